Background: an optimization exercise with open tools, aiming at small area. Do not read the settings as production practice. Only simulation tests tie the RTL to the original design; equivalence was not proved. Runs are listed by start time; runs that overlapped did not see each other's results, and the first one shown may already differ from the original design. The series may have gaps, and a smaller design here may also do less where the tests do not look. The clock port is modelled as an ideal driver; clocking choices that lean on that would not hold on a real chip.

===== flow/run.sh =====
#!/bin/bash
# synth_recipe.tcl (not shown) runs the flow's synth.tcl, then flattens the netlist and writes it again
# the make line also repeats each setting of config.mk as NAME=value (left out here)
make -C /OpenROAD-flow-scripts/flow DESIGN_CONFIG=/design/flow/config.mk WORK_HOME=/design/flow/orfs CLKGATE_MAP_FILE= SYNTH_SCRIPT=/design/flow/synth_recipe.tcl finish

===== flow/config.mk =====
export PLATFORM = sky130hd
export DESIGN_NAME = conv_window_gen
export DESIGN_NICKNAME = conv_window_gen
export VERILOG_FILES = /design/flow/design.v
export SDC_FILE = /design/flow/constraint.sdc
export NUM_CORES = 4
export LEC_CHECK = 0
export CAP_MARGIN = 20
export CORE_MARGIN = 2
export CORE_UTILIZATION = 40
export SLEW_MARGIN = 20

===== flow/constraint.sdc =====
create_clock -name core_clock -period 6.0 [get_ports {clk}]
set_input_delay 1.2000 -clock core_clock [delete_from_list [all_inputs] [get_ports {clk}]]
set_output_delay 1.2000 -clock core_clock [all_outputs]
set_load 0.01 [all_outputs]

===== flow/design.v =====
module conv_window_gen #(
    parameter int IMG_WIDTH  = 224,
    parameter int IMG_HEIGHT = 224,
    parameter int DATA_WIDTH = 8
) (
    input  logic                    clk,
    input  logic                    reset,
    input  logic                    start,
    input  logic [DATA_WIDTH-1:0]   pixel_in,
    input  logic                    pixel_in_valid,
    output logic                    pixel_in_ready,
    output logic [9*DATA_WIDTH-1:0] window_out,
    output logic                    window_valid,
    input  logic                    window_ready,
    output logic                    frame_done,
    output logic                    busy
);
    localparam int AW = (IMG_WIDTH > 1) ? $clog2(IMG_WIDTH) : 1;
    localparam logic [10:0] LAST_COL = 11'(IMG_WIDTH - 1);
    localparam logic [10:0] LAST_ROW = 11'(IMG_HEIGHT - 1);
    typedef enum logic [1:0] {IDLE, RUN, DRAIN, DONE} state_t;
    state_t                  state_q;
    logic [10:0]             col_q;
    logic [10:0]             row_q;
    logic [DATA_WIDTH-1:0]   lb0_mem [IMG_WIDTH];
    logic [DATA_WIDTH-1:0]   lb1_mem [IMG_WIDTH];
    logic [DATA_WIDTH-1:0]   col_new [3];
    logic [9*DATA_WIDTH-1:0] window_d;
    logic [9*DATA_WIDTH-1:0] window_q;
    logic                    window_valid_q;
    logic [AW-1:0]           addr;
    logic                    acc;
    logic                    emit;
    assign pixel_in_ready = (state_q == RUN) && (!window_valid_q || window_ready);
    assign acc            = pixel_in_valid && pixel_in_ready;
    assign emit           = acc && (row_q >= 11'd2) && (col_q >= 11'd2);
    assign addr           = col_q[AW-1:0];
    assign window_out     = window_q;
    assign window_valid   = window_valid_q;
    assign frame_done     = (state_q == DONE);
    assign busy           = (state_q == RUN) || (state_q == DRAIN);
    assign col_new[0] = lb1_mem[addr];
    assign col_new[1] = lb0_mem[addr];
    assign col_new[2] = pixel_in;
    always_ff @(posedge clk) begin
        if (acc) begin
            lb1_mem[addr] <= lb0_mem[addr];
            lb0_mem[addr] <= pixel_in;
        end
    end
    for (genvar gi = 0; gi < 3; gi++) begin : g_row
        logic [DATA_WIDTH-1:0] tap_q [2];
        always_ff @(posedge clk) begin
            if (reset) begin
                tap_q[0] <= '0;
                tap_q[1] <= '0;
            end else if (acc) begin
                tap_q[0] <= tap_q[1];
                tap_q[1] <= col_new[gi];
            end
        end
        assign window_d[(3*gi+0)*DATA_WIDTH +: DATA_WIDTH] = tap_q[0];
        assign window_d[(3*gi+1)*DATA_WIDTH +: DATA_WIDTH] = tap_q[1];
        assign window_d[(3*gi+2)*DATA_WIDTH +: DATA_WIDTH] = col_new[gi];
    end
    always_ff @(posedge clk) begin
        if (reset) begin
            window_q       <= '0;
            window_valid_q <= 1'b0;
        end else if (emit) begin
            window_q       <= window_d;
            window_valid_q <= 1'b1;
        end else if (window_ready) begin
            window_valid_q <= 1'b0;
        end
    end
    always_ff @(posedge clk) begin
        if (reset) begin
            state_q <= IDLE;
            col_q   <= '0;
            row_q   <= '0;
        end else begin
            case (state_q)
                IDLE: begin
                    col_q <= '0;
                    row_q <= '0;
                    if (start) begin
                        state_q <= RUN;
                    end
                end
                RUN: begin
                    if (acc) begin
                        if (col_q == LAST_COL) begin
                            col_q <= '0;
                            if (row_q == LAST_ROW) begin
                                state_q <= DRAIN;
                            end else begin
                                row_q <= row_q + 11'd1;
                            end
                        end else begin
                            col_q <= col_q + 11'd1;
                        end
                    end
                end
                DRAIN: begin
                    if (!window_valid_q || window_ready) begin
                        state_q <= DONE;
                    end
                end
                DONE:    state_q <= IDLE;
                default: state_q <= IDLE;
            endcase
        end
    end
endmodule

==> impl_summary.log, run 1 <==
[metrics] final design instance area without fill: 166,000 um^2
[metrics] leading post-synthesis cells by cell area: sky130_fd_sc_hd__edfxtp_1, sky130_fd_sc_hd__mux4_2, sky130_fd_sc_hd__dfxtp_1
[metrics] count of state elements after synthesis: 3,737
[metrics] clock tree from TritonCTS: done
[metrics] leading cell types by count after synthesis: sky130_fd_sc_hd__edfxtp_1, sky130_fd_sc_hd__mux4_2, sky130_fd_sc_hd__nand2_1
[metrics] synth unique cells: 84
[metrics] wire length of the first global-routing pass: between 600,000 and 700,000 um
[metrics] layout net count: 7,611
[metrics] area growth from synthesis to layout: 15.0%
[metrics] max-slew headroom at the worst pin: approximately 14%
[metrics] launching element type of the critical path: register
[metrics] area of the core region: ~360,000 um^2
[metrics] Final ANT Viol Nets: 0
[metrics] clock buffers created by TritonCTS: 367
[metrics] Area after DPL: 154,000 um^2
[metrics] placed cells: around 12,000
[metrics] GRT Residual Overflow: 0
[metrics] antenna violations before repair: 36
[metrics] global placer's final weighted congestion: approximately 0.94
[metrics] DR WL/cell: between 30 and 40 um
[metrics] outcome: no timing/DRC/antenna violations
[metrics] WS Path Type: register to register
[metrics] share of flip-flops with an asynchronous set or reset: 0%
[metrics] maximum number of pins on one net before global-route repair: 171
[metrics] Fmax achieved: 191 MHz
[metrics] Clock Skew: 0.0722 ns
[metrics] Post CTS Setup Buffer Count: 0
[metrics] clock root buffer: sky130_fd_sc_hd__clkbuf_16
[metrics] Worst-path clk slew: 0.07 ns
[metrics] proportion of synthesized chip area in sequential cells: 76.9%
[metrics] unrepaired setup endpoints after global routing: no
[metrics] share of cells above drive strength 1: 27.3%
[metrics] Initial Util: 40.2%
[metrics] transition time at the pin with the least slew margin: about 1.3 ns
[metrics] detailed placer's ending HPWL: between 200,000 and 300,000 um
[metrics] required time of the critical path: ~6.5 ns
[metrics] count of vias placed by the detailed router: 77,000
[metrics] min cycle time layout: 5.25 ns
[metrics] horizontal die dimension: 604 um
[metrics] post-synthesis average cell area: ~21 um^2
[metrics] H-tree Lvls: 5
[metrics] number of setup violations in the final report: 0
[metrics] most area-hungry cell type in the Yosys netlist: sky130_fd_sc_hd__edfxtp_1
[metrics] final sum of negative setup slack: 0 ns
[metrics] synthesized area: around 140,000 um^2
[metrics] number of warnings printed during yosys synthesis: 5
[metrics] sort of element at the end of the critical path: register
[metrics] Fin. Hold Viols: 0
[metrics] Clk Latency, worst-skew pair: ~0.95 ns
[metrics] Placement Rows: 220
[metrics] via count of the first global-routing pass: 74,100
[metrics] number of gates resized after CTS: 0
[metrics] number of buffers inserted by port buffering: 88
[metrics] area occupied by multi-input gates: 31,400 um^2
[metrics] final count of pins violating max slew: 0
[metrics] total DRC errors in the routed layout: 0
[metrics] library cell with the highest instance count after synthesis: sky130_fd_sc_hd__edfxtp_1
[metrics] area enclosed by the die boundary: 365,000 um^2
[metrics] number of synthesized flops with an enable pin: 3,584
[metrics] final setup margin: roughly 0.75 ns
[metrics] synthesized net count: 7,008
[metrics] top flip-flop cell by instance count after synthesis: sky130_fd_sc_hd__edfxtp_1
[metrics] hold buffer count at cts: 0
[metrics] crit path max fanout: between 80 and 90
[metrics] period utilisation layout: 87.5%
[metrics] sum of routed wire length over all layers: 446,000 um
[metrics] I/O pins: 89
[metrics] number of buffers on the longest clock path: 4
[metrics] worst slack at placement: 0.895 ns
[metrics] number of cells produced by synthesis: 6,985
[metrics] area occupied by registers: 111,000 um^2
[metrics] clock net sink count: 3,737
[metrics] Filler Cell Count: 29,700
[metrics] vertical extent of the die: 604 um
[metrics] post-synth top area share: 74.7%
[metrics] Final Non-Filler Cells: 12,700
[metrics] length of the first detailed-routing pass in iterations: 6
[metrics] type of the most critical hold path: register to register
[metrics] Via-to-Cell Ratio: 6.08
[metrics] drt first-iter violations: 12,400
[metrics] Arr. time, crit path: 5.76 ns
[metrics] overall track demand over capacity in global routing: 24.1%
[metrics] Maximum Capacitance Violations: 0
[worst max-delay path, cell delays in order, from the launching register on]
cell	delay [ns]
sky130_fd_sc_hd__dfxtp_4	0.94
sky130_fd_sc_hd__buf_12	0.34
sky130_fd_sc_hd__buf_4	0.23
sky130_fd_sc_hd__buf_4	0.25
sky130_fd_sc_hd__mux4_2	0.38
sky130_fd_sc_hd__mux4_2	0.51
sky130_fd_sc_hd__o22ai_1	0.87
sky130_fd_sc_hd__a21oi_1	0.45
sky130_fd_sc_hd__and2_4	0.35
sky130_fd_sc_hd__buf_12	0.19
[layout by cell type (no fill, tap or decap), types with 26 or more instances in the layout]
cell,Yosys,layout
sky130_fd_sc_hd__a31oi_1,32,32
sky130_fd_sc_hd__clkinv_2,0,66
sky130_fd_sc_hd__clkdlybuf4s50_1,0,79
sky130_fd_sc_hd__dfxtp_1,153,146
sky130_fd_sc_hd__o22ai_1,88,86
sky130_fd_sc_hd__nor3_1,62,61
sky130_fd_sc_hd__mux2_2,30,30
sky130_fd_sc_hd__nor2_1,327,179
sky130_fd_sc_hd__nor2b_1,43,34
sky130_fd_sc_hd__clkbuf_16,0,372
sky130_fd_sc_hd__buf_4,95,486
sky130_fd_sc_hd__a22oi_1,98,98
sky130_fd_sc_hd__clkbuf_1,129,59
sky130_fd_sc_hd__mux2i_1,243,243
sky130_fd_sc_hd__edfxtp_1,3584,3584
sky130_fd_sc_hd__a211oi_1,43,43
sky130_fd_sc_hd__nand2_1,378,376
sky130_fd_sc_hd__a21oi_1,165,165
sky130_fd_sc_hd__clkinv_1,2,82
sky130_fd_sc_hd__bufinv_16,0,34
sky130_fd_sc_hd__nor2_2,3,149
sky130_fd_sc_hd__mux4_2,828,828
sky130_fd_sc_hd__buf_12,3,60
sky130_fd_sc_hd__o21ai_0,60,59
sky130_fd_sc_hd__nand2b_1,29,26
sky130_fd_sc_hd__nand3_1,71,70
[registers in the layout, indices dropped and copies added (netlist names), named ones only]
register        count
window_valid_q      1
col_q              11
g_row.tap_q        48
window_q           72
lb0_mem          1792
state_q             2
row_q              11
lb1_mem          1792
[per-layer routing]
layer / wire [um] / global-route usage [%] / vias up
li1: - / - / 30100
met1: 169000 / 33.2 / 40900
met2: 202000 / 36.8 / 5005
met3: 53100 / 5.94 / 925
met4: 21800 / 10.1 / 24
met5: 218 / 0 / -
[logic make-up (layout without fill, tap and decap cells)]
family / count (synthesis) / in the layout / share of synthesized area [%]
simple gates: 1046 / 1046 / 3.25
buf+inv: 419 / 1309 / 1.71
compound gates: 648 / 648 / 3.02
xor+xnor: 19 / 19 / 0.116
mux: 1106 / 1106 / 15.0
fa+ha+maj: 10 / 10 / 0.0869
other cells: 0 / 14 / 0
flops: 3737 / 3737 / 76.9
[worst paths after layout]
check                            start               to  slack (ns)  cells after the start
setup / recovery              register  lb1_mem[212][5]        0.75                      9
hold reg to reg   g_row[0].tap_q[0][7]      window_q[7]        0.46                      2
setup reg to reg              register  lb1_mem[212][5]        0.75                      9
hold / removal    g_row[0].tap_q[0][7]      window_q[7]        0.46                      2
[area by class of cell]
class / instances / share of cell area [%]
inverter: 19 / 0.0612
sequential: 3737 / 66.9
timing repair buffer: 634 / 3.49
antenna: 14 / 0.0212
clock inverter: 224 / 1.26
tap: 4773 / 3.61
clock buffer: 432 / 5.76
multi-input combinational: 2829 / 18.9
[stage by stage]
step                hold slack (ns)  util [%]
finish                        0.455      46.2
global placement              0.439      42.9
CTS                           0.457      46.2
detailed placement            0.447      42.9
floorplan                     0.432         -
global route                  0.475      46.2
Power of run 1 is not shown: the default activity estimate is doubtful for this run.
==> run 2: changes to the inputs <==
==> flow/design.v (replaced) <==
module conv_window_gen #(
    parameter int IMG_WIDTH  = 224,
    parameter int IMG_HEIGHT = 224,
    parameter int DATA_WIDTH = 8
) (
    input  logic                    clk,
    input  logic                    reset,
    input  logic                    start,
    input  logic [DATA_WIDTH-1:0]   pixel_in,
    input  logic                    pixel_in_valid,
    output logic                    pixel_in_ready,
    output logic [9*DATA_WIDTH-1:0] window_out,
    output logic                    window_valid,
    input  logic                    window_ready,
    output logic                    frame_done,
    output logic                    busy
);
    localparam int CW = (IMG_WIDTH  > 1) ? $clog2(IMG_WIDTH)  : 1;
    localparam int RW = (IMG_HEIGHT > 1) ? $clog2(IMG_HEIGHT) : 1;
    localparam logic [CW-1:0] LAST_COL = CW'(IMG_WIDTH - 1);
    localparam logic [RW-1:0] LAST_ROW = RW'(IMG_HEIGHT - 1);
    localparam int SR_LEN = 2 * IMG_WIDTH + 2;
    typedef enum logic [1:0] {IDLE, RUN, DRAIN, DONE} state_t;
    state_t                  state_q;
    logic [CW-1:0]           col_q;
    logic [RW-1:0]           row_q;
    logic                    col_ge2_q;
    logic                    row_ge2_q;
    logic [DATA_WIDTH-1:0]   sr [SR_LEN];
    logic [9*DATA_WIDTH-1:0] window_d;
    logic [9*DATA_WIDTH-1:0] window_q;
    logic                    window_valid_q;
    logic                    acc;
    logic                    emit;
    assign pixel_in_ready = (state_q == RUN) && (!window_valid_q || window_ready);
    assign acc            = pixel_in_valid && pixel_in_ready;
    assign emit           = acc && row_ge2_q && col_ge2_q;
    assign window_out     = window_q;
    assign window_valid   = window_valid_q;
    assign frame_done     = (state_q == DONE);
    assign busy           = (state_q == RUN) || (state_q == DRAIN);
    always_ff @(posedge clk) begin
        if (acc) begin
            sr[0] <= pixel_in;
            for (int k = 1; k < SR_LEN; k++) sr[k] <= sr[k-1];
        end
    end
    assign window_d = {pixel_in,                  sr[0],               sr[1],
                       sr[IMG_WIDTH-1],           sr[IMG_WIDTH],       sr[IMG_WIDTH+1],
                       sr[2*IMG_WIDTH-1],         sr[2*IMG_WIDTH],     sr[2*IMG_WIDTH+1]};
    always_ff @(posedge clk) begin
        if (reset) begin
            window_q       <= '0;
            window_valid_q <= 1'b0;
        end else if (emit) begin
            window_q       <= window_d;
            window_valid_q <= 1'b1;
        end else if (window_ready) begin
            window_valid_q <= 1'b0;
        end
    end
    always_ff @(posedge clk) begin
        if (reset) begin
            state_q   <= IDLE;
            col_q     <= '0;
            row_q     <= '0;
            col_ge2_q <= 1'b0;
            row_ge2_q <= 1'b0;
        end else begin
            case (state_q)
                IDLE: begin
                    col_q     <= '0;
                    row_q     <= '0;
                    col_ge2_q <= 1'b0;
                    row_ge2_q <= 1'b0;
                    if (start) begin
                        state_q <= RUN;
                    end
                end
                RUN: begin
                    if (acc) begin
                        if (col_q == LAST_COL) begin
                            col_q     <= '0;
                            col_ge2_q <= 1'b0;
                            if (row_q == LAST_ROW) begin
                                state_q <= DRAIN;
                            end else begin
                                row_q <= row_q + 1'b1;
                                if (row_q == RW'(1)) row_ge2_q <= 1'b1;
                            end
                        end else begin
                            col_q <= col_q + 1'b1;
                            if (col_q == CW'(1)) col_ge2_q <= 1'b1;
                        end
                    end
                end
                DRAIN: begin
                    if (!window_valid_q || window_ready) begin
                        state_q <= DONE;
                    end
                end
                DONE:    state_q <= IDLE;
                default: state_q <= IDLE;
            endcase
        end
    end
endmodule
==> run 2 against run 1 <==
  * Still clean
  * Register-to-register slack better by 1.9 ns
  * Synthesized cell count down 42%
  * Routed wire length is 70% lower
  * Critical path depth down 4
  * Via count down 51%
  * Count of clock-buffer cells in the layout is 20 higher
  * Final area shrank 22%
  * First-iteration DRC count shrank 67%
  * Global-route usage is 15 points lower
  * Sequential share of layout area increased by 18 points
  * Fmax rose by 44%
  * Worst hold slack worse by 0.072 ns
==> impl_summary.log, run 2 <==
[metrics] Top cell by count, worst path: sky130_fd_sc_hd__inv_1
[metrics] area growth from synthesis to layout: 15.6% (was 15.0%)
[metrics] flop-to-flop setup slack: 2.61 ns (was 0.75 ns)
[metrics] number of synthesized flops with an enable pin: 3,600 (was 3,584)
[metrics] share of cells above drive strength 1: 11.3% (was 27.3%)
[metrics] area enclosed by the die boundary: 284,000 um^2 (was 365,000 um^2)
[metrics] required time of the critical path: 4.80 ns (was 6.51 ns)
[metrics] Arr. time, crit path: 2.44 ns (was 5.76 ns)
[metrics] depth of the worst register-to-register path: 6 (was 9)
[metrics] post-synth top area share: 96.7% (was 74.7%)
[metrics] clock root buffer: sky130_fd_sc_hd__clkbuf_16 (unchanged)
[metrics] type of the most critical hold path: register to register (unchanged)
[metrics] post-synthesis average cell area: 27.5 um^2 (was 20.6 um^2)
[metrics] cell breakdown of the critical path: inv_1 -> ha_1 -> inv_1 -> nor2_1 -> clkdlybuf4s50_1 (was buf_12 -> buf_4 -> buf_4 -> mux4_2 -> mux4_2 -> o22ai_1 -> a21oi_1 -> and2_4 -> buf_12)
[metrics] Filler Cell Count: 22,600 (was 29,700)
[metrics] clock net sink count: 3,693 (was 3,737)
[metrics] number of gates resized after CTS: 0 (unchanged)
[metrics] count of vias placed by the detailed router: 37,900 (was 77,000)
[metrics] Final ANT Viol Nets: 0 (unchanged)
[metrics] Fmax achieved: 275 MHz (was 191 MHz)
[metrics] total DRC errors in the routed layout: 0 (unchanged)
[metrics] DR WL/cell: 15.8 um (was 35.2 um)
[metrics] critical register-to-register path startpoint: state_q[1]
[metrics] most area-hungry cell type in the Yosys netlist: sky130_fd_sc_hd__edfxtp_1 (unchanged)
[metrics] library cell with the highest instance count after synthesis: sky130_fd_sc_hd__edfxtp_1 (unchanged)
[metrics] number of warnings printed during yosys synthesis: 2 (was 5)
[metrics] worst flop-to-flop path endpoint: sr[140][0] (was lb1_mem[212][5])
[metrics] number of flip-flops under the largest register name: ~3,600
[metrics] min cycle time layout: 3.64 ns (was 5.25 ns)
[metrics] worst hold stages: 0 (was 2)
[metrics] Reg with most FFs: sr
[metrics] number of setup violations in the final report: 0 (unchanged)
[metrics] top cell family by delay on the critical path: buffers and inverters (was compound AO/OA/AOI/OAI gates)
[metrics] clock tree from TritonCTS: done (unchanged)
[metrics] H-tree Lvls: 5 (unchanged)
[metrics] transition time at the pin with the least slew margin: 1.20 ns (was 1.29 ns)
[metrics] count of state elements after synthesis: 3,693 (was 3,737)
[metrics] number of buffers on the longest clock path: 4 (unchanged)
[metrics] detailed placer's ending HPWL: 56,600 um (was 285,000 um)
[metrics] top flip-flop cell by instance count after synthesis: sky130_fd_sc_hd__edfxtp_1 (unchanged)
[metrics] horizontal die dimension: 533 um (was 604 um)
[metrics] leading registers by flop count: sr x3600, window_q x72 (was lb0_mem x1792, lb1_mem x1792, window_q x72)
[metrics] proportion of synthesized chip area in sequential cells: 98.4% (was 76.9%)
[metrics] Min-Delay Startpoint: sr[20][6] (was g_row[0].tap_q[0][7])
[metrics] number of buffers inserted by port buffering: 88 (unchanged)
[metrics] vertical extent of the die: 533 um (was 604 um)
[metrics] Via-to-Cell Ratio: 4.44 (was 6.08)
[metrics] length of the first detailed-routing pass in iterations: 5 (was 6)
[metrics] total stage count of the critical path: 5 (was 9)
[metrics] Initial Util: 40.1% (was 40.2%)
[metrics] WS Path Type: register to output pin (was register to register)
[metrics] period utilisation layout: 60.7% (was 87.5%)
[metrics] delay of the slowest cell on the worst path: 0.54 ns (was 0.94 ns)
[metrics] via count of the first global-routing pass: 36,600 (was 74,100)
[metrics] clock buffers created by TritonCTS: 359 (was 367)
[metrics] launching element type of the critical path: register (unchanged)
[metrics] wire length of the first global-routing pass: 210,000 um (was 612,000 um)
[metrics] buffers plus inverters on the worst setup path: 3 (was 4)
[metrics] GRT Residual Overflow: 0 (unchanged)
[metrics] area of the core region: 279,000 um^2 (was 359,000 um^2)
[metrics] crit path max fanout: 7 (was 84)
[metrics] drt first-iter violations: 4,083 (was 12,400)
[metrics] number of cells produced by synthesis: 4,056 (was 6,985)
[metrics] Clock Skew: 0.0531 ns (was 0.0722 ns)
[metrics] Fin. Hold Viols: 0 (unchanged)
[metrics] leading cell types by count after synthesis: sky130_fd_sc_hd__edfxtp_1, sky130_fd_sc_hd__nand2_1, sky130_fd_sc_hd__dfxtp_1 (was sky130_fd_sc_hd__edfxtp_1, sky130_fd_sc_hd__mux4_2, sky130_fd_sc_hd__nand2_1)
[metrics] master of the slowest instance on the critical path: sky130_fd_sc_hd__clkdlybuf4s50_1 (was sky130_fd_sc_hd__dfxtp_4)
[metrics] leading post-synthesis cells by cell area: sky130_fd_sc_hd__edfxtp_1, sky130_fd_sc_hd__dfxtp_1, sky130_fd_sc_hd__nand2_1 (was sky130_fd_sc_hd__edfxtp_1, sky130_fd_sc_hd__mux4_2, sky130_fd_sc_hd__dfxtp_1)
[metrics] startpoint of the most critical setup path: state_q[1]
[metrics] sum of routed wire length over all layers: 135,000 um (was 446,000 um)
[metrics] unrepaired setup endpoints after global routing: no (unchanged)
[metrics] I/O pins: 89 (unchanged)
[metrics] most common library cell in the layout ignoring fill and taps: sky130_fd_sc_hd__edfxtp_1 (unchanged)
[metrics] global placer's final weighted congestion: 0.690 (was 0.939)
[metrics] final count of pins violating max slew: 0 (unchanged)
[metrics] max-slew headroom at the worst pin: 19.8% (was 13.7%)
[metrics] Placement Rows: 194 (was 220)
[metrics] layout net count: 4,543 (was 7,611)
[metrics] synthesized net count: 4,077 (was 7,008)
[metrics] synth unique cells: 39 (was 84)
[metrics] top library cells by usage in the layout, fill and taps aside: sky130_fd_sc_hd__edfxtp_1, sky130_fd_sc_hd__clkbuf_16, sky130_fd_sc_hd__nand2_1, sky130_fd_sc_hd__dfxtp_1 (was sky130_fd_sc_hd__edfxtp_1, sky130_fd_sc_hd__mux4_2, sky130_fd_sc_hd__buf_4, sky130_fd_sc_hd__nand2_1, sky130_fd_sc_hd__clkbuf_16)
[metrics] Maximum Capacitance Violations: 0 (unchanged)
[metrics] overall track demand over capacity in global routing: 9.05% (was 24.1%)
[metrics] Worst-path clk slew: 0.06 ns (was 0.07 ns)
[metrics] area occupied by multi-input gates: 1660 um^2 (was 31,400 um^2)
[metrics] Clk Latency, worst-skew pair: 0.92 ns (was 0.95 ns)
[metrics] share of flip-flops with an asynchronous set or reset: 0% (unchanged)
[metrics] final sum of negative setup slack: 0 ns (unchanged)
[metrics] hold buffer count at cts: 0 (unchanged)
[metrics] antenna violations before repair: 5 (was 36)
[metrics] maximum number of pins on one net before global-route repair: 209 (was 171)
[metrics] outcome: no timing/DRC/antenna violations (unchanged)
[metrics] area occupied by registers: 110,000 um^2 (was 111,000 um^2)
[metrics] Post CTS Setup Buffer Count: 0 (unchanged)
[metrics] worst-case hold path end point: sr[21][6] (was window_q[7])
[metrics] sort of element at the end of the critical path: output pin (was register)
[metrics] synthesized area: 112,000 um^2 (was 144,000 um^2)
-- run 2: cell count changes after synthesis, sizes merged, moves of 60 or more --
cell    change
o22ai      -88
mux2i     -243
a22oi      -99
mux4      -833
a21oi      -83
clkbuf    -106
nor2      -318
nand2     -225
buf       -267
nand3      -60
dfxtp      -60
-- run 2: logic make-up after synthesis --
group                    Yosys count  share of synthesized area, %
adder cells (fa/ha/maj)            8                        0.0896
XOR/XNOR                           6                        0.0470
flip-flops                      3693                          98.4
buffers and inverters             38                         0.130
AND/OR/NAND/NOR                  204                         0.789
AO/OA/AOI/OAI                    107                         0.532
-- run 2: worst reg2reg max path, stage by stage (launching register included) --
cell and delay, ns:
sky130_fd_sc_hd__dfxtp_1 0.34, sky130_fd_sc_hd__inv_1 0.09, sky130_fd_sc_hd__ha_1 0.26, sky130_fd_sc_hd__nand3_2 0.15, sky130_fd_sc_hd__clkinvlp_4 0.65, sky130_fd_sc_hd__buf_12 0.68, sky130_fd_sc_hd__buf_4 0.84
-- run 2: stage by stage --
| step | hold slack [ns] | area, um^2 | setup WS (ns) | instances | util [%] |
|---|---|---|---|---|---|
| finish | 0.383 | 129000 | 2.36 | 8541 | 46.4 |
| global route | 0.384 | 129000 | 2.22 | 8540 | 46.4 |
| CTS | 0.373 | 129000 | 2.27 | 8538 | 46.4 |
| detailed placement | 0.405 | 118000 | 1.51 | 7885 | 42.3 |
| global placement | 0.400 | 118000 | 1.57 | 7885 | 42.3 |
| floorplan | 0.400 | 112000 | -51.08 | 4056 | - |
-- run 2: how the worst max path moves through the flow --
| stage | end | slack (ns) |
|---|---|---|
| after global routing | sr[369][4] | 2.22 |
| after detailed placement | sr[17][6] | 1.51 |
| after global placement | sr[52][6] | 1.57 |
| final | pixel_in_ready | 2.36 |
| after CTS | pixel_in_ready | 2.27 |
| after floorplan | window_q[10] | -51.08 |
-- run 2: layout make-up --
class	count	share of cell area (%)
multi-input cells	325	1.29
flip-flops and latches	3693	85.1
repair buffers	132	1.13
diodes	3	0.00581
clock inverters	201	1.56
well taps	3724	3.61
clock buffers	452	7.28
inverters	11	0.0349
-- run 2: metal layers --
metal | wire length (um) | GRT usage (%) | vias to the layer above | share of wire (%)
li1 | - | - | 17300 | -
met2 | 53900 | 11.6 | 678 | 40
met4 | 4510 | 3.91 | 0 | 3.3
met1 | 70800 | 14.7 | 19600 | 52
met5 | 0 | 0 | - | 0
met3 | 5760 | 1.86 | 351 | 4.3
Power of run 2 is not shown: the default activity estimate is doubtful for this run.
==> run 3: changes to the inputs <==
--- a/flow/config.mk
+++ b/flow/config.mk
@@ -8,4 +8,7 @@
 export CAP_MARGIN = 20
 export CORE_MARGIN = 2
 export CORE_UTILIZATION = 40
+export CTS_BUF_LIST = sky130_fd_sc_hd__clkbuf_16
+export CTS_CLUSTER_DIAMETER = 60
+export CTS_CLUSTER_SIZE = 36
 export SLEW_MARGIN = 20
==> run 3 against run 2 <==
  * Clock skew is 0.027 ns higher
  * Sequential share of layout area grew 2.7 points
  * Critical path depth unchanged
  * Cell count shrank 3.4%
  * Fmax is 0.81% higher
  * Synthesized area did not move
  * Critical endpoint unchanged
  * Highest routed layer unchanged
==> impl_summary.log, run 3 <==
[metrics] outcome: no timing/DRC/antenna violations (unchanged)
[metrics] transition time at the pin with the least slew margin: 1.14 ns (was 1.20 ns)
[metrics] max-slew headroom at the worst pin: 24.2% (was 19.8%)
[metrics] Clock Skew: 0.0799 ns (was 0.0531 ns)
[metrics] adder-cell area share of the yosys netlist: 0.0896% (unchanged)
[metrics] via count of the first global-routing pass: 34,700 (was 36,600)
[metrics] GRT Residual Overflow: 0 (unchanged)
[metrics] Maximum Capacitance Violations: 0 (unchanged)
[metrics] share of flip-flops with an asynchronous set or reset: 0% (unchanged)
[metrics] synth unique cells: 39 (unchanged)
[metrics] global placer's final weighted congestion: 0.690 (unchanged)
[metrics] synthesized area: 112,000 um^2 (unchanged)
[metrics] clock tree from TritonCTS: done (unchanged)
[metrics] fraction of the mapped netlist area in compound gates: 0.532% (unchanged)
[metrics] Clk Latency, worst-skew pair: 0.90 ns (was 0.92 ns)
[metrics] Initial Util: 40.1% (unchanged)
[metrics] final count of pins violating max slew: 0 (unchanged)
[metrics] period utilisation layout: 60.2% (was 60.7%)
[metrics] area growth from synthesis to layout: 12.1% (was 15.6%)
[metrics] maximum number of pins on one net before global-route repair: 209 (unchanged)
[metrics] synthesized net count: 4,077 (unchanged)
[metrics] most common library cell in the layout ignoring fill and taps: sky130_fd_sc_hd__edfxtp_1 (unchanged)
[metrics] clock buffers created by TritonCTS: 194 (was 359)
[metrics] leading registers by flop count: sr x3600, window_q x72 (unchanged)
[metrics] number of setup violations in the final report: 0 (unchanged)
[metrics] largest family of logic cells by synthesized area: simple AND/OR/NAND/NOR gates (unchanged)
[metrics] number of buffers inserted by port buffering: 88 (unchanged)
[metrics] area share of xor/xnor cells in the synthesized design: 0.0470% (unchanged)
[metrics] antenna violations before repair: 5 (unchanged)
[metrics] final sum of negative setup slack: 0 ns (unchanged)
[metrics] count of vias placed by the detailed router: 36,800 (was 37,900)
[metrics] count of state elements after synthesis: 3,693 (unchanged)
[metrics] Post CTS Setup Buffer Count: 0 (unchanged)
[metrics] DR WL/cell: 15.8 um (about the same)
[metrics] length of the first detailed-routing pass in iterations: 7 (was 5)
[metrics] clock root buffer: sky130_fd_sc_hd__clkbuf_16 (unchanged)
[metrics] number of flip-flops under the largest register name: 3,600 (unchanged)
[metrics] number of warnings printed during yosys synthesis: 2 (unchanged)
[metrics] area enclosed by the die boundary: 284,000 um^2 (unchanged)
[metrics] hold buffer count at cts: 0 (unchanged)
[metrics] Reg with most FFs: sr (unchanged)
[metrics] most area-hungry cell type in the Yosys netlist: sky130_fd_sc_hd__edfxtp_1 (unchanged)
[metrics] top flip-flop cell by instance count after synthesis: sky130_fd_sc_hd__edfxtp_1 (unchanged)
[metrics] min cycle time layout: 3.61 ns (was 3.64 ns)
[metrics] wire length of the first global-routing pass: 201,000 um (was 210,000 um)
[metrics] Via-to-Cell Ratio: 4.47 (was 4.44)
[metrics] post-synthesis average cell area: 27.5 um^2 (unchanged)
[metrics] number of gates resized after CTS: 0 (unchanged)
[metrics] total DRC errors in the routed layout: 0 (unchanged)
[metrics] required time of the critical path: 4.80 ns (about the same)
[metrics] multiplexer area fraction after synthesis: 0% (unchanged)
[metrics] library cell with the highest instance count after synthesis: sky130_fd_sc_hd__edfxtp_1 (unchanged)
[metrics] H-tree Lvls: 4 (was 5)
[metrics] type of the most critical hold path: register to register (unchanged)
[metrics] depth of the worst register-to-register path: 6 (unchanged)
[metrics] WS Path Type: register to output pin (unchanged)
[metrics] Fmax achieved: 277 MHz (was 275 MHz)
[metrics] unrepaired setup endpoints after global routing: no (unchanged)
[metrics] share of cells above drive strength 1: 8.96% (was 11.3%)
[metrics] top library cells by usage in the layout, fill and taps aside: sky130_fd_sc_hd__edfxtp_1, sky130_fd_sc_hd__clkbuf_16, sky130_fd_sc_hd__nand2_1, sky130_fd_sc_hd__dfxtp_1, sky130_fd_sc_hd__clkdlybuf4s50_1 (was sky130_fd_sc_hd__edfxtp_1, sky130_fd_sc_hd__clkbuf_16, sky130_fd_sc_hd__nand2_1, sky130_fd_sc_hd__dfxtp_1)
[metrics] crit path max fanout: 7 (unchanged)
[metrics] Placement Rows: 194 (unchanged)
[metrics] Simple-Gate Fraction of Synth Area: 0.789% (unchanged)
[metrics] number of synthesized flops with an enable pin: 3,600 (unchanged)
[metrics] clock net sink count: 3,693 (unchanged)
[metrics] leading cell types by count after synthesis: sky130_fd_sc_hd__edfxtp_1, sky130_fd_sc_hd__nand2_1, sky130_fd_sc_hd__dfxtp_1 (unchanged)
[metrics] I/O pins: 89 (unchanged)
[metrics] sort of element at the end of the critical path: output pin (unchanged)
[metrics] Worst-path clk slew: 0.11 ns (was 0.06 ns)
[metrics] leading post-synthesis cells by cell area: sky130_fd_sc_hd__edfxtp_1, sky130_fd_sc_hd__dfxtp_1, sky130_fd_sc_hd__nand2_1 (unchanged)
[metrics] sum of routed wire length over all layers: 130,000 um (was 135,000 um)
[metrics] detailed placer's ending HPWL: 56,600 um (unchanged)
[metrics] worst hold stages: 0 (unchanged)
[metrics] Fin. Hold Viols: 0 (unchanged)
[metrics] Final ANT Viol Nets: 0 (unchanged)
[metrics] proportion of synthesized chip area in sequential cells: 98.4% (unchanged)
[metrics] number of cells produced by synthesis: 4,056 (unchanged)
[metrics] Arr. time, crit path: 2.41 ns (was 2.44 ns)
[metrics] layout net count: 4,378 (was 4,543)
[metrics] drt first-iter violations: 4,088 (was 4,083)
[metrics] area of the core region: 279,000 um^2 (unchanged)
[metrics] horizontal die dimension: 533 um (unchanged)
[metrics] launching element type of the critical path: register (unchanged)
[metrics] overall track demand over capacity in global routing: 8.68% (was 9.05%)
[metrics] number of buffers on the longest clock path: 4 (unchanged)
[metrics] post-synth top area share: 96.7% (unchanged)
[metrics] vertical extent of the die: 533 um (unchanged)
run 3: cell counts after synthesis:
Identical to the previous run, type by type.
run 3: worst max-delay path, cell delays in order (launching register included):
cell and delay [ns]:
sky130_fd_sc_hd__dfxtp_1 0.35, sky130_fd_sc_hd__inv_1 0.09, sky130_fd_sc_hd__ha_1 0.26, sky130_fd_sc_hd__inv_1 0.19, sky130_fd_sc_hd__nor2_1 0.13, sky130_fd_sc_hd__clkdlybuf4s50_1 0.54
run 3: area by class of cell:
| class | instances | area, um^2 |
|---|---|---|
| inverter | 11 | 45.0 |
| clock inverter | 165 | 2530 |
| clock buffer | 195 | 4880 |
| antenna | 3 | 7.51 |
| timing repair buffer | 132 | 1460 |
| multi-input combinational | 325 | 1660 |
| sequential | 3693 | 110000 |
| fill | 22800 | 153000 |
| tap | 3724 | 4660 |
run 3: metrics by stage:
| stage | setup slack (ns) | cell area (um^2) | util (%) | cells | hold WS, ns |
|---|---|---|---|---|---|
| after detailed placement | 1.51 | 118000 | 42.3 | 7885 | 0.405 |
| after global placement | 1.57 | 118000 | 42.3 | 7885 | 0.400 |
| final | 2.39 | 125000 | 44.9 | 8248 | 0.369 |
| after global routing | 2.21 | 125000 | 44.9 | 8247 | 0.379 |
| after floorplan | -51.08 | 112000 | - | 4056 | 0.400 |
| after CTS | 2.30 | 125000 | 44.9 | 8245 | 0.350 |
run 3: per-layer routing:
| layer | routed length, um | vias up | global-route usage, % |
|---|---|---|---|
| li1 | - | 16800 | - |
| met1 | 69100 | 19300 | 14.3 |
| met2 | 52700 | 507 | 11.5 |
| met3 | 5070 | 222 | 1.65 |
| met4 | 3400 | 0 | 2.86 |
| met5 | 0 | - | 0 |
run 3: cells by family (layout without fill, tap and decap cells):
logic type | count (synthesis) | after routing
and+or+nand+nor | 204 | 204
adders and majority gates | 8 | 8
DFF | 3693 | 3693
xor gates and xnor gates | 6 | 6
AOI/OAI and AO/OA | 107 | 107
buffers and inverters | 38 | 503
other | 0 | 3
run 3: path summary, 6_finish.rpt:
path,from,slack (ns),to
setup reg to reg,state_q[1],2.66,sr[367][4]
hold reg to reg,sr[158][7],0.37,sr[159][7]
hold / removal,sr[158][7],0.37,sr[159][7]
setup / recovery,state_q[1],2.39,pixel_in_ready
Power of run 3 is not shown: the default activity estimate is doubtful for this run.
==> run 4: changes to the inputs <==
--- a/flow/config.mk
+++ b/flow/config.mk
@@ -8,7 +8,7 @@
 export CAP_MARGIN = 20
 export CORE_MARGIN = 2
 export CORE_UTILIZATION = 40
-export CTS_BUF_LIST = sky130_fd_sc_hd__clkbuf_16
-export CTS_CLUSTER_DIAMETER = 60
-export CTS_CLUSTER_SIZE = 36
+export CTS_BUF_LIST = sky130_fd_sc_hd__clkbuf_8
+export CTS_CLUSTER_DIAMETER = 50
+export CTS_CLUSTER_SIZE = 20
 export SLEW_MARGIN = 20
==> run 4 against run 3 <==
  * Final area fell by 0.18%
  * Critical endpoint unchanged
  * Still clean on timing, DRC and antenna
  * Synthesized cell count did not move
  * Die area did not move
  * Global-route usage rose by 0.27 points
==> impl_summary.log, run 4 <==
[metrics] sort of element at the end of the critical path: output pin (unchanged)
[metrics] top flip-flop cell by instance count after synthesis: sky130_fd_sc_hd__edfxtp_1 (unchanged)
[metrics] hold buffer count at cts: 0 (unchanged)
[metrics] launching element type of the critical path: register (unchanged)
[metrics] final setup margin: 2.31 ns (was 2.39 ns)
[metrics] clock root buffer: sky130_fd_sc_hd__clkbuf_8 (was sky130_fd_sc_hd__clkbuf_16)
[metrics] Fin. Hold Viols: 0 (unchanged)
[metrics] post-synth top area share: 96.7% (unchanged)
[metrics] global placer's final weighted congestion: 0.690 (unchanged)
[metrics] vertical extent of the die: 533 um (unchanged)
[metrics] share of flip-flops with an asynchronous set or reset: 0% (unchanged)
[metrics] length of the first detailed-routing pass in iterations: 7 (unchanged)
[metrics] worst slack at placement: 1.51 ns (unchanged)
[metrics] final sum of negative setup slack: 0 ns (unchanged)
[metrics] min cycle time layout: 3.69 ns (was 3.61 ns)
[metrics] number of cells produced by synthesis: 4,056 (unchanged)
[metrics] transition time at the pin with the least slew margin: 1.12 ns (was 1.14 ns)
[metrics] total DRC errors in the routed layout: 0 (unchanged)
[metrics] area growth from synthesis to layout: 11.9% (was 12.1%)
[metrics] number of gates resized after CTS: 0 (unchanged)
[metrics] number of setup violations in the final report: 0 (unchanged)
[metrics] final count of pins violating max slew: 0 (unchanged)
[metrics] Top cell by count, worst path: sky130_fd_sc_hd__inv_1 (unchanged)
[metrics] number of buffers inserted by port buffering: 88 (unchanged)
[metrics] maximum number of pins on one net before global-route repair: 209 (unchanged)
[metrics] Post CTS Setup Buffer Count: 0 (unchanged)
[metrics] Worst-path clk slew: 0.11 ns (about the same)
[metrics] unrepaired setup endpoints after global routing: no (unchanged)
[metrics] synthesized net count: 4,077 (unchanged)
[metrics] synthesized area: 112,000 um^2 (unchanged)
[metrics] area of the core region: 279,000 um^2 (unchanged)
[metrics] required time of the critical path: 4.80 ns (about the same)
[metrics] count of vias placed by the detailed router: 37,500 (was 36,800)
[metrics] most common library cell in the layout ignoring fill and taps: sky130_fd_sc_hd__edfxtp_1 (unchanged)
[metrics] Filler Cell Count: 22,900 (was 22,800)
[metrics] WS Path Type: register to output pin (unchanged)
[metrics] leading post-synthesis cells by cell area: sky130_fd_sc_hd__edfxtp_1, sky130_fd_sc_hd__dfxtp_1, sky130_fd_sc_hd__nand2_1 (unchanged)
[metrics] Initial Util: 40.1% (unchanged)
[metrics] GRT Residual Overflow: 0 (unchanged)
[metrics] area occupied by registers: 110,000 um^2 (unchanged)
[metrics] top library cells by usage in the layout, fill and taps aside: sky130_fd_sc_hd__edfxtp_1, sky130_fd_sc_hd__clkbuf_8, sky130_fd_sc_hd__nand2_1, sky130_fd_sc_hd__dfxtp_1, sky130_fd_sc_hd__clkdlybuf4s50_1 (was sky130_fd_sc_hd__edfxtp_1, sky130_fd_sc_hd__clkbuf_16, sky130_fd_sc_hd__nand2_1, sky130_fd_sc_hd__dfxtp_1, sky130_fd_sc_hd__clkdlybuf4s50_1)
[metrics] number of flip-flops under the largest register name: 3,600 (unchanged)
[metrics] proportion of synthesized chip area in sequential cells: 98.4% (unchanged)
[metrics] Post-Route Hold Slack: 0.382 ns (was 0.369 ns)
[metrics] delay of the slowest cell on the worst path: 0.54 ns (about the same)
[metrics] cell breakdown of the critical path: inv_1 -> ha_1 -> inv_1 -> nor2_1 -> clkdlybuf4s50_1 (unchanged)
[metrics] wire length of the first global-routing pass: 207,000 um (was 201,000 um)
[metrics] layout net count: 4,500 (was 4,378)
[metrics] via count of the first global-routing pass: 36,200 (was 34,700)
[metrics] area occupied by multi-input gates: 1660 um^2 (unchanged)
[metrics] Arr. time, crit path: 2.49 ns (was 2.41 ns)
[metrics] final design instance area without fill: 125,000 um^2 (about the same)
[metrics] leading registers by flop count: sr x3600, window_q x72 (unchanged)
[metrics] clock buffers created by TritonCTS: 316 (was 194)
[metrics] sum of routed wire length over all layers: 133,000 um (was 130,000 um)
[metrics] area enclosed by the die boundary: 284,000 um^2 (unchanged)
[metrics] clock tree from TritonCTS: done (unchanged)
[metrics] master of the slowest instance on the critical path: sky130_fd_sc_hd__clkdlybuf4s50_1 (unchanged)
[metrics] most area-hungry cell type in the Yosys netlist: sky130_fd_sc_hd__edfxtp_1 (unchanged)
[metrics] clock net sink count: 3,693 (unchanged)
[metrics] crit path max fanout: 7 (unchanged)
[metrics] share of cells above drive strength 1: 12.7% (was 8.96%)
[metrics] Placement Rows: 194 (unchanged)
[metrics] drt first-iter violations: 3,999 (was 4,088)
[metrics] I/O pins: 89 (unchanged)
[metrics] number of buffers on the longest clock path: 4 (unchanged)
[metrics] post-synthesis average cell area: 27.5 um^2 (unchanged)
[metrics] DR WL/cell: 15.8 um (about the same)
[metrics] Reg with most FFs: sr (unchanged)
[metrics] H-tree Lvls: 5 (was 4)
[metrics] outcome: no timing/DRC/antenna violations (unchanged)
[metrics] number of warnings printed during yosys synthesis: 2 (unchanged)
[metrics] Area after DPL: 118,000 um^2 (unchanged)
[metrics] overall track demand over capacity in global routing: 8.95% (was 8.68%)
[metrics] Fmax achieved: 271 MHz (was 277 MHz)
[metrics] buffers plus inverters on the worst setup path: 3 (unchanged)
[metrics] Clk Latency, worst-skew pair: 0.94 ns (was 0.90 ns)
[metrics] horizontal die dimension: 533 um (unchanged)
[metrics] number of synthesized flops with an enable pin: 3,600 (unchanged)
[metrics] library cell with the highest instance count after synthesis: sky130_fd_sc_hd__edfxtp_1 (unchanged)
[metrics] type of the most critical hold path: register to register (unchanged)
[metrics] Clock Skew: 0.0539 ns (was 0.0799 ns)
[metrics] synth unique cells: 39 (unchanged)
[metrics] max-slew headroom at the worst pin: 25.1% (was 24.2%)
[metrics] top cell family by delay on the critical path: buffers and inverters (unchanged)
[metrics] antenna violations before repair: 6 (was 5)
[metrics] Final ANT Viol Nets: 0 (unchanged)
[metrics] Via-to-Cell Ratio: 4.43 (was 4.47)
[metrics] period utilisation layout: 61.5% (was 60.2%)
[metrics] Maximum Capacitance Violations: 0 (unchanged)
[metrics] leading cell types by count after synthesis: sky130_fd_sc_hd__edfxtp_1, sky130_fd_sc_hd__nand2_1, sky130_fd_sc_hd__dfxtp_1 (unchanged)
[metrics] count of state elements after synthesis: 3,693 (unchanged)
[metrics] detailed placer's ending HPWL: 56,600 um (unchanged)
## run 4: cell count changes in the layout (fill, tap and decap cells not counted), moves of 7 or more
cell                         before  now
sky130_fd_sc_hd__clkinv_1         5   12
sky130_fd_sc_hd__inv_6           25   54
sky130_fd_sc_hd__inv_8           13   47
sky130_fd_sc_hd__clkinv_8        24   31
sky130_fd_sc_hd__inv_12          26    4
sky130_fd_sc_hd__clkinvlp_4      13   28
sky130_fd_sc_hd__bufinv_16        8   20
sky130_fd_sc_hd__clkinv_2         3   16
sky130_fd_sc_hd__clkinv_16       17    0
sky130_fd_sc_hd__clkbuf_8         0  319
sky130_fd_sc_hd__clkbuf_16      195    0
sky130_fd_sc_hd__clkinv_4         6   24
sky130_fd_sc_hd__inv_16          20    2
## run 4: layer usage
layer	up-vias	track usage [%]	wire length [um]
met5	-	0	0
met4	0	3.25	3680
met3	269	1.96	5230
met2	625	11.6	53900
met1	19500	14.6	70600
li1	17100	-	-
## run 4: stage by stage
step                instances  util, %
floorplan                4056        -
finish                   8456     44.9
global placement         7885     42.3
global route             8455     44.9
CTS                      8452     44.8
detailed placement       7885     42.3
## run 4: cell type report
cell class                      count  area share, %
Sequential cell                  3693           88.0
Multi-Input combinational cell    325           1.33
Tap cell                         3724           3.73
Timing Repair Buffer              132           1.17
Inverter                           11         0.0360
Antenna cell                        4        0.00801
Clock buffer                      319           3.51
Clock inverter                    248           2.23
## run 4: cell families (layout without fill, tap and decap cells)
family / after synthesis / in the layout / synth area share (%)
buf+inv: 38 / 710 / 0.130
flops: 3693 / 3693 / 98.4
compound gates: 107 / 107 / 0.532
fa+ha+maj: 8 / 8 / 0.0896
other cells: 0 / 4 / 0
simple gates: 204 / 204 / 0.789
xor+xnor: 6 / 6 / 0.0470
## run 4: final timing paths
kind | from | end | slack, ns | cells past startpoint
max reg2reg | state_q[1] | sr[60][6] | 2.63 | 6
max | state_q[1] | pixel_in_ready | 2.31 | 5
min | sr[384][0] | sr[385][0] | 0.38 | 0
min reg2reg | sr[384][0] | sr[385][0] | 0.38 | 0
Power of run 4 is not shown: the default activity estimate is doubtful for this run.
==> run 5: changes to the inputs <==
==> flow/flow/run.sh (new file) <==
#!/bin/bash
# Standard ORFS flow (standard.sh) with a leaner clock tree: no dummy
# balancing loads, chosen clock buffer and sink clustering, and the smallest
# buffer on the ports. Full make output goes to make.log; each ORFS step keeps
# its own log under orfs/logs/.
set -euo pipefail
bash standard.sh \
  "CTS_ARGS=-sink_clustering_enable -repair_clock_nets -dont_use_dummy_load -buf_list sky130_fd_sc_hd__clkbuf_16 -sink_clustering_size 36 -sink_clustering_max_diameter 60" \
  "BUFFER_PORTS_ARGS=-buffer_cell sky130_fd_sc_hd__buf_1" \
  finish > make.log 2>&1
==> flow/standard.sh (new file) <==
#!/bin/bash
# synth_recipe.tcl (not shown) runs the flow's synth.tcl, then flattens the netlist and writes it again
# the make line also repeats each setting of config.mk as NAME=value (left out here)
make -C /OpenROAD-flow-scripts/flow DESIGN_CONFIG=/design/flow/config.mk WORK_HOME=/design/flow/orfs CLKGATE_MAP_FILE= SYNTH_SCRIPT=/design/flow/synth_recipe.tcl "${@:-finish}"
--- a/flow/config.mk
+++ b/flow/config.mk
@@ -7,8 +7,6 @@
 export LEC_CHECK = 0
 export CAP_MARGIN = 20
 export CORE_MARGIN = 2
-export CORE_UTILIZATION = 40
-export CTS_BUF_LIST = sky130_fd_sc_hd__clkbuf_8
-export CTS_CLUSTER_DIAMETER = 50
-export CTS_CLUSTER_SIZE = 20
+export CORE_UTILIZATION = 65
+export PLACE_DENSITY = 0.75
 export SLEW_MARGIN = 20
removed: flow/run.sh
==> run 5 against run 4 <==
  * Critical endpoint is now sr[410][0]
  * Synthesized area unchanged
  * Critical path type is now register to register
  * Synthesized cell count did not move
  * Final area fell by 4.5%
  * Global-route usage grew 6.0 points
  * Largest cell class unchanged
  * Die area down 38%
  * Still clean
==> impl_summary.log, run 5 <==
[metrics] outcome: no timing/DRC/antenna violations (unchanged)
[metrics] count of state elements after synthesis: 3,693 (unchanged)
[metrics] min cycle time layout: 3.92 ns (was 3.69 ns)
[metrics] sum of routed wire length over all layers: 133,000 um (about the same)
[metrics] Reg with most FFs: sr (unchanged)
[metrics] final design instance area without fill: 119,000 um^2 (was 125,000 um^2)
[metrics] Initial Util: 65.3% (was 40.1%)
[metrics] worst flop-to-flop path endpoint: sr[410][0] (was sr[60][6])
[metrics] Clock Skew: 0.0923 ns (was 0.0539 ns)
[metrics] length of the first detailed-routing pass in iterations: 5 (was 7)
[metrics] Post CTS Setup Buffer Count: 0 (unchanged)
[metrics] layout net count: 4,344 (was 4,500)
[metrics] number of gates resized after CTS: 0 (unchanged)
[metrics] I/O pins: 89 (unchanged)
[metrics] worst hold stages: 0 (unchanged)
[metrics] Min-Delay Startpoint: sr[147][5] (was sr[384][0])
[metrics] unrepaired setup endpoints after global routing: no (unchanged)
[metrics] transition time at the pin with the least slew margin: 1.08 ns (was 1.12 ns)
[metrics] clock root buffer: sky130_fd_sc_hd__clkbuf_16 (was sky130_fd_sc_hd__clkbuf_8)
[metrics] global placer's final weighted congestion: 0.724 (was 0.690)
[metrics] DR WL/cell: 20.3 um (was 15.8 um)
[metrics] horizontal die dimension: 419 um (was 533 um)
[metrics] library cell with the highest instance count after synthesis: sky130_fd_sc_hd__edfxtp_1 (unchanged)
[metrics] post-synth top area share: 96.7% (unchanged)
[metrics] synth unique cells: 39 (unchanged)
[metrics] leading registers by flop count: sr x3600, window_q x72 (unchanged)
[metrics] synthesized net count: 4,077 (unchanged)
[metrics] top library cells by usage in the layout, fill and taps aside: sky130_fd_sc_hd__edfxtp_1, sky130_fd_sc_hd__clkbuf_16, sky130_fd_sc_hd__nand2_1, sky130_fd_sc_hd__dfxtp_1, sky130_fd_sc_hd__buf_1 (was sky130_fd_sc_hd__edfxtp_1, sky130_fd_sc_hd__clkbuf_8, sky130_fd_sc_hd__nand2_1, sky130_fd_sc_hd__dfxtp_1, sky130_fd_sc_hd__clkdlybuf4s50_1)
[metrics] detailed placer's ending HPWL: 57,700 um (was 56,600 um)
[metrics] total DRC errors in the routed layout: 0 (unchanged)
[metrics] Filler Cell Count: 9,630 (was 22,900)
[metrics] crit path max fanout: 195 (was 7)
[metrics] clock buffers created by TritonCTS: 161 (was 316)
[metrics] Maximum Capacitance Violations: 0 (unchanged)
[metrics] depth of the worst register-to-register path: 8 (was 6)
[metrics] area growth from synthesis to layout: 6.83% (was 11.9%)
[metrics] Clk Latency, worst-skew pair: 0.81 ns (was 0.94 ns)
[metrics] leading post-synthesis cells by cell area: sky130_fd_sc_hd__edfxtp_1, sky130_fd_sc_hd__dfxtp_1, sky130_fd_sc_hd__nand2_1 (unchanged)
[metrics] H-tree Lvls: 4 (was 5)
[metrics] vertical extent of the die: 419 um (was 533 um)
[metrics] post-synthesis average cell area: 27.5 um^2 (unchanged)
[metrics] number of cells produced by synthesis: 4,056 (unchanged)
[metrics] WS Path Type: register to register (was register to output pin)
[metrics] number of flip-flops under the largest register name: 3,600 (unchanged)
[metrics] number of setup violations in the final report: 0 (unchanged)
[metrics] number of buffers inserted by port buffering: 88 (unchanged)
[metrics] overall track demand over capacity in global routing: 14.9% (was 8.95%)
[metrics] clock tree from TritonCTS: done (unchanged)
[metrics] wire length of the first global-routing pass: 199,000 um (was 207,000 um)
[metrics] GRT Residual Overflow: 0 (unchanged)
[metrics] most common library cell in the layout ignoring fill and taps: sky130_fd_sc_hd__edfxtp_1 (unchanged)
[metrics] area enclosed by the die boundary: 175,000 um^2 (was 284,000 um^2)
[metrics] leading cell types by count after synthesis: sky130_fd_sc_hd__edfxtp_1, sky130_fd_sc_hd__nand2_1, sky130_fd_sc_hd__dfxtp_1 (unchanged)
[metrics] utilization after layout: 69.7% (was 44.9%)
[metrics] area occupied by registers: 110,000 um^2 (unchanged)
[metrics] area of the core region: 171,000 um^2 (was 279,000 um^2)
[metrics] final setup margin: 2.08 ns (was 2.31 ns)
[metrics] most area-hungry cell type in the Yosys netlist: sky130_fd_sc_hd__edfxtp_1 (unchanged)
[metrics] top flip-flop cell by instance count after synthesis: sky130_fd_sc_hd__edfxtp_1 (unchanged)
[metrics] flop-to-flop setup slack: 2.08 ns (was 2.63 ns)
[metrics] clock net sink count: 3,693 (unchanged)
[metrics] final sum of negative setup slack: 0 ns (unchanged)
[metrics] sort of element at the end of the critical path: register (was output pin)
[metrics] share of cells above drive strength 1: 5.00% (was 12.7%)
[metrics] share of flip-flops with an asynchronous set or reset: 0% (unchanged)
[metrics] required time of the critical path: 6.41 ns (was 4.80 ns)
[metrics] hold buffer count at cts: 0 (unchanged)
[metrics] type of the most critical hold path: register to register (unchanged)
[metrics] Fmax achieved: 255 MHz (was 271 MHz)
[metrics] critical register-to-register path startpoint: state_q[1] (unchanged)
[metrics] antenna violations before repair: 2 (was 6)
[metrics] number of synthesized flops with an enable pin: 3,600 (unchanged)
[metrics] area occupied by multi-input gates: 1660 um^2 (unchanged)
[metrics] via count of the first global-routing pass: 34,200 (was 36,200)
[metrics] Placement Rows: 152 (was 194)
[metrics] launching element type of the critical path: register (unchanged)
[metrics] maximum number of pins on one net before global-route repair: 222 (was 209)
[metrics] number of warnings printed during yosys synthesis: 2 (unchanged)
[metrics] synthesized area: 112,000 um^2 (unchanged)
[metrics] Via-to-Cell Ratio: 5.51 (was 4.43)
[metrics] worst-case hold path end point: sr[148][5] (was sr[385][0])
[metrics] worst slack at placement: 1.26 ns (was 1.51 ns)
[metrics] number of buffers on the longest clock path: 3 (was 4)
[metrics] proportion of synthesized chip area in sequential cells: 98.4% (unchanged)
[metrics] Fin. Hold Viols: 0 (unchanged)
[metrics] max-slew headroom at the worst pin: 27.9% (was 25.1%)
[metrics] final count of pins violating max slew: 0 (unchanged)
[metrics] Arr. time, crit path: 4.33 ns (was 2.49 ns)
[metrics] Final ANT Viol Nets: 0 (unchanged)
[metrics] period utilisation layout: 65.3% (was 61.5%)
[metrics] Worst-path clk slew: 0.12 ns (was 0.11 ns)
[metrics] count of vias placed by the detailed router: 36,100 (was 37,500)
[metrics] Area after DPL: 115,000 um^2 (was 118,000 um^2)
[metrics] drt first-iter violations: 3,549 (was 3,999)
-- run 5: cell count changes in the layout (fill, tap and decap cells not counted), sizes merged --
cell	before	now
clkbuf	319	162
inv	128	10
clkdlybuf4s50	87	0
buf	45	130
clkinv	83	0
clkinvlp	28	1
bufinv	20	0
diode	4	2
-- run 5: worst max-delay path by stage --
stage	start	endpoint	cells after the start
after floorplan	window_ready	window_q[10]	7
after global placement	window_ready	sr[347][6]	8
after detailed placement	window_ready	sr[412][3]	8
after CTS	state_q[1]	sr[419][6]	8
after global routing	state_q[1]	sr[405][0]	8
final	state_q[1]	sr[410][0]	8
-- run 5: area by class of cell --
cell class | instances | share of cell area [%]
well taps | 2233 | 2.34
clock buffers | 161 | 3.38
inverters | 11 | 0.0377
diodes | 2 | 0.00419
multi-input cells | 325 | 1.39
flip-flops and latches | 3693 | 92.1
repair buffers | 131 | 0.724
-- run 5: critical path, stage by stage (launching register included) --
cell                         delay (ns)
sky130_fd_sc_hd__dfxtp_1           0.35
sky130_fd_sc_hd__inv_1             0.10
sky130_fd_sc_hd__ha_1              0.27
sky130_fd_sc_hd__nand3_2           0.15
sky130_fd_sc_hd__clkinvlp_4        0.41
sky130_fd_sc_hd__buf_12            0.29
sky130_fd_sc_hd__buf_12            0.39
sky130_fd_sc_hd__buf_12            0.68
sky130_fd_sc_hd__buf_4             0.69
-- run 5: kinds of logic (layout without fill, tap and decap cells) --
family | after synthesis | after routing | synth area share (%)
flops | 3693 | 3693 | 98.4
buf+inv | 38 | 303 | 0.130
fa+ha+maj | 8 | 8 | 0.0896
compound gates | 107 | 107 | 0.532
other cells | 0 | 2 | 0
xor+xnor | 6 | 6 | 0.0470
simple gates | 204 | 204 | 0.789
-- run 5: per-stage QoR --
step,hold slack [ns],instances
after floorplan,0.400,4056
after global placement,0.400,6392
after detailed placement,0.405,6392
after CTS,0.353,6553
after global routing,0.349,6554
final,0.349,6556
-- run 5: routing by layer --
metal	share of wire, %	global-route usage, %
met3	3.8	2.49
met2	45	22.0
met4	2.1	4.24
met1	49	23.8
met5	0.0098	0
Power of run 5 is not shown: the default activity estimate is doubtful for this run.
==> run 6: changes to the inputs <==
==> flow/flow/run.sh (replaced) <==
#!/bin/bash
# Standard ORFS flow (standard.sh) with a leaner clock tree: no dummy
# balancing loads, chosen clock buffer and sink clustering, and the smallest
# buffer on the ports. Full make output goes to make.log; each ORFS step keeps
# its own log under orfs/logs/.
set -euo pipefail
bash standard.sh \
  "CTS_ARGS=-sink_clustering_enable -repair_clock_nets -dont_use_dummy_load -buf_list sky130_fd_sc_hd__clkbuf_8 -sink_clustering_size 20 -sink_clustering_max_diameter 50" \
  "BUFFER_PORTS_ARGS=-buffer_cell sky130_fd_sc_hd__buf_1" \
  finish > make.log 2>&1
--- a/flow/config.mk
+++ b/flow/config.mk
@@ -7,6 +7,6 @@
 export LEC_CHECK = 0
 export CAP_MARGIN = 20
 export CORE_MARGIN = 2
-export CORE_UTILIZATION = 65
-export PLACE_DENSITY = 0.75
+export CORE_UTILIZATION = 40
+export PLACE_DENSITY = 0.6
 export SLEW_MARGIN = 20
==> run 6 against run 5 <==
  * Critical endpoint is now sr[229][5]
  * First-iteration DRC count is 9.0% higher
  * Largest cell class unchanged
  * Global-route usage is 6.1 points lower
  * Via count is 2.5% higher
  * Worst hold slack worse by 0.0089 ns
  * Fmax is 14% higher
  * Critical path depth is 1 lower
==> impl_summary.log, run 6 <==
[metrics] cell breakdown of the critical path: inv_1 -> ha_1 -> nand3_2 -> clkinvlp_4 -> buf_12 -> buf_12 -> buf_12 (was inv_1 -> ha_1 -> nand3_2 -> clkinvlp_4 -> buf_12 -> buf_12 -> buf_12 -> buf_4)
[metrics] maximum number of pins on one net before global-route repair: 220 (was 222)
[metrics] top flip-flop cell by instance count after synthesis: sky130_fd_sc_hd__edfxtp_1 (unchanged)
[metrics] buffers plus inverters on the worst setup path: 5 (was 6)
[metrics] Reg with most FFs: sr (unchanged)
[metrics] overall track demand over capacity in global routing: 8.81% (was 14.9%)
[metrics] required time of the critical path: 6.49 ns (was 6.41 ns)
[metrics] final count of pins violating max slew: 0 (unchanged)
[metrics] Initial Util: 40.1% (was 65.3%)
[metrics] Via-to-Cell Ratio: 4.51 (was 5.51)
[metrics] Fin. Hold Viols: 0 (unchanged)
[metrics] number of setup violations in the final report: 0 (unchanged)
[metrics] length of the first detailed-routing pass in iterations: 6 (was 5)
[metrics] number of buffers on the longest clock path: 4 (was 3)
[metrics] vertical extent of the die: 533 um (was 419 um)
[metrics] synth unique cells: 39 (unchanged)
[metrics] share of flip-flops with an asynchronous set or reset: 0% (unchanged)
[metrics] Filler Cell Count: 23,100 (was 9,630)
[metrics] clock root buffer: sky130_fd_sc_hd__clkbuf_8 (was sky130_fd_sc_hd__clkbuf_16)
[metrics] min cycle time layout: 3.44 ns (was 3.92 ns)
[metrics] number of cells produced by synthesis: 4,056 (unchanged)
[metrics] leading post-synthesis cells by cell area: sky130_fd_sc_hd__edfxtp_1, sky130_fd_sc_hd__dfxtp_1, sky130_fd_sc_hd__nand2_1 (unchanged)
[metrics] total DRC errors in the routed layout: 0 (unchanged)
[metrics] antenna violations before repair: 5 (was 2)
[metrics] drt first-iter violations: 3,867 (was 3,549)
[metrics] wire length of the first global-routing pass: 204,000 um (was 199,000 um)
[metrics] sort of element at the end of the critical path: register (unchanged)
[metrics] H-tree Lvls: 5 (was 4)
[metrics] area of the core region: 279,000 um^2 (was 171,000 um^2)
[metrics] global placer's final weighted congestion: 0.711 (was 0.724)
[metrics] Final ANT Viol Nets: 0 (unchanged)
[metrics] Clock Skew: 0.143 ns (was 0.0923 ns)
[metrics] Clk Latency, worst-skew pair: 1.00 ns (was 0.81 ns)
[metrics] count of vias placed by the detailed router: 37,000 (was 36,100)
[metrics] via count of the first global-routing pass: 35,600 (was 34,200)
[metrics] top cell family by delay on the critical path: buffers and inverters (unchanged)
[metrics] share of cells above drive strength 1: 8.39% (was 5.00%)
[metrics] most common library cell in the layout ignoring fill and taps: sky130_fd_sc_hd__edfxtp_1 (unchanged)
[metrics] post-synthesis average cell area: 27.5 um^2 (unchanged)
[metrics] type of the most critical hold path: register to register (unchanged)
[metrics] Maximum Capacitance Violations: 0 (unchanged)
[metrics] Arr. time, crit path: 3.94 ns (was 4.33 ns)
[metrics] Top cell by count, worst path: sky130_fd_sc_hd__buf_12 (unchanged)
[metrics] Worst-path clk slew: 0.11 ns (was 0.12 ns)
[metrics] horizontal die dimension: 533 um (was 419 um)
[metrics] synthesized net count: 4,077 (unchanged)
[metrics] detailed placer's ending HPWL: 56,700 um (was 57,700 um)
[metrics] most area-hungry cell type in the Yosys netlist: sky130_fd_sc_hd__edfxtp_1 (unchanged)
[metrics] outcome: no timing/DRC/antenna violations (unchanged)
[metrics] final sum of negative setup slack: 0 ns (unchanged)
[metrics] area enclosed by the die boundary: 284,000 um^2 (was 175,000 um^2)
[metrics] max-slew headroom at the worst pin: 27.4% (was 27.9%)
[metrics] launching element type of the critical path: register (unchanged)
[metrics] transition time at the pin with the least slew margin: 1.09 ns (was 1.08 ns)
[metrics] clock tree from TritonCTS: done (unchanged)
[metrics] Final Non-Filler Cells: 8,211 (was 6,556)
[metrics] clock buffers created by TritonCTS: 321 (was 161)
[metrics] clock net sink count: 3,693 (unchanged)
[metrics] crit path max fanout: 200 (was 195)
[metrics] number of flip-flops under the largest register name: 3,600 (unchanged)
[metrics] leading cell types by count after synthesis: sky130_fd_sc_hd__edfxtp_1, sky130_fd_sc_hd__nand2_1, sky130_fd_sc_hd__dfxtp_1 (unchanged)
[metrics] Placement Rows: 194 (was 152)
[metrics] count of state elements after synthesis: 3,693 (unchanged)
[metrics] leading registers by flop count: sr x3600, window_q x72 (unchanged)
[metrics] number of warnings printed during yosys synthesis: 2 (unchanged)
[metrics] number of buffers inserted by port buffering: 88 (unchanged)
[metrics] placed cells: 7,884 (was 6,392)
[metrics] WS Path Type: register to register (unchanged)
[metrics] unrepaired setup endpoints after global routing: no (unchanged)
[metrics] master of the slowest instance on the critical path: sky130_fd_sc_hd__buf_12 (was sky130_fd_sc_hd__buf_4)
[metrics] Post CTS Setup Buffer Count: 0 (unchanged)
[metrics] I/O pins: 89 (unchanged)
[metrics] number of gates resized after CTS: 0 (unchanged)
[metrics] library cell with the highest instance count after synthesis: sky130_fd_sc_hd__edfxtp_1 (unchanged)
[metrics] synthesized area: 112,000 um^2 (unchanged)
[metrics] layout net count: 4,505 (was 4,344)
[metrics] delay of the slowest cell on the worst path: 0.72 ns (was 0.69 ns)
[metrics] GRT Residual Overflow: 0 (unchanged)
[metrics] top library cells by usage in the layout, fill and taps aside: sky130_fd_sc_hd__edfxtp_1, sky130_fd_sc_hd__clkbuf_8, sky130_fd_sc_hd__nand2_1, sky130_fd_sc_hd__dfxtp_1, sky130_fd_sc_hd__buf_1 (was sky130_fd_sc_hd__edfxtp_1, sky130_fd_sc_hd__clkbuf_16, sky130_fd_sc_hd__nand2_1, sky130_fd_sc_hd__dfxtp_1, sky130_fd_sc_hd__buf_1)
[metrics] DR WL/cell: 16.1 um (was 20.3 um)
[metrics] proportion of synthesized chip area in sequential cells: 98.4% (unchanged)
[metrics] area growth from synthesis to layout: 8.87% (was 6.83%)
[metrics] sum of routed wire length over all layers: 132,000 um (was 133,000 um)
[metrics] post-synth top area share: 96.7% (unchanged)
[metrics] Fmax achieved: 290 MHz (was 255 MHz)
[metrics] hold buffer count at cts: 0 (unchanged)
[metrics] number of synthesized flops with an enable pin: 3,600 (unchanged)
[metrics] period utilisation layout: 57.4% (was 65.3%)
==> run 6: cell counts after synthesis <==
Identical to the previous run, type by type.
==> run 6: layout make-up <==
type	count	area (um^2)	area share, %
flip-flops and latches	3693	110000	90.4
well taps	3724	4660	3.83
clock buffers	321	4420	3.63
multi-input cells	325	1660	1.36
repair buffers	132	896	0.736
inverters	11	45.0	0.0370
diodes	5	12.5	0.0103
==> run 6: through the flow <==
stage / hold WS [ns] / instance area, um^2 / worst slack, ns / util, %
floorplan: 0.400 / 112000 / -51.08 / -
global placement: 0.400 / 117000 / 2.08 / 42.1
detailed placement: 0.405 / 117000 / 1.95 / 42.1
CTS: 0.274 / 122000 / 2.45 / 43.6
global route: 0.300 / 122000 / 2.33 / 43.7
finish: 0.340 / 122000 / 2.56 / 43.7
==> run 6: kinds of logic after synthesis <==
logic type / share of synthesized area [%]
DFF: 98.4
and+or+nand+nor: 0.789
adders and majority gates: 0.0896
buffers and inverters: 0.130
xor gates and xnor gates: 0.0470
AOI/OAI and AO/OA: 0.532
==> run 6: metal layers <==
| metal | routed length, um | vias to the layer above | track usage (%) |
|---|---|---|---|
| li1 | - | 16800 | - |
| met2 | 52500 | 609 | 11.4 |
| met4 | 3850 | 2 | 3.23 |
| met3 | 6440 | 316 | 2.08 |
| met1 | 69000 | 19300 | 14.3 |
| met5 | 13 | - | 0 |
==> run 6: worst paths after layout <==
| path | from | endpoint | slack, ns | cells past startpoint |
|---|---|---|---|---|
| setup / recovery | state_q[1] | sr[229][5] | 2.56 | 7 |
| hold / removal | sr[70][3] | sr[71][3] | 0.34 | 0 |
| setup reg to reg | state_q[1] | sr[229][5] | 2.56 | 7 |
| hold reg to reg | sr[70][3] | sr[71][3] | 0.34 | 0 |
Power of run 6 is not shown: the default activity estimate is doubtful for this run.
==> run 7: changes to the inputs <==
--- a/flow/design.v
+++ b/flow/design.v
@@ -39,11 +39,18 @@
     assign window_valid   = window_valid_q;
     assign frame_done     = (state_q == DONE);
     assign busy           = (state_q == RUN) || (state_q == DRAIN);
+    logic idle_n_run_q;    
+    logic wv_n_q;          
+    logic hold;
+    logic [DATA_WIDTH-1:0] sr_in [SR_LEN];
+    assign hold = !pixel_in_valid || idle_n_run_q || (!wv_n_q && !window_ready);
+    assign sr_in[0] = pixel_in;
+    for (genvar k = 1; k < SR_LEN; k++) begin : g_sr_in
+        assign sr_in[k] = sr[k-1];
+    end
     always_ff @(posedge clk) begin
-        if (acc) begin
-            sr[0] <= pixel_in;
-            for (int k = 1; k < SR_LEN; k++) sr[k] <= sr[k-1];
-        end
+        for (int k = 0; k < SR_LEN; k++)
+            sr[k] <= ({DATA_WIDTH{acc}} & sr_in[k]) | ({DATA_WIDTH{hold}} & sr[k]);
     end
     assign window_d = {pixel_in,                  sr[0],               sr[1],
                        sr[IMG_WIDTH-1],           sr[IMG_WIDTH],       sr[IMG_WIDTH+1],
@@ -57,6 +64,16 @@
             window_valid_q <= 1'b1;
         end else if (window_ready) begin
             window_valid_q <= 1'b0;
+        end
+    end
+    always_ff @(posedge clk) begin
+        if (reset) begin
+            idle_n_run_q <= 1'b1;
+            wv_n_q       <= 1'b1;
+        end else begin
+            idle_n_run_q <= !((state_q == IDLE && start) ||
+                              (state_q == RUN && !(acc && col_q == LAST_COL && row_q == LAST_ROW)));
+            wv_n_q       <= !(emit || (window_valid_q && !window_ready));
         end
     end
     always_ff @(posedge clk) begin
==> flow/flow/run.sh (replaced) <==
#!/bin/bash
# Standard ORFS flow (standard.sh) with a leaner clock tree: no dummy
# balancing loads, chosen clock buffer and sink clustering, and the smallest
# buffer on the ports. Full make output goes to make.log; each ORFS step keeps
# its own log under orfs/logs/.
set -euo pipefail
bash standard.sh \
  "CTS_ARGS=-sink_clustering_enable -repair_clock_nets -dont_use_dummy_load -buf_list sky130_fd_sc_hd__clkbuf_16 -sink_clustering_size 36 -sink_clustering_max_diameter 60" \
  "BUFFER_PORTS_ARGS=-buffer_cell sky130_fd_sc_hd__buf_1" \
  finish > make.log 2>&1
--- a/flow/config.mk
+++ b/flow/config.mk
@@ -7,6 +7,6 @@
 export LEC_CHECK = 0
 export CAP_MARGIN = 20
 export CORE_MARGIN = 2
-export CORE_UTILIZATION = 40
-export PLACE_DENSITY = 0.6
+export CORE_UTILIZATION = 65
+export PLACE_DENSITY = 0.75
 export SLEW_MARGIN = 20
==> run 7 against run 6 <==
  * Routed wire length is 25% higher
  * Cell count is 26% higher
  * First-iteration DRC count is 23% higher
  * Worst setup slack better by 0.040 ns
  * Clock skew is 0.058 ns lower
  * Worst hold slack better by 0.068 ns
  * Register-to-register slack better by 0.23 ns
  * Synthesized cell count is 110% higher
  * Core utilization is 24 points higher
  * Global-route usage is 9.3 points higher
  * Largest cell class unchanged
==> impl_summary.log, run 7 <==
[metrics] final count of pins violating max slew: 0 (unchanged)
[metrics] number of warnings printed during yosys synthesis: 3 (was 2)
[metrics] Clk Latency, worst-skew pair: 0.79 ns (was 1.00 ns)
[metrics] Maximum Capacitance Violations: 0 (unchanged)
[metrics] Final ANT Viol Nets: 0 (unchanged)
[metrics] proportion of synthesized chip area in sequential cells: 65.9% (was 98.4%)
[metrics] post-synthesis average cell area: 13.2 um^2 (was 27.5 um^2)
[metrics] number of synthesized flops with an enable pin: 0 (was 3,600)
[metrics] utilization after layout: 67.5% (was 43.7%)
[metrics] Arr. time, crit path: 2.20 ns (was 3.94 ns)
[metrics] final sum of negative setup slack: 0 ns (unchanged)
[metrics] area of the core region: 172,000 um^2 (was 279,000 um^2)
[metrics] number of cells produced by synthesis: 8,488 (was 4,056)
[metrics] GRT Residual Overflow: 0 (unchanged)
[metrics] number of buffers on the longest clock path: 3 (was 4)
[metrics] sort of element at the end of the critical path: output pin (was register)
[metrics] period utilisation layout: 56.7% (was 57.4%)
[metrics] met3 Track Usage GR: 2.46% (was 2.08%)
[metrics] Fin. Hold Viols: 0 (unchanged)
[metrics] leading registers by flop count: sr x3600, window_q x72 (unchanged)
[metrics] Initial Util: 65.4% (was 40.1%)
[metrics] detailed placer's ending HPWL: 88,400 um (was 56,700 um)
[metrics] min cycle time layout: 3.40 ns (was 3.44 ns)
[metrics] clock net sink count: 3,695 (was 3,693)
[metrics] number of flip-flops under the largest register name: 3,600 (unchanged)
[metrics] met1 Use GR: 25.8% (was 14.3%)
[metrics] top flip-flop cell by instance count after synthesis: sky130_fd_sc_hd__dfxtp_1 (was sky130_fd_sc_hd__edfxtp_1)
[metrics] required time of the critical path: 4.80 ns (was 6.49 ns)
[metrics] most area-hungry cell type in the Yosys netlist: sky130_fd_sc_hd__dfxtp_1 (was sky130_fd_sc_hd__edfxtp_1)
[metrics] post-synth top area share: 65.9% (was 96.7%)
[metrics] count of state elements after synthesis: 3,695 (was 3,693)
[metrics] wire length of the first global-routing pass: 286,000 um (was 204,000 um)
[metrics] number of buffers inserted by port buffering: 88 (unchanged)
[metrics] top library cells by usage in the layout, fill and taps aside: sky130_fd_sc_hd__dfxtp_1, sky130_fd_sc_hd__a22o_1, sky130_fd_sc_hd__clkbuf_16, sky130_fd_sc_hd__nand2_1, sky130_fd_sc_hd__buf_1 (was sky130_fd_sc_hd__edfxtp_1, sky130_fd_sc_hd__clkbuf_8, sky130_fd_sc_hd__nand2_1, sky130_fd_sc_hd__dfxtp_1, sky130_fd_sc_hd__buf_1)
[metrics] WS Path Type: register to output pin (was register to register)
[metrics] drt first-iter violations: 4,769 (was 3,867)
[metrics] total DRC errors in the routed layout: 0 (unchanged)
[metrics] transition time at the pin with the least slew margin: 1.14 ns (was 1.09 ns)
[metrics] area occupied by multi-input gates: 33,300 um^2 (was 1660 um^2)
[metrics] DR WL/cell: 16.0 um (was 16.1 um)
[metrics] synthesized net count: 8,509 (was 4,077)
[metrics] vertical extent of the die: 420 um (was 533 um)
[metrics] antenna violations before repair: 0 (was 5)
[metrics] Placement Rows: 152 (was 194)
[metrics] Worst-path clk slew: 0.10 ns (was 0.11 ns)
[metrics] clock root buffer: sky130_fd_sc_hd__clkbuf_16 (was sky130_fd_sc_hd__clkbuf_8)
[metrics] area enclosed by the die boundary: 176,000 um^2 (was 284,000 um^2)
[metrics] clock buffers created by TritonCTS: 161 (was 321)
[metrics] launching element type of the critical path: register (unchanged)
[metrics] Fmax achieved: 294 MHz (was 290 MHz)
[metrics] max-slew headroom at the worst pin: 23.7% (was 27.4%)
[metrics] horizontal die dimension: 420 um (was 533 um)
[metrics] leading cell types by count after synthesis: sky130_fd_sc_hd__dfxtp_1, sky130_fd_sc_hd__a22o_1, sky130_fd_sc_hd__buf_4 (was sky130_fd_sc_hd__edfxtp_1, sky130_fd_sc_hd__nand2_1, sky130_fd_sc_hd__dfxtp_1)
[metrics] library cell with the highest instance count after synthesis: sky130_fd_sc_hd__dfxtp_1 (was sky130_fd_sc_hd__edfxtp_1)
[metrics] crit path max fanout: 12 (was 200)
[metrics] synth unique cells: 53 (was 39)
[metrics] overall track demand over capacity in global routing: 18.2% (was 8.81%)
[metrics] number of gates resized after CTS: 0 (unchanged)
[metrics] share of flip-flops with an asynchronous set or reset: 0% (unchanged)
[metrics] Reg with most FFs: sr (unchanged)
[metrics] maximum number of pins on one net before global-route repair: 237 (was 220)
[metrics] Most Used Layer, Global Route: met2 (was met1)
[metrics] most common library cell in the layout ignoring fill and taps: sky130_fd_sc_hd__dfxtp_1 (was sky130_fd_sc_hd__edfxtp_1)
[metrics] number of setup violations in the final report: 0 (unchanged)
[metrics] synthesized area: 112,000 um^2 (about the same)
[metrics] length of the first detailed-routing pass in iterations: 5 (was 6)
[metrics] hold buffer count at cts: 0 (unchanged)
[metrics] Clock Skew: 0.0851 ns (was 0.143 ns)
[metrics] count of vias placed by the detailed router: 63,300 (was 37,000)
[metrics] Filler Cell Count: 12,200 (was 23,100)
[metrics] Via-to-Cell Ratio: 6.14 (was 4.51)
[metrics] type of the most critical hold path: register to register (unchanged)
[metrics] sum of routed wire length over all layers: 165,000 um (was 132,000 um)
[metrics] met2 Usage GRT: 29.2% (was 11.4%)
[metrics] unrepaired setup endpoints after global routing: no (unchanged)
[metrics] share of cells above drive strength 1: 3.28% (was 8.39%)
[metrics] via count of the first global-routing pass: 60,600 (was 35,600)
[metrics] H-tree Lvls: 4 (was 5)
[metrics] outcome: no timing/DRC/antenna violations (unchanged)
[metrics] I/O pins: 89 (unchanged)
[metrics] layout net count: 8,019 (was 4,505)
[metrics] leading post-synthesis cells by cell area: sky130_fd_sc_hd__dfxtp_1, sky130_fd_sc_hd__a22o_1, sky130_fd_sc_hd__buf_4 (was sky130_fd_sc_hd__edfxtp_1, sky130_fd_sc_hd__dfxtp_1, sky130_fd_sc_hd__nand2_1)
[metrics] global placer's final weighted congestion: 0.736 (was 0.711)
[metrics] area occupied by registers: 74,000 um^2 (was 110,000 um^2)
[metrics] Post-Route Hold Slack: 0.408 ns (was 0.340 ns)
[metrics] area growth from synthesis to layout: 3.18% (was 8.87%)
[metrics] clock tree from TritonCTS: done (unchanged)
[metrics] Post CTS Setup Buffer Count: 0 (unchanged)
-- run 7: changes by cell type in the layout (fill, tap and decap cells not counted), sizes merged, moves of 7 or more --
cell / previous run / this run
nand2: 153 / 160
a22o: 0 / 3600
buf: 131 / 180
edfxtp: 3600 / 0
nor2: 12 / 5
clkbuf: 322 / 162
dfxtp: 93 / 3695
-- run 7: worst max-delay path: stages, from the launching register on --
cell,delay [ns]
sky130_fd_sc_hd__dfxtp_1,0.34
sky130_fd_sc_hd__inv_1,0.09
sky130_fd_sc_hd__ha_1,0.44
sky130_fd_sc_hd__inv_1,0.21
sky130_fd_sc_hd__nor2_1,0.16
sky130_fd_sc_hd__buf_1,0.17
-- run 7: cell type report --
type                            instances  share of cell area (%)
Clock buffer                          161                    3.48
Inverter                               12                  0.0389
Sequential cell                      3695                    63.8
Multi-Input combinational cell       3947                    28.8
Timing Repair Buffer                  181                    1.41
Antenna cell                            1                 0.00216
Tap cell                             2310                    2.49
-- run 7: final timing paths --
| kind | startpoint | to | slack [ns] | cells after the start |
|---|---|---|---|---|
| worst min register to register | sr[302][3] | sr[303][3] | 0.41 | 1 |
| worst max register to register | state_q[1] | sr[338][1] | 2.79 | 7 |
| worst max-delay path | state_q[1] | pixel_in_ready | 2.60 | 5 |
| worst min-delay path | sr[302][3] | sr[303][3] | 0.41 | 1 |
-- run 7: cells by family after synthesis --
group / Yosys count / share of synthesized area [%]
AND/OR/NAND/NOR: 218 / 0.867
AO/OA/AOI/OAI: 3718 / 28.7
XOR/XNOR: 1 / 0.00780
adder cells (fa/ha/maj): 8 / 0.0891
flip-flops: 3695 / 65.9
multiplexers: 2 / 0.0178
buffers and inverters: 846 / 4.48
-- run 7: per-stage QoR --
step / instances / setup WS (ns) / area, um^2
6_report: 10300 / 2.60 / 116000
4_1_cts: 10300 / 2.48 / 116000
3_5_place_dp: 10100 / 2.22 / 112000
3_3_place_gp: 10100 / 2.26 / 112000
5_1_grt: 10300 / 2.36 / 116000
2_1_floorplan: 8488 / 3.27 / 112000
-- run 7: routing by layer --
| layer | part of all wire [%] | up-vias | wire, um |
|---|---|---|---|
| li1 | - | 31400 | - |
| met1 | 51 | 31200 | 84700 |
| met2 | 44 | 457 | 73100 |
| met3 | 2.2 | 232 | 3670 |
| met4 | 2.0 | 0 | 3290 |
| met5 | 0 | - | 0 |
Power of run 7 is not shown: the default activity estimate is doubtful for this run.
==> run 8: changes to the inputs <==
==> flow/flow/run.sh (replaced) <==
#!/bin/bash
# Standard ORFS flow (standard.sh) with a leaner clock tree: no dummy
# balancing loads, clkbuf_16 sink clusters, clock buffers downsized after CTS
# where the clock-pin slew allows (flow/resize_clk.tcl), and the smallest
# buffer on the ports. Full make output goes to make.log; each ORFS step keeps
# its own log under orfs/logs/.
set -euo pipefail
bash standard.sh \
  "CTS_ARGS=-sink_clustering_enable -repair_clock_nets -dont_use_dummy_load -buf_list sky130_fd_sc_hd__clkbuf_16 -sink_clustering_size 36 -sink_clustering_max_diameter 60" \
  "POST_CTS_TCL=$PWD/flow/resize_clk.tcl" \
  "CLK_SLEW_TARGET=0.115" \
  "BUFFER_PORTS_ARGS=-buffer_cell sky130_fd_sc_hd__buf_1" \
  finish > make.log 2>&1
==> flow/flow/resize_clk.tcl (new file) <==
# Downsize clock-tree buffers, leaves first, while every clock pin's slew stays
# under a target (placement parasitics).
set target [expr {[info exists ::env(CLK_SLEW_TARGET)] ? $::env(CLK_SLEW_TARGET) : 0.112}]
set sizes {sky130_fd_sc_hd__clkbuf_1 sky130_fd_sc_hd__clkbuf_2 sky130_fd_sc_hd__clkbuf_4 sky130_fd_sc_hd__clkbuf_8 sky130_fd_sc_hd__clkbuf_16}
set_propagated_clock [all_clocks]
estimate_parasitics -placement

proc clk_pins_slew {} {
  set mx 0
  foreach p [get_pins -hierarchical */CLK] {
    set s [get_property $p slew_max]
    if {$s > $mx} {set mx $s}
  }
  return $mx
}
proc buf_slew {} {
  # worst slew at any clock buffer input
  set mx 0
  foreach p $::bufin {
    set s [get_property $p slew_max]
    if {$s > $mx} {set mx $s}
  }
  return $mx
}
proc pins_slew {pins} {
  set mx 0
  foreach p $pins {
    set s [get_property [get_pins $p] slew_max]
    if {$s > $mx} {set mx $s}
  }
  return $mx
}
# clock buffers and their depth from the clock port
set block [ord::get_db_block]
set depth [dict create]
set bufs {}
# sub: buffer -> every load pin below it (buffer inputs and register clock pins)
set sub [dict create]
proc walk {net d} {
  set pins {}
  foreach it [$net getITerms] {
    if {[$it isInputSignal] || [$it getIoType] == "INPUT"} {
      lappend pins "[[$it getInst] getName]/[[$it getMTerm] getName]"
    }
  }
  foreach it [$net getITerms] {
    if {[$it isInputSignal] || [$it getIoType] == "INPUT"} {
      set inst [$it getInst]
      set m [[$inst getMaster] getName]
      if {[string match "sky130_fd_sc_hd__clkbuf*" $m]} {
        dict set ::depth [$inst getName] $d
        lappend ::bufs [$inst getName]
        set below {}
        foreach ot [$inst getITerms] {
          if {[$ot isOutputSignal]} { set below [walk [$ot getNet] [expr {$d+1}]] }
        }
        dict set ::sub [$inst getName] $below
        set pins [concat $pins $below]
      }
    }
  }
  return $pins
}
set clknet [[$block findBTerm clk] getNet]
walk $clknet 0
set bufin {}
foreach b $bufs { lappend bufin [get_pins $b/A] }
puts "clock buffers: [llength $bufs]; slew before: [clk_pins_slew]"
set order [lsort -command {apply {{a b} {expr {[dict get $::depth $b] - [dict get $::depth $a]}}}} $bufs]
set saved 0
foreach b $order {
  set inst [$block findInst $b]
  set orig [[$inst getMaster] getName]
  set before [pins_slew [dict get $sub $b]]
  set lim [expr {max($target, $before)}]
  foreach m $sizes {
    if {$m eq $orig} break
    replace_cell $b $m
    set new [pins_slew [dict get $sub $b]]
    if {$new <= $lim} {
      break
    }
    replace_cell $b $orig
  }
}
puts "slew after: [clk_pins_slew] (target $target)"
set cnt [dict create]
foreach b $bufs { dict incr cnt [[[$block findInst $b] getMaster] getName] }
puts "clock buffer sizes: $cnt"
--- a/flow/config.mk
+++ b/flow/config.mk
@@ -5,8 +5,8 @@
 export SDC_FILE = /design/flow/constraint.sdc
 export NUM_CORES = 4
 export LEC_CHECK = 0
-export CAP_MARGIN = 20
+export CAP_MARGIN = 10
 export CORE_MARGIN = 2
 export CORE_UTILIZATION = 65
-export PLACE_DENSITY = 0.75
-export SLEW_MARGIN = 20
+export PLACE_DENSITY = 0.85
+export SLEW_MARGIN = 10
==> run 8 against run 7 <==
  * Clock skew is 0.013 ns higher
  * Sequential share of layout area is 0.27 points higher
  * Sequential cell count stayed put
  * Global-route usage is 0.48 points higher
  * First-iteration DRC count is 11% higher
  * Synthesized area stayed put
  * Fmax is 0.17% lower
  * Critical endpoint unchanged
  * Largest cell class unchanged
  * Highest routed layer unchanged
==> impl_summary.log, run 8 <==
[metrics] area occupied by multi-input gates: 33,300 um^2 (unchanged)
[metrics] share of cells above drive strength 1: 3.05% (was 3.28%)
[metrics] area growth from synthesis to layout: 2.75% (was 3.18%)
[metrics] Clk Latency, worst-skew pair: 0.80 ns (was 0.79 ns)
[metrics] type of the most critical hold path: register to register (unchanged)
[metrics] top library cells by usage in the layout, fill and taps aside: sky130_fd_sc_hd__dfxtp_1, sky130_fd_sc_hd__a22o_1, sky130_fd_sc_hd__nand2_1, sky130_fd_sc_hd__clkbuf_16, sky130_fd_sc_hd__buf_1 (was sky130_fd_sc_hd__dfxtp_1, sky130_fd_sc_hd__a22o_1, sky130_fd_sc_hd__clkbuf_16, sky130_fd_sc_hd__nand2_1, sky130_fd_sc_hd__buf_1)
[metrics] multiplexer area fraction after synthesis: 0.0178% (unchanged)
[metrics] unrepaired setup endpoints after global routing: no (unchanged)
[metrics] worst hold stages: 1 (unchanged)
[metrics] length of the first detailed-routing pass in iterations: 5 (unchanged)
[metrics] layout net count: 8,000 (was 8,019)
[metrics] Fmax achieved: 293 MHz (was 294 MHz)
[metrics] number of synthesized flops with an enable pin: 0 (unchanged)
[metrics] drt first-iter violations: 5,315 (was 4,769)
[metrics] Maximum Capacitance Violations: 0 (unchanged)
[metrics] Fin. Hold Viols: 0 (unchanged)
[metrics] Placement Rows: 152 (unchanged)
[metrics] post-synth top area share: 65.9% (unchanged)
[metrics] synthesized net count: 8,509 (unchanged)
[metrics] detailed placer's ending HPWL: 91,400 um (was 88,400 um)
[metrics] number of setup violations in the final report: 0 (unchanged)
[metrics] clock net sink count: 3,695 (unchanged)
[metrics] proportion of synthesized chip area in sequential cells: 65.9% (unchanged)
[metrics] period utilisation layout: 56.8% (was 56.7%)
[metrics] post-synthesis average cell area: 13.2 um^2 (unchanged)
[metrics] leading post-synthesis cells by cell area: sky130_fd_sc_hd__dfxtp_1, sky130_fd_sc_hd__a22o_1, sky130_fd_sc_hd__buf_4 (unchanged)
[metrics] DR WL/cell: 16.5 um (was 16.0 um)
[metrics] final count of pins violating max slew: 0 (unchanged)
[metrics] overall track demand over capacity in global routing: 18.6% (was 18.2%)
[metrics] global placer's final weighted congestion: 0.759 (was 0.736)
[metrics] Filler Cell Count: 11,700 (was 12,200)
[metrics] count of state elements after synthesis: 3,695 (unchanged)
[metrics] synthesized area: 112,000 um^2 (unchanged)
[metrics] library cell with the highest instance count after synthesis: sky130_fd_sc_hd__dfxtp_1 (unchanged)
[metrics] clock tree from TritonCTS: done (unchanged)
[metrics] fraction of the mapped netlist area in compound gates: 28.7% (unchanged)
[metrics] vertical extent of the die: 420 um (unchanged)
[metrics] sum of routed wire length over all layers: 169,000 um (was 165,000 um)
[metrics] crit path max fanout: 12 (unchanged)
[metrics] flop-to-flop setup slack: 2.87 ns (was 2.79 ns)
[metrics] final sum of negative setup slack: 0 ns (unchanged)
[metrics] share of flip-flops with an asynchronous set or reset: 0% (unchanged)
[metrics] largest family of logic cells by synthesized area: compound AO/OA/AOI/OAI gates (unchanged)
[metrics] most area-hungry cell type in the Yosys netlist: sky130_fd_sc_hd__dfxtp_1 (unchanged)
[metrics] launching element type of the critical path: register (unchanged)
[metrics] Reg with most FFs: sr (unchanged)
[metrics] adder-cell area share of the yosys netlist: 0.0891% (unchanged)
[metrics] WS Path Type: register to output pin (unchanged)
[metrics] sort of element at the end of the critical path: output pin (unchanged)
[metrics] number of flip-flops under the largest register name: 3,600 (unchanged)
[metrics] total DRC errors in the routed layout: 0 (unchanged)
[metrics] Final ANT Viol Nets: 0 (unchanged)
[metrics] area of the core region: 172,000 um^2 (unchanged)
[metrics] horizontal die dimension: 420 um (unchanged)
[metrics] final design instance area without fill: 115,000 um^2 (was 116,000 um^2)
[metrics] antenna violations before repair: 2 (was 0)
[metrics] area enclosed by the die boundary: 176,000 um^2 (unchanged)
[metrics] wire length of the first global-routing pass: 292,000 um (was 286,000 um)
[metrics] Worst-path clk slew: 0.12 ns (was 0.10 ns)
[metrics] critical register-to-register path startpoint: state_q[1] (unchanged)
[metrics] Min-Delay Startpoint: sr[15][3] (was sr[302][3])
[metrics] most common library cell in the layout ignoring fill and taps: sky130_fd_sc_hd__dfxtp_1 (unchanged)
[metrics] Initial Util: 65.4% (unchanged)
[metrics] area share of xor/xnor cells in the synthesized design: 0.00780% (unchanged)
[metrics] via count of the first global-routing pass: 59,800 (was 60,600)
[metrics] maximum number of pins on one net before global-route repair: 257 (was 237)
[metrics] number of cells produced by synthesis: 8,488 (unchanged)
[metrics] count of vias placed by the detailed router: 63,500 (was 63,300)
[metrics] number of buffers inserted by port buffering: 88 (unchanged)
[metrics] area occupied by registers: 74,000 um^2 (unchanged)
[metrics] Simple-Gate Fraction of Synth Area: 0.867% (unchanged)
[metrics] Clock Skew: 0.0981 ns (was 0.0851 ns)
[metrics] min cycle time layout: 3.41 ns (was 3.40 ns)
[metrics] outcome: no timing/DRC/antenna violations (unchanged)
[metrics] synth unique cells: 53 (unchanged)
[metrics] Arr. time, crit path: 2.21 ns (was 2.20 ns)
[metrics] required time of the critical path: 4.80 ns (about the same)
[metrics] worst flop-to-flop path endpoint: sr[365][1] (was sr[338][1])
[metrics] depth of the worst register-to-register path: 7 (unchanged)
[metrics] Via-to-Cell Ratio: 6.17 (was 6.14)
[metrics] leading registers by flop count: sr x3600, window_q x72 (unchanged)
[metrics] GRT Residual Overflow: 0 (unchanged)
[metrics] transition time at the pin with the least slew margin: 1.15 ns (was 1.14 ns)
[metrics] I/O pins: 89 (unchanged)
[metrics] number of warnings printed during yosys synthesis: 3 (unchanged)
[metrics] top flip-flop cell by instance count after synthesis: sky130_fd_sc_hd__dfxtp_1 (unchanged)
[metrics] worst-case hold path end point: sr[16][3] (was sr[303][3])
[metrics] leading cell types by count after synthesis: sky130_fd_sc_hd__dfxtp_1, sky130_fd_sc_hd__a22o_1, sky130_fd_sc_hd__buf_4 (unchanged)
[metrics] Area after DPL: 112,000 um^2 (about the same)
[metrics] max-slew headroom at the worst pin: 23.3% (was 23.7%)
-- run 8: cell counts after synthesis --
No cell type changed its count.
-- run 8: how the worst max path moves through the flow --
stage	start	endpoint	slack, ns	cells after the start
2_1_floorplan	window_ready	pixel_in_ready	3.27	3
3_3_place_gp	window_ready	sr[180][4]	2.49	6
3_5_place_dp	window_ready	sr[180][4]	2.44	6
5_1_grt	state_q[1]	pixel_in_ready	2.42	5
6_report	state_q[1]	pixel_in_ready	2.59	5
-- run 8: critical path: stages, from the launching register on --
cell and delay, ns:
sky130_fd_sc_hd__dfxtp_1 0.35, sky130_fd_sc_hd__inv_1 0.09, sky130_fd_sc_hd__ha_1 0.41, sky130_fd_sc_hd__inv_1 0.22, sky130_fd_sc_hd__nor2_1 0.14, sky130_fd_sc_hd__buf_1 0.23
-- run 8: cell families after synthesis --
| logic type | count (synthesis) |
|---|---|
| muxes | 2 |
| xor gates and xnor gates | 1 |
| AOI/OAI and AO/OA | 3718 |
| adders and majority gates | 8 |
| DFF | 3695 |
| buffers and inverters | 846 |
| and+or+nand+nor | 218 |
-- run 8: final cells by class --
| type | count | share of cell area [%] |
|---|---|---|
| Sequential cell | 3695 | 64.1 |
| Multi-Input combinational cell | 3947 | 28.9 |
| Clock buffer | 150 | 3.25 |
| Tap cell | 2310 | 2.50 |
| Timing Repair Buffer | 173 | 1.23 |
| Inverter | 12 | 0.0390 |
| Antenna cell | 2 | 0.00434 |
-- run 8: per-stage QoR --
step                instances  hold slack (ns)  worst slack (ns)  util, %
detailed placement      10100            0.444              2.44     65.0
floorplan                8488            0.425              3.27        -
global placement        10100            0.440              2.49     65.0
finish                  10300            0.388              2.59     67.2
global route            10300            0.397              2.42     67.2
-- run 8: metal layers --
metal	global-route usage [%]	routed length (um)
met1	28.1	85600
met2	28.3	76200
met3	2.36	4100
met4	4.87	3460
met5	0	0
Power of run 8 is not shown: the default activity estimate is doubtful for this run.
==> run 9: changes to the inputs <==
--- a/flow/design.v
+++ b/flow/design.v
@@ -41,20 +41,27 @@
     assign busy           = (state_q == RUN) || (state_q == DRAIN);
     logic idle_n_run_q;    
     logic wv_n_q;          
+    logic pol_q;
     logic hold;
     logic [DATA_WIDTH-1:0] sr_in [SR_LEN];
+    logic [DATA_WIDTH-1:0] pol;
     assign hold = !pixel_in_valid || idle_n_run_q || (!wv_n_q && !window_ready);
-    assign sr_in[0] = pixel_in;
+    assign pol  = {DATA_WIDTH{pol_q}};
+    always_ff @(posedge clk) begin
+        if (reset) pol_q <= 1'b0;
+        else       pol_q <= !pol_q;
+    end
+    assign sr_in[0] = pixel_in ^ pol;
     for (genvar k = 1; k < SR_LEN; k++) begin : g_sr_in
         assign sr_in[k] = sr[k-1];
     end
     always_ff @(posedge clk) begin
         for (int k = 0; k < SR_LEN; k++)
-            sr[k] <= ({DATA_WIDTH{acc}} & sr_in[k]) | ({DATA_WIDTH{hold}} & sr[k]);
+            sr[k] <= ~((sr_in[k] | {DATA_WIDTH{hold}}) & (sr[k] | {DATA_WIDTH{acc}}));
     end
-    assign window_d = {pixel_in,                  sr[0],               sr[1],
-                       sr[IMG_WIDTH-1],           sr[IMG_WIDTH],       sr[IMG_WIDTH+1],
-                       sr[2*IMG_WIDTH-1],         sr[2*IMG_WIDTH],     sr[2*IMG_WIDTH+1]};
+    assign window_d = {pixel_in,                  sr[0] ^ pol,             sr[1] ^ pol,
+                       sr[IMG_WIDTH-1] ^ pol,     sr[IMG_WIDTH] ^ pol,     sr[IMG_WIDTH+1] ^ pol,
+                       sr[2*IMG_WIDTH-1] ^ pol,   sr[2*IMG_WIDTH] ^ pol,   sr[2*IMG_WIDTH+1] ^ pol};
     always_ff @(posedge clk) begin
         if (reset) begin
             window_q       <= '0;
--- a/flow/flow/run.sh
+++ b/flow/flow/run.sh
@@ -6,7 +6,7 @@
 # its own log under orfs/logs/.
 set -euo pipefail
 bash standard.sh \
-  "CTS_ARGS=-sink_clustering_enable -repair_clock_nets -dont_use_dummy_load -buf_list sky130_fd_sc_hd__clkbuf_16 -sink_clustering_size 36 -sink_clustering_max_diameter 60" \
+  "CTS_ARGS=-sink_clustering_enable -repair_clock_nets -dont_use_dummy_load -buf_list sky130_fd_sc_hd__clkbuf_16 -sink_clustering_size 30 -sink_clustering_max_diameter 50" \
   "POST_CTS_TCL=$PWD/flow/resize_clk.tcl" \
   "CLK_SLEW_TARGET=0.115" \
   "BUFFER_PORTS_ARGS=-buffer_cell sky130_fd_sc_hd__buf_1" \
==> flow/flow/resize_clk.tcl (replaced) <==
# Post-CTS hook: downsize clock-tree buffers, leaves first, as long as the
# worst slew at the pins below each buffer stays under CLK_SLEW_TARGET (or
# does not get worse than it was), with placement parasitics.
namespace eval rclk {
  variable sizes {sky130_fd_sc_hd__clkbuf_1 sky130_fd_sc_hd__clkbuf_2 sky130_fd_sc_hd__clkbuf_4 sky130_fd_sc_hd__clkbuf_8 sky130_fd_sc_hd__clkbuf_16}
  variable depth [dict create]
  variable sub [dict create]
  variable bufs {}

  proc pins_slew {pins} {
    set mx 0
    foreach p $pins {
      set s [get_property [get_pins $p] slew_max]
      if {$s > $mx} {set mx $s}
    }
    return $mx
  }

  # Walk the clock tree from net; record each clock buffer's depth and every
  # load pin below it. Returns the load pins below net.
  proc walk {net d} {
    variable depth
    variable sub
    variable bufs
    set pins {}
    foreach it [$net getITerms] {
      if {[$it isInputSignal]} {
        lappend pins "[[$it getInst] getName]/[[$it getMTerm] getName]"
      }
    }
    # pins: every load pin below net (register clock pins and buffer inputs)
    foreach it [$net getITerms] {
      if {![$it isInputSignal]} continue
      set inst [$it getInst]
      if {![string match "sky130_fd_sc_hd__clkbuf*" [[$inst getMaster] getName]]} continue
      set below {}
      foreach ot [$inst getITerms] {
        if {[$ot isOutputSignal] && [$ot getNet] ne "NULL"} {
          set below [walk [$ot getNet] [expr {$d + 1}]]
        }
      }
      dict set depth [$inst getName] $d
      dict set sub [$inst getName] $below
      lappend bufs [$inst getName]
      set pins [concat $pins $below]
    }
    return $pins
  }

  # Register clock pins (target) and buffer inputs (0.4 ns) checked apart.
  proc ok {pins target lim_clk lim_buf} {
    set clk {}
    set buf {}
    foreach p $pins {
      if {[string match */CLK $p]} {lappend clk $p} else {lappend buf $p}
    }
    return [expr {[pins_slew $clk] <= $lim_clk && [pins_slew $buf] <= $lim_buf}]
  }

  proc worst {pins pat} {
    set sel {}
    foreach p $pins { if {[string match $pat $p]} {lappend sel $p} }
    return [pins_slew $sel]
  }

  proc run {target} {
    variable sizes
    variable depth
    variable sub
    variable bufs
    set_propagated_clock [all_clocks]
    estimate_parasitics -placement
    set block [ord::get_db_block]
    set all [walk [[$block findBTerm clk] getNet] 0]
    puts "resize_clk: [llength $bufs] clock buffers, worst register clock slew before [worst $all */CLK]"
    set order [lsort -command [list apply {{depth a b} {expr {[dict get $depth $b] - [dict get $depth $a]}}} $depth] $bufs]
    foreach b $order {
      set orig [[[$block findInst $b] getMaster] getName]
      set pins [dict get $sub $b]
      set lim_clk [expr {max($target, [worst $pins */CLK])}]
      set lim_buf [expr {max(0.4, [worst $pins */A])}]
      foreach m $sizes {
        if {$m eq $orig} break
        replace_cell $b $m
        if {[ok $pins $target $lim_clk $lim_buf]} break
        replace_cell $b $orig
      }
    }
    set cnt [dict create]
    foreach b $bufs { dict incr cnt [[[$block findInst $b] getMaster] getName] }
    puts "resize_clk: worst register clock slew after [worst $all */CLK], buffer input [worst $all */A] (target $target); sizes $cnt"
  }
}
rclk::run [expr {[info exists ::env(CLK_SLEW_TARGET)] ? $::env(CLK_SLEW_TARGET) : 0.112}]
detailed_placement
==> run 9 against run 8 <==
  * Still clean
  * Routed wire length fell by 1.2%
  * Die area fell by 7.9%
  * Fmax fell by 21%
  * Via count fell by 0.36%
  * Synthesized area fell by 8.0%
  * Cell count fell by 1.7%
  * First-iteration DRC count fell by 24%
  * Critical endpoint unchanged
==> impl_summary.log, run 9 <==
[metrics] sort of element at the end of the critical path: output pin (unchanged)
[metrics] number of cells produced by synthesis: 8,500 (was 8,488)
[metrics] top flip-flop cell by instance count after synthesis: sky130_fd_sc_hd__dfxtp_1 (unchanged)
[metrics] period utilisation layout: 71.6% (was 56.8%)
[metrics] share of cells above drive strength 1: 3.53% (was 3.05%)
[metrics] Final ANT Viol Nets: 0 (unchanged)
[metrics] post-synthesis average cell area: 12.2 um^2 (was 13.2 um^2)
[metrics] outcome: no timing/DRC/antenna violations (unchanged)
[metrics] unrepaired setup endpoints after global routing: no (unchanged)
[metrics] share of flip-flops with an asynchronous set or reset: 0% (unchanged)
[metrics] sum of routed wire length over all layers: 167,000 um (was 169,000 um)
[metrics] max-slew headroom at the worst pin: 15.3% (was 23.3%)
[metrics] Fmax achieved: 233 MHz (was 293 MHz)
[metrics] number of buffers inserted by port buffering: 88 (unchanged)
[metrics] number of synthesized flops with an enable pin: 0 (unchanged)
[metrics] most area-hungry cell type in the Yosys netlist: sky130_fd_sc_hd__dfxtp_1 (unchanged)
[metrics] Reg with most FFs: sr (unchanged)
[metrics] transition time at the pin with the least slew margin: 1.27 ns (was 1.15 ns)
[metrics] Maximum Capacitance Violations: 0 (unchanged)
[metrics] type of the most critical hold path: register to register (unchanged)
[metrics] count of vias placed by the detailed router: 63,300 (was 63,500)
[metrics] Filler Cell Count: 10,800 (was 11,700)
[metrics] Initial Util: 65.4% (about the same)
[metrics] depth of the worst register-to-register path: 7 (unchanged)
[metrics] area growth from synthesis to layout: 3.18% (was 2.75%)
[metrics] DR WL/cell: 16.5 um (about the same)
[metrics] top library cells by usage in the layout, fill and taps aside: sky130_fd_sc_hd__dfxtp_1, sky130_fd_sc_hd__o22ai_1, sky130_fd_sc_hd__clkbuf_16, sky130_fd_sc_hd__buf_1, sky130_fd_sc_hd__nor2_1 (was sky130_fd_sc_hd__dfxtp_1, sky130_fd_sc_hd__a22o_1, sky130_fd_sc_hd__nand2_1, sky130_fd_sc_hd__clkbuf_16, sky130_fd_sc_hd__buf_1)
[metrics] leading registers by flop count: sr x3600, window_q x72 (unchanged)
[metrics] synth unique cells: 62 (was 53)
[metrics] WS Path Type: register to output pin (unchanged)
[metrics] worst flop-to-flop path endpoint: sr[259][5] (was sr[365][1])
[metrics] Via-to-Cell Ratio: 6.26 (was 6.17)
[metrics] flop-to-flop setup slack: 2.60 ns (was 2.87 ns)
[metrics] drt first-iter violations: 4,057 (was 5,315)
[metrics] worst-case hold path end point: sr[71][7] (was sr[16][3])
[metrics] crit path max fanout: 14 (was 12)
[metrics] Arr. time, crit path: 3.10 ns (was 2.21 ns)
[metrics] min cycle time layout: 4.30 ns (was 3.41 ns)
[metrics] leading post-synthesis cells by cell area: sky130_fd_sc_hd__dfxtp_1, sky130_fd_sc_hd__o22ai_1, sky130_fd_sc_hd__buf_2 (was sky130_fd_sc_hd__dfxtp_1, sky130_fd_sc_hd__a22o_1, sky130_fd_sc_hd__buf_4)
[metrics] antenna violations before repair: 2 (unchanged)
[metrics] cell breakdown of the critical path: inv_1 -> ha_1 -> inv_1 -> nor2_1 -> buf_1 (unchanged)
[metrics] layout net count: 8,057 (was 8,000)
[metrics] area of the core region: 158,000 um^2 (was 172,000 um^2)
[metrics] number of warnings printed during yosys synthesis: 3 (unchanged)
[metrics] master of the slowest instance on the critical path: sky130_fd_sc_hd__ha_1 (unchanged)
[metrics] Placement Rows: 146 (was 152)
[metrics] post-synth top area share: 71.6% (was 65.9%)
[metrics] clock net sink count: 3,696 (was 3,695)
[metrics] Clk Latency, worst-skew pair: 1.82 ns (was 0.80 ns)
[metrics] clock tree from TritonCTS: done (unchanged)
[metrics] wire length of the first global-routing pass: 280,000 um (was 292,000 um)
[metrics] library cell with the highest instance count after synthesis: sky130_fd_sc_hd__dfxtp_1 (unchanged)
[metrics] via count of the first global-routing pass: 59,900 (was 59,800)
[metrics] Min-Delay Startpoint: sr[70][7] (was sr[15][3])
[metrics] count of state elements after synthesis: 3,696 (was 3,695)
[metrics] total DRC errors in the routed layout: 0 (unchanged)
[metrics] proportion of synthesized chip area in sequential cells: 71.6% (was 65.9%)
[metrics] Fin. Hold Viols: 0 (unchanged)
[metrics] Clock Skew: 0.351 ns (was 0.0981 ns)
[metrics] critical register-to-register path startpoint: state_q[1] (unchanged)
[metrics] number of setup violations in the final report: 0 (unchanged)
[metrics] worst hold stages: 1 (unchanged)
[metrics] vertical extent of the die: 403 um (was 420 um)
[metrics] number of flip-flops under the largest register name: 3,600 (unchanged)
[metrics] overall track demand over capacity in global routing: 19.6% (was 18.6%)
[metrics] length of the first detailed-routing pass in iterations: 8 (was 5)
[metrics] top cell family by delay on the critical path: buffers and inverters (unchanged)
[metrics] maximum number of pins on one net before global-route repair: 290 (was 257)
[metrics] final sum of negative setup slack: 0 ns (unchanged)
[metrics] global placer's final weighted congestion: 0.765 (was 0.759)
[metrics] I/O pins: 89 (unchanged)
[metrics] Worst-path clk slew: 0.10 ns (was 0.12 ns)
[metrics] detailed placer's ending HPWL: 92,500 um (was 91,400 um)
[metrics] required time of the critical path: 4.80 ns (about the same)
[metrics] synthesized net count: 8,521 (was 8,509)
[metrics] leading cell types by count after synthesis: sky130_fd_sc_hd__dfxtp_1, sky130_fd_sc_hd__o22ai_1, sky130_fd_sc_hd__buf_2 (was sky130_fd_sc_hd__dfxtp_1, sky130_fd_sc_hd__a22o_1, sky130_fd_sc_hd__buf_4)
[metrics] Top cell by count, worst path: sky130_fd_sc_hd__inv_1 (unchanged)
[metrics] delay of the slowest cell on the worst path: 0.46 ns (was 0.41 ns)
[metrics] horizontal die dimension: 403 um (was 420 um)
[metrics] area enclosed by the die boundary: 162,000 um^2 (was 176,000 um^2)
[metrics] buffers plus inverters on the worst setup path: 3 (unchanged)
[metrics] GRT Residual Overflow: 0 (unchanged)
[metrics] final count of pins violating max slew: 0 (unchanged)
[metrics] launching element type of the critical path: register (unchanged)
[metrics] most common library cell in the layout ignoring fill and taps: sky130_fd_sc_hd__dfxtp_1 (unchanged)
[metrics] synthesized area: 103,000 um^2 (was 112,000 um^2)
run 9: worst max-delay path by stage:
stage / from / end / slack (ns) / depth (start not counted)
after floorplan: window_ready / pixel_in_ready / 3.24 / 3
after global placement: window_ready / sr[407][1] / 2.43 / 7
after detailed placement: pixel_in_valid / sr[397][2] / 2.35 / 7
after global routing: state_q[1] / pixel_in_ready / 1.34 / 5
final: state_q[1] / pixel_in_ready / 1.70 / 5
run 9: kinds of logic after synthesis:
group / synth area share (%)
AOI/OAI and AO/OA: 22.6
DFF: 71.6
buffers and inverters: 4.29
and+or+nand+nor: 0.759
xor gates and xnor gates: 0.618
adders and majority gates: 0.0968
muxes: 0.0290
run 9: worst reg2reg max path: cells and delay by family, from the launching register on:
kind / cells / cell delay, ns
flip-flops: 1 / 0.35
AND/OR/NAND/NOR: 2 / 1.00
AO/OA/AOI/OAI: 1 / 0.22
adder cells (fa/ha/maj): 1 / 0.46
buffers and inverters: 3 / 1.01
run 9: routing by layer:
metal	vias up	part of all wire (%)	track usage (%)	wire length, um
met2	685	50	33.4	82800
met4	0	1.9	5.39	3140
met1	30300	46	26.3	76800
met3	264	2.7	2.89	4490
li1	32000	-	-	-
met5	-	0	0	0
run 9: through the flow:
step	cells	utilization, %	cell area, um^2	hold WS (ns)	setup WS (ns)
floorplan	8500	-	103000	0.412	3.24
global placement	9905	65.1	103000	0.416	2.43
detailed placement	9905	65.1	103000	0.421	2.35
global route	10100	67.4	107000	0.0422	1.34
finish	10100	67.4	107000	0.0909	1.70
run 9: layout make-up:
cell class | count | area, um^2 | share of cell area (%)
multi-input combinational | 3957 | 25000 | 23.4
timing repair buffer | 186 | 1610 | 1.51
tap | 2072 | 2590 | 2.43
inverter | 10 | 37.5 | 0.0352
sequential | 3696 | 74000 | 69.4
clock buffer | 185 | 3460 | 3.24
antenna | 4 | 10.0 | 0.00938
Power of run 9 is not shown: the default activity estimate is doubtful for this run.
==> run 10: changes to the inputs <==
--- a/flow/flow/run.sh
+++ b/flow/flow/run.sh
@@ -6,8 +6,8 @@
 # its own log under orfs/logs/.
 set -euo pipefail
 bash standard.sh \
-  "CTS_ARGS=-sink_clustering_enable -repair_clock_nets -dont_use_dummy_load -buf_list sky130_fd_sc_hd__clkbuf_16 -sink_clustering_size 30 -sink_clustering_max_diameter 50" \
+  "CTS_ARGS=-sink_clustering_enable -repair_clock_nets -dont_use_dummy_load -buf_list sky130_fd_sc_hd__clkbuf_16 -sink_clustering_size 32 -sink_clustering_max_diameter 60" \
   "POST_CTS_TCL=$PWD/flow/resize_clk.tcl" \
-  "CLK_SLEW_TARGET=0.115" \
+  "CLK_SLEW_TARGET=0.112" \
   "BUFFER_PORTS_ARGS=-buffer_cell sky130_fd_sc_hd__buf_1" \
   finish > make.log 2>&1
==> run 10 against run 9 <==
  * Highest routed layer unchanged
  * Register-to-register slack got worse by 0.13 ns
  * Critical path type unchanged
  * Still clean
  * First-iteration DRC count fell by 1.5%
  * Synthesized area unchanged
  * Worst setup slack got worse by 0.16 ns
  * Via count is 0.55% lower
==> impl_summary.log, run 10 <==
[metrics] depth of the worst register-to-register path: 8 (was 7)
[metrics] Fin. Hold Viols: 0 (unchanged)
[metrics] Initial Util: 65.4% (unchanged)
[metrics] sum of routed wire length over all layers: 165,000 um (was 167,000 um)
[metrics] Via-to-Cell Ratio: 6.24 (was 6.26)
[metrics] area growth from synthesis to layout: 3.10% (was 3.18%)
[metrics] count of state elements after synthesis: 3,696 (unchanged)
[metrics] clock net sink count: 3,696 (unchanged)
[metrics] Clock Skew: 0.365 ns (was 0.351 ns)
[metrics] Worst-path clk slew: 0.12 ns (was 0.10 ns)
[metrics] startpoint of the most critical setup path: state_q[1] (unchanged)
[metrics] number of cells produced by synthesis: 8,500 (unchanged)
[metrics] number of flip-flops under the largest register name: 3,600 (unchanged)
[metrics] library cell with the highest instance count after synthesis: sky130_fd_sc_hd__dfxtp_1 (unchanged)
[metrics] Final Non-Filler Cells: 10,100 (about the same)
[metrics] proportion of synthesized chip area in sequential cells: 71.6% (unchanged)
[metrics] share of flip-flops with an asynchronous set or reset: 0% (unchanged)
[metrics] placed cells: 9,905 (unchanged)
[metrics] final design instance area without fill: 107,000 um^2 (about the same)
[metrics] WS Path Type: register to output pin (unchanged)
[metrics] met2 wire len: 80,200 um (was 82,800 um)
[metrics] clock tree from TritonCTS: done (unchanged)
[metrics] number of buffers inserted by port buffering: 88 (unchanged)
[metrics] area enclosed by the die boundary: 162,000 um^2 (unchanged)
[metrics] leading post-synthesis cells by cell area: sky130_fd_sc_hd__dfxtp_1, sky130_fd_sc_hd__o22ai_1, sky130_fd_sc_hd__buf_2 (unchanged)
[metrics] vertical extent of the die: 403 um (unchanged)
[metrics] DR WL/cell: 16.3 um (was 16.5 um)
[metrics] unrepaired setup endpoints after global routing: no (unchanged)
[metrics] post-synth top area share: 71.6% (unchanged)
[metrics] Arr. time, crit path: 3.26 ns (was 3.10 ns)
[metrics] share of cells above drive strength 1: 3.19% (was 3.53%)
[metrics] synthesized net count: 8,521 (unchanged)
[metrics] critical register-to-register path startpoint: state_q[1] (unchanged)
[metrics] launching element type of the critical path: register (unchanged)
[metrics] wire length of the first global-routing pass: 277,000 um (was 280,000 um)
[metrics] layout net count: 8,028 (was 8,057)
[metrics] Filler Cell Count: 10,800 (about the same)
[metrics] total DRC errors in the routed layout: 0 (unchanged)
[metrics] post-synthesis average cell area: 12.2 um^2 (unchanged)
[metrics] synth unique cells: 62 (unchanged)
[metrics] area occupied by multi-input gates: 25,000 um^2 (unchanged)
[metrics] most common library cell in the layout ignoring fill and taps: sky130_fd_sc_hd__dfxtp_1 (unchanged)
[metrics] Maximum Capacitance Violations: 0 (unchanged)
[metrics] worst flop-to-flop path endpoint: sr[363][3] (was sr[259][5])
[metrics] met3 wire len: 4240 um (was 4490 um)
[metrics] detailed placer's ending HPWL: 92,500 um (unchanged)
[metrics] top flip-flop cell by instance count after synthesis: sky130_fd_sc_hd__dfxtp_1 (unchanged)
[metrics] global placer's final weighted congestion: 0.765 (unchanged)
[metrics] length of the first detailed-routing pass in iterations: 8 (unchanged)
[metrics] Post-Route Hold Slack: 0.0898 ns (was 0.0909 ns)
[metrics] antenna violations before repair: 2 (unchanged)
[metrics] crit path max fanout: 14 (unchanged)
[metrics] type of the most critical hold path: register to register (unchanged)
[metrics] area of the core region: 158,000 um^2 (unchanged)
[metrics] GRT Residual Overflow: 0 (unchanged)
[metrics] highest layer used for signal routing: met4 (unchanged)
[metrics] Placement Rows: 146 (unchanged)
[metrics] worst-case hold path end point: sr[148][3] (was sr[71][7])
[metrics] number of setup violations in the final report: 0 (unchanged)
[metrics] overall track demand over capacity in global routing: 19.3% (was 19.6%)
[metrics] leading cell types by count after synthesis: sky130_fd_sc_hd__dfxtp_1, sky130_fd_sc_hd__o22ai_1, sky130_fd_sc_hd__buf_2 (unchanged)
[metrics] count of vias placed by the detailed router: 62,900 (was 63,300)
[metrics] outcome: no timing/DRC/antenna violations (unchanged)
[metrics] min cycle time layout: 4.46 ns (was 4.30 ns)
[metrics] Area after DPL: 103,000 um^2 (unchanged)
[metrics] Final ANT Viol Nets: 0 (unchanged)
[metrics] number of synthesized flops with an enable pin: 0 (unchanged)
[metrics] Met1 Routed Length: 77,200 um (was 76,800 um)
[metrics] leading registers by flop count: sr x3600, window_q x72 (unchanged)
[metrics] sort of element at the end of the critical path: output pin (unchanged)
[metrics] worst hold stages: 1 (unchanged)
[metrics] max-slew headroom at the worst pin: 20.9% (was 15.3%)
[metrics] maximum number of pins on one net before global-route repair: 290 (unchanged)
[metrics] Clk Latency, worst-skew pair: 1.78 ns (was 1.82 ns)
[metrics] area occupied by registers: 74,000 um^2 (unchanged)
[metrics] horizontal die dimension: 403 um (unchanged)
[metrics] top library cells by usage in the layout, fill and taps aside: sky130_fd_sc_hd__dfxtp_1, sky130_fd_sc_hd__o22ai_1, sky130_fd_sc_hd__clkbuf_16, sky130_fd_sc_hd__buf_1, sky130_fd_sc_hd__nor2_1 (unchanged)
[metrics] number of warnings printed during yosys synthesis: 3 (unchanged)
[metrics] I/O pins: 89 (unchanged)
[metrics] synthesized area: 103,000 um^2 (unchanged)
[metrics] Fmax achieved: 224 MHz (was 233 MHz)
[metrics] Min-Delay Startpoint: sr[147][3] (was sr[70][7])
[metrics] required time of the critical path: 4.80 ns (about the same)
[metrics] final count of pins violating max slew: 0 (unchanged)
[metrics] transition time at the pin with the least slew margin: 1.19 ns (was 1.27 ns)
[metrics] flop-to-flop setup slack: 2.47 ns (was 2.60 ns)
[metrics] drt first-iter violations: 3,998 (was 4,057)
[metrics] most area-hungry cell type in the Yosys netlist: sky130_fd_sc_hd__dfxtp_1 (unchanged)
[metrics] period utilisation layout: 74.4% (was 71.6%)
[metrics] via count of the first global-routing pass: 59,600 (was 59,900)
[metrics] final sum of negative setup slack: 0 ns (unchanged)
[metrics] Reg with most FFs: sr (unchanged)
[run 10: final cells by class]
cell class                      instances  share of cell area [%]
Antenna cell                            9                  0.0211
Clock buffer                          155                    3.15
Inverter                               10                  0.0352
Multi-Input combinational cell       3957                    23.4
Sequential cell                      3696                    69.4
Tap cell                             2072                    2.43
Timing Repair Buffer                  187                    1.52
[run 10: cells by family (layout without fill, tap and decap cells)]
logic type / after synthesis / in the layout / synth area share, %
and+or+nand+nor: 151 / 151 / 0.759
DFF: 3696 / 3696 / 71.6
AOI/OAI and AO/OA: 3722 / 3722 / 22.6
buffers and inverters: 847 / 352 / 4.29
muxes: 3 / 3 / 0.0290
adders and majority gates: 8 / 8 / 0.0968
xor gates and xnor gates: 73 / 73 / 0.618
other: 0 / 9 / 0
[run 10: how the worst max path moves through the flow]
stage                     slack [ns]              to
after floorplan                 3.24  pixel_in_ready
after global placement          2.43      sr[407][1]
after detailed placement        2.35      sr[397][2]
after global routing            1.22  pixel_in_ready
final                           1.54  pixel_in_ready
[run 10: layer usage]
layer	track usage, %	vias to the layer above
met1	26.0	30100
li1	-	32000
met3	2.64	248
met5	0	-
met4	4.85	0
met2	33.1	584
[run 10: worst max-delay path, cell delays in order (launching register included)]
cell                      delay, ns
sky130_fd_sc_hd__dfxtp_1       0.36
sky130_fd_sc_hd__inv_1         0.10
sky130_fd_sc_hd__ha_1          0.46
sky130_fd_sc_hd__inv_1         0.28
sky130_fd_sc_hd__nor2_1        0.16
sky130_fd_sc_hd__buf_1         0.16
[run 10: metrics by stage]
| stage | setup WS [ns] | util [%] |
|---|---|---|
| after global routing | 1.22 | 67.4 |
| after global placement | 2.43 | 65.1 |
| after floorplan | 3.24 | - |
| after detailed placement | 2.35 | 65.1 |
| final | 1.54 | 67.4 |
Power of run 10 is not shown: the default activity estimate is doubtful for this run.
==> run 11: changes to the inputs <==
--- a/flow/flow/resize_clk.tcl
+++ b/flow/flow/resize_clk.tcl
@@ -47,7 +47,7 @@
     return $pins
   }
 
-  # Register clock pins (target) and buffer inputs (0.4 ns) checked apart.
+  # Register clock pins (target) and buffer inputs (0.2 ns) checked apart.
   proc ok {pins target lim_clk lim_buf} {
     set clk {}
     set buf {}
@@ -78,7 +78,7 @@
       set orig [[[$block findInst $b] getMaster] getName]
       set pins [dict get $sub $b]
       set lim_clk [expr {max($target, [worst $pins */CLK])}]
-      set lim_buf [expr {max(0.4, [worst $pins */A])}]
+      set lim_buf [expr {max(0.2, [worst $pins */A])}]
       foreach m $sizes {
         if {$m eq $orig} break
         replace_cell $b $m
==> flow/config.mk (replaced) <==
export PLATFORM = sky130hd
export DESIGN_NAME = conv_window_gen
export DESIGN_NICKNAME = conv_window_gen
export VERILOG_FILES = /design/flow/design.v
export SDC_FILE = /design/flow/constraint.sdc
export NUM_CORES = 4
export LEC_CHECK = 0
export CAP_MARGIN = 5
export CORE_MARGIN = 2
export CORE_UTILIZATION = 75
export PLACE_DENSITY = 0.92
export SLEW_MARGIN = 5
==> run 11 against run 10 <==
  * Count of clock-buffer cells in the layout fell by 7
  * Clock skew fell by 0.17 ns
  * Die area fell by 13%
  * Via count rose by 1.7%
  * Fmax fell by 0.72%
  * Still clean
  * Final area fell by 0.48%
==> impl_summary.log, run 11 <==
[metrics] outcome: no timing/DRC/antenna violations (unchanged)
[metrics] Maximum Capacitance Violations: 0 (unchanged)
[metrics] clock tree from TritonCTS: done (unchanged)
[metrics] synthesized area: 103,000 um^2 (unchanged)
[metrics] number of synthesized flops with an enable pin: 0 (unchanged)
[metrics] via count of the first global-routing pass: 60,900 (was 59,600)
[metrics] number of cells produced by synthesis: 8,500 (unchanged)
[metrics] leading registers by flop count: sr x3600, window_q x72 (unchanged)
[metrics] final count of pins violating max slew: 0 (unchanged)
[metrics] Filler Cell Count: 7,616 (was 10,800)
[metrics] area occupied by registers: 74,000 um^2 (unchanged)
[metrics] count of vias placed by the detailed router: 64,000 (was 62,900)
[metrics] area occupied by multi-input gates: 25,000 um^2 (unchanged)
[metrics] unrepaired setup endpoints after global routing: no (unchanged)
[metrics] placed cells: 9,624 (was 9,905)
[metrics] Via-to-Cell Ratio: 6.55 (was 6.24)
[metrics] worst hold stages: 3 (was 1)
[metrics] Placement Rows: 136 (was 146)
[metrics] number of setup violations in the final report: 0 (unchanged)
[metrics] number of buffers inserted by port buffering: 88 (unchanged)
[metrics] top flip-flop cell by instance count after synthesis: sky130_fd_sc_hd__dfxtp_1 (unchanged)
[metrics] final design instance area without fill: 106,000 um^2 (was 107,000 um^2)
[metrics] synth unique cells: 62 (unchanged)
[metrics] antenna violations before repair: 1 (was 2)
[metrics] synthesized net count: 8,521 (unchanged)
[metrics] length of the first detailed-routing pass in iterations: 6 (was 8)
[metrics] DR WL/cell: 17.9 um (was 16.3 um)
[metrics] Clock Skew: 0.191 ns (was 0.365 ns)
[metrics] met3 Track Usage GR: 3.58% (was 2.64%)
[metrics] leading cell types by count after synthesis: sky130_fd_sc_hd__dfxtp_1, sky130_fd_sc_hd__o22ai_1, sky130_fd_sc_hd__buf_2 (unchanged)
[metrics] Reg with most FFs: sr (unchanged)
[metrics] number of flip-flops under the largest register name: 3,600 (unchanged)
[metrics] wire length of the first global-routing pass: 289,000 um (was 277,000 um)
[metrics] proportion of synthesized chip area in sequential cells: 71.6% (unchanged)
[metrics] overall track demand over capacity in global routing: 23.7% (was 19.3%)
[metrics] total DRC errors in the routed layout: 0 (unchanged)
[metrics] post-synth top area share: 71.6% (unchanged)
[metrics] transition time at the pin with the least slew margin: 1.13 ns (was 1.19 ns)
[metrics] top library cells by usage in the layout, fill and taps aside: sky130_fd_sc_hd__dfxtp_1, sky130_fd_sc_hd__o22ai_1, sky130_fd_sc_hd__clkbuf_16, sky130_fd_sc_hd__buf_1, sky130_fd_sc_hd__nor2_1 (unchanged)
[metrics] GRT Residual Overflow: 0 (unchanged)
[metrics] horizontal die dimension: 375 um (was 403 um)
[metrics] worst flop-to-flop path endpoint: sr[207][1] (was sr[363][3])
[metrics] met1 Use GR: 31.4% (was 26.0%)
[metrics] detailed placer's ending HPWL: 95,400 um (was 92,500 um)
[metrics] final sum of negative setup slack: 0 ns (unchanged)
[metrics] drt first-iter violations: 4,644 (was 3,998)
[metrics] number of warnings printed during yosys synthesis: 3 (unchanged)
[metrics] post-synthesis average cell area: 12.2 um^2 (unchanged)
[metrics] WS Path Type: register to output pin (unchanged)
[metrics] most common library cell in the layout ignoring fill and taps: sky130_fd_sc_hd__dfxtp_1 (unchanged)
[metrics] library cell with the highest instance count after synthesis: sky130_fd_sc_hd__dfxtp_1 (unchanged)
[metrics] min cycle time layout: 4.50 ns (was 4.46 ns)
[metrics] clock net sink count: 3,696 (unchanged)
[metrics] most area-hungry cell type in the Yosys netlist: sky130_fd_sc_hd__dfxtp_1 (unchanged)
[metrics] worst-case hold path end point: window_q[65] (was sr[148][3])
[metrics] global placer's final weighted congestion: 0.760 (was 0.765)
[metrics] Final ANT Viol Nets: 0 (unchanged)
[metrics] share of flip-flops with an asynchronous set or reset: 0% (unchanged)
[metrics] sum of routed wire length over all layers: 175,000 um (was 165,000 um)
[metrics] vertical extent of the die: 375 um (was 403 um)
[metrics] Area after DPL: 103,000 um^2 (about the same)
[metrics] Most Used Layer, Global Route: met2 (unchanged)
[metrics] Final Non-Filler Cells: 9,774 (was 10,100)
[metrics] layout net count: 8,001 (was 8,028)
[metrics] share of cells above drive strength 1: 3.07% (was 3.19%)
[metrics] I/O pins: 89 (unchanged)
[metrics] type of the most critical hold path: primary input to register (was register to register)
[metrics] met2 Usage GRT: 40.3% (was 33.1%)
[metrics] leading post-synthesis cells by cell area: sky130_fd_sc_hd__dfxtp_1, sky130_fd_sc_hd__o22ai_1, sky130_fd_sc_hd__buf_2 (unchanged)
[metrics] Fmax achieved: 222 MHz (was 224 MHz)
[metrics] Worst-path clk slew: 0.10 ns (was 0.12 ns)
[metrics] flop-to-flop setup slack: 2.44 ns (was 2.47 ns)
[metrics] count of state elements after synthesis: 3,696 (unchanged)
[metrics] crit path max fanout: 14 (unchanged)
[metrics] launching element type of the critical path: register (unchanged)
[metrics] area of the core region: 137,000 um^2 (was 158,000 um^2)
[metrics] Min-Delay Startpoint: pixel_in[1] (was sr[147][3])
[metrics] depth of the worst register-to-register path: 7 (was 8)
[metrics] sort of element at the end of the critical path: output pin (unchanged)
[metrics] period utilisation layout: 74.9% (was 74.4%)
[metrics] area growth from synthesis to layout: 2.61% (was 3.10%)
[metrics] Clk Latency, worst-skew pair: 1.33 ns (was 1.78 ns)
[metrics] maximum number of pins on one net before global-route repair: 271 (was 290)
[metrics] Arr. time, crit path: 3.30 ns (was 3.26 ns)
[metrics] critical register-to-register path startpoint: state_q[1] (unchanged)
[metrics] Fin. Hold Viols: 0 (unchanged)
[metrics] required time of the critical path: 4.80 ns (about the same)
[metrics] area enclosed by the die boundary: 141,000 um^2 (was 162,000 um^2)
[metrics] Initial Util: 75.4% (was 65.4%)
[metrics] max-slew headroom at the worst pin: 24.6% (was 20.9%)
## run 11: per-stage QoR
| stage | setup WS, ns | util [%] | hold WS (ns) |
|---|---|---|---|
| global route | 1.38 | 77.3 | 0.157 |
| finish | 1.50 | 77.3 | 0.219 |
| floorplan | 3.24 | - | 0.412 |
| global placement | 1.90 | 74.9 | 0.415 |
| detailed placement | 1.93 | 74.9 | 0.422 |
## run 11: kinds of logic (layout without fill, tap and decap cells)
group / after synthesis / count (layout) / share of synthesized area (%)
AND/OR/NAND/NOR: 151 / 151 / 0.759
other: 0 / 2 / 0
XOR/XNOR: 73 / 73 / 0.618
AO/OA/AOI/OAI: 3722 / 3722 / 22.6
adder cells (fa/ha/maj): 8 / 8 / 0.0968
multiplexers: 3 / 3 / 0.0290
flip-flops: 3696 / 3696 / 71.6
buffers and inverters: 847 / 325 / 4.29
## run 11: worst max-delay path, stage by stage (launching register included)
cell and delay [ns]:
sky130_fd_sc_hd__dfxtp_1 0.35, sky130_fd_sc_hd__inv_1 0.09, sky130_fd_sc_hd__ha_1 0.47, sky130_fd_sc_hd__inv_1 0.28, sky130_fd_sc_hd__nor2_1 0.66, sky130_fd_sc_hd__buf_1 0.23
## run 11: how the worst max path moves through the flow
stage	start	endpoint	slack, ns	depth (start not counted)
after detailed placement	window_ready	pixel_in_ready	1.93	4
after floorplan	window_ready	pixel_in_ready	3.24	3
after global routing	window_valid_q	pixel_in_ready	1.38	3
after global placement	window_ready	pixel_in_ready	1.90	4
final	state_q[1]	pixel_in_ready	1.50	5
## run 11: layout make-up
cell class,count,share of cell area [%]
flip-flops and latches,3696,69.8
multi-input cells,3957,23.5
clock buffers,148,3.17
well taps,1794,2.12
repair buffers,167,1.38
inverters,10,0.0354
diodes,2,0.00472
## run 11: layer usage
| metal | routed length (um) | vias up |
|---|---|---|
| met2 | 86600 | 972 |
| met4 | 4270 | 0 |
| met3 | 5820 | 314 |
| li1 | - | 31900 |
| met5 | 0 | - |
| met1 | 78000 | 30800 |
Power of run 11 is not shown: the default activity estimate is doubtful for this run.
==> run 12: changes to the inputs <==
--- a/flow/design.v
+++ b/flow/design.v
@@ -85,44 +85,35 @@
     end
     always_ff @(posedge clk) begin
         if (reset) begin
-            state_q   <= IDLE;
             col_q     <= '0;
             row_q     <= '0;
             col_ge2_q <= 1'b0;
             row_ge2_q <= 1'b0;
+        end else if (acc) begin
+            if (col_q == LAST_COL) begin
+                col_q     <= '0;
+                col_ge2_q <= 1'b0;
+                if (row_q == LAST_ROW) begin
+                    row_q     <= '0;
+                    row_ge2_q <= 1'b0;
+                end else begin
+                    row_q <= row_q + 1'b1;
+                    if (row_q == RW'(1)) row_ge2_q <= 1'b1;
+                end
+            end else begin
+                col_q <= col_q + 1'b1;
+                if (col_q == CW'(1)) col_ge2_q <= 1'b1;
+            end
+        end
+    end
+    always_ff @(posedge clk) begin
+        if (reset) begin
+            state_q <= IDLE;
         end else begin
             case (state_q)
-                IDLE: begin
-                    col_q     <= '0;
-                    row_q     <= '0;
-                    col_ge2_q <= 1'b0;
-                    row_ge2_q <= 1'b0;
-                    if (start) begin
-                        state_q <= RUN;
-                    end
-                end
-                RUN: begin
-                    if (acc) begin
-                        if (col_q == LAST_COL) begin
-                            col_q     <= '0;
-                            col_ge2_q <= 1'b0;
-                            if (row_q == LAST_ROW) begin
-                                state_q <= DRAIN;
-                            end else begin
-                                row_q <= row_q + 1'b1;
-                                if (row_q == RW'(1)) row_ge2_q <= 1'b1;
-                            end
-                        end else begin
-                            col_q <= col_q + 1'b1;
-                            if (col_q == CW'(1)) col_ge2_q <= 1'b1;
-                        end
-                    end
-                end
-                DRAIN: begin
-                    if (!window_valid_q || window_ready) begin
-                        state_q <= DONE;
-                    end
-                end
+                IDLE:    if (start) state_q <= RUN;
+                RUN:     if (acc && col_q == LAST_COL && row_q == LAST_ROW) state_q <= DRAIN;
+                DRAIN:   if (!window_valid_q || window_ready) state_q <= DONE;
                 DONE:    state_q <= IDLE;
                 default: state_q <= IDLE;
             endcase
==> run 12 against run 11 <==
  * First-iteration DRC count is 1.5% higher
  * Final area shrank 0.58%
  * Synthesized area decreased by 1.3%
  * Count of clock-buffer cells in the layout is 4 lower
  * Worst setup slack better by 1.1 ns
  * Sequential cell count did not move
  * Sequential share of layout area grew 0.41 points
  * Register-to-register slack better by 0.39 ns
  * Routed wire length increased by 4.3%
  * Worst hold slack better by 0.015 ns
  * Clock skew up 0.021 ns
  * Synthesized cell count down 0.34%
==> impl_summary.log, run 12 <==
[metrics] Maximum Capacitance Violations: 0 (unchanged)
[metrics] max-slew headroom at the worst pin: 13.1% (was 24.6%)
[metrics] share of cells above drive strength 1: 2.70% (was 3.07%)
[metrics] Reg with most FFs: sr (unchanged)
[metrics] Placement Rows: 135 (was 136)
[metrics] synthesized area: 102,000 um^2 (was 103,000 um^2)
[metrics] library cell with the highest instance count after synthesis: sky130_fd_sc_hd__dfxtp_1 (unchanged)
[metrics] Final ANT Viol Nets: 0 (unchanged)
[metrics] DR WL/cell: 18.8 um (was 17.9 um)
[metrics] area of the core region: 135,000 um^2 (was 137,000 um^2)
[metrics] layout net count: 7,954 (was 8,001)
[metrics] Arr. time, crit path: 2.24 ns (was 3.30 ns)
[metrics] top library cells by usage in the layout, fill and taps aside: sky130_fd_sc_hd__dfxtp_1, sky130_fd_sc_hd__o22ai_1, sky130_fd_sc_hd__clkbuf_16, sky130_fd_sc_hd__buf_1, sky130_fd_sc_hd__nor2_1 (unchanged)
[metrics] via count of the first global-routing pass: 61,200 (was 60,900)
[metrics] count of vias placed by the detailed router: 64,400 (was 64,000)
[metrics] number of flip-flops under the largest register name: 3,600 (unchanged)
[metrics] number of warnings printed during yosys synthesis: 3 (unchanged)
[metrics] clock net sink count: 3,696 (unchanged)
[metrics] length of the first detailed-routing pass in iterations: 6 (unchanged)
[metrics] most area-hungry cell type in the Yosys netlist: sky130_fd_sc_hd__dfxtp_1 (unchanged)
[metrics] clock tree from TritonCTS: done (unchanged)
[metrics] final sum of negative setup slack: 0 ns (unchanged)
[metrics] wire length of the first global-routing pass: 298,000 um (was 289,000 um)
[metrics] maximum number of pins on one net before global-route repair: 299 (was 271)
[metrics] unrepaired setup endpoints after global routing: no (unchanged)
[metrics] WS Path Type: register to output pin (unchanged)
[metrics] number of synthesized flops with an enable pin: 0 (unchanged)
[metrics] post-synthesis average cell area: 12.0 um^2 (was 12.2 um^2)
[metrics] post-synth top area share: 72.5% (was 71.6%)
[metrics] top flip-flop cell by instance count after synthesis: sky130_fd_sc_hd__dfxtp_1 (unchanged)
[metrics] GRT Residual Overflow: 0 (unchanged)
[metrics] period utilisation layout: 57.4% (was 74.9%)
[metrics] most common library cell in the layout ignoring fill and taps: sky130_fd_sc_hd__dfxtp_1 (unchanged)
[metrics] drt first-iter violations: 4,715 (was 4,644)
[metrics] horizontal die dimension: 373 um (was 375 um)
[metrics] Clk Latency, worst-skew pair: 1.35 ns (was 1.33 ns)
[metrics] type of the most critical hold path: primary input to register (unchanged)
[metrics] antenna violations before repair: 3 (was 1)
[metrics] detailed placer's ending HPWL: 97,300 um (was 95,400 um)
[metrics] Clock Skew: 0.212 ns (was 0.191 ns)
[metrics] Fmax achieved: 291 MHz (was 222 MHz)
[metrics] Initial Util: 75.4% (about the same)
[metrics] final count of pins violating max slew: 0 (unchanged)
[metrics] count of state elements after synthesis: 3,696 (unchanged)
[metrics] min cycle time layout: 3.44 ns (was 4.50 ns)
[metrics] overall track demand over capacity in global routing: 24.8% (was 23.7%)
[metrics] sort of element at the end of the critical path: output pin (unchanged)
[metrics] leading post-synthesis cells by cell area: sky130_fd_sc_hd__dfxtp_1, sky130_fd_sc_hd__o22ai_1, sky130_fd_sc_hd__clkbuf_1 (was sky130_fd_sc_hd__dfxtp_1, sky130_fd_sc_hd__o22ai_1, sky130_fd_sc_hd__buf_2)
[metrics] leading cell types by count after synthesis: sky130_fd_sc_hd__dfxtp_1, sky130_fd_sc_hd__o22ai_1, sky130_fd_sc_hd__clkbuf_1 (was sky130_fd_sc_hd__dfxtp_1, sky130_fd_sc_hd__o22ai_1, sky130_fd_sc_hd__buf_2)
[metrics] Fin. Hold Viols: 0 (unchanged)
[metrics] number of cells produced by synthesis: 8,471 (was 8,500)
[metrics] global placer's final weighted congestion: 0.736 (was 0.760)
[metrics] Via-to-Cell Ratio: 6.63 (was 6.55)
[metrics] area enclosed by the die boundary: 139,000 um^2 (was 141,000 um^2)
[metrics] launching element type of the critical path: register (unchanged)
[metrics] number of setup violations in the final report: 0 (unchanged)
[metrics] outcome: no timing/DRC/antenna violations (unchanged)
[metrics] Worst-path clk slew: 0.09 ns (was 0.10 ns)
[metrics] total DRC errors in the routed layout: 0 (unchanged)
[metrics] required time of the critical path: 4.80 ns (about the same)
[metrics] vertical extent of the die: 373 um (was 375 um)
[metrics] leading registers by flop count: sr x3600, window_q x72 (unchanged)
[metrics] sum of routed wire length over all layers: 182,000 um (was 175,000 um)
[metrics] synth unique cells: 38 (was 62)
[metrics] area growth from synthesis to layout: 3.32% (was 2.61%)
[metrics] share of flip-flops with an asynchronous set or reset: 0% (unchanged)
[metrics] crit path max fanout: 6 (was 14)
[metrics] synthesized net count: 8,493 (was 8,521)
[metrics] transition time at the pin with the least slew margin: 1.30 ns (was 1.13 ns)
[metrics] number of buffers inserted by port buffering: 88 (unchanged)
[metrics] I/O pins: 89 (unchanged)
[metrics] proportion of synthesized chip area in sequential cells: 72.5% (was 71.6%)
run 12: cell types whose count changed after synthesis, moves of 3 or more:
cell,previous run,this run
sky130_fd_sc_hd__buf_4,7,1
sky130_fd_sc_hd__o211ai_1,6,1
sky130_fd_sc_hd__xor2_1,9,12
sky130_fd_sc_hd__nor2_1,72,83
sky130_fd_sc_hd__buf_1,15,48
sky130_fd_sc_hd__buf_2,592,199
sky130_fd_sc_hd__xnor2_1,64,71
sky130_fd_sc_hd__a21oi_1,19,13
sky130_fd_sc_hd__a41oi_1,4,0
sky130_fd_sc_hd__clkbuf_1,158,588
sky130_fd_sc_hd__buf_6,65,0
sky130_fd_sc_hd__mux2i_1,3,0
sky130_fd_sc_hd__nor4_1,2,5
run 12: logic make-up (layout without fill, tap and decap cells):
group | after synthesis | after routing | share of synthesized area (%)
other | 0 | 5 | 0
buffers and inverters | 844 | 303 | 3.35
DFF | 3696 | 3696 | 72.5
and+or+nand+nor | 146 | 146 | 0.631
adders and majority gates | 9 | 9 | 0.110
AOI/OAI and AO/OA | 3692 | 3692 | 22.7
xor gates and xnor gates | 83 | 83 | 0.712
muxes | 1 | 1 | 0.0110
run 12: through the flow:
step                      cells  hold slack, ns  area, um^2  worst slack [ns]  util [%]
after floorplan            8471           0.412      102000              3.29         -
after global placement     9567           0.416      102000              2.54      75.5
after detailed placement   9567           0.421      102000              2.42      75.5
after global routing       9716           0.178      105000              2.39      77.9
final                      9716           0.234      105000              2.56      77.9
run 12: critical path, cell delays in order (launching register included):
cell and delay (ns):
sky130_fd_sc_hd__dfxtp_1 0.35, sky130_fd_sc_hd__inv_1 0.11, sky130_fd_sc_hd__ha_1 0.25, sky130_fd_sc_hd__and2_1 0.16, sky130_fd_sc_hd__buf_1 0.17
run 12: path summary, 6_finish.rpt:
check,start,to,slack [ns],depth (start not counted)
min reg2reg,sr[407][7],sr[408][7],0.24,1
max,state_q[1],pixel_in_ready,2.56,4
max reg2reg,state_q[1],sr[117][3],2.83,7
min,pixel_in[7],window_q[71],0.23,3
run 12: layout make-up:
type	instances	area (um^2)
antenna	5	12.5
clock buffer	144	3330
fill	7240	29800
inverter	8	30.0
multi-input combinational	3931	24700
sequential	3696	74000
tap	1781	2230
timing repair buffer	151	1190
run 12: routing by layer:
metal | vias to the layer above | track usage [%] | routed length, um
met5 | - | 0 | 8
met4 | 2 | 7.98 | 4850
met1 | 31100 | 32.7 | 80100
met2 | 1213 | 42.6 | 91400
met3 | 368 | 3.36 | 5880
li1 | 31700 | - | -
Power of run 12 is not shown: the default activity estimate is doubtful for this run.
==> run 13: changes to the inputs <==
--- a/flow/config.mk
+++ b/flow/config.mk
@@ -5,8 +5,8 @@
 export SDC_FILE = /design/flow/constraint.sdc
 export NUM_CORES = 4
 export LEC_CHECK = 0
-export CAP_MARGIN = 5
+export CAP_MARGIN = 0
 export CORE_MARGIN = 2
 export CORE_UTILIZATION = 75
 export PLACE_DENSITY = 0.92
-export SLEW_MARGIN = 5
+export SLEW_MARGIN = 0
==> run 13 against run 12 <==
  * Critical path type unchanged
  * Clock skew unchanged
  * Cell count did not move
  * Still clean
  * Core utilization is the same
  * Via count unchanged
==> impl_summary.log, run 13 <==
[metrics] Final ANT Viol Nets: 0 (unchanged)
[metrics] number of flip-flops under the largest register name: 3,600 (unchanged)
[metrics] unrepaired setup endpoints after global routing: no (unchanged)
[metrics] Min-Delay Startpoint: pixel_in[7] (unchanged)
[metrics] type of the most critical hold path: primary input to register (unchanged)
[metrics] delay of the slowest cell on the worst path: 0.35 ns (about the same)
[metrics] Clock Skew: 0.212 ns (unchanged)
[metrics] drt first-iter violations: 4,715 (unchanged)
[metrics] Arr. time, crit path: 2.24 ns (about the same)
[metrics] post-synthesis average cell area: 12.0 um^2 (unchanged)
[metrics] largest family of logic cells by synthesized area: compound AO/OA/AOI/OAI gates (unchanged)
[metrics] worst flop-to-flop path endpoint: sr[117][3] (unchanged)
[metrics] horizontal die dimension: 373 um (unchanged)
[metrics] count of state elements after synthesis: 3,696 (unchanged)
[metrics] wire length of the first global-routing pass: 298,000 um (unchanged)
[metrics] worst-case hold path end point: window_q[71] (unchanged)
[metrics] crit path max fanout: 6 (unchanged)
[metrics] layout net count: 7,954 (unchanged)
[metrics] overall track demand over capacity in global routing: 24.8% (unchanged)
[metrics] clock net sink count: 3,696 (unchanged)
[metrics] number of buffers inserted by port buffering: 88 (unchanged)
[metrics] final sum of negative setup slack: 0 ns (unchanged)
[metrics] depth of the worst register-to-register path: 7 (unchanged)
[metrics] share of flip-flops with an asynchronous set or reset: 0% (unchanged)
[metrics] sort of element at the end of the critical path: output pin (unchanged)
[metrics] post-synth top area share: 72.5% (unchanged)
[metrics] period utilisation layout: 57.4% (unchanged)
[metrics] Simple-Gate Fraction of Synth Area: 0.631% (unchanged)
[metrics] Fmax achieved: 291 MHz (unchanged)
[metrics] most common library cell in the layout ignoring fill and taps: sky130_fd_sc_hd__dfxtp_1 (unchanged)
[metrics] max-slew headroom at the worst pin: 13.1% (unchanged)
[metrics] buffers plus inverters on the worst setup path: 2 (unchanged)
[metrics] number of synthesized flops with an enable pin: 0 (unchanged)
[metrics] number of cells produced by synthesis: 8,471 (unchanged)
[metrics] number of warnings printed during yosys synthesis: 3 (unchanged)
[metrics] critical register-to-register path startpoint: state_q[1] (unchanged)
[metrics] outcome: no timing/DRC/antenna violations (unchanged)
[metrics] WS Path Type: register to output pin (unchanged)
[metrics] Worst-path clk slew: 0.09 ns (about the same)
[metrics] top cell family by delay on the critical path: flip-flops (unchanged)
[metrics] leading post-synthesis cells by cell area: sky130_fd_sc_hd__dfxtp_1, sky130_fd_sc_hd__o22ai_1, sky130_fd_sc_hd__clkbuf_1 (unchanged)
[metrics] adder-cell area share of the yosys netlist: 0.110% (unchanged)
[metrics] Initial Util: 75.4% (unchanged)
[metrics] Maximum Capacitance Violations: 0 (unchanged)
[metrics] total stage count of the critical path: 4 (unchanged)
[metrics] area growth from synthesis to layout: 3.32% (unchanged)
[metrics] required time of the critical path: 4.80 ns (about the same)
[metrics] maximum number of pins on one net before global-route repair: 299 (unchanged)
[metrics] global placer's final weighted congestion: 0.736 (unchanged)
[metrics] length of the first detailed-routing pass in iterations: 6 (unchanged)
[metrics] number of setup violations in the final report: 0 (unchanged)
[metrics] final count of pins violating max slew: 0 (unchanged)
[metrics] leading cell types by count after synthesis: sky130_fd_sc_hd__dfxtp_1, sky130_fd_sc_hd__o22ai_1, sky130_fd_sc_hd__clkbuf_1 (unchanged)
[metrics] synthesized net count: 8,493 (unchanged)
[metrics] proportion of synthesized chip area in sequential cells: 72.5% (unchanged)
[metrics] leading registers by flop count: sr x3600, window_q x72 (unchanged)
[metrics] area of the core region: 135,000 um^2 (unchanged)
[metrics] flop-to-flop setup slack: 2.83 ns (about the same)
[metrics] library cell with the highest instance count after synthesis: sky130_fd_sc_hd__dfxtp_1 (unchanged)
[metrics] most area-hungry cell type in the Yosys netlist: sky130_fd_sc_hd__dfxtp_1 (unchanged)
[metrics] transition time at the pin with the least slew margin: 1.30 ns (unchanged)
[metrics] synth unique cells: 38 (unchanged)
[metrics] vertical extent of the die: 373 um (unchanged)
[metrics] count of vias placed by the detailed router: 64,400 (unchanged)
[metrics] Via-to-Cell Ratio: 6.63 (unchanged)
[metrics] Reg with most FFs: sr (unchanged)
[metrics] synthesized area: 102,000 um^2 (unchanged)
[metrics] sum of routed wire length over all layers: 182,000 um (unchanged)
[metrics] top flip-flop cell by instance count after synthesis: sky130_fd_sc_hd__dfxtp_1 (unchanged)
[metrics] min cycle time layout: 3.44 ns (unchanged)
[metrics] total DRC errors in the routed layout: 0 (unchanged)
[metrics] area share of xor/xnor cells in the synthesized design: 0.712% (unchanged)
[metrics] I/O pins: 89 (unchanged)
[metrics] Clk Latency, worst-skew pair: 1.35 ns (about the same)
[metrics] master of the slowest instance on the critical path: sky130_fd_sc_hd__dfxtp_1 (unchanged)
[metrics] top library cells by usage in the layout, fill and taps aside: sky130_fd_sc_hd__dfxtp_1, sky130_fd_sc_hd__o22ai_1, sky130_fd_sc_hd__clkbuf_16, sky130_fd_sc_hd__buf_1, sky130_fd_sc_hd__nor2_1 (unchanged)
[metrics] GRT Residual Overflow: 0 (unchanged)
[metrics] antenna violations before repair: 3 (unchanged)
[metrics] area enclosed by the die boundary: 139,000 um^2 (unchanged)
[metrics] cell breakdown of the critical path: inv_1 -> ha_1 -> and2_1 -> buf_1 (unchanged)
[metrics] detailed placer's ending HPWL: 97,300 um (unchanged)
[metrics] Placement Rows: 135 (unchanged)
[metrics] worst hold stages: 3 (unchanged)
[metrics] via count of the first global-routing pass: 61,200 (unchanged)
[metrics] DR WL/cell: 18.8 um (unchanged)
[metrics] fraction of the mapped netlist area in compound gates: 22.7% (unchanged)
[metrics] launching element type of the critical path: register (unchanged)
[metrics] share of cells above drive strength 1: 2.70% (unchanged)
[metrics] Fin. Hold Viols: 0 (unchanged)
[metrics] clock tree from TritonCTS: done (unchanged)
[metrics] multiplexer area fraction after synthesis: 0.0110% (unchanged)
-- run 13: how the worst max path moves through the flow --
stage            startpoint              to
2_1_floorplan  window_ready        row_q[1]
3_3_place_gp   window_ready       sr[25][3]
3_5_place_dp   window_ready    window_q[28]
5_1_grt          state_q[1]  pixel_in_ready
6_report         state_q[1]  pixel_in_ready
-- run 13: through the flow --
stage | setup WS [ns] | util, % | hold WS, ns | instance area, um^2 | instances
2_1_floorplan | 3.29 | - | 0.412 | 102000 | 8471
3_3_place_gp | 2.54 | 75.5 | 0.416 | 102000 | 9567
3_5_place_dp | 2.42 | 75.5 | 0.421 | 102000 | 9567
5_1_grt | 2.39 | 77.9 | 0.178 | 105000 | 9716
6_report | 2.56 | 77.9 | 0.234 | 105000 | 9716
-- run 13: cell families (layout without fill, tap and decap cells) --
logic type | Yosys count | count (layout)
buffers and inverters | 844 | 303
and+or+nand+nor | 146 | 146
xor gates and xnor gates | 83 | 83
other | 0 | 5
AOI/OAI and AO/OA | 3692 | 3692
muxes | 1 | 1
DFF | 3696 | 3696
adders and majority gates | 9 | 9
-- run 13: layout make-up --
type	count	area, um^2
Antenna cell	5	12.5
Clock buffer	144	3330
Fill cell	7240	29800
Inverter	8	30.0
Multi-Input combinational cell	3931	24700
Sequential cell	3696	74000
Tap cell	1781	2230
Timing Repair Buffer	151	1190
-- run 13: metal layers --
layer,part of all wire [%],global-route usage [%]
met1,44,32.7
met2,50,42.6
met3,3.2,3.36
met4,2.7,7.98
met5,0.0044,0
-- run 13: tightest hold or removal path, delay by kind of cell --
kind | cells | cell delay, ns
buffers and inverters | 1 | 0.10
AO/OA/AOI/OAI | 1 | 0.05
AND/OR/NAND/NOR | 1 | 0.06
Power of run 13 is not shown: the default activity estimate is doubtful for this run.
==> run 14: changes to the inputs <==
==> flow/config.mk (replaced) <==
export PLATFORM = sky130hd
export DESIGN_NAME = conv_window_gen
export DESIGN_NICKNAME = conv_window_gen
export VERILOG_FILES = /design/flow/design.v
export SDC_FILE = /design/flow/constraint.sdc
export NUM_CORES = 4
export LEC_CHECK = 0
export CAP_MARGIN = 5
export CORE_MARGIN = 2
export CORE_UTILIZATION = 85
export PLACE_DENSITY = 0.95
export SLEW_MARGIN = 5
==> run 14 against run 13 <==
  * Still clean on timing, DRC and antenna
  * Register-to-register slack worse by 0.40 ns
  * Cell count is 1.8% lower
  * First-iteration DRC count is 71% higher
  * Sequential share of layout area is 0.23 points higher
  * Highest routed layer is now met4
==> impl_summary.log, run 14 <==
[metrics] most area-hungry cell type in the Yosys netlist: sky130_fd_sc_hd__dfxtp_1 (unchanged)
[metrics] Clock Skew: 0.220 ns (was 0.212 ns)
[metrics] maximum number of pins on one net before global-route repair: 267 (was 299)
[metrics] final setup margin: 2.41 ns (was 2.56 ns)
[metrics] leading post-synthesis cells by cell area: sky130_fd_sc_hd__dfxtp_1, sky130_fd_sc_hd__o22ai_1, sky130_fd_sc_hd__clkbuf_1 (unchanged)
[metrics] max-slew headroom at the worst pin: 21.8% (was 13.1%)
[metrics] Filler Cell Count: 4,366 (was 7,240)
[metrics] number of flip-flops under the largest register name: 3,600 (unchanged)
[metrics] worst flop-to-flop path endpoint: window_q[24] (was sr[117][3])
[metrics] worst hold stages: 3 (unchanged)
[metrics] I/O pins: 89 (unchanged)
[metrics] synth unique cells: 38 (unchanged)
[metrics] required time of the critical path: 4.80 ns (about the same)
[metrics] transition time at the pin with the least slew margin: 1.17 ns (was 1.30 ns)
[metrics] count of vias placed by the detailed router: 70,000 (was 64,400)
[metrics] Placement Rows: 127 (was 135)
[metrics] wire length of the first global-routing pass: 356,000 um (was 298,000 um)
[metrics] Clk Latency, worst-skew pair: 1.34 ns (was 1.35 ns)
[metrics] WS Path Type: register to output pin (unchanged)
[metrics] DR WL/cell: 23.9 um (was 18.8 um)
[metrics] global placer's final weighted congestion: 0.757 (was 0.736)
[metrics] area occupied by multi-input gates: 24,700 um^2 (unchanged)
[metrics] sort of element at the end of the critical path: output pin (unchanged)
[metrics] overall track demand over capacity in global routing: 35.3% (was 24.8%)
[metrics] clock tree from TritonCTS: done (unchanged)
[metrics] Fin. Hold Viols: 0 (unchanged)
[metrics] final count of pins violating max slew: 0 (unchanged)
[metrics] Fmax achieved: 278 MHz (was 291 MHz)
[metrics] area growth from synthesis to layout: 2.99% (was 3.32%)
[metrics] met1 Use GR: 43.6% (was 32.7%)
[metrics] vertical extent of the die: 351 um (was 373 um)
[metrics] met3 Track Usage GR: 4.72% (was 3.36%)
[metrics] Reg with most FFs: sr (unchanged)
[metrics] detailed placer's ending HPWL: 112,000 um (was 97,300 um)
[metrics] Maximum Capacitance Violations: 0 (unchanged)
[metrics] sum of routed wire length over all layers: 228,000 um (was 182,000 um)
[metrics] Arr. time, crit path: 2.39 ns (was 2.24 ns)
[metrics] area of the core region: 119,000 um^2 (was 135,000 um^2)
[metrics] via count of the first global-routing pass: 67,000 (was 61,200)
[metrics] final sum of negative setup slack: 0 ns (unchanged)
[metrics] met2 Usage GRT: 62.1% (was 42.6%)
[metrics] library cell with the highest instance count after synthesis: sky130_fd_sc_hd__dfxtp_1 (unchanged)
[metrics] leading cell types by count after synthesis: sky130_fd_sc_hd__dfxtp_1, sky130_fd_sc_hd__o22ai_1, sky130_fd_sc_hd__clkbuf_1 (unchanged)
[metrics] layout net count: 7,949 (was 7,954)
[metrics] drt first-iter violations: 8,062 (was 4,715)
[metrics] flop-to-flop setup slack: 2.43 ns (was 2.83 ns)
[metrics] antenna violations before repair: 2 (was 3)
[metrics] period utilisation layout: 59.9% (was 57.4%)
[metrics] worst-case hold path end point: window_q[68] (was window_q[71])
[metrics] leading registers by flop count: sr x3600, window_q x72 (unchanged)
[metrics] top library cells by usage in the layout, fill and taps aside: sky130_fd_sc_hd__dfxtp_1, sky130_fd_sc_hd__o22ai_1, sky130_fd_sc_hd__clkbuf_16, sky130_fd_sc_hd__buf_1, sky130_fd_sc_hd__nor2_1 (unchanged)
[metrics] proportion of synthesized chip area in sequential cells: 72.5% (unchanged)
[metrics] launching element type of the critical path: register (unchanged)
[metrics] startpoint of the most critical setup path: state_q[1] (unchanged)
[metrics] share of flip-flops with an asynchronous set or reset: 0% (unchanged)
[metrics] Initial Util: 85.4% (was 75.4%)
[metrics] top flip-flop cell by instance count after synthesis: sky130_fd_sc_hd__dfxtp_1 (unchanged)
[metrics] Min-Delay Startpoint: pixel_in[4] (was pixel_in[7])
[metrics] GRT Residual Overflow: 0 (unchanged)
[metrics] horizontal die dimension: 351 um (was 373 um)
[metrics] synthesized net count: 8,493 (unchanged)
[metrics] Worst-path clk slew: 0.08 ns (was 0.09 ns)
[metrics] synthesized area: 102,000 um^2 (unchanged)
[metrics] number of synthesized flops with an enable pin: 0 (unchanged)
[metrics] number of buffers inserted by port buffering: 88 (unchanged)
[metrics] post-synthesis average cell area: 12.0 um^2 (unchanged)
[metrics] count of state elements after synthesis: 3,696 (unchanged)
[metrics] critical register-to-register path startpoint: state_q[1] (unchanged)
[metrics] outcome: no timing/DRC/antenna violations (unchanged)
[metrics] length of the first detailed-routing pass in iterations: 9 (was 6)
[metrics] unrepaired setup endpoints after global routing: no (unchanged)
[metrics] number of warnings printed during yosys synthesis: 3 (unchanged)
[metrics] type of the most critical hold path: primary input to register (unchanged)
[metrics] depth of the worst register-to-register path: 8 (was 7)
[metrics] number of setup violations in the final report: 0 (unchanged)
[metrics] number of cells produced by synthesis: 8,471 (unchanged)
[metrics] Most Used Layer, Global Route: met2 (unchanged)
[metrics] Via-to-Cell Ratio: 7.34 (was 6.63)
[metrics] total DRC errors in the routed layout: 0 (unchanged)
[metrics] Final ANT Viol Nets: 0 (unchanged)
[metrics] min cycle time layout: 3.59 ns (was 3.44 ns)
[metrics] crit path max fanout: 6 (unchanged)
[metrics] area occupied by registers: 74,000 um^2 (unchanged)
[metrics] most common library cell in the layout ignoring fill and taps: sky130_fd_sc_hd__dfxtp_1 (unchanged)
[metrics] worst slack at placement: 2.20 ns (was 2.42 ns)
[metrics] share of cells above drive strength 1: 2.64% (was 2.70%)
[metrics] post-synth top area share: 72.5% (unchanged)
[metrics] clock net sink count: 3,696 (unchanged)
[metrics] area enclosed by the die boundary: 123,000 um^2 (was 139,000 um^2)
==> run 14: cell counts after synthesis <==
Identical to the previous run, type by type.
==> run 14: kinds of logic (layout without fill, tap and decap cells) <==
family | after synthesis | after routing | share of synthesized area (%)
other | 0 | 2 | 0
multiplexers | 1 | 1 | 0.0110
flip-flops | 3696 | 3696 | 72.5
AND/OR/NAND/NOR | 146 | 146 | 0.631
buffers and inverters | 844 | 298 | 3.35
XOR/XNOR | 83 | 83 | 0.712
AO/OA/AOI/OAI | 3692 | 3692 | 22.7
adder cells (fa/ha/maj) | 9 | 9 | 0.110
==> run 14: per-stage QoR <==
step / cells / hold slack, ns / utilization [%] / cell area, um^2
after global placement: 9396 / 0.416 / 85.2 / 102000
after floorplan: 8471 / 0.412 / - / 102000
after global routing: 9539 / 0.109 / 88.0 / 105000
after detailed placement: 9396 / 0.421 / 85.2 / 102000
final: 9539 / 0.123 / 88.0 / 105000
==> run 14: final cells by class <==
class	count	area share, %
flip-flops and latches	3696	70.4
well taps	1612	1.92
repair buffers	149	1.10
diodes	2	0.00476
inverters	8	0.0286
clock buffers	141	3.09
multi-input cells	3931	23.5
==> run 14: worst max-delay path by stage <==
stage | to | slack [ns]
5_1_grt | sr[147][4] | 2.29
3_5_place_dp | sr[26][4] | 2.20
3_3_place_gp | window_q[24] | 2.38
6_report | pixel_in_ready | 2.41
2_1_floorplan | row_q[1] | 3.29
==> run 14: per-layer routing <==
metal | share of wire (%) | wire (um)
met1 | 39 | 88300
met2 | 51 | 116000
met3 | 5.5 | 12500
met4 | 4.7 | 10800
met5 | 0 | 0
==> run 14: worst max-delay path, cell delays in order, from the launching register on <==
cell and delay [ns]:
sky130_fd_sc_hd__dfxtp_1 0.35, sky130_fd_sc_hd__inv_1 0.11, sky130_fd_sc_hd__ha_1 0.29, sky130_fd_sc_hd__and2_1 0.17, sky130_fd_sc_hd__buf_1 0.15
Power of run 14 is not shown: the default activity estimate is doubtful for this run.

==> re-timing with driven ports <==
No port has a modelled driver above. Below, the same layouts with a new extraction and two added sets of constraints. Step 1 (the two cells are an assumption about what drives the block):
set clk [get_ports {clk}]
set_driving_cell -lib_cell sky130_fd_sc_hd__clkbuf_16 $clk
set_driving_cell -lib_cell sky130_fd_sc_hd__buf_2 [delete_from_list [all_inputs] $clk]
Step 2, shift: input delay + t, output delay - t, t = (earliest + latest rising clock arrival at the registers) / 2. This alone moves slack from input paths to output paths. Three values: ideal ports, drivers, drivers and shift; two values: the first two.
run | t (ns) | slack for setup (ns) | clock arrival spread, ns | worst data-port slew with drivers (ns)
run 1 | 1.021 | 0.753 / 0.753 / 0.668 | 0.072 / 0.072 | 0.13
run 2 | 0.970 | 2.360 / 2.272 / 1.515 | 0.073 / 0.073 | 0.04
run 3 | 0.948 | 2.389 / 2.301 / 1.553 | 0.095 / 0.095 | 0.04
run 4 | 1.010 | 2.308 / 2.222 / 1.537 | 0.081 / 0.081 | 0.04
run 5 | 0.853 | 2.080 / 2.080 / 1.381 | 0.106 / 0.106 | 0.03
run 6 | 1.021 | 2.556 / 2.545 / 1.897 | 0.168 / 0.168 | 0.03
run 7 | 0.850 | 2.595 / 2.515 / 2.242 | 0.123 / 0.123 | 0.03
run 8 | 0.848 | 2.589 / 2.509 / 2.394 | 0.128 / 0.128 | 0.08
run 9 | 1.675 | 1.701 / 1.632 / 2.150 | 0.445 / 0.445 | 0.04
run 10 | 1.676 | 1.537 / 1.467 / 2.169 | 0.400 / 0.400 | 0.04
run 11 | 1.316 | 1.504 / 1.430 / 1.675 | 0.220 / 0.220 | 0.05
run 12 | 1.309 | 2.559 / 2.485 / 2.181 | 0.220 / 0.221 | 0.04
run 13 | 1.309 | 2.559 / 2.485 / 2.181 | 0.220 / 0.221 | 0.04
run 14 | 1.296 | 2.408 / 2.338 / 1.937 | 0.236 / 0.236 | 0.04
Clock arrivals are far apart in run 9, so t is only a midpoint there and step 2 fits no single register. The setup slack of run 2, which loses most, moves by -0.088 ns with the drivers and by -0.845 ns with both steps.
